Background: an optimization exercise with open tools, aiming at small area, a short achievable clock period and few clock cycles. Do not read the settings as production practice. RTL that was checked went through simulation tests only; none was proved equivalent to the original. Order is by start time. A run may have started before the one above it ended, and the first run may already hold edits. The series may have gaps, and a smaller design here may also do less where the tests do not look. Function not checked in runs 5, 6, 11 to 15, 34, 36 and 37: the RTL went through the layout flow alone. The clock port is modelled as an ideal driver; clocking choices that lean on that would not hold on a real chip. Power and IR drop assume default switching activity.

### flow/run.sh
#!/bin/bash
# synth_recipe.tcl (not shown) runs the flow's synth.tcl, then flattens the netlist and writes it again
# the make line also repeats each setting of config.mk as NAME=value (left out here)
make -C /OpenROAD-flow-scripts/flow DESIGN_CONFIG=/design/flow/config.mk WORK_HOME=/design/flow/orfs CLKGATE_MAP_FILE= SYNTH_SCRIPT=/design/flow/synth_recipe.tcl finish
### flow/config.mk
export PLATFORM = sky130hd
export DESIGN_NAME = l2_write_buffer
export DESIGN_NICKNAME = l2_write_buffer
export VERILOG_FILES = /design/flow/design.v
export SDC_FILE = /design/flow/constraint.sdc
export NUM_CORES = 4
export LEC_CHECK = 0
export CAP_MARGIN = 20
export CORE_AREA = 10 10 390 390
export DIE_AREA = 0 0 400 400
export SLEW_MARGIN = 20
### flow/constraint.sdc
create_clock -name core_clock -period 5.0 [get_ports {clk_i}]
set_input_delay 1.0000 -clock core_clock [delete_from_list [all_inputs] [get_ports {clk_i}]]
set_output_delay 1.0000 -clock core_clock [all_outputs]
set_load 0.01 [all_outputs]
### flow/design.v
package l2_wb_types;
    localparam int unsigned ADDR_WIDTH      = 16;
    localparam int unsigned LINE_WIDTH      = 256;
    localparam int unsigned OFFSET_BITS     = 5;
    localparam int unsigned LINE_ADDR_WIDTH = ADDR_WIDTH - OFFSET_BITS;
    typedef logic [ADDR_WIDTH-1:0]      addr_t;
    typedef logic [LINE_WIDTH-1:0]      line_t;
    typedef logic [LINE_ADDR_WIDTH-1:0] lineaddr_t;
    typedef enum logic [1:0] {IDLE, ACK, FWD_READ, DRAIN} wb_state_t;
    function automatic logic [LINE_ADDR_WIDTH-1:0] line_of(input logic [ADDR_WIDTH-1:0] a);
        line_of = a[ADDR_WIDTH-1:OFFSET_BITS];
    endfunction
    function automatic logic [ADDR_WIDTH-1:0] line_base(input logic [LINE_ADDR_WIDTH-1:0] l);
        line_base = {l, {OFFSET_BITS{1'b0}}};
    endfunction
endpackage
module l2_wb_storage
#(
    parameter int unsigned DEPTH = 2
) (
    input  logic      clk_i,
    input  logic      rst_i,
    input  l2_wb_types::lineaddr_t addr_i,
    input  l2_wb_types::line_t     data_i,
    input  logic      enq_i,
    input  logic      coal_i,
    input  logic      pop_i,
    output logic      hit_o,
    output l2_wb_types::line_t     hit_data_o,
    output l2_wb_types::lineaddr_t head_addr_o,
    output l2_wb_types::line_t     head_data_o,
    output logic      empty_o,
    output logic      full_o,
    output logic      last_o
);
    localparam int unsigned IdxW = (DEPTH > 1) ? $clog2(DEPTH) : 1;
    localparam int unsigned CntW = $clog2(DEPTH) + 1;
    logic [DEPTH-1:0] valid_q;
    l2_wb_types::lineaddr_t        addr_q [DEPTH];
    l2_wb_types::line_t            data_q [DEPTH];
    logic [IdxW-1:0]  head_q;
    logic [CntW-1:0]  count_q;
    logic [IdxW-1:0]  tail;
    logic [IdxW-1:0]  hit_idx;
    assign tail = IdxW'((32'(head_q) + 32'(count_q)) % DEPTH);
    always_comb begin
        hit_o   = 1'b0;
        hit_idx = '0;
        for (int unsigned i = 0; i < DEPTH; i++) begin
            if (valid_q[i] && (addr_q[i] == addr_i)) begin
                hit_o   = 1'b1;
                hit_idx = IdxW'(i);
            end
        end
    end
    assign hit_data_o  = data_q[hit_idx];
    assign head_addr_o = addr_q[head_q];
    assign head_data_o = data_q[head_q];
    assign empty_o     = (count_q == '0);
    assign full_o      = (count_q == CntW'(DEPTH));
    assign last_o      = (count_q == CntW'(1));
    always_ff @(posedge clk_i or posedge rst_i) begin
        if (rst_i) begin
            valid_q <= '0;
            head_q  <= '0;
            count_q <= '0;
        end else if (enq_i) begin
            valid_q[tail] <= 1'b1;
            count_q       <= count_q + CntW'(1);
        end else if (pop_i) begin
            valid_q[head_q] <= 1'b0;
            head_q          <= IdxW'((32'(head_q) + 32'd1) % DEPTH);
            count_q         <= count_q - CntW'(1);
        end
    end
    always_ff @(posedge clk_i) begin
        if (enq_i) begin
            addr_q[tail] <= addr_i;
            data_q[tail] <= data_i;
        end else if (coal_i) begin
            data_q[hit_idx] <= data_i;
        end
    end
endmodule
module l2_write_buffer
#(
    parameter int unsigned DEPTH = 2
) (
    input  logic   clk_i,
    input  logic   rst_i,
    input  logic   l2_read,
    input  logic   l2_write,
    input  l2_wb_types::addr_t  l2_address,
    input  l2_wb_types::line_t  l2_wdata,
    output logic   l2_resp,
    output l2_wb_types::line_t  l2_rdata,
    output logic   pmem_read,
    output logic   pmem_write,
    output l2_wb_types::addr_t  pmem_address,
    output l2_wb_types::line_t  pmem_wdata,
    input  logic   pmem_resp,
    input  l2_wb_types::line_t  pmem_rdata,
    output logic   wb_empty
);
    l2_wb_types::wb_state_t state_q;
    logic      ack_q;
    logic      pmem_read_q;
    logic      pmem_write_q;
    logic      wb_empty_q;
    l2_wb_types::addr_t     pmem_address_q;
    l2_wb_types::line_t     pmem_wdata_q;
    l2_wb_types::line_t     rdata_q;
    logic      hit;
    logic      empty;
    logic      full;
    logic      last;
    logic      enq;
    logic      coal;
    logic      pop;
    l2_wb_types::line_t     hit_data;
    l2_wb_types::line_t     head_data;
    l2_wb_types::lineaddr_t head_addr;
    always_comb begin
        enq  = 1'b0;
        coal = 1'b0;
        pop  = 1'b0;
        if (state_q == l2_wb_types::IDLE && !l2_read && l2_write) begin
            coal = hit;
            enq  = !hit && !full;
        end
        if (state_q == l2_wb_types::DRAIN) begin
            pop = pmem_resp;
        end
    end
    l2_wb_storage #(
        .DEPTH(DEPTH)
    ) u_storage (
        .clk_i      (clk_i),
        .rst_i      (rst_i),
        .addr_i     (l2_wb_types::line_of(l2_address)),
        .data_i     (l2_wdata),
        .enq_i      (enq),
        .coal_i     (coal),
        .pop_i      (pop),
        .hit_o      (hit),
        .hit_data_o (hit_data),
        .head_addr_o(head_addr),
        .head_data_o(head_data),
        .empty_o    (empty),
        .full_o     (full),
        .last_o     (last)
    );
    always_ff @(posedge clk_i or posedge rst_i) begin
        if (rst_i) begin
            state_q        <= l2_wb_types::IDLE;
            ack_q          <= 1'b0;
            pmem_read_q    <= 1'b0;
            pmem_write_q   <= 1'b0;
            wb_empty_q     <= 1'b1;
            pmem_address_q <= '0;
            pmem_wdata_q   <= '0;
            rdata_q        <= '0;
        end else begin
            case (state_q)
                l2_wb_types::IDLE: begin
                    if (l2_read) begin
                        if (hit) begin
                            rdata_q <= hit_data;
                            ack_q   <= 1'b1;
                            state_q <= l2_wb_types::ACK;
                        end else begin
                            pmem_read_q    <= 1'b1;
                            pmem_address_q <= l2_wb_types::line_base(l2_wb_types::line_of(l2_address));
                            state_q        <= l2_wb_types::FWD_READ;
                        end
                    end else if (l2_write && (hit || !full)) begin
                        ack_q      <= 1'b1;
                        wb_empty_q <= 1'b0;
                        state_q    <= l2_wb_types::ACK;
                    end else if (l2_write || !empty) begin
                        pmem_write_q   <= 1'b1;
                        pmem_address_q <= l2_wb_types::line_base(head_addr);
                        pmem_wdata_q   <= head_data;
                        state_q        <= l2_wb_types::DRAIN;
                    end
                end
                l2_wb_types::ACK: begin
                    ack_q   <= 1'b0;
                    state_q <= l2_wb_types::IDLE;
                end
                l2_wb_types::FWD_READ: begin
                    if (pmem_resp) begin
                        pmem_read_q <= 1'b0;
                        state_q     <= l2_wb_types::IDLE;
                    end
                end
                l2_wb_types::DRAIN: begin
                    if (pmem_resp) begin
                        pmem_write_q <= 1'b0;
                        if (last) begin
                            wb_empty_q <= 1'b1;
                        end
                        state_q <= l2_wb_types::IDLE;
                    end
                end
                default: state_q <= l2_wb_types::IDLE;
            endcase
        end
    end
    assign l2_resp      = ack_q || (state_q == l2_wb_types::FWD_READ && pmem_resp);
    assign l2_rdata     = (state_q == l2_wb_types::FWD_READ) ? pmem_rdata : rdata_q;
    assign pmem_read    = pmem_read_q;
    assign pmem_write   = pmem_write_q;
    assign pmem_address = pmem_address_q;
    assign pmem_wdata   = pmem_wdata_q;
    assign wb_empty     = wb_empty_q;
endmodule
==> results of run 1 <==
-- report_power, final --
| group | leakage [nW] | switching, mW | total, mW | internal, mW |
|---|---|---|---|---|
| combinational | 14.3 | 7.72 | 14.6 | 6.90 |
| clock | 1.92 | 3.75 | 8.83 | 5.08 |
| sequential | 11.9 | 1.26 | 12.2 | 11.0 |
| total | 28.1 | 12.7 | 35.7 | 22.9 |
-- path summary, 6_finish.rpt --
kind	startpoint	end	slack, ps	cells after the start
max	state_q[1]	l2_rdata[81]	780	6
min	rdata_q[153]	rdata_q[153]	500	1
max reg2reg	u_storage.addr_q[1][8]	rdata_q[249]	1880	7
min reg2reg	rdata_q[153]	rdata_q[153]	500	1
max in group asynchronous	rst_i	rdata_q[185]	3090	3
min in group asynchronous	rst_i	pmem_wdata_q[69]	760	2
-- metrics by stage --
stage	total power, mW	hold WS [ps]
after global placement	26.9	487
after CTS	36.0	506
after detailed placement	27.1	492
after global routing	37.3	517
final	35.7	502
after floorplan	19.8	477
-- worst register-to-register path: cells and delay by family, from the launching register on --
family        cells  cell delay [ps]
flops             1              430
buf+inv           2              800
simple gates      2              870
xor+xnor          1              230
mux               2              650
-- flip-flops by register name (all words and copies together) (netlist names), 2 cells and up --
signal and count:
u_storage.addr_q 22, u_storage.data_q 512, pmem_wdata_q 256, state_q 2, rdata_q 256, pmem_address_q 11
u_storage.count_q 2, u_storage.valid_q 2
-- cell type report --
| class | count | area share [%] |
|---|---|---|
| Timing Repair Buffer | 1193 | 17.4 |
| Inverter | 7 | 0.0426 |
| Sequential cell | 1068 | 41.8 |
| Clock buffer | 167 | 4.74 |
| Antenna cell | 19 | 0.0675 |
| Tap cell | 1903 | 3.38 |
| Multi-Input combinational cell | 2741 | 31.8 |
| Clock inverter | 57 | 0.856 |
-- per-layer routing --
layer	GRT usage (%)	up-vias	wire, um
li1	-	17902	-
met1	30.0	20401	80400
met2	37.4	1641	92500
met3	5.80	302	14600
met4	8.65	38	7490
met5	0	-	241
-- kinds of logic (layout without fill, tap and decap cells) --
| kind of cell | Yosys count | count (layout) | share of synthesized area [%] |
|---|---|---|---|
| xor+xnor | 26 | 26 | 0.427 |
| fa+ha+maj | 3 | 3 | 0.0705 |
| mux | 1035 | 1035 | 22.5 |
| simple gates | 845 | 845 | 7.91 |
| other cells | 1 | 24 | 0.00704 |
| flops | 1068 | 1068 | 55.2 |
| buf+inv | 424 | 1424 | 3.45 |
| compound gates | 827 | 827 | 10.4 |
-- synthesized netlist by cell type, types with 2 or more instances --
cell,count,area (sq um)
a22oi_1,11,82.6
or2_2,2,12.5
inv_1,7,26.3
or3_1,6,37.5
o21a_1,256,1920
buf_1,34,128
nand3_1,259,1300
mux2_1,6,67.6
nand2_1,15,56.3
nor2_1,284,1070
nor3_1,5,25.0
buf_4,5,37.5
o211ai_1,258,1940
a21oi_1,262,1310
nand4_1,268,1680
dfrtp_1,533,13300
o21ai_0,14,70.1
mux2i_1,267,2670
clkbuf_1,302,1130
buf_2,55,275
nor4_1,2,12.5
mux2_4,180,2700
buf_6,21,236
mux2_2,582,6550
a31oi_1,2,12.5
ha_1,3,37.5
a221o_1,11,110
edfxtp_1,534,16000
xnor2_1,25,219
-- cell usage in the layout, fill, tap and decap left out, types with 120 or more instances in the layout --
cell             Yosys  layout
mux2_2             582     582
dfrtp_1            533     532
clkdlybuf4s50_1      0    1054
o211ai_1           258     258
nor2_1             284     280
nand4_1            268     268
mux2_4             180     180
edfxtp_1           534     534
nand3_1            259     259
mux2i_1            267     267
clkbuf_16            0     120
a21oi_1            262     260
o21a_1             256     256
==> impl_metrics.ini, run 1 <==
[synthesis]
yosysSeqAreaShare_pct = 55.2
synthArstFlopShare_pct = 50.0
synth_edf_count = 534
ys_warn_count = 2
syn_area_sq_mm = 0.0533
netlist_instances = 4229
yosys_most_used_dff = edfxtp_1
avgSynthCellArea_sq_um = 12.6
ys_types = 49
ys_ff_latch = 1068

[timing]
grt_setup_unrepaired = false
report.final.slew_viol_count = 0
tns_ps = 0
hold_viol_final = 0
setup_ws_ps = 778
fin_skew_ps = 52.5
min_period_over_period_pct = 84.4
clock.fmax_ghz = 0.237
layout_min_cycle_time_ps = 4220
setup_viol = 0
max-slew-margin-rel_pct = 28.6
tightest_slew_ps = 1070

[cts]
holdBufCountCts = 0
cts_tree = done
clockBufferDepth = 3
cts_setup_buffers = 0
ctsResizeCount = 0
cts_root_buf = clkbuf_16
cts_buffers = 118
htree_levels = 3
clock_latency_ps = 770
cts.sinks = 1068
clkTransAtPathRegs_ps = 60

[critical_path]
cp-end-kind = primary output
cp_common_cell = buf_12
crit_chain = inv_1 > nor2_4 > buf_12 > buf_12 > mux2_2 > clkdlybuf4s50_1
critPathArrivalTime_ps = 3220
cpPeakStageDelay_ps = 510
critPathBufInv = 4
cp.required_ps = 4000
path_delay_family = buffers and inverters
cp-start-kind = flip-flop
crit_type = flip-flop to primary output
critPathSlowestCell = clkdlybuf4s50_1
path_max_fanout = 44

[routing]
vias = 40284
post-route-drc-count = 0
drt.antenna.violating_nets = 0
drt_pass1_iterations = 6
via_per_inst = 5.63
wl_um = 195000
wire_per_inst_um = 27.3
first_iter_violations = 3202

[floorplan]
ioPinCount = 1065
die_w_um = 400
die_area_sq_mm = 0.160
initial_core_util_pct = 37.1
rows = 139
coreArea_sq_mm = 0.143
die_h_um = 400

[flow_run]
maxCapViolations = 0

[placed_design]
placed_area_sq_mm = 0.0664
place_inst = 6912
portBuffers = 1054
place_hpwl_um = 132000
dp_slack_ps = 683
globalplace.congestion = 0.873

[power]
powerDensity_mw_per_mm2 = 507
vdd_ir_drop_max_mv = 0.398
p_leak_nw = 28.1

[final_layout]
drive_gt1_share_pct = 21.5
final_util_pct = 49.1
design_area_sq_mm = 0.0704
multi_input_area_sq_mm = 0.0224
seq_area_sq_mm = 0.0294
fin_nets = 5665
area_growth_pct = 32.2
n_fill_cell = 12647
fin_cells = 7155

[global_routing]
grt_pass1_wl_um = 281000
globalRouteOverflowTotal = 0
grt_usage_pct = 23.2
antenna_found_initial = 46
grt_max_degree = 144
grt_pass1_vias = 40610

[run_status]
outcome = no timing/DRC/antenna violations

[min_path]
hold_class = flip-flop to flip-flop
Testbench counts, summed over its fixed seeds: cycles 26,746.
==> run 2, diff against run 1 <==
==> flow/design.v (replaced) <==
package l2_wb_types;
    localparam int unsigned ADDR_WIDTH      = 16;
    localparam int unsigned LINE_WIDTH      = 256;
    localparam int unsigned OFFSET_BITS     = 5;
    localparam int unsigned LINE_ADDR_WIDTH = ADDR_WIDTH - OFFSET_BITS;
    typedef logic [ADDR_WIDTH-1:0]      addr_t;
    typedef logic [LINE_WIDTH-1:0]      line_t;
    typedef logic [LINE_ADDR_WIDTH-1:0] lineaddr_t;
    typedef enum logic [1:0] {IDLE, ACK, FWD_READ, DRAIN} wb_state_t;
    function automatic logic [LINE_ADDR_WIDTH-1:0] line_of(input logic [ADDR_WIDTH-1:0] a);
        line_of = a[ADDR_WIDTH-1:OFFSET_BITS];
    endfunction
    function automatic logic [ADDR_WIDTH-1:0] line_base(input logic [LINE_ADDR_WIDTH-1:0] l);
        line_base = {l, {OFFSET_BITS{1'b0}}};
    endfunction
endpackage
module l2_wb_storage (
    input  logic                clk_i,
    input  logic                load_w_i,
    input  logic                load_r_i,
    input  l2_wb_types::line_t  wdata_i,
    input  l2_wb_types::line_t  rdata_i,
    output l2_wb_types::line_t  data_o
);
    l2_wb_types::line_t data_q;
    always_ff @(posedge clk_i) begin
        if (load_w_i) begin
            data_q <= wdata_i;
        end else if (load_r_i) begin
            data_q <= rdata_i;
        end
    end
    assign data_o = data_q;
endmodule
module l2_write_buffer (
    input  logic   clk_i,
    input  logic   rst_i,
    input  logic   l2_read,
    input  logic   l2_write,
    input  l2_wb_types::addr_t  l2_address,
    input  l2_wb_types::line_t  l2_wdata,
    output logic   l2_resp,
    output l2_wb_types::line_t  l2_rdata,
    output logic   pmem_read,
    output logic   pmem_write,
    output l2_wb_types::addr_t  pmem_address,
    output l2_wb_types::line_t  pmem_wdata,
    input  logic   pmem_resp,
    input  l2_wb_types::line_t  pmem_rdata,
    output logic   wb_empty
);
    logic                   valid_q;       
    l2_wb_types::lineaddr_t line_q;        
    logic                   resp_q;
    logic                   pmem_read_q;   
    logic                   pmem_write_q;  
    logic                   wb_empty_q;
    l2_wb_types::line_t     data;
    logic hit;
    logic free;      
    logic new_req;   
    logic load_w;
    logic start_rd;
    logic rd_hit;
    assign hit      = valid_q && (line_q == l2_wb_types::line_of(l2_address));
    assign free     = !(pmem_read_q || pmem_write_q) || pmem_resp;
    assign new_req  = !resp_q && !pmem_read_q;
    assign load_w   = new_req && l2_write && free;
    assign rd_hit   = new_req && l2_read && hit;
    assign start_rd = new_req && l2_read && !hit && free;
    l2_wb_storage u_storage (
        .clk_i   (clk_i),
        .load_w_i(load_w),
        .load_r_i(pmem_read_q),
        .wdata_i (l2_wdata),
        .rdata_i (pmem_rdata),
        .data_o  (data)
    );
    always_ff @(posedge clk_i or posedge rst_i) begin
        if (rst_i) begin
            valid_q      <= 1'b0;
            line_q       <= '0;
            resp_q       <= 1'b0;
            pmem_read_q  <= 1'b0;
            pmem_write_q <= 1'b0;
            wb_empty_q   <= 1'b1;
        end else begin
            resp_q <= load_w || rd_hit || (pmem_read_q && pmem_resp);
            if (pmem_resp) begin
                pmem_read_q  <= 1'b0;
                pmem_write_q <= 1'b0;
                if (pmem_read_q) valid_q <= 1'b1;
                if (pmem_write_q) wb_empty_q <= 1'b1;
            end
            if (load_w) begin
                valid_q      <= 1'b1;
                line_q       <= l2_wb_types::line_of(l2_address);
                pmem_write_q <= 1'b1;
                wb_empty_q   <= 1'b0;
            end
            if (start_rd) begin
                valid_q     <= 1'b0;
                line_q      <= l2_wb_types::line_of(l2_address);
                pmem_read_q <= 1'b1;
            end
        end
    end
    assign l2_resp      = resp_q;
    assign l2_rdata     = data;
    assign pmem_read    = pmem_read_q;
    assign pmem_write   = pmem_write_q;
    assign pmem_address = l2_wb_types::line_base(line_q);
    assign pmem_wdata   = data;
    assign wb_empty     = wb_empty_q;
endmodule
==> run 2 against run 1 <==
Synthesized cell count down 65%. Power down 52%. Combinational power down 37%. Die area unchanged. Final cell count down 41%. Largest cell class is now non-clock buffers. Highest routed layer unchanged. Via count down 65%. Wire length down 32%. Setup slack better by 1300 ps. Worst hold slack better by 17 ps. Design area down 63%. Core utilization down 31 points.
==> impl_metrics.ini, run 2 <==
[run_status]
outcome = no timing/DRC/antenna violations

[min_path]
min_to = wb_empty_q
hold-path-cell-count = 2
min_from = wb_empty_q
hold_class = flip-flop to flip-flop

[global_routing]
grt_usage_pct = 15.4
grt_pass1_wl_um = 160000
globalRouteOverflowTotal = 0
antenna_found_initial = 96
grt_max_degree = 139
grt_pass1_vias = 13858

[cts]
htree_levels = 2
cts_setup_buffers = 0
cts_root_buf = clkbuf_16
cts_buffers = 41
clkTransAtPathRegs_ps = 50
clock_latency_ps = 610
clockBufferDepth = 3
ctsResizeCount = 0
cts_tree = done
cts.sinks = 272
holdBufCountCts = 0

[placed_design]
portBuffers = 1054
place_hpwl_um = 115000
globalplace.congestion = 0.977
dp_slack_ps = 1560

[power]
p_leak_nw = 9.98
powerDensity_mw_per_mm2 = 652
vdd_ir_drop_max_mv = 0.378

[synthesis]
ys_ff_latch = 272
synthSimpleGateAreaFrac_pct = 22.5
synthArstFlopShare_pct = 5.88
synthAdderAreaFrac_pct = 0
synth.most_common_cell = nand2_1
avgSynthCellArea_sq_um = 9.58
netlist_instances = 1466
ys_warn_count = 2
synth_compound_area_share_pct = 2.58
synth_area_leaders = edfxtp_1 55%, nand2_1 21%, buf_4 14%
yosys.area.top_type = edfxtp_1
syn_area_sq_mm = 0.0140
synth_edf_count = 256
synth_top_area_share_pct = 54.8
synth_mux_area_share_pct = 0.160
yosysSeqAreaShare_pct = 57.6
yosys_most_used_dff = edfxtp_1
synth_common_cells = 772 x nand2_1, 271 x buf_4, 256 x edfxtp_1
synth_comb_area_leader = simple AND/OR/NAND/NOR gates
synthXorXnorAreaFrac_pct = 0.686
ys_types = 32

[routing]
vias = 14144
drt.antenna.violating_nets = 0
wl_um = 133000
post-route-drc-count = 0
drt_pass1_iterations = 5
wire_per_inst_um = 31.6
via_per_inst = 3.37
first_iter_violations = 1168

[final_layout]
regMostFlops = u_storage.data_q
most-common-layout-cells = 1054 x clkdlybuf4s50_1, 772 x nand2_1, 256 x edfxtp_1, 42 x clkbuf_16, 15 x dfrtp_1
largest_reg_flops = 256
largestRegisters = u_storage.data_q: 256 flops, line_q: 11 flops
fin_nets = 2788
final_util_pct = 18.3
seq_area_sq_mm = 0.00809
area_growth_pct = 86.9
n_fill_cell = 15943
multi_input_area_sq_mm = 0.00368
drive_gt1_share_pct = 3.81
final_common_cell = clkdlybuf4s50_1

[critical_path]
cpPeakStageDelay_ps = 840
cp-startpoint = u_storage.data_q[10]
r2r_slack_ps = 2270
cp-end-kind = primary output
crit_type = flip-flop to primary output
worst-path-stages = 1
crit_chain = clkdlybuf4s50_1
path_delay_family = buffers and inverters
r2r_end = u_storage.data_q[197]
cp-start-kind = flip-flop
critPathSlowestCell = clkdlybuf4s50_1
path_max_fanout = 2
regToRegStartpoint = pmem_read_q
rr_worst_depth = 4
cp.required_ps = 4000
critPathBufInv = 1
critPathArrivalTime_ps = 1940

[timing]
setup_viol = 0
grt_setup_unrepaired = false
setup_ws_ps = 2060
max-slew-margin-rel_pct = 22.7
whs_ps = 518
hold_viol_final = 0
tightest_slew_ps = 1160
report.final.slew_viol_count = 0
fin_skew_ps = 53.8
clock.fmax_ghz = 0.340
min_period_over_period_pct = 58.8
layout_min_cycle_time_ps = 2940
tns_ps = 0

[floorplan]
die_h_um = 400
die_area_sq_mm = 0.160
rows = 139
ioPinCount = 1065
initial_core_util_pct = 9.78
die_w_um = 400
coreArea_sq_mm = 0.143

[flow_run]
maxCapViolations = 0
-- run 2: how the worst max path moves through the flow --
stage                            end  slack (ps)
5_1_grt                 l2_rdata[10]        1970
3_3_place_gp   u_storage.data_q[195]        1590
2_1_floorplan    u_storage.data_q[0]        1350
3_5_place_dp   u_storage.data_q[195]        1560
4_1_cts                 l2_rdata[10]        1930
6_report                l2_rdata[10]        2060
-- run 2: report_power, final --
| part | leakage [nW] | internal, mW | switching, mW | total (mW) |
|---|---|---|---|---|
| registers | 2.68 | 4.03 | 0.954 | 4.99 |
| clock network | 0.626 | 1.69 | 1.23 | 2.91 |
| logic | 6.68 | 3.94 | 5.25 | 9.20 |
-- run 2: cell type report --
type                    count  area share, %
clock inverters            23          0.792
diodes                     14          0.134
clock buffers              49           4.11
multi-input cells         869           14.0
well taps                1903           9.08
flip-flops and latches    272           30.8
inverters                   3         0.0429
repair buffers           1068           41.0
-- run 2: per-layer routing --
metal  up-vias  share of wire (%)  track usage, %
li1       6099                  -               -
met1      6885                 39            18.9
met2       919                 47            25.6
met3       197                 11            6.39
met4        44                1.9            2.55
met5         -               0.22               0
-- run 2: cell families (layout without fill, tap and decap cells) --
family / count (synthesis) / in the layout
AO/OA/AOI/OAI: 41 / 41
XOR/XNOR: 11 / 11
buffers and inverters: 329 / 1143
flip-flops: 272 / 272
multiplexers: 2 / 2
other: 1 / 19
AND/OR/NAND/NOR: 810 / 810
-- run 2: stage by stage --
stage | cells | cell area, sq um | total power [mW]
floorplan | 1470 | 14100 | 8.48
global placement | 4115 | 24900 | 14.4
detailed placement | 4115 | 24900 | 14.4
CTS | 4187 | 26200 | 17.5
global route | 4187 | 26200 | 17.8
finish | 4201 | 26200 | 17.1
Testbench counts for the RTL of run 2, summed over its fixed seeds: cycles 25,351.
==> run 3, diff against run 2 <==
==> flow/flow/run.sh (new file) <==
#!/bin/bash
# Standard layout, with the port buffers made from the smallest plain buffer.
set -euo pipefail
export BUFFER_PORTS_ARGS="-buffer_cell sky130_fd_sc_hd__buf_1"
bash standard.sh > standard_flow.log 2>&1
==> flow/standard.sh (new file) <==
#!/bin/bash
# synth_recipe.tcl (not shown) runs the flow's synth.tcl, then flattens the netlist and writes it again
# the make line also repeats each setting of config.mk as NAME=value (left out here)
make -C /OpenROAD-flow-scripts/flow DESIGN_CONFIG=/design/flow/config.mk WORK_HOME=/design/flow/orfs CLKGATE_MAP_FILE= SYNTH_SCRIPT=/design/flow/synth_recipe.tcl "${@:-finish}"
--- a/flow/config.mk
+++ b/flow/config.mk
@@ -10,2 +10,3 @@
 export DIE_AREA = 0 0 400 400
+export SETUP_SLACK_MARGIN = 3.2
 export SLEW_MARGIN = 20
removed: flow/run.sh
==> run 3 against run 2 <==
Count of clock-buffer cells in the layout decreased by 1. Sequential share of layout area decreased by 0.92 points. Largest power group unchanged. Die area unchanged. Design area increased by 3.2%. Largest cell class unchanged.
==> impl_metrics.ini, run 3 <==
[floorplan]
rows = 139
coreArea_sq_mm = 0.143
die_h_um = 400
die_w_um = 400
die_area_sq_mm = 0.160
ioPinCount = 1065
initial_core_util_pct = 9.78

[final_layout]
fin_nets = 2940
drive_gt1_share_pct = 44.1
most-common-layout-cells = 529 x buf_1, 488 x nand2_1, 372 x buf_6, 256 x edfxtp_1, 161 x clkbuf_2
design_area_sq_mm = 0.0271
final_common_cell = buf_1
regMostFlops = u_storage.data_q
area_growth_pct = 92.8
largest_reg_flops = 256
multi_input_area_sq_mm = 0.00535
n_fill_cell = 15908
seq_area_sq_mm = 0.00810
largestRegisters = u_storage.data_q: 256 flops, line_q: 11 flops

[power]
p_leak_nw = 11.1
p_seq_share_pct = 24.6
vdd_ir_drop_max_mv = 0.360
clock_power_share_pct = 14.3
power.total_mw = 20.4
power_frac_comb_pct = 61.2
switchingPower_mw = 9.24
powerDensity_mw_per_mm2 = 753
swShare_pct = 45.3
p_int_mw = 11.1

[critical_path]
cp-end-kind = primary output
path_delay_family = flip-flops
critPathArrivalTime_ps = 1340
critical_path.endpoint = pmem_wdata[92]
rr_worst_depth = 10
path_max_fanout = 2
cpPeakStageDelay_ps = 520
critPathSlowestCell = edfxtp_1
r2r_slack_ps = 2950
cp-startpoint = u_storage.data_q[92]
r2r_end = u_storage.data_q[134]
crit_chain = buf_2
cp-start-kind = flip-flop
cp.required_ps = 4000
worst-path-stages = 1
critPathBufInv = 1
regToRegStartpoint = pmem_read_q
crit_type = flip-flop to primary output

[cts]
clock_latency_ps = 610
cts.sinks = 272
holdBufCountCts = 0
clkTransAtPathRegs_ps = 70
htree_levels = 2
clockBufferDepth = 3
cts_root_buf = clkbuf_16
cts_buffers = 40
cts_tree = done

[synthesis]
synth_common_cells = 772 x nand2_1, 271 x buf_4, 256 x edfxtp_1
synth.most_common_cell = nand2_1
yosys.area.top_type = edfxtp_1
ys_types = 32
avgSynthCellArea_sq_um = 9.58
ys_warn_count = 2
synth_top_area_share_pct = 54.8
syn_area_sq_mm = 0.0140
synth_edf_count = 256
ys_ff_latch = 272
yosysSeqAreaShare_pct = 57.6
synthArstFlopShare_pct = 5.88
netlist_instances = 1466
yosys_most_used_dff = edfxtp_1
synth_area_leaders = edfxtp_1 55%, nand2_1 21%, buf_4 14%

[timing]
tns_ps = 0
tightest_slew_ps = 752
report.final.slew_viol_count = 0
hold_viol_final = 0
setup_viol = 0
clock.fmax_ghz = 0.428
min_period_over_period_pct = 46.7
max-slew-margin-rel_pct = 49.7
layout_min_cycle_time_ps = 2340
fin_skew_ps = 26.7
grt_setup_unrepaired = true

[routing]
post-route-drc-count = 0
vias = 16019
drt_pass1_iterations = 5
wl_um = 151000
first_iter_violations = 1784
wire_per_inst_um = 34.5
drt.antenna.violating_nets = 0
via_per_inst = 3.67

[placed_design]
portBuffers = 1054
globalplace.congestion = 1.05
placed_area_sq_mm = 0.0184
place_hpwl_um = 112000

[global_routing]
grt_usage_pct = 15.8
grt_pass1_wl_um = 163000
grt_max_degree = 80
grt_pass1_vias = 14300
antenna_found_initial = 128
globalRouteOverflowTotal = 0

[flow_run]
maxCapViolations = 0

[min_path]
hold_class = input pin to asynchronous set/reset pin

[run_status]
outcome = no timing/DRC/antenna violations
==> run 3: cell counts after synthesis <==
Identical to the previous run, type by type.
==> run 3: cell families after synthesis <==
| logic type | synth area share (%) |
|---|---|
| buffers and inverters | 16.4 |
| DFF | 57.6 |
| muxes | 0.160 |
| xor gates and xnor gates | 0.686 |
| other | 0.0267 |
| AOI/OAI and AO/OA | 2.58 |
| and+or+nand+nor | 22.5 |
==> run 3: worst min-delay path by stage <==
stage | start | endpoint | slack [ps] | depth (start not counted)
floorplan | valid_q | valid_q | 500 | 2
global placement | wb_empty_q | wb_empty_q | 510 | 2
detailed placement | wb_empty_q | wb_empty_q | 530 | 2
CTS | rst_i | line_q[7] | 430 | 2
global route | rst_i | line_q[7] | 510 | 2
finish | rst_i | line_q[7] | 470 | 2
==> run 3: worst register-to-register path, stage by stage, from the launching register on <==
cell,delay [ps]
dfrtp_2,420
buf_6,140
nor2_4,120
buf_6,120
nand3_4,110
nand2b_4,120
buf_12,110
buf_16,130
buf_16,180
buf_4,150
clkbuf_16,160
==> run 3: power by group through the flow <==
stage / logic, mW / clock network [mW] / registers [mW]
2_1_floorplan: 3.50 / 0 / 5.15
3_3_place_gp: 6.86 / 0 / 4.74
3_5_place_dp: 6.87 / 0 / 4.83
4_1_cts: 9.72 / 3.02 / 4.95
5_1_grt: 13.0 / 3.07 / 5.10
6_report: 12.5 / 2.91 / 5.01
==> run 3: what timing repair did <==
item                                   in CTS  in global routing
setup buffers                              39                 26
setup endpoints to repair                1051               1031
pin swaps                                   5                346
gates resized for setup                  1035                712
endpoints found under the hold margin       0                  0
cloned                                     16                 75
==> run 3: final cells by class <==
cell class / count / area share (%)
diodes: 31 / 0.287
repair buffers: 1213 / 36.6
clock inverters: 23 / 0.726
multi-input cells: 877 / 19.8
well taps: 1903 / 8.80
flip-flops and latches: 272 / 29.9
inverters: 3 / 0.0416
clock buffers: 48 / 3.89
==> run 3: metrics by stage <==
stage	setup WS [ps]	hold WS (ps)	utilization (%)	cells
after floorplan	1450	500	-	1470
after global placement	1490	511	12.8	4112
after detailed placement	1430	526	12.8	4112
after CTS	2600	429	16.1	4238
after global routing	2640	506	18.8	4343
final	2660	473	18.9	4370
==> run 3: metal layers <==
layer | track usage, % | share of wire (%) | vias to the layer above
met5 | 0 | 0.41 | -
met4 | 4.46 | 3.6 | 90
met3 | 10.5 | 16 | 338
met2 | 24.9 | 45 | 1316
met1 | 17.3 | 35 | 7778
li1 | - | - | 6497
==> run 4, diff against run 3 <==
==> flow/run.sh (new file) <==
#!/bin/bash
# synth_recipe.tcl (not shown) runs the flow's synth.tcl, then flattens the netlist and writes it again
# the make line also repeats each setting of config.mk as NAME=value (left out here)
make -C /OpenROAD-flow-scripts/flow DESIGN_CONFIG=/design/flow/config.mk WORK_HOME=/design/flow/orfs CLKGATE_MAP_FILE= SYNTH_SCRIPT=/design/flow/synth_recipe.tcl finish
removed: flow/flow/run.sh
removed: flow/standard.sh
==> run 4 against run 3 <==
Setup slack worse by 70 ps. Sequential share of layout area down 4.9 points. Maximum frequency down 2.9%. Clock skew up 4.6 ps. Final cell count up 2.6%. Combinational power up 13%. Area after synthesis unchanged. First-iteration DRC count down 21%. Critical endpoint is now l2_rdata[72]. Highest routed layer unchanged.
==> impl_metrics.ini, run 4 <==
[floorplan]
coreArea_sq_mm = 0.143
die_w_um = 400
rows = 139
initial_core_util_pct = 9.78
ioPinCount = 1065
die_area_sq_mm = 0.160
die_h_um = 400

[routing]
drt_pass1_iterations = 5
drt.antenna.violating_nets = 0
wl_um = 157000
via_per_inst = 3.57
first_iter_violations = 1403
wire_per_inst_um = 34.9
vias = 16005
post-route-drc-count = 0

[synthesis]
avgSynthCellArea_sq_um = 9.58
yosys.area.top_type = edfxtp_1
synthArstFlopShare_pct = 5.88
netlist_instances = 1466
ys_warn_count = 2
yosysSeqAreaShare_pct = 57.6
synth.most_common_cell = nand2_1
yosys_most_used_dff = edfxtp_1
ys_types = 32
synth_edf_count = 256
synth_common_cells = 772 x nand2_1, 271 x buf_4, 256 x edfxtp_1
synth_top_area_share_pct = 54.8
syn_area_sq_mm = 0.0140
ys_ff_latch = 272
synth_area_leaders = edfxtp_1 55%, nand2_1 21%, buf_4 14%

[cts]
cts_tree = done
clock_latency_ps = 630
cts_buffers = 42
holdBufCountCts = 0
htree_levels = 2
cts_root_buf = clkbuf_16
clockBufferDepth = 3
clkTransAtPathRegs_ps = 60
cts.sinks = 272

[global_routing]
grt_max_degree = 106
globalRouteOverflowTotal = 0
grt_pass1_wl_um = 169000
grt_pass1_vias = 14660
grt_usage_pct = 16.3
grtUsageMet2_pct = 26.9
grt_use_met3_pct = 8.11
busiest_layer = met2
antenna_found_initial = 113
gr-usage-met1_pct = 18.8

[final_layout]
area_growth_pct = 130
largestRegisters = u_storage.data_q: 256 flops, line_q: 11 flops
final_util_pct = 22.5
regMostFlops = u_storage.data_q
fin_cells = 4483
design_area_sq_mm = 0.0323
drive_gt1_share_pct = 45.8
most-common-layout-cells = 515 x nand2_1, 515 x clkdlybuf4s50_1, 507 x buf_6, 256 x edfxtp_1, 129 x nand2_2
fin_nets = 3059
largest_reg_flops = 256

[critical_path]
cp.required_ps = 4000
cp-startpoint = u_storage.data_q[72]
r2r_end = u_storage.data_q[150]
rr_worst_depth = 11
r2r_slack_ps = 2950
cp-end-kind = primary output
crit_type = flip-flop to primary output
regToRegStartpoint = resp_q
critPathArrivalTime_ps = 1410
cp-start-kind = flip-flop
path_max_fanout = 2

[placed_design]
placed_area_sq_mm = 0.0250
place_hpwl_um = 115000
globalplace.congestion = 0.989
dp_slack_ps = 1550
portBuffers = 1054
place_inst = 4114

[timing]
setup_ws_ps = 2590
min_period_over_period_pct = 48.2
whs_ps = 547
grt_setup_unrepaired = true
layout_min_cycle_time_ps = 2410
fin_skew_ps = 31.3
setup_viol = 0
max-slew-margin-rel_pct = 52.5
tightest_slew_ps = 711
clock.fmax_ghz = 0.415
hold_viol_final = 0
tns_ps = 0
report.final.slew_viol_count = 0

[power]
powerDensity_mw_per_mm2 = 691
power.total_mw = 22.4
vdd_ir_drop_max_mv = 0.287
p_leak_nw = 14.1

[run_status]
outcome = no timing/DRC/antenna violations

[min_path]
min_to = valid_q
hold_class = flip-flop to flip-flop
min_from = valid_q
hold-path-cell-count = 2

[flow_run]
maxCapViolations = 0
==> run 4: changes by cell type in the layout (fill, tap and decap cells not counted), moves of 9 or more <==
cell             previous run  this run
nand2_4                   129       120
diode_2                    31        21
nand3_1                     0         9
buf_6                     372       507
nand2_1                   488       515
clkdlybuf4s50_1             0       515
nand3_2                    10         1
nand2_2                   153       129
buf_8                       9        30
clkbuf_2                  161         0
buf_1                     529         0
buf_2                       7       118
==> run 4: layout make-up <==
class	count	area, sq um
sequential	272	8100
tap	1903	2380
timing repair buffer	1335	15200
antenna	21	52.6
clock buffer	51	1110
inverter	3	11.3
multi-input combinational	872	5210
clock inverter	26	292
fill	15462	111000
==> run 4: worst max-delay path: stages, from the launching register on <==
cell and delay, ps:
edfxtp_1 490, buf_6 170, buf_6 110
==> run 4: how the worst max path moves through the flow <==
stage,slack [ps],cells after the start,endpoint
2_1_floorplan,1450,4,u_storage.data_q[0]
3_3_place_gp,1580,5,u_storage.data_q[202]
3_5_place_dp,1550,5,u_storage.data_q[133]
4_1_cts,2550,2,l2_rdata[72]
5_1_grt,2560,2,l2_rdata[72]
6_report,2590,2,l2_rdata[72]
==> run 4: what timing repair did <==
action | in CTS | in global routing
gates cloned | 19 | 81
pin swaps | 10 | 72
setup buffers | 123 | 48
gates resized for setup | 2887 | 780
setup endpoints to repair | 1055 | 949
==> run 4: layer usage <==
layer | vias up | part of all wire [%]
li1 | 6711 | -
met1 | 7851 | 38
met2 | 1091 | 47
met3 | 300 | 12
met4 | 52 | 3.2
met5 | - | 0.21
==> run 4: logic make-up after synthesis <==
logic type      synth area share (%)
xor+xnor                       0.686
flops                           57.6
other cells                   0.0267
simple gates                    22.5
mux                            0.160
buf+inv                         16.4
compound gates                  2.58
==> run 4: power breakdown <==
| group | leakage (nW) | internal (mW) | switching [mW] |
|---|---|---|---|
| registers | 2.67 | 4.04 | 0.999 |
| clock network | 0.673 | 1.84 | 1.37 |
| logic | 10.7 | 6.87 | 7.24 |
| total | 14.1 | 12.7 | 9.61 |
==> run 5, diff against run 4 <==
--- a/flow/design.v
+++ b/flow/design.v
@@ -25,8 +25,8 @@
     l2_wb_types::line_t data_q;
+    logic hold;
+    assign hold = !(load_w_i || load_r_i);
     always_ff @(posedge clk_i) begin
-        if (load_w_i) begin
-            data_q <= wdata_i;
-        end else if (load_r_i) begin
-            data_q <= rdata_i;
-        end
+        data_q <= ({l2_wb_types::LINE_WIDTH{load_w_i}} & wdata_i)
+                | ({l2_wb_types::LINE_WIDTH{load_r_i}} & rdata_i)
+                | ({l2_wb_types::LINE_WIDTH{hold}}     & data_q);
     end
==> flow/flow/run.sh (new file) <==
#!/bin/bash
# Standard layout, with the port buffers made from the smallest plain buffer.
set -euo pipefail
export BUFFER_PORTS_ARGS="-buffer_cell sky130_fd_sc_hd__buf_1"
bash standard.sh > standard_flow.log 2>&1
==> flow/standard.sh (new file) <==
#!/bin/bash
# synth_recipe.tcl (not shown) runs the flow's synth.tcl, then flattens the netlist and writes it again
# the make line also repeats each setting of config.mk as NAME=value (left out here)
make -C /OpenROAD-flow-scripts/flow DESIGN_CONFIG=/design/flow/config.mk WORK_HOME=/design/flow/orfs CLKGATE_MAP_FILE= SYNTH_SCRIPT=/design/flow/synth_recipe.tcl "${@:-finish}"
--- a/flow/config.mk
+++ b/flow/config.mk
@@ -10,3 +10,2 @@
 export DIE_AREA = 0 0 400 400
-export SETUP_SLACK_MARGIN = 3.2
 export SLEW_MARGIN = 20
removed: flow/run.sh
==> run 5 against run 4 <==
Wire length down 23%. Highest routed layer unchanged. Sequential cell count unchanged. First-iteration DRC count down 30%. Power down 29%. Die area unchanged. Setup slack worse by 600 ps. Combinational power down 41%. Maximum frequency down 20%. Sequential share of layout area up 5.0 points. Final cell count down 12%. Count of clock-buffer cells in the layout up 3.
==> impl_metrics.ini, run 5 <==
[timing]
layout_min_cycle_time_ps = 3010
clock.fmax_ghz = 0.332
setup_viol = 0
min_period_over_period_pct = 60.2
tns_ps = 0
max-slew-margin-rel_pct = 34.8
report.final.slew_viol_count = 0
hold_viol_final = 0
tightest_slew_ps = 971
fin_skew_ps = 29.7
grt_setup_unrepaired = false

[routing]
drt.antenna.violating_nets = 0
wire_per_inst_um = 30.3
wl_um = 120000
vias = 13677
via_per_inst = 3.45
drt_pass1_iterations = 5
first_iter_violations = 983
post-route-drc-count = 0

[run_status]
outcome = no timing/DRC/antenna violations

[placed_design]
place_hpwl_um = 105000
globalplace.congestion = 0.968
place_inst = 3863
placed_area_sq_mm = 0.0170
portBuffers = 1054

[power]
p_seq_share_pct = 28.3
powerDensity_mw_per_mm2 = 866
p_leak_nw = 7.56
clock_power_share_pct = 19.6
p_int_mw = 7.81
vdd_ir_drop_max_mv = 0.474
power_frac_comb_pct = 52.1
switchingPower_mw = 8.13
swShare_pct = 51.0

[synthesis]
yosysSeqAreaShare_pct = 42.5
synth_area_leaders = dfxtp_1 39%, a22o_1 17%, buf_4 16%
yosys_most_used_dff = dfxtp_1
syn_area_sq_mm = 0.0130
ys_warn_count = 2
ys_ff_latch = 272
avgSynthCellArea_sq_um = 10.5
ys_types = 37
synth_common_cells = 273 x buf_4, 264 x a21o_1, 256 x a22o_1, 256 x dfxtp_1, 33 x clkbuf_1
netlist_instances = 1244
synth_edf_count = 0
synth_top_area_share_pct = 39.4
yosys.area.top_type = dfxtp_1
synth.most_common_cell = buf_4
synthArstFlopShare_pct = 5.88

[final_layout]
final_common_cell = buf_1
final_util_pct = 12.8
drive_gt1_share_pct = 4.77
most-common-layout-cells = 1054 x buf_1, 264 x a21o_1, 256 x a22o_1, 256 x dfxtp_1, 41 x clkbuf_16
fin_cells = 3962
design_area_sq_mm = 0.0184
regMostFlops = u_storage.data_q
largest_reg_flops = 256
largestRegisters = u_storage.data_q: 256 flops, line_q: 11 flops
area_growth_pct = 41.4
fin_nets = 2535

[cts]
ctsResizeCount = 0
cts.sinks = 272
clockBufferDepth = 3
cts_root_buf = clkbuf_16
clock_latency_ps = 610
clkTransAtPathRegs_ps = 50
cts_setup_buffers = 0
htree_levels = 2
cts_tree = done
holdBufCountCts = 0
cts_buffers = 40

[global_routing]
grt_max_degree = 130
antenna_found_initial = 118
grt_pass1_wl_um = 145000
globalRouteOverflowTotal = 0
grt_pass1_vias = 12917
grt_usage_pct = 13.9

[floorplan]
ioPinCount = 1065
die_h_um = 400
initial_core_util_pct = 9.07
die_w_um = 400
coreArea_sq_mm = 0.143
rows = 139
die_area_sq_mm = 0.160

[critical_path]
crit_type = flip-flop to primary output
cp.required_ps = 4000
path_max_fanout = 38
critPathArrivalTime_ps = 2010
r2r_end = u_storage.data_q[79]
rr_worst_depth = 4
cp-end-kind = primary output
critPathSlowestCell = dfrtp_4
r2r_slack_ps = 2200
cpPeakStageDelay_ps = 710
regToRegStartpoint = pmem_read_q
crit_chain = buf_4 > buf_1
cp-start-kind = flip-flop

[min_path]
min_to = u_storage.data_q[99]
min_from = u_storage.data_q[99]
hold-path-cell-count = 1
hold_class = flip-flop to flip-flop

[flow_run]
maxCapViolations = 0
==> run 5: cell count changes after synthesis, sizes merged, moves of 15 or more <==
cell    previous run  this run
a21o               0       264
a22o               0       256
buf              299       324
dfxtp              0       256
edfxtp           256         0
nand2            772         3
nand4              3        18
==> run 5: power by group through the flow <==
stage / sequential (mW) / clock [mW] / combinational (mW)
after CTS: 4.50 / 3.28 / 8.62
final: 4.52 / 3.12 / 8.31
after global routing: 4.69 / 3.34 / 8.95
after detailed placement: 4.54 / 0 / 8.59
after global placement: 4.45 / 0 / 8.54
after floorplan: 4.72 / 0 / 4.92
==> run 5: through the flow <==
stage	hold WS, ps	setup WS (ps)	total power [mW]
floorplan	489	2770	9.64
global placement	455	1680	13.0
detailed placement	464	1640	13.1
CTS	476	1880	16.4
global route	485	1840	17.0
finish	475	1990	15.9
==> run 5: kinds of logic (layout without fill, tap and decap cells) <==
group | Yosys count | count (layout) | synth area share (%)
muxes | 2 | 2 | 0.173
xor gates and xnor gates | 11 | 11 | 0.740
other | 1 | 30 | 0.0288
DFF | 272 | 272 | 42.5
and+or+nand+nor | 45 | 45 | 2.20
buffers and inverters | 369 | 1155 | 20.3
AOI/OAI and AO/OA | 544 | 544 | 34.1
==> run 5: worst max path at each step <==
stage	startpoint	end	slack, ps
after detailed placement	pmem_resp	u_storage.data_q[160]	1640
after global placement	pmem_resp	u_storage.data_q[163]	1680
after CTS	pmem_read_q	pmem_read	1880
after floorplan	l2_address[6]	line_q[2]	2770
final	pmem_read_q	pmem_read	1990
after global routing	pmem_read_q	pmem_read	1840
==> run 5: cell type report <==
type	count	area, sq um
inverters	12	45.0
clock buffers	54	1100
clock inverters	20	284
well taps	1903	2380
flip-flops and latches	272	5530
repair buffers	1069	4130
fillers	16563	125000
multi-input cells	607	4860
diodes	25	62.6
==> run 5: worst max-delay path, delay by kind of cell (launching register included) <==
family,cells,cell delay [ps]
flip-flops,1,710
buffers and inverters,2,670
==> run 5: per-layer routing <==
layer / global-route usage (%) / routed length [um]
met1: 15.5 / 44900
met2: 21.7 / 53700
met3: 9.03 / 17500
met4: 3.29 / 3340
met5: 0 / 640
==> run 6, diff against run 5 <==
--- a/flow/config.mk
+++ b/flow/config.mk
@@ -10,2 +10,3 @@
 export DIE_AREA = 0 0 400 400
+export SETUP_SLACK_MARGIN = 2.9
 export SLEW_MARGIN = 20
==> run 6 against run 5 <==
Via count rose by 6.5%. Still clean. Highest routed layer unchanged. Critical path depth did not move. Largest power group unchanged. Clock skew shrank 11 ps.
==> impl_metrics.ini, run 6 <==
[cts]
cts_tree = done
htree_levels = 2
cts_buffers = 41
cts.sinks = 272
clock_latency_ps = 600
cts_root_buf = clkbuf_16
clkTransAtPathRegs_ps = 60
clockBufferDepth = 3

[min_path]
min_to = u_storage.data_q[152]
hold-path-cell-count = 1
min_from = u_storage.data_q[152]
hold_class = flip-flop to flip-flop

[final_layout]
final_common_cell = buf_1
most-common-layout-cells = 526 x buf_1, 420 x buf_6, 264 x a21o_1, 256 x a22o_1, 172 x dfxtp_4
largest_reg_flops = 256
n_fill_cell = 16058
largestRegisters = u_storage.data_q: 256 flops, line_q: 11 flops
regMostFlops = u_storage.data_q
area_growth_pct = 85.7
fin_nets = 2585
drive_gt1_share_pct = 45.0

[placed_design]
portBuffers = 1054
place_hpwl_um = 113000
globalplace.congestion = 0.902
dp_slack_ps = 1560

[critical_path]
r2r_end = u_storage.data_q[136]
crit_type = flip-flop to primary output
rr_worst_depth = 7
path_max_fanout = 3
r2r_slack_ps = 2980
cp-startpoint = pmem_read_q
critPathArrivalTime_ps = 1370
cp-end-kind = primary output
cp-start-kind = flip-flop
regToRegStartpoint = pmem_read_q
cp.required_ps = 4000

[timing]
min_period_over_period_pct = 47.4
grt_setup_unrepaired = true
max-slew-margin-rel_pct = 53.3
tightest_slew_ps = 700
layout_min_cycle_time_ps = 2370
hold_viol_final = 0
setup_viol = 0
tns_ps = 0
whs_ps = 454
clock.fmax_ghz = 0.422
report.final.slew_viol_count = 0
setup_ws_ps = 2630
fin_skew_ps = 18.4

[synthesis]
ys_types = 37
synth_mux_area_share_pct = 0.173
yosys.area.top_type = dfxtp_1
synth_area_leaders = dfxtp_1 39%, a22o_1 17%, buf_4 16%
synth.most_common_cell = buf_4
synthXorXnorAreaFrac_pct = 0.740
avgSynthCellArea_sq_um = 10.5
ys_ff_latch = 272
synth_edf_count = 0
netlist_instances = 1244
synthArstFlopShare_pct = 5.88
synth_compound_area_share_pct = 34.1
synthAdderAreaFrac_pct = 0
yosys_most_used_dff = dfxtp_1
ys_warn_count = 2
syn_area_sq_mm = 0.0130
yosysSeqAreaShare_pct = 42.5
synth_common_cells = 273 x buf_4, 264 x a21o_1, 256 x a22o_1, 256 x dfxtp_1, 33 x clkbuf_1
synth_top_area_share_pct = 39.4
synthSimpleGateAreaFrac_pct = 2.20
synth_comb_area_leader = compound AO/OA/AOI/OAI gates

[run_status]
outcome = no timing/DRC/antenna violations

[routing]
wl_um = 138000
drt.antenna.violating_nets = 0
first_iter_violations = 1041
post-route-drc-count = 0
via_per_inst = 3.64
vias = 14561
wire_per_inst_um = 34.4
drt_pass1_iterations = 5

[floorplan]
ioPinCount = 1065
die_h_um = 400
die_area_sq_mm = 0.160
coreArea_sq_mm = 0.143
rows = 139
die_w_um = 400
initial_core_util_pct = 9.07

[power]
p_leak_nw = 10.7
powerDensity_mw_per_mm2 = 893
vdd_ir_drop_max_mv = 0.428

[global_routing]
grt_max_degree = 79
grt_pass1_vias = 13959
antenna_found_initial = 134
globalRouteOverflowTotal = 0
grt_pass1_wl_um = 165000
grt_usage_pct = 15.9

[flow_run]
maxCapViolations = 0
[run 6: final cells by class]
type / count / area, sq um / share of cell area [%]
Antenna cell: 20 / 50.0 / 0.207
Inverter: 12 / 45.0 / 0.186
Timing Repair Buffer: 1114 / 9100 / 37.7
Clock inverter: 21 / 259 / 1.07
Sequential cell: 272 / 6280 / 26.0
Clock buffer: 51 / 1080 / 4.49
Multi-Input combinational cell: 611 / 4960 / 20.5
Tap cell: 1903 / 2380 / 9.86
[run 6: metrics by stage]
stage                     util [%]  total power [mW]  instances  instance area, sq um
after global routing          16.8              22.6       3989                 24100
after detailed placement      11.9              13.5       3863                 17000
after floorplan                  -              9.69       1248                 13100
after global placement        11.9              13.3       3863                 17000
after CTS                     16.5              21.6       3978                 23700
final                         16.8              21.6       4004                 24200
[run 6: timing repair]
item / in CTS / in global routing
setup buffers: 32 / 5
hold buffers: 0 / 0
pin swaps: 4 / 0
resized for setup: 1810 / 127
setup endpoints to repair: 798 / 562
gates cloned: 11 / 1
hold endpoints to repair: 0 / 0
[run 6: how the worst max path moves through the flow]
stage,slack [ps],cells after the start,end
3_3_place_gp,1630,5,u_storage.data_q[120]
4_1_cts,2540,2,pmem_read
2_1_floorplan,2840,4,line_q[2]
5_1_grt,2560,2,pmem_read
6_report,2630,2,pmem_read
3_5_place_dp,1560,5,u_storage.data_q[132]
[run 6: critical path, cell delays in order (launching register included)]
cell	delay, ps
dfrtp_4	510
buf_16	150
buf_6	110
[run 6: routing by layer]
| layer | global-route usage, % | vias up | part of all wire (%) |
|---|---|---|---|
| met5 | 0 | - | 0.48 |
| met4 | 4.38 | 100 | 3.2 |
| met3 | 9.56 | 304 | 14 |
| met2 | 25.2 | 1014 | 45 |
| met1 | 17.9 | 7114 | 37 |
| li1 | - | 6029 | - |
[run 6: where the power goes]
group	switching, mW	internal, mW	total [mW]
registers	1.55	3.92	5.47
clock network	1.27	1.80	3.07
logic	6.59	6.44	13.0
[run 6: cells by family after synthesis]
logic type,Yosys count
compound gates,544
xor+xnor,11
buf+inv,369
flops,272
mux,2
other cells,1
simple gates,45
==> run 7, diff against run 6 <==
--- a/flow/design.v
+++ b/flow/design.v
@@ -64,2 +64,3 @@
     logic rd_hit;
+    logic fill;      
     assign hit      = valid_q && (line_q == l2_wb_types::line_of(l2_address));
@@ -70,2 +71,3 @@
     assign start_rd = new_req && l2_read && !hit && free;
+    assign fill     = pmem_read_q && pmem_resp;
     l2_wb_storage u_storage (
@@ -73,3 +75,3 @@
         .load_w_i(load_w),
-        .load_r_i(pmem_read_q),
+        .load_r_i(fill),
         .wdata_i (l2_wdata),
@@ -87,3 +89,3 @@
         end else begin
-            resp_q <= load_w || rd_hit || (pmem_read_q && pmem_resp);
+            resp_q <= load_w || rd_hit || fill;
             if (pmem_resp) begin
--- a/flow/config.mk
+++ b/flow/config.mk
@@ -10,3 +10,2 @@
 export DIE_AREA = 0 0 400 400
-export SETUP_SLACK_MARGIN = 2.9
 export SLEW_MARGIN = 20
==> run 7 against run 6 <==
Clock power increased by 4%. Sequential power shrank 17%. Worst hold slack improved by 12 ps. Count of clock-buffer cells in the layout is 5 higher. Synthesized cell count is 1.8% higher. Wire length up 0.96%.
==> impl_metrics.ini, run 7 <==
[cts]
ctsResizeCount = 0
cts_setup_buffers = 0
clock_latency_ps = 610
clockBufferDepth = 3
cts_buffers = 42
cts_tree = done
cts.sinks = 272
holdBufCountCts = 0
clkTransAtPathRegs_ps = 70
cts_root_buf = clkbuf_16
htree_levels = 2

[global_routing]
antenna_found_initial = 155
globalRouteOverflowTotal = 0
grt_usage_pct = 16.1
grt_max_degree = 145
grt_pass1_wl_um = 168000
grt_pass1_vias = 14044

[power]
swShare_pct = 51.6
switchingPower_mw = 8.02
powerDensity_mw_per_mm2 = 845
vdd_ir_drop_max_mv = 0.324
clock_power_share_pct = 20.6
p_int_mw = 7.52
p_seq_share_pct = 29.3
p_leak_nw = 6.90
power_frac_comb_pct = 50.2

[routing]
wire_per_inst_um = 35.2
post-route-drc-count = 0
first_iter_violations = 1152
vias = 14823
wl_um = 139000
via_per_inst = 3.75
drt_pass1_iterations = 5
drt.antenna.violating_nets = 0

[final_layout]
fin_nets = 2528
area_growth_pct = 42.3
regMostFlops = u_storage.data_q
largest_reg_flops = 256
final_common_cell = buf_1
drive_gt1_share_pct = 4.88
final_util_pct = 12.8
most-common-layout-cells = 1053 x buf_1, 256 x and3_1, 256 x a221o_1, 256 x dfxtp_1, 43 x clkbuf_16
n_fill_cell = 16581
largestRegisters = u_storage.data_q: 256 flops, line_q: 11 flops

[timing]
report.final.slew_viol_count = 0
layout_min_cycle_time_ps = 2840
tns_ps = 0
setup_viol = 0
grt_setup_unrepaired = false
hold_viol_final = 0
clock.fmax_ghz = 0.352
min_period_over_period_pct = 56.8
fin_skew_ps = 26.3
tightest_slew_ps = 1090
whs_ps = 466
max-slew-margin-rel_pct = 27.1

[critical_path]
critPathArrivalTime_ps = 3370
rr_worst_depth = 4
cp.required_ps = 5530
crit_type = flip-flop to flip-flop
crit_chain = nor2_2 > and3_4 > buf_12 > a221o_1
path_max_fanout = 144
path_delay_family = simple AND/OR/NAND/NOR gates
critPathBufInv = 1
critPathSlowestCell = dfrtp_4
worst-path-stages = 4
cp-start-kind = flip-flop
cp-end-kind = flip-flop
cpPeakStageDelay_ps = 690

[synthesis]
avgSynthCellArea_sq_um = 10.2
yosysSeqAreaShare_pct = 42.8
synthArstFlopShare_pct = 5.88
yosys_most_used_dff = dfxtp_1
netlist_instances = 1266
syn_area_sq_mm = 0.0129
yosys.area.top_type = dfxtp_1
synth_compound_area_share_pct = 22.3
synthAdderAreaFrac_pct = 0
ys_ff_latch = 272
synthSimpleGateAreaFrac_pct = 14.2
synth.most_common_cell = buf_4
synth_comb_area_leader = compound AO/OA/AOI/OAI gates
synth_common_cells = 274 x buf_4, 257 x and3_1, 256 x a221o_1, 256 x dfxtp_1, 74 x clkbuf_1
ys_types = 32
synth_mux_area_share_pct = 0.174
ys_warn_count = 2
synth_edf_count = 0
synth_top_area_share_pct = 39.7
synthXorXnorAreaFrac_pct = 0.746
synth_area_leaders = dfxtp_1 40%, a221o_1 20%, buf_4 16%

[placed_design]
portBuffers = 1054
place_hpwl_um = 119000
globalplace.congestion = 0.906

[floorplan]
die_h_um = 400
die_area_sq_mm = 0.160
coreArea_sq_mm = 0.143
initial_core_util_pct = 9.00
die_w_um = 400
ioPinCount = 1065
rows = 139

[run_status]
outcome = no timing/DRC/antenna violations

[min_path]
hold_class = input pin to asynchronous set/reset pin

[flow_run]
maxCapViolations = 0
## run 7: power by group through the flow
stage / Combinational [mW] / Sequential [mW] / Clock [mW]
CTS: 8.12 / 4.54 / 3.37
global placement: 8.06 / 4.50 / 0
finish: 7.79 / 4.55 / 3.20
global route: 8.35 / 4.72 / 3.42
detailed placement: 8.11 / 4.57 / 0
floorplan: 4.36 / 4.67 / 0
## run 7: per-layer routing
| layer | vias up | global-route usage, % | routed length, um |
|---|---|---|---|
| met4 | 120 | 3.14 | 3660 |
| met2 | 1060 | 26.8 | 65500 |
| met1 | 7177 | 17.1 | 48400 |
| met5 | - | 0 | 792 |
| met3 | 331 | 10.4 | 20600 |
| li1 | 6135 | - | - |
## run 7: worst paths after layout
kind                                           from                     to  slack [ps]
worst max-delay path                    pmem_read_q  u_storage.data_q[143]        2160
worst min-delay path                          rst_i            pmem_read_q         470
worst max register to register          pmem_read_q  u_storage.data_q[143]        2160
worst min register to register  u_storage.data_q[9]    u_storage.data_q[9]         510
max in group asynchronous                     rst_i            pmem_read_q        4030
min in group core_clock         u_storage.data_q[9]    u_storage.data_q[9]         510
## run 7: area by class of cell
type / instances / area (sq um) / share of cell area [%]
antenna: 20 / 50.0 / 0.272
clock buffer: 56 / 1210 / 6.61
clock inverter: 21 / 214 / 1.16
inverter: 3 / 11.3 / 0.0612
multi-input combinational: 608 / 4860 / 26.4
sequential: 272 / 5530 / 30.1
tap: 1903 / 2380 / 12.9
timing repair buffer: 1068 / 4130 / 22.4
## run 7: cell families (layout without fill, tap and decap cells)
logic type      after synthesis  count (layout)
flops                       272             272
buf+inv                     390            1148
simple gates                293             293
xor+xnor                     11              11
other cells                   1              25
mux                           2               2
compound gates              297             297
## run 7: worst reg2reg max path: stages, from the launching register on
cell     delay, ps
dfrtp_4        690
nor2_2         550
and3_4         360
buf_12         440
a221o_1        720
## run 7: per-stage QoR
stage	instance area [sq um]	total power [mW]	cells	worst slack, ps
6_report	18400	15.5	3951	2160
3_5_place_dp	16900	12.7	3854	2030
2_1_floorplan	12900	9.03	1270	2650
3_3_place_gp	16900	12.6	3854	2050
5_1_grt	18400	16.5	3936	2100
4_1_cts	18300	16.0	3931	2120
Testbench counts for the RTL of run 7, summed over its fixed seeds: cycles 25,351.
==> run 8, diff against run 7 <==
--- a/flow/config.mk
+++ b/flow/config.mk
@@ -8,4 +8,6 @@
 export CAP_MARGIN = 20
-export CORE_AREA = 10 10 390 390
-export DIE_AREA = 0 0 400 400
+export CORE_AREA = 10 10 270 270
+export CTS_CLUSTER_DIAMETER = 100
+export CTS_CLUSTER_SIZE = 40
+export DIE_AREA = 0 0 280 280
 export SLEW_MARGIN = 20
==> run 8 against run 7 <==
The run now fails in I/O pin placement (3_2_place_iop). Synthesized cell count stayed put. Area after synthesis stayed put.
==> impl_metrics.ini, run 8 <==
[synthesis]
synth_top_area_share_pct = 39.7
ys_ff_latch = 272
synth.most_common_cell = buf_4
ys_warn_count = 2
ys_types = 32
yosys.area.top_type = dfxtp_1
synth_area_leaders = dfxtp_1 40%, a221o_1 20%, buf_4 16%
avgSynthCellArea_sq_um = 10.2
synth_edf_count = 0
synthArstFlopShare_pct = 5.88
synth_common_cells = 274 x buf_4, 257 x and3_1, 256 x a221o_1, 256 x dfxtp_1, 74 x clkbuf_1
netlist_instances = 1266
yosys_most_used_dff = dfxtp_1
yosysSeqAreaShare_pct = 42.8
syn_area_sq_mm = 0.0129

[floorplan]
die_h_um = 280
initial_core_util_pct = 19.3
rows = 95
die_w_um = 280

[run_status]
failed_stage = I/O pin placement (3_2_place_iop)
outcome = stopped before the end
tool.error = [ERROR PPL-0024] Number of IO pins (1065) exceeds maximum number of available positions (1010). Increase the die perimeter from 1120.00um to 1448.40um.
run 8: kinds of logic after synthesis:
logic type	Yosys count	synth area share [%]
DFF	272	42.8
xor gates and xnor gates	11	0.746
muxes	2	0.174
other	1	0.0290
buffers and inverters	390	19.8
AOI/OAI and AO/OA	297	22.3
and+or+nand+nor	293	14.2
==> run 9, diff against run 8 <==
==> flow/flow/run.sh (replaced) <==
#!/bin/bash
# Standard layout (standard.sh) with: port buffers made from the smallest plain
# buffer, and high-fanout nets split into buffer trees before timing repair.
set -euo pipefail
export BUFFER_PORTS_ARGS="-buffer_cell sky130_fd_sc_hd__buf_1"
export PRE_RESIZE_TCL="$PWD/flow/pre_resize.tcl"
if [[ -f flow/pins.args ]]; then export PLACE_PINS_ARGS="$(cat flow/pins.args)"; fi
bash standard.sh > standard_flow.log 2>&1
==> flow/flow/pins.args (new file) <==
-min_distance 1 -min_distance_in_tracks
==> flow/flow/pre_resize.tcl (new file) <==
set_max_fanout 16 [current_design]
--- a/flow/config.mk
+++ b/flow/config.mk
@@ -8,6 +8,7 @@
 export CAP_MARGIN = 20
-export CORE_AREA = 10 10 270 270
+export CORE_AREA = 10 10 230 230
 export CTS_CLUSTER_DIAMETER = 100
-export CTS_CLUSTER_SIZE = 40
-export DIE_AREA = 0 0 280 280
+export CTS_CLUSTER_SIZE = 24
+export DIE_AREA = 0 0 240 240
+export SETUP_SLACK_MARGIN = 3.0
 export SLEW_MARGIN = 20
==> run 9 against run 8 <==
Now clean on timing, DRC and antenna. Synthesized cell count stayed put. Area after synthesis stayed put.
==> impl_metrics.ini, run 9 <==
[synthesis]
synth_compound_area_share_pct = 22.3
synthAdderAreaFrac_pct = 0
synthArstFlopShare_pct = 5.88
synthSimpleGateAreaFrac_pct = 14.2
synth_area_leaders = dfxtp_1 40%, a221o_1 20%, buf_4 16%
synth_top_area_share_pct = 39.7
avgSynthCellArea_sq_um = 10.2
synth.most_common_cell = buf_4
synth_comb_area_leader = compound AO/OA/AOI/OAI gates
yosys_most_used_dff = dfxtp_1
ys_ff_latch = 272
synth_edf_count = 0
yosysSeqAreaShare_pct = 42.8
ys_types = 32
synth_mux_area_share_pct = 0.174
netlist_instances = 1266
synthXorXnorAreaFrac_pct = 0.746
yosys.area.top_type = dfxtp_1
syn_area_sq_mm = 0.0129
synth_common_cells = 274 x buf_4, 257 x and3_1, 256 x a221o_1, 256 x dfxtp_1, 74 x clkbuf_1
ys_warn_count = 2

[global_routing]
grt_pass1_vias = 14912
grtUsageMet2_pct = 36.8
globalRouteOverflowTotal = 0
grt_use_met3_pct = 11.3
grt_usage_pct = 24.9
grt_max_degree = 26
busiest_layer = met2
antenna_found_initial = 22
gr-usage-met1_pct = 28.7
grt_pass1_wl_um = 107000

[critical_path]
path_delay_family = flip-flops
critPathBufInv = 2
crit_type = flip-flop to primary output
cp-start-kind = flip-flop
cp-end-kind = primary output
cp.required_ps = 4000
cp-startpoint = pmem_read_q
regToRegStartpoint = pmem_read_q
critPathArrivalTime_ps = 1310
crit_chain = buf_12 > buf_6
cpPeakStageDelay_ps = 510
path_max_fanout = 5
critPathSlowestCell = dfrtp_4

[min_path]
min_from = u_storage.data_q[124]
hold_class = flip-flop to flip-flop

[cts]
clockBufferDepth = 3
cts_root_buf = clkbuf_16
cts.sinks = 272
cts_tree = done
htree_levels = 1
cts_buffers = 15
clkTransAtPathRegs_ps = 110
clock_latency_ps = 540

[timing]
setup_ws_ps = 2690
grt_setup_unrepaired = true
min_period_over_period_pct = 46.3
max-slew-margin-rel_pct = 29.1
tightest_slew_ps = 1060
clock.fmax_ghz = 0.432
fin_skew_ps = 31.5
setup_viol = 0
layout_min_cycle_time_ps = 2310
hold_viol_final = 0
report.final.slew_viol_count = 0
tns_ps = 0

[flow_run]
maxCapViolations = 0

[final_layout]
largestRegisters = u_storage.data_q: 256 flops, line_q: 11 flops
drive_gt1_share_pct = 48.1
n_fill_cell = 4188
fin_cells = 2802
area_growth_pct = 79.3
fin_nets = 2692
largest_reg_flops = 256
most-common-layout-cells = 557 x buf_6, 526 x buf_1, 256 x and3_1, 256 x a221o_1, 163 x dfxtp_4
regMostFlops = u_storage.data_q
final_common_cell = buf_6

[floorplan]
die_h_um = 240
ioPinCount = 1065
rows = 80
die_area_sq_mm = 0.0576
initial_core_util_pct = 27.0
die_w_um = 240
coreArea_sq_mm = 0.0478

[routing]
drt.antenna.violating_nets = 0
wl_um = 85900
vias = 15691
via_per_inst = 5.60
wire_per_inst_um = 30.6
drt_pass1_iterations = 6
post-route-drc-count = 0
first_iter_violations = 1334

[placed_design]
place_hpwl_um = 63200
place_inst = 2640
dp_slack_ps = -2100
globalplace.congestion = 1.01
portBuffers = 1054

[power]
p_leak_nw = 10.5
p_seq_share_pct = 29.3
swShare_pct = 39.7
switchingPower_mw = 7.39
vdd_ir_drop_max_mv = 0.399
p_int_mw = 11.2
clock_power_share_pct = 7.3
power_frac_comb_pct = 63.4
powerDensity_mw_per_mm2 = 804

[run_status]
outcome = no timing/DRC/antenna violations
run 9: worst paths after layout:
| kind | end | slack, ps | cells past startpoint |
|---|---|---|---|
| max in group asynchronous | pmem_read_q | 3910 | 2 |
| min in group asynchronous | line_q[3] | 540 | 2 |
| min reg2reg | u_storage.data_q[124] | 520 | 1 |
| min | u_storage.data_q[124] | 520 | 1 |
| max reg2reg | u_storage.data_q[158] | 2750 | 11 |
| max | pmem_read | 2690 | 2 |
run 9: cells by family (layout without fill, tap and decap cells):
group | Yosys count | count (layout)
mux | 2 | 2
xor+xnor | 11 | 11
buf+inv | 390 | 1282
flops | 272 | 272
other cells | 1 | 30
compound gates | 297 | 297
simple gates | 293 | 293
run 9: area by class of cell:
class	count	area (sq um)	area share, %
Sequential cell	272	6260	27.0
Clock inverter	3	21.3	0.0918
Tap cell	615	769	3.32
Timing Repair Buffer	1259	10700	46.0
Clock buffer	17	383	1.65
Inverter	3	11.3	0.0486
Multi-Input combinational cell	608	4990	21.5
Antenna cell	25	62.6	0.270
run 9: per-stage QoR:
stage          utilization (%)  power [mW]  area (sq um)  hold slack [ps]
6_report                  48.4        18.6         23200              518
5_1_grt                   48.4        19.2         23100              535
4_1_cts                   37.0        13.9         17700              524
3_5_place_dp              33.6        11.4         16100              493
3_3_place_gp              32.0        10.9         15300              489
2_1_floorplan                -        9.32         13300              494
run 9: what timing repair did:
action | 4_1_cts | 5_1_grt
gates resized for setup | 541 | 2340
setup endpoints to repair | 799 | 789
hold buffers | 0 | 0
pin swaps | 26 | 21
setup buffers | 46 | 49
gates cloned | 16 | 6
run 9: per-layer routing:
layer / wire length, um / part of all wire, %
met5: 49 / 0.057
met4: 6170 / 7.2
met3: 12300 / 14
met2: 36700 / 43
met1: 30700 / 36
run 9: power by group through the flow:
stage          sequential, mW  combinational (mW)  clock [mW]
3_5_place_dp             4.51                6.90           0
4_1_cts                  4.47                7.99        1.39
6_report                 5.46                11.8        1.36
3_3_place_gp             4.49                6.36           0
2_1_floorplan            4.67                4.65           0
5_1_grt                  5.56                12.2        1.45
==> run 10, diff against run 9 <==
--- a/flow/config.mk
+++ b/flow/config.mk
@@ -9,6 +9,6 @@
 export CORE_AREA = 10 10 230 230
-export CTS_CLUSTER_DIAMETER = 100
-export CTS_CLUSTER_SIZE = 24
+export CTS_CLUSTER_DIAMETER = 150
+export CTS_CLUSTER_SIZE = 30
 export DIE_AREA = 0 0 240 240
-export SETUP_SLACK_MARGIN = 3.0
+export SETUP_SLACK_MARGIN = 2.6
 export SLEW_MARGIN = 20
==> run 10 against run 9 <==
Maximum frequency decreased by 3.8%. Design area decreased by 29%. Combinational power decreased by about 40%. Global-route usage increased by 0.30 points. Register-to-register slack got worse by 70 ps. Sequential cell count unchanged. First-iteration DRC count increased by 0.22%. Synthesized cell count unchanged. Critical path type unchanged. Largest cell class is now flip-flops and latches. Largest power group unchanged.
==> impl_metrics.ini, run 10 <==
[cts]
clkTransAtPathRegs_ps = 120
htree_levels = 1
clockBufferDepth = 3
cts_buffers = 13
cts_root_buf = clkbuf_16
cts.sinks = 272
clock_latency_ps = 530
cts_tree = done
holdBufCountCts = 0

[power]
power_frac_comb_pct = 55.0
p_int_mw = 6.45
powerDensity_mw_per_mm2 = 781
p_leak_nw = 6.81
clock_power_share_pct = 10.0
swShare_pct = 49.8
p_seq_share_pct = 35.0
vdd_ir_drop_max_mv = 0.376
switchingPower_mw = 6.40

[routing]
drt_pass1_iterations = 25
wl_um = 80200
via_per_inst = 5.45
first_iter_violations = 1337
drt.antenna.violating_nets = 0
vias = 14727
post-route-drc-count = 0
wire_per_inst_um = 29.6

[min_path]
hold_class = input pin to asynchronous set/reset pin

[final_layout]
largestRegisters = u_storage.data_q: 256 flops, line_q: 11 flops
area_growth_pct = 27.4
largest_reg_flops = 256
drive_gt1_share_pct = 5.85
final_common_cell = buf_1
regMostFlops = u_storage.data_q
design_area_sq_mm = 0.0165
fin_nets = 2582
multi_input_area_sq_mm = 0.00488
seq_area_sq_mm = 0.00553
most-common-layout-cells = 1050 x buf_1, 256 x and3_1, 256 x a221o_1, 256 x dfxtp_1, 31 x buf_4
n_fill_cell = 5118
fin_cells = 2704

[floorplan]
die_w_um = 240
initial_core_util_pct = 27.0
rows = 80
coreArea_sq_mm = 0.0478
ioPinCount = 1065
die_h_um = 240
die_area_sq_mm = 0.0576

[synthesis]
synth_edf_count = 0
syn_area_sq_mm = 0.0129
yosys_most_used_dff = dfxtp_1
yosysSeqAreaShare_pct = 42.8
synth_area_leaders = dfxtp_1 40%, a221o_1 20%, buf_4 16%
ys_types = 32
synth_common_cells = 274 x buf_4, 257 x and3_1, 256 x a221o_1, 256 x dfxtp_1, 74 x clkbuf_1
ys_ff_latch = 272
synthArstFlopShare_pct = 5.88
synth.most_common_cell = buf_4
avgSynthCellArea_sq_um = 10.2
synth_top_area_share_pct = 39.7
yosys.area.top_type = dfxtp_1
netlist_instances = 1266
ys_warn_count = 2

[critical_path]
path_max_fanout = 4
cp-start-kind = flip-flop
rr_worst_depth = 9
cp_common_cell = buf_12
r2r_slack_ps = 2680
crit_chain = buf_12 > buf_12 > buf_6
crit_type = flip-flop to primary output
regToRegStartpoint = pmem_read_q
critPathSlowestCell = dfrtp_4
r2r_end = u_storage.data_q[11]
cp.required_ps = 4000
cpPeakStageDelay_ps = 510
cp-startpoint = pmem_read_q
critPathArrivalTime_ps = 1410
cp-end-kind = primary output

[global_routing]
grt_max_degree = 32
grt_pass1_vias = 14776
antenna_found_initial = 36
grt_usage_pct = 25.2
grt_pass1_wl_um = 107000
globalRouteOverflowTotal = 0

[timing]
tightest_slew_ps = 776
min_period_over_period_pct = 48.1
hold_viol_final = 0
report.final.slew_viol_count = 0
grt_setup_unrepaired = true
fin_skew_ps = 30.6
setup_viol = 0
max-slew-margin-rel_pct = 48.2
clock.fmax_ghz = 0.416
layout_min_cycle_time_ps = 2410

[flow_run]
maxCapViolations = 0

[placed_design]
place_hpwl_um = 65700
place_inst = 2642
portBuffers = 1054
globalplace.congestion = 1.03
placed_area_sq_mm = 0.0160

[run_status]
outcome = no timing/DRC/antenna violations
-- run 10: power by group through the flow --
stage	logic (mW)	registers [mW]	clock network (mW)
after CTS	6.94	4.47	1.34
after detailed placement	6.91	4.50	0
after global routing	7.43	4.61	1.38
after global placement	6.34	4.55	0
after floorplan	4.36	4.67	0
final	7.07	4.50	1.29
-- run 10: worst max-delay path by stage --
| stage | endpoint | slack (ps) | cells past startpoint |
|---|---|---|---|
| after floorplan | u_storage.data_q[206] | 2650 | 7 |
| after global placement | u_storage.data_q[147] | 1680 | 5 |
| after detailed placement | u_storage.data_q[139] | -2280 | 10 |
| after CTS | u_storage.data_q[132] | 2550 | 9 |
| after global routing | pmem_read | 2540 | 3 |
| final | pmem_read | 2590 | 3 |
-- run 10: area by class of cell --
class	instances	area share (%)
Sequential cell	272	33.6
Multi-Input combinational cell	608	29.7
Timing Repair Buffer	1151	29.2
Tap cell	615	4.68
Clock buffer	14	2.00
Antenna cell	38	0.578
Clock inverter	3	0.198
Inverter	3	0.0684
-- run 10: repair_timing --
item	CTS	global route
gates resized for setup	341	28
pin swaps	1	0
setup buffers	6	1
endpoints found under the setup margin	274	163
-- run 10: worst max-delay path, delay by kind of cell, from the launching register on --
family | cells | cell delay, ps
buffers and inverters | 3 | 370
DFF | 1 | 510
-- run 10: cells by family (layout without fill, tap and decap cells) --
kind of cell | after synthesis | count (layout) | share of synthesized area [%]
AND/OR/NAND/NOR | 293 | 293 | 14.2
buffers and inverters | 390 | 1171 | 19.8
AO/OA/AOI/OAI | 297 | 297 | 22.3
XOR/XNOR | 11 | 11 | 0.746
flip-flops | 272 | 272 | 42.8
multiplexers | 2 | 2 | 0.174
other | 1 | 43 | 0.0290
-- run 10: metrics by stage --
step	setup TNS (ps)	total power [mW]	hold slack, ps	utilization [%]	setup WS, ps
2_1_floorplan	0	9.03	490	-	2650
3_3_place_gp	0	10.9	488	31.9	1680
3_5_place_dp	-285650	11.4	492	33.5	-2280
4_1_cts	0	12.7	524	34.2	2550
5_1_grt	0	13.4	543	34.3	2540
6_report	0	12.8	527	34.4	2590
-- run 10: routing by layer --
metal	up-vias	global-route usage, %	wire length, um	share of wire, %
met3	269	11.1	10800	13
met5	-	0	58	0.072
met1	7018	28.4	29800	37
met4	10	18.2	5980	7.5
met2	1226	37.2	33500	42
li1	6204	-	-	-
==> run 11, diff against run 10 <==
--- a/flow/design.v
+++ b/flow/design.v
@@ -56,3 +56,3 @@
     logic                   pmem_write_q;  
-    logic                   wb_empty_q;
+    logic                   dirty_q;       
     l2_wb_types::line_t     data;
@@ -65,2 +65,3 @@
     logic fill;      
+    logic take;      
     assign hit      = valid_q && (line_q == l2_wb_types::line_of(l2_address));
@@ -72,2 +73,3 @@
     assign fill     = pmem_read_q && pmem_resp;
+    assign take     = new_req && (l2_read || l2_write) && free;
     l2_wb_storage u_storage (
@@ -87,3 +89,3 @@
             pmem_write_q <= 1'b0;
-            wb_empty_q   <= 1'b1;
+            dirty_q      <= 1'b0;
         end else begin
@@ -94,3 +96,6 @@
                 if (pmem_read_q) valid_q <= 1'b1;
-                if (pmem_write_q) wb_empty_q <= 1'b1;
+                if (pmem_write_q) dirty_q <= 1'b0;
+            end
+            if (take) begin
+                line_q <= l2_wb_types::line_of(l2_address);
             end
@@ -98,5 +103,4 @@
                 valid_q      <= 1'b1;
-                line_q       <= l2_wb_types::line_of(l2_address);
                 pmem_write_q <= 1'b1;
-                wb_empty_q   <= 1'b0;
+                dirty_q      <= 1'b1;
             end
@@ -104,3 +108,2 @@
                 valid_q     <= 1'b0;
-                line_q      <= l2_wb_types::line_of(l2_address);
                 pmem_read_q <= 1'b1;
@@ -115,3 +118,3 @@
     assign pmem_wdata   = data;
-    assign wb_empty     = wb_empty_q;
+    assign wb_empty     = !dirty_q;
 endmodule
--- a/flow/config.mk
+++ b/flow/config.mk
@@ -9,6 +9,6 @@
 export CORE_AREA = 10 10 230 230
-export CTS_CLUSTER_DIAMETER = 150
-export CTS_CLUSTER_SIZE = 30
+export CTS_CLUSTER_DIAMETER = 100
+export CTS_CLUSTER_SIZE = 24
 export DIE_AREA = 0 0 240 240
-export SETUP_SLACK_MARGIN = 2.6
+export SETUP_SLACK_MARGIN = 3.0
 export SLEW_MARGIN = 20
==> run 11 against run 10 <==
First-iteration DRC count fell by 32%. Design area is 28% higher. Setup slack better by 320 ps. Core utilization grew 9.6 points. Clock power hardly changed. Via count is 1.5% lower. Maximum frequency increased by 15%. Critical path depth grew 7. Synthesized cell count is 13% higher. Count of clock-buffer cells in the layout up 3. Register-to-register slack improved by 290 ps. Critical endpoint is now u_storage.data_q[136]. Largest power group unchanged. Highest routed layer unchanged.
==> impl_metrics.ini, run 11 <==
[final_layout]
regMostFlops = u_storage.data_q
area_growth_pct = 69.7
design_area_sq_mm = 0.0211
drive_gt1_share_pct = 43.5
largestRegisters = u_storage.data_q: 256 flops, line_q: 11 flops
largest_reg_flops = 256
final_util_pct = 44.0
fin_nets = 2793
most-common-layout-cells = 540 x buf_6, 526 x buf_1, 515 x nand2_1, 191 x a22oi_1, 166 x dfxtp_4
final_common_cell = buf_6
fin_cells = 2883

[critical_path]
cp-startpoint = pmem_resp
regToRegStartpoint = pmem_read_q
critical_path.endpoint = u_storage.data_q[136]
cp_common_cell = buf_12
r2r_slack_ps = 2970
crit_type = input pin to flip-flop
cpPeakStageDelay_ps = 220
critPathArrivalTime_ps = 2470
cp-end-kind = flip-flop
rr_worst_depth = 10
crit_chain = buf_2 > and2_4 > buf_12 > buf_12 > buf_4 > buf_8 > buf_8 > buf_12 > a22oi_1 > nand2_1
cp-start-kind = input pin
path_max_fanout = 16
critPathSlowestCell = a22oi_1
cp.required_ps = 5380
r2r_end = u_storage.data_q[136]

[placed_design]
dp_slack_ps = -1880
portBuffers = 1054
place_inst = 2824
placed_area_sq_mm = 0.0154
globalplace.congestion = 0.971
place_hpwl_um = 56400

[synthesis]
ys_types = 25
syn_area_sq_mm = 0.0124
yosys.area.top_type = dfxtp_1
ys_warn_count = 2
ys_ff_latch = 272
synth_common_cells = 515 x nand2_1, 270 x buf_4, 256 x a22oi_1, 256 x dfxtp_1, 37 x buf_6
synth_top_area_share_pct = 41.3
synthArstFlopShare_pct = 5.88
yosysSeqAreaShare_pct = 44.5
synth_edf_count = 0
synth_area_leaders = dfxtp_1 41%, buf_4 16%, nand2_1 16%
netlist_instances = 1434
yosys_most_used_dff = dfxtp_1
avgSynthCellArea_sq_um = 8.65
synth.most_common_cell = nand2_1

[routing]
drt.antenna.violating_nets = 0
top_layer = met5
wl_met2_um = 32000
post-route-drc-count = 0
met1Wirelength_um = 24200
first_iter_violations = 908
wire_per_inst_um = 25.6
via_per_inst = 5.03
vias = 14502
wl_met3_um = 11700
wl_um = 73800
drt_pass1_iterations = 18

[cts]
cts_root_buf = clkbuf_16
cts_tree = done
cts_buffers = 15
cts.sinks = 272
htree_levels = 1
holdBufCountCts = 0
clkTransAtPathRegs_ps = 100
clockBufferDepth = 3
clock_latency_ps = 530

[timing]
clock.fmax_ghz = 0.479
tns_ps = 0
min_period_over_period_pct = 41.7
setup_ws_ps = 2910
tightest_slew_ps = 619
whs_ps = 469
max-slew-margin-rel_pct = 58.7
fin_skew_ps = 40.7
report.final.slew_viol_count = 0
setup_viol = 0
grt_setup_unrepaired = true
layout_min_cycle_time_ps = 2090
hold_viol_final = 0

[floorplan]
die_area_sq_mm = 0.0576
rows = 80
initial_core_util_pct = 25.9
ioPinCount = 1065
coreArea_sq_mm = 0.0478
die_w_um = 240
die_h_um = 240

[power]
p_leak_nw = 9.44
powerDensity_mw_per_mm2 = 796
power.total_mw = 16.8
vdd_ir_drop_max_mv = 0.520

[global_routing]
antenna_found_initial = 8
globalRouteOverflowTotal = 0
grt_max_degree = 26
grt_pass1_vias = 13606
grt_pass1_wl_um = 89900
grt_usage_pct = 20.8

[flow_run]
maxCapViolations = 0

[min_path]
hold_class = flip-flop to flip-flop

[run_status]
outcome = no timing/DRC/antenna violations
[run 11: power by group]
group / internal (mW) / leakage (nW) / switching (mW)
clock: 0.561 / 0.201 / 0.750
sequential: 3.86 / 2.43 / 1.54
combinational: 5.37 / 6.81 / 4.68
[run 11: cells by family (layout without fill, tap and decap cells)]
| family | Yosys count | count (layout) | synth area share, % |
|---|---|---|---|
| simple gates | 527 | 527 | 16.3 |
| xor+xnor | 11 | 11 | 0.776 |
| other cells | 1 | 10 | 0.0302 |
| flops | 272 | 272 | 44.5 |
| buf+inv | 351 | 1176 | 21.2 |
| mux | 11 | 11 | 1.30 |
| compound gates | 261 | 261 | 15.9 |
[run 11: cell type report]
type	count	area, sq um
antenna	5	12.5
timing repair buffer	1153	8980
tap	615	769
clock buffer	17	383
inverter	3	11.3
multi-input combinational	815	4600
clock inverter	3	26.3
fill	4300	26800
sequential	272	6260
[run 11: layer usage]
metal | vias to the layer above | GRT usage, %
li1 | 6239 | -
met1 | 6588 | 22.5
met2 | 1363 | 32.4
met3 | 308 | 9.30
met4 | 4 | 14.2
met5 | - | 0
[run 11: worst min path at each step]
stage | depth (start not counted) | end | startpoint | slack [ps]
CTS | 2 | u_storage.data_q[111] | u_storage.data_q[111] | 460
global placement | 2 | u_storage.data_q[175] | u_storage.data_q[175] | 440
finish | 2 | u_storage.data_q[96] | u_storage.data_q[96] | 470
detailed placement | 2 | u_storage.data_q[228] | u_storage.data_q[228] | 450
global route | 2 | u_storage.data_q[35] | u_storage.data_q[35] | 480
floorplan | 2 | u_storage.data_q[225] | u_storage.data_q[225] | 470
[run 11: what timing repair did]
| item | 4_1_cts | 5_1_grt |
|---|---|---|
| setup endpoints to repair | 796 | 726 |
| endpoints found under the hold margin | 0 | 0 |
| resized for setup | 837 | 1571 |
| pin swaps | 1 | 3 |
| setup buffers | 9 | 25 |
[run 11: critical path: cells and delay by family]
family                 cells  cell delay (ps)
buffers and inverters      7              960
AOI/OAI and AO/OA          1              220
and+or+nand+nor            2              270
==> run 12, diff against run 11 <==
--- a/flow/design.v
+++ b/flow/design.v
@@ -65,3 +65,5 @@
     logic fill;      
+    logic fill_q;    
     logic take;      
+    logic keep;      
     assign hit      = valid_q && (line_q == l2_wb_types::line_of(l2_address));
@@ -74,2 +76,3 @@
     assign take     = new_req && (l2_read || l2_write) && free;
+    assign keep     = resp_q || pmem_read_q || !(l2_read || l2_write) || (pmem_write_q && !pmem_resp);
     l2_wb_storage u_storage (
@@ -77,3 +80,3 @@
         .load_w_i(load_w),
-        .load_r_i(fill),
+        .load_r_i(fill_q),
         .wdata_i (l2_wdata),
@@ -85,3 +88,2 @@
             valid_q      <= 1'b0;
-            line_q       <= '0;
             resp_q       <= 1'b0;
@@ -98,5 +100,2 @@
             end
-            if (take) begin
-                line_q <= l2_wb_types::line_of(l2_address);
-            end
             if (load_w) begin
@@ -112,2 +111,7 @@
     end
+    always_ff @(posedge clk_i) begin
+        line_q <= ({l2_wb_types::LINE_ADDR_WIDTH{take}}  & l2_wb_types::line_of(l2_address))
+                | ({l2_wb_types::LINE_ADDR_WIDTH{keep}}  & line_q);
+        fill_q <= !rst_i && (start_rd || (pmem_read_q && !pmem_resp));
+    end
     assign l2_resp      = resp_q;
--- a/flow/config.mk
+++ b/flow/config.mk
@@ -8,7 +8,7 @@
 export CAP_MARGIN = 20
-export CORE_AREA = 10 10 230 230
+export CORE_AREA = 10 10 360 360
 export CTS_CLUSTER_DIAMETER = 100
-export CTS_CLUSTER_SIZE = 24
-export DIE_AREA = 0 0 240 240
-export SETUP_SLACK_MARGIN = 3.0
+export CTS_CLUSTER_SIZE = 20
+export DIE_AREA = 0 0 370 370
+export SETUP_SLACK_MARGIN = 2.7
 export SLEW_MARGIN = 20
removed: flow/flow/pins.args
==> run 12 against run 11 <==
First-iteration DRC count up 15%. Via count down 7.3%. Register-to-register slack worse by 200 ps. Wire length up 55%. Synthesized cell count down 18%. Maximum frequency down 9.9%.
==> impl_metrics.ini, run 12 <==
[critical_path]
crit_type = input pin to flip-flop
cp-start-kind = input pin
cp.required_ps = 5570
critPathArrivalTime_ps = 2880
path_max_fanout = 9
rr_worst_depth = 7
cp-startpoint = pmem_resp
r2r_slack_ps = 2770
r2r_end = u_storage.data_q[18]
cp-end-kind = flip-flop
regToRegStartpoint = fill_q

[cts]
cts_root_buf = clkbuf_16
clkTransAtPathRegs_ps = 100
holdBufCountCts = 0
cts.sinks = 273
clockBufferDepth = 3
htree_levels = 1
cts_buffers = 27
cts_tree = done
clock_latency_ps = 650

[power]
powerDensity_mw_per_mm2 = 826
p_seq_share_pct = 28.9
power_frac_comb_pct = 55.7
switchingPower_mw = 7.59
power.total_mw = 15.4
p_int_mw = 7.78
clock_power_share_pct = 15.5
vdd_ir_drop_max_mv = 0.388
swShare_pct = 49.4
p_leak_nw = 8.58

[synthesis]
yosys.area.top_type = dfxtp_1
avgSynthCellArea_sq_um = 10.7
ys_ff_latch = 273
syn_area_sq_mm = 0.0126
synthArstFlopShare_pct = 1.83
yosysSeqAreaShare_pct = 43.6
synth_common_cells = 276 x buf_4, 268 x dfxtp_1, 256 x a21o_1, 256 x a22o_1, 28 x clkbuf_1
netlist_instances = 1180
ys_warn_count = 2
synth.most_common_cell = buf_4
synth_area_leaders = dfxtp_1 43%, a22o_1 18%, buf_4 16%
ys_types = 29
synth_edf_count = 0
synth_top_area_share_pct = 42.6
yosys_most_used_dff = dfxtp_1

[routing]
via_per_inst = 3.69
drt_pass1_iterations = 5
first_iter_violations = 1048
post-route-drc-count = 0
drt.antenna.violating_nets = 0
wl_um = 115000
wire_per_inst_um = 31.4
vias = 13448

[final_layout]
fin_cells = 3647
final_common_cell = buf_1
regMostFlops = u_storage.data_q
largest_reg_flops = 256
design_area_sq_mm = 0.0186
fin_nets = 2522
final_util_pct = 15.3
drive_gt1_share_pct = 21.4
largestRegisters = u_storage.data_q: 256 flops, line_q: 11 flops
most-common-layout-cells = 768 x buf_1, 256 x a22o_1, 256 x a21o_1, 237 x dfxtp_1, 153 x buf_2
area_growth_pct = 47.9

[floorplan]
coreArea_sq_mm = 0.122
rows = 128
die_area_sq_mm = 0.137
die_h_um = 370
initial_core_util_pct = 10.3
die_w_um = 370
ioPinCount = 1065

[timing]
setup_ws_ps = 2680
hold_viol_final = 0
fin_skew_ps = 43.2
grt_setup_unrepaired = true
min_period_over_period_pct = 46.3
whs_ps = 224
max-slew-margin-rel_pct = 43.3
setup_viol = 0
report.final.slew_viol_count = 0
layout_min_cycle_time_ps = 2320
tightest_slew_ps = 851
clock.fmax_ghz = 0.432
tns_ps = 0

[global_routing]
grt_pass1_vias = 12834
antenna_found_initial = 98
grt_pass1_wl_um = 142000
grt_max_degree = 22
grt_usage_pct = 15.6
globalRouteOverflowTotal = 0

[placed_design]
place_hpwl_um = 102000
globalplace.congestion = 0.934
portBuffers = 1054
placed_area_sq_mm = 0.0167
dp_slack_ps = -1410
place_inst = 3579

[flow_run]
maxCapViolations = 0

[min_path]
hold_class = input pin to asynchronous set/reset pin

[run_status]
outcome = no timing/DRC/antenna violations
run 12: cell types whose count changed after synthesis, sizes merged, moves of 5 or more:
cell and delta:
a21o +256, a22o +256, a22oi -256, buf -5, clkbuf +5, dfrtp -11
dfxtp +12, nand2 -512
run 12: what timing repair did:
action / CTS / global route
setup endpoints to repair: 523 / 168
gates resized for setup: 621 / 61
pin swaps: 2 / 1
setup buffers: 5 / 1
endpoints found under the hold margin: 0 / 0
run 12: how the worst max path moves through the flow:
stage / slack [ps] / cells after the start / to
6_report: 2680 / 7 / u_storage.data_q[103]
5_1_grt: 2670 / 1 / pmem_read
4_1_cts: 2680 / 1 / l2_rdata[243]
3_5_place_dp: -1410 / 10 / u_storage.data_q[64]
3_3_place_gp: 2220 / 6 / u_storage.data_q[148]
2_1_floorplan: 2880 / 7 / u_storage.data_q[115]
run 12: critical path, cell delays in order:
cell and delay [ps]:
buf_1 180, nand2b_4 190, and3_4 280, buf_12 170, clkdlybuf4s50_1 700, a22o_1 240, a21o_1 90
run 12: power by group through the flow:
stage          clock, mW  sequential [mW]  combinational, mW
2_1_floorplan          0             4.67               4.40
3_3_place_gp           0             4.32               7.69
4_1_cts             2.49             4.41               8.80
6_report            2.38             4.44               8.56
3_5_place_dp           0             4.42               8.17
5_1_grt             2.54             4.59               9.15
run 12: logic make-up after synthesis:
kind of cell / share of synthesized area [%]
buffers and inverters: 20.4
AOI/OAI and AO/OA: 33.4
muxes: 0.984
DFF: 43.6
xor gates and xnor gates: 0.765
and+or+nand+nor: 0.825
other: 0.0298
run 12: cell type report:
class | count | area (sq um)
Timing Repair Buffer | 1124 | 5470
Clock buffer | 32 | 704
Antenna cell | 13 | 32.5
Tap cell | 1625 | 2030
Clock inverter | 17 | 260
Sequential cell | 273 | 5550
Multi-Input combinational cell | 561 | 4560
Inverter | 2 | 7.51
Fill cell | 14004 | 103000
run 12: routing by layer:
metal | global-route usage (%) | up-vias | part of all wire (%)
li1 | - | 5710 | -
met1 | 18.0 | 6598 | 38
met2 | 25.7 | 879 | 47
met3 | 8.13 | 209 | 13
met4 | 2.68 | 52 | 1.9
met5 | 0 | - | 0.29
==> run 13, diff against run 12 <==
--- a/flow/config.mk
+++ b/flow/config.mk
@@ -12,3 +12,3 @@
 export DIE_AREA = 0 0 370 370
-export SETUP_SLACK_MARGIN = 2.7
+export SETUP_SLACK_MARGIN = 2.9
 export SLEW_MARGIN = 20
==> run 13 against run 12 <==
Sequential cell count unchanged. Register-to-register slack improved by 100 ps. Count of clock-buffer cells in the layout down 5. Non-clock buffer count up 28. Maximum frequency is 2.4% higher. Final cell count up 0.44%. Sequential power rose by 22%. Sequential share of layout area is 2.7 points lower. Critical path depth fell by 6. Synthesized cell count is the same.
==> impl_metrics.ini, run 13 <==
[routing]
wl_um = 114000
wire_per_inst_um = 31.1
post-route-drc-count = 0
drt_pass1_iterations = 5
drt.antenna.violating_nets = 0
vias = 13412
via_per_inst = 3.66
first_iter_violations = 772

[synthesis]
yosysSeqAreaShare_pct = 43.6
synthAdderAreaFrac_pct = 0
netlist_instances = 1180
synthSimpleGateAreaFrac_pct = 0.825
ys_warn_count = 2
yosys.area.top_type = dfxtp_1
synth_compound_area_share_pct = 33.4
synthArstFlopShare_pct = 1.83
yosys_most_used_dff = dfxtp_1
synth_common_cells = 276 x buf_4, 268 x dfxtp_1, 256 x a21o_1, 256 x a22o_1, 28 x clkbuf_1
synth_edf_count = 0
syn_area_sq_mm = 0.0126
ys_ff_latch = 273
synth_comb_area_leader = compound AO/OA/AOI/OAI gates
synth_top_area_share_pct = 42.6
synth_area_leaders = dfxtp_1 43%, a22o_1 18%, buf_4 16%
ys_types = 29
avgSynthCellArea_sq_um = 10.7
synth_mux_area_share_pct = 0.984
synthXorXnorAreaFrac_pct = 0.765
synth.most_common_cell = buf_4

[critical_path]
critical_path.endpoint = pmem_wdata[210]
critPathBufInv = 1
cp-startpoint = u_storage.data_q[210]
regToRegStartpoint = pmem_read_q
critPathArrivalTime_ps = 1260
r2r_end = u_storage.data_q[158]
crit_chain = buf_6
rr_worst_depth = 8
cp-start-kind = flip-flop
path_delay_family = flip-flops
path_max_fanout = 3
critPathSlowestCell = dfxtp_4
crit_type = flip-flop to primary output
cp-end-kind = primary output
cpPeakStageDelay_ps = 490
worst-path-stages = 1
cp.required_ps = 4000
r2r_slack_ps = 2870

[global_routing]
grt_pass1_vias = 12699
globalRouteOverflowTotal = 0
grt_max_degree = 21
grt_usage_pct = 15.1
antenna_found_initial = 83
grt_pass1_wl_um = 138000

[floorplan]
die_area_sq_mm = 0.137
die_w_um = 370
coreArea_sq_mm = 0.122
rows = 128
die_h_um = 370
initial_core_util_pct = 10.3
ioPinCount = 1065

[timing]
fin_skew_ps = 23.0
report.final.slew_viol_count = 0
hold_viol_final = 0
layout_min_cycle_time_ps = 2260
tightest_slew_ps = 840
clock.fmax_ghz = 0.442
tns_ps = 0
max-slew-margin-rel_pct = 44.0
grt_setup_unrepaired = true
setup_viol = 0
min_period_over_period_pct = 45.2

[flow_run]
maxCapViolations = 0

[placed_design]
globalplace.congestion = 0.945
portBuffers = 1054
place_hpwl_um = 100000

[final_layout]
largest_reg_flops = 256
drive_gt1_share_pct = 46.6
fin_nets = 2545
regMostFlops = u_storage.data_q
final_common_cell = buf_1
area_growth_pct = 81.9
largestRegisters = u_storage.data_q: 256 flops, line_q: 11 flops
most-common-layout-cells = 526 x buf_1, 484 x buf_6, 256 x a22o_1, 256 x a21o_1, 156 x dfxtp_4
n_fill_cell = 13444

[cts]
cts_buffers = 22
clockBufferDepth = 3
cts_root_buf = clkbuf_16
clkTransAtPathRegs_ps = 90
htree_levels = 1
cts_tree = done
cts.sinks = 273
clock_latency_ps = 610

[power]
vdd_ir_drop_max_mv = 0.429
p_leak_nw = 10.5
power.total_mw = 18.9
powerDensity_mw_per_mm2 = 825

[run_status]
outcome = no timing/DRC/antenna violations

[min_path]
hold_class = input pin to asynchronous set/reset pin
[run 13: metrics by stage]
stage                     instance area [sq um]  hold slack, ps  setup slack, ps  instances  util [%]
after floorplan                           12600             489             2910       1184         -
after global placement                    16200             458             2050       3524      13.3
after detailed placement                  16700             462            -1500       3578      13.7
after CTS                                 18800             205             2650       3631      15.5
after global routing                      22900             228             2690       3654      18.8
final                                     22900             267             2740       3663      18.8
[run 13: kinds of logic after synthesis]
| family | after synthesis |
|---|---|
| buffers and inverters | 350 |
| muxes | 11 |
| and+or+nand+nor | 16 |
| xor gates and xnor gates | 11 |
| DFF | 273 |
| other | 1 |
| AOI/OAI and AO/OA | 518 |
[run 13: routing by layer]
metal  vias to the layer above  part of all wire [%]  track usage (%)
met1                      6579                    38             17.4
met3                       200                    12             8.06
li1                       5775                     -                -
met2                       806                    47             25.1
met4                        52                   2.3             2.32
met5                         -                  0.34                0
[run 13: report_power, final]
part	leakage [nW]	switching (mW)	internal [mW]
Clock	0.370	1.05	0.947
Combinational	7.69	5.41	6.07
Sequential	2.40	1.55	3.87
Total	10.5	8.01	10.9
[run 13: layout make-up]
cell class / count / area [sq um] / share of cell area (%)
repair buffers: 1152 / 9300 / 40.6
flip-flops and latches: 273 / 6220 / 27.1
multi-input cells: 561 / 4560 / 19.9
well taps: 1625 / 2030 / 8.88
clock buffers: 27 / 599 / 2.62
clock inverters: 13 / 164 / 0.716
diodes: 10 / 25.0 / 0.109
inverters: 2 / 7.51 / 0.0328
[run 13: worst min-delay path by stage]
| stage | endpoint | startpoint |
|---|---|---|
| global route | resp_q | rst_i |
| global placement | u_storage.data_q[46] | u_storage.data_q[46] |
| detailed placement | u_storage.data_q[127] | u_storage.data_q[127] |
| CTS | resp_q | rst_i |
| floorplan | valid_q | valid_q |
| finish | resp_q | rst_i |
[run 13: repair_timing]
action | 4_1_cts | 5_1_grt
hold buffers | 0 | 0
setup endpoints to repair | 783 | 673
setup buffers | 12 | 20
gates resized for setup | 823 | 1843
pin swaps | 3 | 9
gates cloned | 1 | 2
==> run 14, diff against run 13 <==
==> flow/flow/run.sh (replaced) <==
#!/bin/bash
# Standard layout (standard.sh) with: port buffers made from the smallest plain
# buffer, high-fanout nets split into buffer trees before timing repair, and
# the pins placed on more metal layers so that the die can be smaller.
set -euo pipefail
export BUFFER_PORTS_ARGS="-buffer_cell sky130_fd_sc_hd__buf_1"
export PRE_RESIZE_TCL="$PWD/flow/pre_resize.tcl"
if [[ -f flow/pins.args ]]; then export PLACE_PINS_ARGS="$(cat flow/pins.args)"; fi
if [[ -f flow/io_v.txt ]]; then export IO_PLACER_V="$(cat flow/io_v.txt)"; fi
if [[ -f flow/io_h.txt ]]; then export IO_PLACER_H="$(cat flow/io_h.txt)"; fi
if [[ -f flow/post_cts.tcl ]]; then export POST_CTS_TCL="$PWD/flow/post_cts.tcl"; fi
bash standard.sh > standard_flow.log 2>&1
==> flow/flow/pins.args (new file) <==
-min_distance 1 -min_distance_in_tracks
--- a/flow/config.mk
+++ b/flow/config.mk
@@ -8,7 +8,7 @@
 export CAP_MARGIN = 20
-export CORE_AREA = 10 10 360 360
+export CORE_AREA = 10 10 230 230
 export CTS_CLUSTER_DIAMETER = 100
 export CTS_CLUSTER_SIZE = 20
-export DIE_AREA = 0 0 370 370
-export SETUP_SLACK_MARGIN = 2.9
+export DIE_AREA = 0 0 240 240
+export SETUP_SLACK_MARGIN = 2.6
 export SLEW_MARGIN = 20
==> run 14 against run 13 <==
Worst hold slack better by 77 ps. Final cell count shrank 28%. Clock power decreased by 21%.
==> impl_metrics.ini, run 14 <==
[run_status]
outcome = no timing/DRC/antenna violations

[floorplan]
initial_core_util_pct = 26.3
die_w_um = 240
coreArea_sq_mm = 0.0478
die_area_sq_mm = 0.0576
rows = 80
die_h_um = 240
ioPinCount = 1065

[synthesis]
synth_edf_count = 0
synthArstFlopShare_pct = 1.83
synth_top_area_share_pct = 42.6
avgSynthCellArea_sq_um = 10.7
netlist_instances = 1180
syn_area_sq_mm = 0.0126
synth_area_leaders = dfxtp_1 43%, a22o_1 18%, buf_4 16%
ys_ff_latch = 273
yosys.area.top_type = dfxtp_1
ys_warn_count = 2
synth.most_common_cell = buf_4
yosys_most_used_dff = dfxtp_1
yosysSeqAreaShare_pct = 43.6
ys_types = 29
synth_common_cells = 276 x buf_4, 268 x dfxtp_1, 256 x a21o_1, 256 x a22o_1, 28 x clkbuf_1

[timing]
tightest_slew_ps = 621
layout_min_cycle_time_ps = 2390
clock.fmax_ghz = 0.419
setup_ws_ps = 2610
max-slew-margin-rel_pct = 58.6
grt_setup_unrepaired = false
hold_viol_final = 0
report.final.slew_viol_count = 0
fin_skew_ps = 28.4
min_period_over_period_pct = 47.7
setup_viol = 0

[final_layout]
most-common-layout-cells = 1051 x buf_1, 267 x dfxtp_1, 256 x a21o_1, 254 x a22o_1, 23 x buf_4
final_common_cell = buf_1
regMostFlops = u_storage.data_q
largest_reg_flops = 256
area_growth_pct = 28.4
n_fill_cell = 5172
fin_cells = 2639
drive_gt1_share_pct = 5.53
largestRegisters = u_storage.data_q: 256 flops, line_q: 11 flops
fin_nets = 2515

[global_routing]
grt_max_degree = 22
antenna_found_initial = 38
grt_pass1_vias = 13314
grt_usage_pct = 22.4
globalRouteOverflowTotal = 0
grt_pass1_wl_um = 94700

[min_path]
hold_class = input pin to asynchronous set/reset pin

[cts]
cts.sinks = 273
clkTransAtPathRegs_ps = 90
cts_tree = done
clock_latency_ps = 530

[placed_design]
dp_slack_ps = -2710
place_inst = 2571
place_hpwl_um = 60500
portBuffers = 1054
globalplace.congestion = 1.03

[critical_path]
critPathArrivalTime_ps = 2820
r2r_slack_ps = 2730
cp-start-kind = input pin
path_max_fanout = 16
cp-end-kind = flip-flop
crit_type = input pin to flip-flop
cp.required_ps = 5430

[flow_run]
maxCapViolations = 0

[routing]
wl_um = 71400
first_iter_violations = 883
post-route-drc-count = 0
drt.antenna.violating_nets = 0
drt_pass1_iterations = 6
wire_per_inst_um = 27.1
vias = 13136
via_per_inst = 4.98

[power]
powerDensity_mw_per_mm2 = 793
vdd_ir_drop_max_mv = 0.388
p_leak_nw = 7.39
==> run 14: per-layer routing <==
metal	share of wire, %	global-route usage (%)	wire [um]
met1	37	24.7	26700
met2	40	31.9	28800
met3	14	11.7	10000
met4	8.0	17.2	5700
met5	0.23	1.42	165
==> run 14: kinds of logic after synthesis <==
family | after synthesis | synth area share [%]
other | 1 | 0.0298
flip-flops | 273 | 43.6
AND/OR/NAND/NOR | 16 | 0.825
buffers and inverters | 350 | 20.4
multiplexers | 11 | 0.984
AO/OA/AOI/OAI | 518 | 33.4
XOR/XNOR | 11 | 0.765
==> run 14: power by group <==
part / switching [mW] / total, mW / internal [mW]
Combinational: 4.23 / 6.79 / 2.56
Sequential: 1.10 / 4.46 / 3.36
Clock: 0.840 / 1.58 / 0.738
==> run 14: through the flow <==
step                hold slack, ps  utilization (%)  setup TNS, ps  power (mW)  cell area, sq um
detailed placement             462             32.3        -410550        11.2             15400
global placement               458             31.0              0        10.7             14900
finish                         345             33.8              0        12.8             16200
global route                   347             33.8              0        13.5             16200
floorplan                      489                -              0        9.08             12600
==> run 14: cell type report <==
cell class                      instances  area, sq um  area share, %
Sequential cell                       273         5490           34.0
Timing Repair Buffer                 1125         4670           28.9
Multi-Input combinational cell        561         4580           28.3
Tap cell                              615          769           4.76
Inverter                                2         7.51         0.0464
Clock inverter                          5         51.3          0.317
Antenna cell                           36         90.1          0.557
Clock buffer                           22          507           3.13
==> run 14: worst paths after layout <==
kind                                  startpoint                     to  depth (start not counted)
max in group asynchronous                  rst_i                 resp_q                          2
min reg2reg                u_storage.data_q[171]  u_storage.data_q[171]                          1
min in group core_clock    u_storage.data_q[171]  u_storage.data_q[171]                          1
min                                        rst_i           pmem_write_q                          2
max reg2reg                          pmem_read_q  u_storage.data_q[156]                         10
max                                    pmem_resp  u_storage.data_q[156]                         11
==> run 14: worst max-delay path, stage by stage <==
cell      delay [ps]
buf_2            130
nand2b_4         140
and3_4           170
buf_12           140
buf_6            160
buf_4            140
buf_4            180
buf_6            170
buf_4            200
a22o_1           220
a21o_1           150
==> run 15, diff against run 14 <==
==> flow/flow/io_v.txt (new file) <==
met2 met4
--- a/flow/config.mk
+++ b/flow/config.mk
@@ -8,6 +8,6 @@
 export CAP_MARGIN = 20
-export CORE_AREA = 10 10 230 230
+export CORE_AREA = 10 10 290 290
 export CTS_CLUSTER_DIAMETER = 100
 export CTS_CLUSTER_SIZE = 20
-export DIE_AREA = 0 0 240 240
+export DIE_AREA = 0 0 300 300
 export SETUP_SLACK_MARGIN = 2.6
removed: flow/flow/pins.args
==> run 15 against run 14 <==
Still clean on timing, DRC and antenna. Die area grew 56%. Sequential cell count is the same. Non-clock buffer count shrank 4. Global-route usage shrank 6.9 points. Combinational power is essentially flat. Sequential share of layout area shrank 0.84 points. Worst hold slack lost 25 ps. Sequential power is essentially flat. First-iteration DRC count grew 6.9%. Setup slack gained 34 ps. Wire length grew 7.0%. Area after synthesis is the same.
==> impl_metrics.ini, run 15 <==
[run_status]
outcome = no timing/DRC/antenna violations

[synthesis]
synth_area_leaders = dfxtp_1 43%, a22o_1 18%, buf_4 16%
netlist_instances = 1180
synthArstFlopShare_pct = 1.83
synth_edf_count = 0
synth_top_area_share_pct = 42.6
yosysSeqAreaShare_pct = 43.6
synth_common_cells = 276 x buf_4, 268 x dfxtp_1, 256 x a21o_1, 256 x a22o_1, 28 x clkbuf_1
synthSimpleGateAreaFrac_pct = 0.825
ys_warn_count = 2
synth_mux_area_share_pct = 0.984
synthXorXnorAreaFrac_pct = 0.765
synthAdderAreaFrac_pct = 0
yosys_most_used_dff = dfxtp_1
ys_ff_latch = 273
synth_comb_area_leader = compound AO/OA/AOI/OAI gates
ys_types = 29
yosys.area.top_type = dfxtp_1
avgSynthCellArea_sq_um = 10.7
synth.most_common_cell = buf_4
synth_compound_area_share_pct = 33.4
syn_area_sq_mm = 0.0126

[timing]
max-slew-margin-rel_pct = 54.3
setup_viol = 0
report.final.slew_viol_count = 0
min_period_over_period_pct = 47.0
grt_setup_unrepaired = true
tightest_slew_ps = 685
fin_skew_ps = 19.4
layout_min_cycle_time_ps = 2350
hold_viol_final = 0
clock.fmax_ghz = 0.425

[final_layout]
fin_nets = 2511
area_growth_pct = 31.7
largest_reg_flops = 256
multi_input_area_sq_mm = 0.00457
regMostFlops = u_storage.data_q
drive_gt1_share_pct = 5.74
fin_cells = 3031
most-common-layout-cells = 1038 x buf_1, 267 x dfxtp_1, 256 x a21o_1, 255 x a22o_1, 22 x buf_2
largestRegisters = u_storage.data_q: 256 flops, line_q: 11 flops
seq_area_sq_mm = 0.00549
final_common_cell = buf_1
n_fill_cell = 8716

[power]
p_leak_nw = 7.44
powerDensity_mw_per_mm2 = 781
vdd_ir_drop_max_mv = 0.308
power.total_mw = 13.0

[cts]
cts.sinks = 273
cts_tree = done
clkTransAtPathRegs_ps = 90
clock_latency_ps = 560

[critical_path]
cpPeakStageDelay_ps = 430
critPathArrivalTime_ps = 1350
cp-end-kind = primary output
critPathBufInv = 1
cp-startpoint = u_storage.data_q[4]
crit_chain = buf_1
cp-start-kind = flip-flop
path_max_fanout = 3
crit_type = flip-flop to primary output
critPathSlowestCell = buf_1
regToRegStartpoint = fill_q
cp.required_ps = 4000
path_delay_family = buffers and inverters

[floorplan]
die_area_sq_mm = 0.0900
die_w_um = 300
die_h_um = 300
ioPinCount = 1065
rows = 102
coreArea_sq_mm = 0.0776
initial_core_util_pct = 16.2

[placed_design]
portBuffers = 1054
place_inst = 2997
globalplace.congestion = 0.973
place_hpwl_um = 66600

[global_routing]
antenna_found_initial = 18
grt_max_degree = 22
grt_pass1_wl_um = 102000
grt_pass1_vias = 13448
grt_usage_pct = 15.5
globalRouteOverflowTotal = 0

[min_path]
hold_class = input pin to asynchronous set/reset pin

[routing]
post-route-drc-count = 0
wl_um = 76400
drt.antenna.violating_nets = 0
drt_pass1_iterations = 5
vias = 13097
via_per_inst = 4.32
wire_per_inst_um = 25.2
first_iter_violations = 944

[flow_run]
maxCapViolations = 0
-- run 15: cell counts after synthesis --
No cell type changed its count.
-- run 15: worst paths after layout --
kind                                         end  cells past startpoint  slack [ps]
max                                pmem_wdata[4]                      1        2650
min                                      valid_q                      2         320
max reg2reg                u_storage.data_q[144]                      5        2710
min reg2reg                u_storage.data_q[111]                      1         480
max in group asynchronous            pmem_read_q                      2        4500
min in group core_clock    u_storage.data_q[111]                      1         480
-- run 15: area by class of cell --
| class | instances | share of cell area (%) |
|---|---|---|
| multi-input cells | 561 | 27.6 |
| clock buffers | 22 | 2.93 |
| clock inverters | 7 | 0.558 |
| well taps | 1040 | 7.85 |
| flip-flops and latches | 273 | 33.1 |
| inverters | 2 | 0.0453 |
| repair buffers | 1121 | 27.9 |
| diodes | 5 | 0.0754 |
-- run 15: cell families (layout without fill, tap and decap cells) --
logic type,Yosys count,in the layout
AOI/OAI and AO/OA,518,518
buffers and inverters,350,1152
other,1,10
and+or+nand+nor,16,16
xor gates and xnor gates,11,11
muxes,11,11
DFF,273,273
-- run 15: metal layers --
layer	vias up	routed length (um)	global-route usage, %
li1	5651	-	-
met2	1052	33800	24.5
met4	18	4440	6.76
met3	413	10100	8.13
met5	-	122	0
met1	5963	28000	17.1
-- run 15: where the power goes --
part	internal (mW)	switching, mW	leakage (nW)
logic	2.54	4.28	4.84
registers	3.36	1.13	2.32
clock network	0.769	0.878	0.285
total	6.67	6.28	7.44
-- run 15: worst reg2reg max path, cell delays in order (launching register included) --
cell             delay (ps)
dfxtp_4                 460
buf_4                   230
dlygate4sd2_1           690
clkdlybuf4s15_2         530
a22o_1                  240
a21o_1                   80
-- run 15: metrics by stage --
stage / utilization, % / cell area [sq um] / setup slack (ps) / hold WS (ps) / setup TNS (ps)
6_report: 21.4 / 16600 / 2650 / 320 / 0
2_1_floorplan: - / 12600 / 2880 / 489 / 0
5_1_grt: 21.4 / 16600 / 2600 / 289 / 0
3_5_place_dp: 20.6 / 16000 / -2590 / 461 / -286450
3_3_place_gp: 19.9 / 15400 / 2100 / 454 / 0
==> run 16, diff against run 15 <==
--- a/flow/design.v
+++ b/flow/design.v
@@ -51,8 +51,11 @@
 );
+    logic                   resp_q;
+    logic                   pmem_read_q;
+    logic                   pmem_write_q;
+    logic                   dirty_q;       
     logic                   valid_q;       
+    logic                   resp_i_q;
+    logic                   rd_i_q;        
+    logic                   wr_i_q;        
     l2_wb_types::lineaddr_t line_q;        
-    logic                   resp_q;
-    logic                   pmem_read_q;   
-    logic                   pmem_write_q;  
-    logic                   dirty_q;       
     l2_wb_types::line_t     data;
@@ -65,8 +68,10 @@
     logic fill;      
-    logic fill_q;    
     logic take;      
     logic keep;      
+    logic resp_d;
+    logic rd_d;
+    logic wr_d;
     assign hit      = valid_q && (line_q == l2_wb_types::line_of(l2_address));
-    assign free     = !(pmem_read_q || pmem_write_q) || pmem_resp;
-    assign new_req  = !resp_q && !pmem_read_q;
+    assign free     = !(rd_i_q || wr_i_q) || pmem_resp;
+    assign new_req  = !resp_i_q && !rd_i_q;
     assign load_w   = new_req && l2_write && free;
@@ -74,5 +79,8 @@
     assign start_rd = new_req && l2_read && !hit && free;
-    assign fill     = pmem_read_q && pmem_resp;
+    assign fill     = rd_i_q && pmem_resp;
     assign take     = new_req && (l2_read || l2_write) && free;
-    assign keep     = resp_q || pmem_read_q || !(l2_read || l2_write) || (pmem_write_q && !pmem_resp);
+    assign keep     = resp_i_q || rd_i_q || !(l2_read || l2_write) || (wr_i_q && !pmem_resp);
+    assign resp_d   = load_w || rd_hit || fill;
+    assign rd_d     = start_rd || (rd_i_q && !pmem_resp);
+    assign wr_d     = load_w || (wr_i_q && !pmem_resp);
     l2_wb_storage u_storage (
@@ -80,3 +88,3 @@
         .load_w_i(load_w),
-        .load_r_i(fill_q),
+        .load_r_i(rd_i_q),
         .wdata_i (l2_wdata),
@@ -87,3 +95,2 @@
         if (rst_i) begin
-            valid_q      <= 1'b0;
             resp_q       <= 1'b0;
@@ -92,18 +99,16 @@
             dirty_q      <= 1'b0;
+            valid_q      <= 1'b0;
         end else begin
-            resp_q <= load_w || rd_hit || fill;
-            if (pmem_resp) begin
-                pmem_read_q  <= 1'b0;
-                pmem_write_q <= 1'b0;
-                if (pmem_read_q) valid_q <= 1'b1;
-                if (pmem_write_q) dirty_q <= 1'b0;
+            resp_q       <= resp_d;
+            pmem_read_q  <= rd_d;
+            pmem_write_q <= wr_d;
+            if (load_w) begin
+                dirty_q <= 1'b1;
+            end else if (wr_i_q && pmem_resp) begin
+                dirty_q <= 1'b0;
             end
-            if (load_w) begin
-                valid_q      <= 1'b1;
-                pmem_write_q <= 1'b1;
-                dirty_q      <= 1'b1;
-            end
-            if (start_rd) begin
-                valid_q     <= 1'b0;
-                pmem_read_q <= 1'b1;
+            if (load_w || fill) begin
+                valid_q <= 1'b1;
+            end else if (start_rd) begin
+                valid_q <= 1'b0;
             end
@@ -112,5 +117,7 @@
     always_ff @(posedge clk_i) begin
-        line_q <= ({l2_wb_types::LINE_ADDR_WIDTH{take}}  & l2_wb_types::line_of(l2_address))
-                | ({l2_wb_types::LINE_ADDR_WIDTH{keep}}  & line_q);
-        fill_q <= !rst_i && (start_rd || (pmem_read_q && !pmem_resp));
+        resp_i_q <= !rst_i && resp_d;
+        rd_i_q   <= !rst_i && rd_d;
+        wr_i_q   <= !rst_i && wr_d;
+        line_q <= ({l2_wb_types::LINE_ADDR_WIDTH{take}} & l2_wb_types::line_of(l2_address))
+                | ({l2_wb_types::LINE_ADDR_WIDTH{keep}} & line_q);
     end
==> run 16 against run 15 <==
Still clean on timing, DRC and antenna. Register-to-register slack worse by 50 ps. Sequential power down 26%. Via count up 0.80%. Critical path depth up 10. Wire length down 4.9%. Sequential cell count up 2. Setup slack worse by 18 ps. Area after synthesis up 0.46%. Die area unchanged. Maximum frequency down 0.74%. Power down 39%. Critical path type is now input pin to flip-flop. Largest power group is now sequential cells.
==> impl_metrics.ini, run 16 <==
[critical_path]
regToRegStartpoint = rd_i_q
rr_worst_depth = 7
crit_type = input pin to flip-flop
cp.required_ps = 5430
r2r_end = u_storage.data_q[88]
path_max_fanout = 17
cp-end-kind = flip-flop
r2r_slack_ps = 2660
critPathArrivalTime_ps = 2800
cp-start-kind = input pin

[timing]
hold_viol_final = 0
tightest_slew_ps = 636
fin_skew_ps = 23.6
clock.fmax_ghz = 0.422
layout_min_cycle_time_ps = 2370
min_period_over_period_pct = 47.4
report.final.slew_viol_count = 0
grt_setup_unrepaired = true
setup_viol = 0
max-slew-margin-rel_pct = 57.6
tns_ps = 0

[synthesis]
synth_common_cells = 270 x dfxtp_1, 263 x buf_4, 257 x a22o_1
synth_edf_count = 0
netlist_instances = 1186
avgSynthCellArea_sq_um = 10.7
ys_types = 33
synth_area_leaders = dfxtp_1 43%, a22o_1 18%, buf_4 16%
synth.most_common_cell = dfxtp_1
ys_ff_latch = 275
yosys_most_used_dff = dfxtp_1
yosys.area.top_type = dfxtp_1
ys_warn_count = 2
synthArstFlopShare_pct = 1.82
yosysSeqAreaShare_pct = 43.7
synth_top_area_share_pct = 42.7
syn_area_sq_mm = 0.0127

[final_layout]
most-common-layout-cells = 1043 x buf_1, 268 x dfxtp_1, 257 x a22o_1, 256 x a21o_1, 27 x buf_4
n_fill_cell = 8701
largestRegisters = u_storage.data_q: 256 flops, line_q: 11 flops
design_area_sq_mm = 0.0168
fin_nets = 2527
seq_area_sq_mm = 0.00554
largest_reg_flops = 256
final_util_pct = 21.6
multi_input_area_sq_mm = 0.00460
final_common_cell = buf_1
drive_gt1_share_pct = 5.75
regMostFlops = u_storage.data_q
area_growth_pct = 32.7

[cts]
cts.sinks = 275
clkTransAtPathRegs_ps = 90
clock_latency_ps = 550
cts_tree = done

[placed_design]
place_hpwl_um = 62900
portBuffers = 1054
globalplace.congestion = 0.977
placed_area_sq_mm = 0.0161

[global_routing]
globalRouteOverflowTotal = 0
grt_pass1_wl_um = 97200
antenna_found_initial = 16
grt_max_degree = 22
grt_usage_pct = 14.6
grt_pass1_vias = 13600

[floorplan]
die_h_um = 300
die_area_sq_mm = 0.0900
die_w_um = 300
ioPinCount = 1065
rows = 102
coreArea_sq_mm = 0.0776
initial_core_util_pct = 16.3

[routing]
wire_per_inst_um = 23.9
wl_um = 72700
first_iter_violations = 883
drt.antenna.violating_nets = 0
vias = 13202
drt_pass1_iterations = 5
via_per_inst = 4.33
post-route-drc-count = 0

[run_status]
outcome = no timing/DRC/antenna violations

[min_path]
hold_class = input pin to asynchronous set/reset pin

[flow_run]
maxCapViolations = 0

[power]
p_leak_nw = 7.51
vdd_ir_drop_max_mv = 0.287
powerDensity_mw_per_mm2 = 467
[run 16: cell types whose count changed after synthesis, moves of 2 or more]
cell,previous run,this run
mux2_2,11,1
mux2_1,0,10
buf_4,276,263
xor2_1,0,4
dfxtp_1,268,270
buf_2,18,29
xnor2_1,11,7
[run 16: worst max-delay path by stage]
stage                         start               endpoint  slack, ps  cells after the start
final                     pmem_resp  u_storage.data_q[166]       2630                     11
after global routing         rd_i_q  u_storage.data_q[201]       2600                      9
after detailed placement     rd_i_q   u_storage.data_q[51]      -2550                     11
after global placement    pmem_resp  u_storage.data_q[129]       2090                      7
after floorplan           pmem_resp  u_storage.data_q[100]       2860                      7
[run 16: worst max-delay path, cell delays in order]
cell and delay [ps]:
buf_2 130, nand2b_4 160, and3_4 250, buf_12 150, buf_12 140, buf_12 150
buf_12 140, buf_12 150, buf_12 140, a22o_1 220, a21o_1 150
[run 16: per-stage QoR]
stage / hold slack (ps) / instances / power (mW) / setup WS, ps
6_report: 391 / 3046 / 7.85 / 2630
5_1_grt: 371 / 3044 / 8.26 / 2600
3_5_place_dp: 463 / 3006 / 6.32 / -2550
3_3_place_gp: 458 / 2952 / 6.16 / 2090
2_1_floorplan: 480 / 1190 / 5.27 / 2860
[run 16: where the power goes]
part	internal, mW	switching (mW)	leakage, nW
logic	1.12	1.82	4.90
registers	2.75	0.582	2.33
clock network	0.760	0.820	0.269
[run 16: per-layer routing]
metal,GRT usage (%),vias up,wire [um]
li1,-,5690,-
met2,23.5,1043,32800
met5,0,-,107
met4,6.30,18,4120
met1,15.4,6047,25100
met3,8.40,404,10500
[run 16: kinds of logic after synthesis]
group	Yosys count	synth area share (%)
compound gates	521	33.5
buf+inv	350	20.1
flops	275	43.7
simple gates	17	0.949
xor+xnor	11	0.762
mux	11	0.979
other cells	1	0.0296
[run 16: layout make-up]
type	instances	area share (%)
clock inverter	4	0.350
tap	1040	7.75
multi-input combinational	565	27.4
sequential	275	33.0
inverter	2	0.0447
clock buffer	22	2.96
timing repair buffer	1132	28.4
antenna	6	0.0894
Testbench counts for the RTL of run 16, summed over its fixed seeds: cycles 25,351.
==> run 17, diff against run 16 <==
--- a/flow/config.mk
+++ b/flow/config.mk
@@ -12,3 +12,3 @@
 export DIE_AREA = 0 0 300 300
-export SETUP_SLACK_MARGIN = 2.6
+export SETUP_SLACK_MARGIN = 2.8
 export SLEW_MARGIN = 20
==> run 17 against run 16 <==
Setup slack improved by 160 ps. Still clean. Worst hold slack improved by 0.80 ps. Final cell count rose by 0.76%. Clock power barely moved. Die area did not move. Sequential cell count stayed put. Largest power group unchanged. First-iteration DRC count grew 1.7%. Power increased by 2.8%.
==> impl_metrics.ini, run 17 <==
[run_status]
outcome = no timing/DRC/antenna violations

[critical_path]
crit_type = input pin to flip-flop
cp-start-kind = input pin
cp.required_ps = 5440
r2r_slack_ps = 2850
critPathArrivalTime_ps = 2650
cp-end-kind = flip-flop
path_max_fanout = 6

[synthesis]
synth.most_common_cell = dfxtp_1
yosys.area.top_type = dfxtp_1
yosys_most_used_dff = dfxtp_1
synthArstFlopShare_pct = 1.82
ys_warn_count = 2
synth_top_area_share_pct = 42.7
synth_common_cells = 270 x dfxtp_1, 263 x buf_4, 257 x a22o_1
yosysSeqAreaShare_pct = 43.7
synth_edf_count = 0
netlist_instances = 1186
syn_area_sq_mm = 0.0127
ys_types = 33
ys_ff_latch = 275
avgSynthCellArea_sq_um = 10.7
synth_area_leaders = dfxtp_1 43%, a22o_1 18%, buf_4 16%

[routing]
wire_per_inst_um = 24.1
via_per_inst = 4.34
wl_um = 74000
drt_pass1_iterations = 5
drt.antenna.violating_nets = 0
first_iter_violations = 898
vias = 13327
post-route-drc-count = 0

[timing]
hold_viol_final = 0
clock.fmax_ghz = 0.453
report.final.slew_viol_count = 0
tightest_slew_ps = 545
max-slew-margin-rel_pct = 63.4
grt_setup_unrepaired = true
layout_min_cycle_time_ps = 2210
fin_skew_ps = 20.2
min_period_over_period_pct = 44.2
setup_viol = 0
whs_ps = 392

[placed_design]
globalplace.congestion = 0.977
placed_area_sq_mm = 0.0161
place_hpwl_um = 62900
portBuffers = 1054

[global_routing]
grt_max_degree = 22
grt_pass1_wl_um = 98200
grt_pass1_vias = 13720
globalRouteOverflowTotal = 0
antenna_found_initial = 17
grt_usage_pct = 14.7

[power]
p_leak_nw = 8.00
powerDensity_mw_per_mm2 = 463
clock_power_share_pct = 19.7
switchingPower_mw = 3.26
p_int_mw = 4.81
vdd_ir_drop_max_mv = 0.290
power_frac_comb_pct = 38.7
p_seq_share_pct = 41.6
swShare_pct = 40.4

[floorplan]
initial_core_util_pct = 16.3
die_h_um = 300
rows = 102
ioPinCount = 1065
coreArea_sq_mm = 0.0776
die_w_um = 300
die_area_sq_mm = 0.0900

[final_layout]
largestRegisters = u_storage.data_q: 256 flops, line_q: 11 flops
most-common-layout-cells = 949 x buf_1, 256 x a22o_1, 256 x a21o_1, 222 x dfxtp_1, 70 x buf_2
drive_gt1_share_pct = 14.0
design_area_sq_mm = 0.0174
regMostFlops = u_storage.data_q
area_growth_pct = 37.8
final_common_cell = buf_1
largest_reg_flops = 256
fin_nets = 2548

[cts]
clkTransAtPathRegs_ps = 90
clock_latency_ps = 550
cts_tree = done
cts.sinks = 275

[min_path]
hold_class = input pin to asynchronous set/reset pin

[flow_run]
maxCapViolations = 0
-- run 17: cell counts after synthesis --
No cell type changed its count.
-- run 17: cells by family after synthesis --
kind of cell / synth area share [%]
muxes: 0.979
AOI/OAI and AO/OA: 33.5
xor gates and xnor gates: 0.762
and+or+nand+nor: 0.949
other: 0.0296
DFF: 43.7
buffers and inverters: 20.1
-- run 17: metal layers --
| layer | part of all wire [%] | track usage (%) | wire [um] |
|---|---|---|---|
| met1 | 35 | 15.6 | 25900 |
| met2 | 45 | 23.9 | 33600 |
| met3 | 14 | 8.24 | 10100 |
| met4 | 5.7 | 6.26 | 4220 |
| met5 | 0.22 | 0 | 162 |
-- run 17: path summary, 6_finish.rpt --
kind,depth (start not counted),to,from
worst max-delay path,11,u_storage.data_q[129],pmem_resp
max in group asynchronous,2,pmem_read_q,rst_i
worst max register to register,12,u_storage.data_q[129],rd_i_q
worst min-delay path,2,resp_q,rst_i
worst min register to register,1,u_storage.data_q[129],u_storage.data_q[129]
min in group core_clock,1,u_storage.data_q[129],u_storage.data_q[129]
-- run 17: power groups by stage --
| stage | Combinational, mW | Sequential, mW | Clock [mW] |
|---|---|---|---|
| final | 3.12 | 3.36 | 1.59 |
| after floorplan | 1.85 | 3.42 | 0 |
| after global routing | 3.35 | 3.41 | 1.73 |
| after detailed placement | 2.95 | 3.36 | 0 |
| after global placement | 2.80 | 3.36 | 0 |
-- run 17: worst max-delay path, stage by stage --
cell	delay, ps
buf_8	100
nand2b_4	130
and3_4	240
buf_12	150
buf_12	120
buf_12	130
buf_12	120
buf_12	140
buf_6	110
a22o_4	230
a21o_1	150
-- run 17: area by class of cell --
| cell class | instances | area, sq um |
|---|---|---|
| tap | 1040 | 1300 |
| clock inverter | 4 | 58.8 |
| sequential | 275 | 5600 |
| clock buffer | 22 | 497 |
| multi-input combinational | 565 | 4610 |
| inverter | 2 | 7.51 |
| fill | 8654 | 60200 |
| timing repair buffer | 1153 | 5340 |
| antenna | 8 | 20.0 |
-- run 17: per-stage QoR --
step	std cells	total power, mW	setup slack [ps]	TNS, ps	utilization, %
2_1_floorplan	1190	5.27	2860	0	-
3_3_place_gp	2952	6.16	2090	0	20.1
3_5_place_dp	3006	6.32	-2550	-304920	20.8
5_1_grt	3065	8.49	2780	0	22.5
6_report	3069	8.07	2790	0	22.5
==> run 18, diff against run 17 <==
--- a/flow/config.mk
+++ b/flow/config.mk
@@ -12,3 +12,3 @@
 export DIE_AREA = 0 0 300 300
-export SETUP_SLACK_MARGIN = 2.8
+export SETUP_SLACK_MARGIN = 3.0
 export SLEW_MARGIN = 20
==> run 18 against run 17 <==
Sequential share of layout area is 4.4 points lower. Final cell count is 1.7% higher. Wire length is 20% higher. Area after synthesis stayed put. Worst hold slack worse by 23 ps. Non-clock buffer count is 54 higher. Clock power is 4% higher. Die area stayed put. Sequential power is 12% higher. Count of clock-buffer cells in the layout is 3 higher. Clock skew is 12 ps higher. Largest cell class is now non-clock buffers. Maximum frequency is 0.70% lower.
==> impl_metrics.ini, run 18 <==
[final_layout]
regMostFlops = u_storage.data_q
most-common-layout-cells = 526 x buf_6, 526 x buf_1, 256 x a21o_1, 255 x a22o_1, 178 x dfxtp_4
largestRegisters = u_storage.data_q: 256 flops, line_q: 11 flops
largest_reg_flops = 256
drive_gt1_share_pct = 47.3
area_growth_pct = 80.0
final_util_pct = 29.3
n_fill_cell = 7944
fin_nets = 2603
design_area_sq_mm = 0.0228

[synthesis]
yosys.area.top_type = dfxtp_1
synth_edf_count = 0
ys_types = 33
synth_area_leaders = dfxtp_1 43%, a22o_1 18%, buf_4 16%
yosys_most_used_dff = dfxtp_1
synth_common_cells = 270 x dfxtp_1, 263 x buf_4, 257 x a22o_1
avgSynthCellArea_sq_um = 10.7
synthArstFlopShare_pct = 1.82
synth.most_common_cell = dfxtp_1
ys_warn_count = 2
yosysSeqAreaShare_pct = 43.7
ys_ff_latch = 275
synth_top_area_share_pct = 42.7
netlist_instances = 1186
syn_area_sq_mm = 0.0127

[power]
power_frac_comb_pct = 48.4
swShare_pct = 37.2
p_leak_nw = 10.8
vdd_ir_drop_max_mv = 0.290
p_seq_share_pct = 35.9
p_int_mw = 6.58
switchingPower_mw = 3.90
powerDensity_mw_per_mm2 = 460
power.total_mw = 10.5
clock_power_share_pct = 15.7

[routing]
first_iter_violations = 696
wire_per_inst_um = 28.5
post-route-drc-count = 0
wl_um = 89000
drt_pass1_iterations = 7
drt.antenna.violating_nets = 0
via_per_inst = 4.49
vias = 13996

[global_routing]
globalRouteOverflowTotal = 0
grt_usage_pct = 17.1
antenna_found_initial = 15
grt_pass1_wl_um = 111000
grt_pass1_vias = 14036
grt_max_degree = 22

[cts]
cts.sinks = 275
cts_tree = done
clkTransAtPathRegs_ps = 90
clock_latency_ps = 570

[critical_path]
cp-end-kind = flip-flop
r2r_slack_ps = 2830
cpPeakStageDelay_ps = 190
crit_chain = buf_8 > nand2b_4 > and3_4 > buf_12 > buf_12 > buf_12 > buf_12 > buf_12 > buf_12 > buf_16 > a22o_1 > a21o_1
crit_type = input pin to flip-flop
path_delay_family = buffers and inverters
critPathBufInv = 8
cp.required_ps = 5450
path_max_fanout = 8
cp_common_cell = buf_12
critPathSlowestCell = a22o_1
cp-start-kind = input pin
critPathArrivalTime_ps = 2680

[timing]
max-slew-margin-rel_pct = 60.7
hold_viol_final = 0
min_period_over_period_pct = 44.5
clock.fmax_ghz = 0.449
report.final.slew_viol_count = 0
grt_setup_unrepaired = true
fin_skew_ps = 32.1
layout_min_cycle_time_ps = 2230
whs_ps = 369
tightest_slew_ps = 584
setup_viol = 0
tns_ps = 0

[placed_design]
globalplace.congestion = 0.972
placed_area_sq_mm = 0.0161
portBuffers = 1054
place_hpwl_um = 73100

[floorplan]
die_w_um = 300
die_h_um = 300
rows = 102
initial_core_util_pct = 16.3
ioPinCount = 1065
die_area_sq_mm = 0.0900
coreArea_sq_mm = 0.0776

[flow_run]
maxCapViolations = 0

[run_status]
outcome = no timing/DRC/antenna violations

[min_path]
hold_class = input pin to asynchronous set/reset pin
run 18: cell counts after synthesis:
Identical to the previous run, type by type.
run 18: final cells by class:
class	instances	area [sq um]	area share, %
Multi-Input combinational cell	565	4620	20.3
Inverter	2	7.51	0.0330
Antenna cell	2	5.00	0.0220
Sequential cell	275	6310	27.7
Timing Repair Buffer	1207	9950	43.7
Clock inverter	4	43.8	0.192
Tap cell	1040	1300	5.71
Clock buffer	25	538	2.36
run 18: routing by layer:
metal	track usage (%)	wire, um	vias up	part of all wire [%]
met3	8.25	10900	492	12
met1	18.6	30400	6496	34
met2	27.6	41000	1123	46
li1	-	-	5871	-
met4	8.55	6660	14	7.5
met5	0	81	-	0.091
run 18: cells by family (layout without fill, tap and decap cells):
kind of cell,Yosys count,count (layout),share of synthesized area (%)
mux,11,11,0.979
compound gates,521,521,33.5
buf+inv,350,1238,20.1
xor+xnor,11,11,0.762
flops,275,275,43.7
simple gates,17,17,0.949
other cells,1,7,0.0296
run 18: power groups by stage:
stage,sequential [mW],clock (mW),combinational (mW)
after floorplan,3.42,0,1.86
after global placement,3.33,0,3.13
after detailed placement,3.36,0,3.26
after global routing,3.83,1.78,5.32
final,3.76,1.65,5.07
run 18: path summary, 6_finish.rpt:
kind,cells after the start,start,endpoint
min in group core_clock,1,u_storage.data_q[45],u_storage.data_q[45]
min,2,rst_i,valid_q
max,12,pmem_resp,u_storage.data_q[113]
max reg2reg,13,rd_i_q,u_storage.data_q[113]
max in group asynchronous,2,rst_i,resp_q
min reg2reg,1,u_storage.data_q[45],u_storage.data_q[45]
run 18: per-stage QoR:
stage / setup WS, ps / cells
6_report: 2770 / 3120
5_1_grt: 2780 / 3120
3_5_place_dp: -3430 / 3004
3_3_place_gp: 1880 / 2945
2_1_floorplan: 2900 / 1190
==> run 19, diff against run 18 <==
==> flow/flow/post_cts.tcl (new file) <==
# Collapse the middle levels of the clock tree so that every leaf clock buffer
# is driven by the root clock buffer directly.
set block [ord::get_db_block]
set collapsed 0
foreach inst [$block getInsts] {
  set name [$inst getName]
  if {![regexp {^clkbuf_[1-9][0-9]*_} $name]} { continue }
  set innet [[$inst findITerm A] getNet]
  set outnet [[$inst findITerm X] getNet]
  foreach it [$outnet getITerms] {
    if {[$it getInst] eq $inst} { continue }
    $it disconnect
    $it connect $innet
  }
  odb::dbInst_destroy $inst
  odb::dbNet_destroy $outnet
  incr collapsed
}
puts "post_cts: collapsed $collapsed clock buffers"
--- a/flow/config.mk
+++ b/flow/config.mk
@@ -12,3 +12,3 @@
 export DIE_AREA = 0 0 300 300
-export SETUP_SLACK_MARGIN = 3.0
+export SETUP_SLACK_MARGIN = 2.9
 export SLEW_MARGIN = 20
==> run 19 against run 18 <==
Via count fell by 4.7%. Critical path type unchanged. Register-to-register slack improved by 160 ps. Core utilization fell by 5.3 points. Count of clock-buffer cells in the layout shrank 9. Worst hold slack better by 57 ps. Largest cell class unchanged. Final cell count shrank 2.1%. Sequential power down 6.9%. Largest power group unchanged. Critical endpoint is now u_storage.data_q[208]. Sequential cell count stayed put. Highest routed layer unchanged.
==> impl_metrics.ini, run 19 <==
[power]
swShare_pct = 39.2
powerDensity_mw_per_mm2 = 453
vdd_ir_drop_max_mv = 0.272
p_seq_share_pct = 41.3
clock_power_share_pct = 15.2
power.total_mw = 8.46
p_int_mw = 5.14
switchingPower_mw = 3.31
p_leak_nw = 9.30
power_frac_comb_pct = 43.5

[synthesis]
synth_area_leaders = dfxtp_1 43%, a22o_1 18%, buf_4 16%
yosysSeqAreaShare_pct = 43.7
netlist_instances = 1186
ys_types = 33
synth_edf_count = 0
yosys_most_used_dff = dfxtp_1
syn_area_sq_mm = 0.0127
synth_common_cells = 270 x dfxtp_1, 263 x buf_4, 257 x a22o_1
ys_ff_latch = 275
avgSynthCellArea_sq_um = 10.7
yosys.area.top_type = dfxtp_1
synth.most_common_cell = dfxtp_1
ys_warn_count = 2
synthArstFlopShare_pct = 1.82
synth_top_area_share_pct = 42.7

[timing]
hold_viol_final = 0
layout_min_cycle_time_ps = 2120
tightest_slew_ps = 624
grt_setup_unrepaired = true
clock.fmax_ghz = 0.471
setup_viol = 0
whs_ps = 426
fin_skew_ps = 9.09
max-slew-margin-rel_pct = 58.4
report.final.slew_viol_count = 0
min_period_over_period_pct = 42.5

[final_layout]
most-common-layout-cells = 569 x buf_1, 256 x a22o_1, 256 x a21o_1, 207 x dfxtp_2, 197 x clkbuf_2
area_growth_pct = 47.6
regMostFlops = u_storage.data_q
drive_gt1_share_pct = 42.4
largest_reg_flops = 256
fin_nets = 2544
fin_cells = 3055
design_area_sq_mm = 0.0187
largestRegisters = u_storage.data_q: 256 flops, line_q: 11 flops
n_fill_cell = 8472
final_common_cell = buf_1

[routing]
wl_um = 74900
drt.antenna.violating_nets = 0
post-route-drc-count = 0
vias = 13338
first_iter_violations = 851
drt_pass1_iterations = 5
via_per_inst = 4.37
wire_per_inst_um = 24.5

[floorplan]
initial_core_util_pct = 16.3
ioPinCount = 1065
die_area_sq_mm = 0.0900
die_h_um = 300
die_w_um = 300
coreArea_sq_mm = 0.0776
rows = 102

[critical_path]
critPathSlowestCell = and3_4
cp-end-kind = flip-flop
regToRegStartpoint = rd_i_q
path_max_fanout = 8
cp.required_ps = 5410
critPathArrivalTime_ps = 2530
cpPeakStageDelay_ps = 240
cp-start-kind = input pin
crit_type = input pin to flip-flop
critPathBufInv = 8
path_delay_family = buffers and inverters
crit_chain = buf_8 > nand2b_4 > and3_4 > nor2_4 > buf_12 > buf_12 > buf_12 > buf_12 > buf_12 > buf_12 > buf_16 > a21o_1
cp_common_cell = buf_12
cp-startpoint = pmem_resp

[global_routing]
globalRouteOverflowTotal = 0
grt_max_degree = 22
antenna_found_initial = 7
grt_pass1_vias = 13606
grt_pass1_wl_um = 99400
grt_usage_pct = 15.3

[flow_run]
maxCapViolations = 0

[placed_design]
place_inst = 3004
portBuffers = 1054
globalplace.congestion = 0.943
placed_area_sq_mm = 0.0161
place_hpwl_um = 63600

[cts]
clkTransAtPathRegs_ps = 90
cts_tree = done
cts.sinks = 275
clock_latency_ps = 510

[min_path]
hold_class = input pin to asynchronous set/reset pin

[run_status]
outcome = no timing/DRC/antenna violations
## run 19: cell counts after synthesis
Identical to the previous run, type by type.
## run 19: power by group through the flow
stage                     registers (mW)  logic [mW]  clock network, mW
after floorplan                     3.42        1.85                  0
after global placement              3.34        2.93                  0
after detailed placement            3.36        3.08                  0
after global routing                3.55        3.92               1.41
final                               3.50        3.68               1.28
## run 19: area by class of cell
type                            count  area [sq um]  share of cell area, %
Tap cell                         1040          1300                   6.97
Multi-Input combinational cell    565          4610                   24.7
Sequential cell                   275          5950                   31.9
Inverter                            2          7.51                 0.0402
Antenna cell                        4          10.0                 0.0536
Clock inverter                      1          7.51                 0.0402
Timing Repair Buffer             1152          6410                   34.3
Clock buffer                       16           379                   2.03
## run 19: cells by family after synthesis
group	share of synthesized area (%)
DFF	43.7
xor gates and xnor gates	0.762
buffers and inverters	20.1
other	0.0296
and+or+nand+nor	0.949
muxes	0.979
AOI/OAI and AO/OA	33.5
## run 19: routing by layer
metal / vias to the layer above / wire length, um / track usage (%)
li1: 5714 / - / -
met1: 6178 / 26500 / 16.0
met2: 1030 / 33400 / 23.7
met3: 412 / 9620 / 8.54
met4: 4 / 5130 / 8.93
met5: - / 170 / 1.19
## run 19: through the flow
| step | setup WS (ps) | utilization (%) | setup TNS [ps] |
|---|---|---|---|
| global placement | 2190 | 20.1 | 0 |
| detailed placement | -2620 | 20.8 | -159070 |
| global route | 2860 | 24.1 | 0 |
| finish | 2880 | 24.1 | 0 |
| floorplan | 2900 | - | 0 |
## run 19: path summary, 6_finish.rpt
| path | end | slack, ps | cells past startpoint |
|---|---|---|---|
| worst max-delay path | u_storage.data_q[208] | 2880 | 12 |
| worst min-delay path | resp_q | 430 | 2 |
| worst max register to register | u_storage.data_q[208] | 2990 | 12 |
| worst min register to register | u_storage.data_q[245] | 460 | 1 |
| max in group asynchronous | pmem_read_q | 4370 | 2 |
| min in group core_clock | u_storage.data_q[245] | 460 | 1 |
==> run 20, diff against run 19 <==
==> flow/flow/run.sh (replaced) <==
#!/bin/bash
# Standard layout (standard.sh) with: port buffers made from the smallest plain
# buffer, high-fanout nets split into buffer trees before timing repair, the
# pins placed on more metal layers so that the die can be smaller, and the four
# pins of each data bit (l2_wdata, pmem_rdata, l2_rdata, pmem_wdata) kept
# together.
set -euo pipefail
export BUFFER_PORTS_ARGS="-buffer_cell sky130_fd_sc_hd__buf_1"
export PRE_RESIZE_TCL="$PWD/flow/pre_resize.tcl"
pins=""
if [[ -f flow/pins.args ]]; then pins="$(cat flow/pins.args)"; fi
if [[ -f flow/group_bits ]]; then
  for i in $(seq 0 255); do
    pins="$pins -group_pins {l2_wdata[$i] pmem_rdata[$i] l2_rdata[$i] pmem_wdata[$i]}"
  done
fi
export PLACE_PINS_ARGS="$pins"
if [[ -f flow/io_v.txt ]]; then export IO_PLACER_V="$(cat flow/io_v.txt)"; fi
if [[ -f flow/io_h.txt ]]; then export IO_PLACER_H="$(cat flow/io_h.txt)"; fi
if [[ -f flow/post_cts.tcl ]]; then export POST_CTS_TCL="$PWD/flow/post_cts.tcl"; fi
bash standard.sh > standard_flow.log 2>&1
==> flow/flow/group_bits (new file) <==
group
--- a/flow/config.mk
+++ b/flow/config.mk
@@ -12,3 +12,3 @@
 export DIE_AREA = 0 0 300 300
-export SETUP_SLACK_MARGIN = 2.9
+export SETUP_SLACK_MARGIN = 2.95
 export SLEW_MARGIN = 20
removed: flow/flow/post_cts.tcl
==> run 20 against run 19 <==
Still clean. Maximum frequency fell by 5.6%. Setup slack got worse by 130 ps. Design area rose by 13%. Sequential cell count did not move. Area after synthesis did not move. Combinational power rose by 13%. Sequential share of layout area fell by 3.3 points. Global-route usage fell by 5.7 points. Worst hold slack improved by 28 ps. Count of clock-buffer cells in the layout rose by 8. Clock skew rose by 5.9 ps. Critical path depth rose by 1. Critical path type unchanged. Critical endpoint is now u_storage.data_q[60]. Largest power group unchanged. Highest routed layer unchanged.
==> impl_metrics.ini, run 20 <==
[flow_run]
maxCapViolations = 0

[synthesis]
avgSynthCellArea_sq_um = 10.7
yosysSeqAreaShare_pct = 43.7
ys_ff_latch = 275
synth.most_common_cell = dfxtp_1
netlist_instances = 1186
synthArstFlopShare_pct = 1.82
ys_warn_count = 2
synth_common_cells = 270 x dfxtp_1, 263 x buf_4, 257 x a22o_1
synth_area_leaders = dfxtp_1 43%, a22o_1 18%, buf_4 16%
yosys_most_used_dff = dfxtp_1
synth_top_area_share_pct = 42.7
ys_types = 33
syn_area_sq_mm = 0.0127
yosys.area.top_type = dfxtp_1
synth_edf_count = 0

[run_status]
outcome = no timing/DRC/antenna violations

[global_routing]
grt_pass1_vias = 13340
globalRouteOverflowTotal = 0
grt_max_degree = 22
grt_usage_pct = 9.60
antenna_found_initial = 2
grt_pass1_wl_um = 70400

[final_layout]
area_growth_pct = 67.5
largest_reg_flops = 256
final_common_cell = buf_1
regMostFlops = u_storage.data_q
fin_cells = 3082
n_antenna_cell = 0
design_area_sq_mm = 0.0212
final_util_pct = 27.3
drive_gt1_share_pct = 45.8
largestRegisters = u_storage.data_q: 256 flops, line_q: 11 flops
fin_nets = 2570
most-common-layout-cells = 526 x buf_1, 426 x buf_6, 257 x a22o_1, 256 x a21o_1, 195 x dfxtp_2

[critical_path]
critPathBufInv = 9
path_max_fanout = 5
cp_common_cell = buf_12
cp-end-kind = flip-flop
cpPeakStageDelay_ps = 240
cp-start-kind = input pin
cp.required_ps = 5430
crit_chain = buf_4 > nand2b_4 > and3_4 > nor2_4 > buf_12 > buf_12 > buf_12 > buf_12 > buf_12 > buf_8 > buf_12 > buf_8 > a21o_1
critPathArrivalTime_ps = 2680
path_delay_family = buffers and inverters
crit_type = input pin to flip-flop
critPathSlowestCell = and3_4

[timing]
fin_skew_ps = 15.0
min_period_over_period_pct = 45.0
whs_ps = 454
hold_viol_final = 0
setup_viol = 0
clock.fmax_ghz = 0.444
layout_min_cycle_time_ps = 2250
max-slew-margin-rel_pct = 53.2
setup_ws_ps = 2750
tightest_slew_ps = 702
tns_ps = 0
report.final.slew_viol_count = 0
grt_setup_unrepaired = true

[routing]
wl_um = 54400
drt.antenna.violating_nets = 0
vias = 12823
via_per_inst = 4.16
wire_per_inst_um = 17.7
first_iter_violations = 374
post-route-drc-count = 0
drt_pass1_iterations = 4

[power]
power.total_mw = 9.04
vdd_ir_drop_max_mv = 0.264
p_leak_nw = 10.2
powerDensity_mw_per_mm2 = 427

[min_path]
hold_class = flip-flop to flip-flop

[placed_design]
place_hpwl_um = 39400
place_inst = 3002
globalplace.congestion = 0.757
placed_area_sq_mm = 0.0161
portBuffers = 1054
dp_slack_ps = -4100

[floorplan]
ioPinCount = 1065
die_area_sq_mm = 0.0900
initial_core_util_pct = 16.3
coreArea_sq_mm = 0.0776
die_w_um = 300
die_h_um = 300
rows = 102

[cts]
cts_tree = done
clkTransAtPathRegs_ps = 80
cts.sinks = 275
clock_latency_ps = 520
## run 20: routing by layer
metal,track usage [%],share of wire [%],up-vias
li1,-,-,5755
met1,9.45,32,5777
met2,16.7,50,872
met3,3.56,9.2,415
met4,6.61,8.6,4
met5,0,0.061,-
## run 20: where the power goes
part           switching (mW)  leakage [nW]  internal [mW]  total (mW)
Combinational            1.67          7.63           2.48        4.15
Clock                   0.745         0.218          0.628        1.37
Sequential              0.611          2.38           2.91        3.52
## run 20: area by class of cell
class	instances	area (sq um)
fillers	7957	56400
repair buffers	1176	8780
flip-flops and latches	275	6040
multi-input cells	565	4600
well taps	1040	1300
clock buffers	24	452
inverters	2	7.51
## run 20: worst paths after layout
path                                              end  slack, ps                   from  depth (start not counted)
max in group asynchronous                 pmem_read_q       4300                  rst_i                          2
min in group asynchronous                     dirty_q        470                  rst_i                          2
worst max-delay path             u_storage.data_q[60]       2750              pmem_resp                         13
worst min register to register  u_storage.data_q[125]        450  u_storage.data_q[125]                          1
worst min-delay path            u_storage.data_q[125]        450  u_storage.data_q[125]                          1
worst max register to register   u_storage.data_q[60]       2800                 rd_i_q                         14
## run 20: cells by family (layout without fill, tap and decap cells)
family                    Yosys count  after routing  synth area share [%]
AOI/OAI and AO/OA                 521            521                  33.5
DFF                               275            275                  43.7
xor gates and xnor gates           11             11                 0.762
buffers and inverters             350           1202                  20.1
other                               1              5                0.0296
and+or+nand+nor                    17             17                 0.949
muxes                              11             11                 0.979
==> run 21, diff against run 20 <==
--- a/flow/config.mk
+++ b/flow/config.mk
@@ -12,3 +12,3 @@
 export DIE_AREA = 0 0 300 300
-export SETUP_SLACK_MARGIN = 2.95
+export SETUP_SLACK_MARGIN = 2.8
 export SLEW_MARGIN = 20
==> run 21 against run 20 <==
Still clean. Die area unchanged. Non-clock buffer count decreased by 30. Setup slack improved by 56 ps. Critical path depth decreased by 2. Critical path type unchanged.
==> impl_metrics.ini, run 21 <==
[placed_design]
place_hpwl_um = 39400
globalplace.congestion = 0.743
dp_slack_ps = -4220
portBuffers = 1054

[power]
powerDensity_mw_per_mm2 = 433
vdd_ir_drop_max_mv = 0.248
p_leak_nw = 7.61

[synthesis]
netlist_instances = 1186
ys_warn_count = 2
synthArstFlopShare_pct = 1.82
ys_ff_latch = 275
synth_common_cells = 270 x dfxtp_1, 263 x buf_4, 257 x a22o_1
yosys_most_used_dff = dfxtp_1
synth_edf_count = 0
synth.most_common_cell = dfxtp_1
avgSynthCellArea_sq_um = 10.7
yosys.area.top_type = dfxtp_1
yosysSeqAreaShare_pct = 43.7
synth_top_area_share_pct = 42.7
syn_area_sq_mm = 0.0127
ys_types = 33
synth_area_leaders = dfxtp_1 43%, a22o_1 18%, buf_4 16%

[routing]
wire_per_inst_um = 15.7
vias = 11986
via_per_inst = 3.92
first_iter_violations = 338
drt.antenna.violating_nets = 0
post-route-drc-count = 0
wl_um = 48000
drt_pass1_iterations = 4

[global_routing]
globalRouteOverflowTotal = 0
grt_pass1_vias = 13340
grt_max_degree = 21
grt_usage_pct = 9.44
grt_pass1_wl_um = 69400
antenna_found_initial = 4

[final_layout]
final_common_cell = buf_1
most-common-layout-cells = 1051 x buf_1, 269 x dfxtp_1, 257 x a22o_1, 256 x a21o_1, 31 x buf_4
largestRegisters = u_storage.data_q: 256 flops, line_q: 11 flops
n_antenna_cell = 0
drive_gt1_share_pct = 5.96
largest_reg_flops = 256
regMostFlops = u_storage.data_q
fin_nets = 2541
area_growth_pct = 35.0

[timing]
tightest_slew_ps = 629
fin_skew_ps = 13.5
clock.fmax_ghz = 0.456
layout_min_cycle_time_ps = 2190
hold_viol_final = 0
max-slew-margin-rel_pct = 57.9
whs_ps = 429
setup_viol = 0
grt_setup_unrepaired = true
report.final.slew_viol_count = 0
setup_ws_ps = 2810
min_period_over_period_pct = 43.9

[floorplan]
initial_core_util_pct = 16.3
coreArea_sq_mm = 0.0776
die_area_sq_mm = 0.0900
die_h_um = 300
ioPinCount = 1065
rows = 102
die_w_um = 300

[run_status]
outcome = no timing/DRC/antenna violations

[cts]
cts.sinks = 275
clock_latency_ps = 550
clkTransAtPathRegs_ps = 80
cts_tree = done

[critical_path]
cp-start-kind = input pin
regToRegStartpoint = rd_i_q
cp-end-kind = flip-flop
path_max_fanout = 8
critPathArrivalTime_ps = 2640
cp-startpoint = pmem_resp
crit_type = input pin to flip-flop
cp.required_ps = 5440

[flow_run]
maxCapViolations = 0

[min_path]
hold_class = input pin to asynchronous set/reset pin
## run 21: cell count changes in the layout (fill, tap and decap cells not counted), moves of 40 or more
cell / delta
dfxtp_4: -70
dfxtp_1: +265
dfxtp_2: -195
buf_6: -417
buf_2: -40
clkbuf_2: -62
buf_1: +525
## run 21: metrics by stage
stage | cell area (sq um) | setup TNS (ps) | utilization (%) | std cells | power, mW
finish | 17100 | 0 | 22.0 | 3054 | 7.40
global route | 17100 | 0 | 22.0 | 3054 | 7.89
detailed placement | 16100 | -702860 | 20.7 | 3001 | 5.89
global placement | 15500 | 0 | 20.0 | 2942 | 5.71
floorplan | 12700 | 0 | - | 1190 | 5.27
## run 21: cells by family (layout without fill, tap and decap cells)
family,count (synthesis),count (layout),synth area share (%)
AO/OA/AOI/OAI,521,521,33.5
XOR/XNOR,11,11,0.762
buffers and inverters,350,1174,20.1
flip-flops,275,275,43.7
multiplexers,11,11,0.979
other,1,5,0.0296
AND/OR/NAND/NOR,17,17,0.949
## run 21: layout make-up
| cell class | instances | area, sq um |
|---|---|---|
| Tap cell | 1040 | 1300 |
| Fill cell | 8541 | 60500 |
| Timing Repair Buffer | 1146 | 5110 |
| Inverter | 2 | 7.51 |
| Clock inverter | 2 | 21.3 |
| Clock buffer | 24 | 504 |
| Multi-Input combinational cell | 565 | 4600 |
| Sequential cell | 275 | 5530 |
## run 21: report_power, final
part / total [mW] / internal, mW / switching (mW) / leakage (nW)
registers: 3.17 / 2.75 / 0.419 / 2.33
logic: 2.72 / 1.19 / 1.53 / 5.02
clock network: 1.51 / 0.713 / 0.793 / 0.257
total: 7.40 / 4.65 / 2.74 / 7.61
## run 21: worst paths after layout
check,to,slack (ps),cells after the start
min in group core_clock,u_storage.data_q[138],470,1
worst max-delay path,u_storage.data_q[133],2810,11
max in group asynchronous,resp_q,4370,2
worst max register to register,u_storage.data_q[18],2860,13
worst min-delay path,pmem_write_q,430,2
worst min register to register,u_storage.data_q[138],470,1
## run 21: worst max-delay path: stages
cell	delay (ps)
buf_2	130
nand2b_4	140
and3_4	190
buf_12	140
buf_12	140
buf_12	120
buf_12	130
buf_12	140
clkbuf_16	150
a22o_1	180
a21o_1	150
## run 21: routing by layer
layer | global-route usage, % | vias up | part of all wire (%)
li1 | - | 5686 | -
met1 | 8.90 | 5115 | 34
met2 | 17.1 | 792 | 50
met3 | 2.98 | 391 | 7.6
met4 | 6.76 | 2 | 8.7
met5 | 0 | - | 0.017
==> run 22, diff against run 21 <==
--- a/flow/flow/run.sh
+++ b/flow/flow/run.sh
@@ -5,3 +5,3 @@
 # pins of each data bit (l2_wdata, pmem_rdata, l2_rdata, pmem_wdata) kept
-# together.
+# together, and no delay cells used as buffers by the repair steps.
 set -euo pipefail
@@ -20,2 +20,7 @@
 if [[ -f flow/post_cts.tcl ]]; then export POST_CTS_TCL="$PWD/flow/post_cts.tcl"; fi
+if [[ -f flow/no_delay_cells.tcl ]]; then
+  for step in FLOORPLAN GLOBAL_PLACE CTS GLOBAL_ROUTE REPAIR_TIMING_POST_PLACE DETAIL_PLACE; do
+    export PRE_${step}_TCL="$PWD/flow/no_delay_cells.tcl"
+  done
+fi
 bash standard.sh > standard_flow.log 2>&1
==> flow/flow/no_delay_cells.tcl (new file) <==
# Keep timing and design repair from using delay cells as buffers.
set_dont_use [get_lib_cells {sky130_fd_sc_hd__clkdlybuf4s* sky130_fd_sc_hd__dlygate* sky130_fd_sc_hd__dlymetal* sky130_fd_sc_hd__dlybuf*}]
==> flow/flow/post_cts.tcl (new file) <==
# Collapse the middle levels of the clock tree so that every leaf clock buffer
# is driven by the root clock buffer directly.
set block [ord::get_db_block]
set collapsed 0
foreach inst [$block getInsts] {
  set name [$inst getName]
  if {![regexp {^clkbuf_[1-9][0-9]*_} $name]} { continue }
  set innet [[$inst findITerm A] getNet]
  set outnet [[$inst findITerm X] getNet]
  foreach it [$outnet getITerms] {
    if {[$it getInst] eq $inst} { continue }
    $it disconnect
    $it connect $innet
  }
  odb::dbInst_destroy $inst
  odb::dbNet_destroy $outnet
  incr collapsed
}
puts "post_cts: collapsed $collapsed clock buffers"
==> flow/flow/pre_resize.tcl (replaced) <==
source [file join [file dirname [info script]] no_delay_cells.tcl]
set_max_fanout 16 [current_design]
--- a/flow/config.mk
+++ b/flow/config.mk
@@ -8,6 +8,6 @@
 export CAP_MARGIN = 20
-export CORE_AREA = 10 10 290 290
+export CORE_AREA = 10 10 250 250
 export CTS_CLUSTER_DIAMETER = 100
 export CTS_CLUSTER_SIZE = 20
-export DIE_AREA = 0 0 300 300
+export DIE_AREA = 0 0 260 260
 export SETUP_SLACK_MARGIN = 2.8
==> run 22 against run 21 <==
Still clean on timing, DRC and antenna. Worst hold slack gained 25 ps. Die area shrank 25%. Maximum frequency shrank 2.4%. Sequential cell count is the same. Wire length grew 2.7%. Critical endpoint is now u_storage.data_q[62].
==> impl_metrics.ini, run 22 <==
[floorplan]
ioPinCount = 1065
rows = 87
die_area_sq_mm = 0.0676
coreArea_sq_mm = 0.0567
die_w_um = 260
initial_core_util_pct = 22.3
die_h_um = 260

[global_routing]
antenna_found_initial = 8
globalRouteOverflowTotal = 0
grt_pass1_vias = 12616
grt_usage_pct = 13.0
grt_max_degree = 22
grt_pass1_wl_um = 68600

[placed_design]
place_hpwl_um = 41200
place_inst = 2722
globalplace.congestion = 0.821
dp_slack_ps = -656
portBuffers = 1054

[routing]
drt_pass1_iterations = 4
vias = 12116
drt.antenna.violating_nets = 0
wl_um = 49300
wire_per_inst_um = 17.8
first_iter_violations = 522
via_per_inst = 4.37
post-route-drc-count = 0

[run_status]
outcome = no timing/DRC/antenna violations

[power]
powerDensity_mw_per_mm2 = 436
vdd_ir_drop_max_mv = 0.263
power.total_mw = 7.22
p_leak_nw = 7.51

[timing]
fin_skew_ps = 8.78
report.final.slew_viol_count = 0
tightest_slew_ps = 734
hold_viol_final = 0
layout_min_cycle_time_ps = 2250
min_period_over_period_pct = 45.0
grt_setup_unrepaired = true
clock.fmax_ghz = 0.445
tns_ps = 0
setup_ws_ps = 2750
max-slew-margin-rel_pct = 51.0
setup_viol = 0

[critical_path]
crit_type = input pin to flip-flop
cpPeakStageDelay_ps = 190
cp-end-kind = flip-flop
cp_common_cell = buf_12
cp-start-kind = input pin
critPathSlowestCell = a22o_1
crit_chain = buf_8 > nand2b_4 > and3_4 > buf_12 > buf_12 > buf_8 > buf_12 > buf_12 > buf_12 > buf_12 > a22o_1 > a21o_1
critPathArrivalTime_ps = 2630
r2r_slack_ps = 2880
path_max_fanout = 8
cp.required_ps = 5380

[final_layout]
largest_reg_flops = 256
area_growth_pct = 30.8
n_fill_cell = 6171
final_common_cell = buf_1
drive_gt1_share_pct = 5.07
fin_nets = 2545
seq_area_sq_mm = 0.00553
most-common-layout-cells = 1075 x buf_1, 269 x dfxtp_1, 257 x a22o_1, 256 x a21o_1, 24 x buf_12
multi_input_area_sq_mm = 0.00460
fin_cells = 2774
largestRegisters = u_storage.data_q: 256 flops, line_q: 11 flops
regMostFlops = u_storage.data_q

[synthesis]
synth_area_leaders = dfxtp_1 43%, a22o_1 18%, buf_4 16%
synthArstFlopShare_pct = 1.82
avgSynthCellArea_sq_um = 10.7
synth_common_cells = 270 x dfxtp_1, 263 x buf_4, 257 x a22o_1
ys_ff_latch = 275
synth_edf_count = 0
yosys_most_used_dff = dfxtp_1
synth_top_area_share_pct = 42.7
ys_types = 33
yosys.area.top_type = dfxtp_1
yosysSeqAreaShare_pct = 43.7
syn_area_sq_mm = 0.0127
synth.most_common_cell = dfxtp_1
ys_warn_count = 2
netlist_instances = 1186

[cts]
cts.sinks = 275
cts_tree = done
clock_latency_ps = 480
clkTransAtPathRegs_ps = 80

[min_path]
hold_class = input pin to asynchronous set/reset pin

[flow_run]
maxCapViolations = 0
## run 22: area by class of cell
type / instances / area share [%]
Antenna cell: 5 / 0.0756
Clock buffer: 17 / 2.31
Clock inverter: 1 / 0.181
Inverter: 2 / 0.0454
Multi-Input combinational cell: 565 / 27.8
Sequential cell: 275 / 33.4
Tap cell: 756 / 5.72
Timing Repair Buffer: 1153 / 30.4
## run 22: routing by layer
metal	share of wire, %	up-vias	track usage (%)
li1	-	5713	-
met1	33	5321	11.8
met2	52	742	24.1
met3	8.3	334	4.17
met4	7.0	6	9.13
met5	0.085	-	0
## run 22: where the power goes
group / switching (mW) / internal, mW / total [mW] / leakage [nW]
Sequential: 0.468 / 2.75 / 3.22 / 2.33
Combinational: 1.54 / 1.18 / 2.71 / 4.98
Clock: 0.702 / 0.588 / 1.29 / 0.201
Total: 2.71 / 4.51 / 7.22 / 7.51
## run 22: metrics by stage
step | util (%) | instance area (sq um) | hold WS, ps
floorplan | - | 12700 | 480
global placement | 26.8 | 15200 | 461
detailed placement | 27.2 | 15400 | 463
global route | 29.2 | 16500 | 444
finish | 29.2 | 16500 | 454
## run 22: path summary, 6_finish.rpt
| check | from | to | cells after the start |
|---|---|---|---|
| max in group asynchronous | rst_i | pmem_read_q | 2 |
| min in group core_clock | u_storage.data_q[120] | u_storage.data_q[120] | 1 |
| hold / removal | rst_i | dirty_q | 2 |
| setup / recovery | pmem_resp | u_storage.data_q[62] | 12 |
| hold reg to reg | u_storage.data_q[120] | u_storage.data_q[120] | 1 |
| setup reg to reg | rd_i_q | u_storage.data_q[62] | 10 |
## run 22: worst max-delay path, delay by kind of cell
| kind | cells | cell delay [ps] |
|---|---|---|
| AND/OR/NAND/NOR | 2 | 300 |
| AO/OA/AOI/OAI | 2 | 340 |
| buffers and inverters | 8 | 980 |
## run 22: logic make-up after synthesis
logic type,after synthesis,share of synthesized area [%]
AOI/OAI and AO/OA,521,33.5
DFF,275,43.7
xor gates and xnor gates,11,0.762
muxes,11,0.979
other,1,0.0296
and+or+nand+nor,17,0.949
buffers and inverters,350,20.1
==> run 23, diff against run 22 <==
--- a/flow/flow/run.sh
+++ b/flow/flow/run.sh
@@ -5,3 +5,3 @@
 # pins of each data bit (l2_wdata, pmem_rdata, l2_rdata, pmem_wdata) kept
-# together, and no delay cells used as buffers by the repair steps.
+# together.
 set -euo pipefail
@@ -20,7 +20,2 @@
 if [[ -f flow/post_cts.tcl ]]; then export POST_CTS_TCL="$PWD/flow/post_cts.tcl"; fi
-if [[ -f flow/no_delay_cells.tcl ]]; then
-  for step in FLOORPLAN GLOBAL_PLACE CTS GLOBAL_ROUTE REPAIR_TIMING_POST_PLACE DETAIL_PLACE; do
-    export PRE_${step}_TCL="$PWD/flow/no_delay_cells.tcl"
-  done
-fi
 bash standard.sh > standard_flow.log 2>&1
==> flow/flow/pre_resize.tcl (replaced) <==
set_max_fanout 40 [current_design]
--- a/flow/config.mk
+++ b/flow/config.mk
@@ -8,6 +8,6 @@
 export CAP_MARGIN = 20
-export CORE_AREA = 10 10 250 250
+export CORE_AREA = 10 10 290 290
 export CTS_CLUSTER_DIAMETER = 100
 export CTS_CLUSTER_SIZE = 20
-export DIE_AREA = 0 0 260 260
+export DIE_AREA = 0 0 300 300
 export SETUP_SLACK_MARGIN = 2.8
removed: flow/flow/no_delay_cells.tcl
removed: flow/flow/post_cts.tcl
==> run 23 against run 22 <==
Die area grew 33%. Sequential power shrank 2%. Via count shrank 3.1%. Largest power group unchanged. Global-route usage shrank 4.0 points. Power shrank 1.4%. Setup slack gained 110 ps. Wire length shrank 7.4%. Highest routed layer unchanged. Largest cell class unchanged. Design area shrank 1.3%. Sequential share of layout area grew 0.43 points. Clock skew grew 16 ps. Sequential cell count is the same. Final cell count grew 7.8%.
==> impl_metrics.ini, run 23 <==
[timing]
whs_ps = 430
layout_min_cycle_time_ps = 2140
report.final.slew_viol_count = 0
grt_setup_unrepaired = true
setup_viol = 0
max-slew-margin-rel_pct = 43.9
min_period_over_period_pct = 42.9
fin_skew_ps = 24.4
clock.fmax_ghz = 0.467
tns_ps = 0
hold_viol_final = 0
tightest_slew_ps = 841

[power]
power_frac_comb_pct = 36.0
swShare_pct = 37.4
powerDensity_mw_per_mm2 = 436
p_leak_nw = 7.22
clock_power_share_pct = 19.5
p_seq_share_pct = 44.5
p_int_mw = 4.46
vdd_ir_drop_max_mv = 0.255
switchingPower_mw = 2.66

[floorplan]
coreArea_sq_mm = 0.0776
die_w_um = 300
die_area_sq_mm = 0.0900
die_h_um = 300
ioPinCount = 1065
initial_core_util_pct = 16.3
rows = 102

[routing]
wire_per_inst_um = 15.3
drt_pass1_iterations = 4
via_per_inst = 3.93
wl_um = 45700
vias = 11740
drt.antenna.violating_nets = 0
first_iter_violations = 340
post-route-drc-count = 0

[cts]
cts.sinks = 275
clock_latency_ps = 530
cts_tree = done
clkTransAtPathRegs_ps = 80

[synthesis]
synth_top_area_share_pct = 42.7
yosys_most_used_dff = dfxtp_1
synth_area_leaders = dfxtp_1 43%, a22o_1 18%, buf_4 16%
ys_ff_latch = 275
synth_edf_count = 0
yosys.area.top_type = dfxtp_1
netlist_instances = 1186
synth.most_common_cell = dfxtp_1
syn_area_sq_mm = 0.0127
avgSynthCellArea_sq_um = 10.7
ys_warn_count = 2
ys_types = 33
synth_common_cells = 270 x dfxtp_1, 263 x buf_4, 257 x a22o_1
synthArstFlopShare_pct = 1.82
yosysSeqAreaShare_pct = 43.7

[critical_path]
critPathSlowestCell = dfrtp_1
critPathBufInv = 2
cp.required_ps = 4000
critPathArrivalTime_ps = 1140
path_max_fanout = 2
crit_chain = inv_2 > buf_8
cp-start-kind = flip-flop
cp-end-kind = primary output
crit_type = flip-flop to primary output
cpPeakStageDelay_ps = 380
path_delay_family = flip-flops

[final_layout]
final_common_cell = buf_1
fin_nets = 2480
drive_gt1_share_pct = 3.13
final_util_pct = 21.1
n_fill_cell = 8636
seq_area_sq_mm = 0.00553
largestRegisters = u_storage.data_q: 256 flops, line_q: 11 flops
multi_input_area_sq_mm = 0.00461
regMostFlops = u_storage.data_q
largest_reg_flops = 256
area_growth_pct = 29.1
n_antenna_cell = 0
most-common-layout-cells = 1052 x buf_1, 269 x dfxtp_1, 257 x a22o_1, 256 x a21o_1, 18 x clkbuf_16

[global_routing]
grt_pass1_wl_um = 66800
grt_pass1_vias = 12917
grt_usage_pct = 9.00
grt_max_degree = 41
globalRouteOverflowTotal = 0
antenna_found_initial = 4

[run_status]
outcome = no timing/DRC/antenna violations

[flow_run]
maxCapViolations = 0

[placed_design]
portBuffers = 1054
globalplace.congestion = 0.743
place_hpwl_um = 37400

[min_path]
hold_class = input pin to asynchronous set/reset pin
## run 23: layer usage
| metal | vias up | wire [um] | global-route usage [%] |
|---|---|---|---|
| met2 | 797 | 22600 | 16.4 |
| met3 | 376 | 3730 | 2.97 |
| met4 | 2 | 3940 | 6.37 |
| met5 | - | 14 | 0 |
| li1 | 5566 | - | - |
| met1 | 4999 | 15400 | 8.43 |
## run 23: cells by family (layout without fill, tap and decap cells)
group	count (synthesis)	count (layout)	synth area share, %
buffers and inverters	350	1109	20.1
AOI/OAI and AO/OA	521	521	33.5
other	1	5	0.0296
muxes	11	11	0.979
xor gates and xnor gates	11	11	0.762
DFF	275	275	43.7
and+or+nand+nor	17	18	0.949
## run 23: stage by stage
step                      instance area (sq um)  power [mW]  std cells  setup slack (ps)
after global placement                    15500        5.71       2942              2220
after global routing                      16300        7.61       2990              2780
after detailed placement                  15600        5.78       2963               629
final                                     16300        7.12       2990              2860
after floorplan                           12700        5.27       1190              2860
## run 23: worst paths after layout
kind	to	slack, ps	depth (start not counted)	startpoint
worst max-delay path	wb_empty	2860	2	dirty_q
worst min-delay path	pmem_write_q	430	2	rst_i
worst max register to register	u_storage.data_q[132]	3010	8	rd_i_q
worst min register to register	u_storage.data_q[157]	480	1	u_storage.data_q[157]
max in group asynchronous	valid_q	4360	2	rst_i
min in group core_clock	u_storage.data_q[157]	480	1	u_storage.data_q[157]
## run 23: power groups by stage
| stage | Clock, mW | Combinational (mW) | Sequential, mW |
|---|---|---|---|
| 2_1_floorplan | 0 | 1.85 | 3.42 |
| 3_3_place_gp | 0 | 2.48 | 3.22 |
| 3_5_place_dp | 0 | 2.56 | 3.22 |
| 5_1_grt | 1.55 | 2.81 | 3.25 |
| 6_report | 1.38 | 2.56 | 3.17 |
## run 23: final cells by class
cell class	instances	share of cell area [%]
inverters	2	0.0460
flip-flops and latches	275	33.9
repair buffers	1085	27.1
clock buffers	22	2.78
multi-input cells	566	28.2
well taps	1040	7.97
## run 23: worst reg2reg max path, delay by kind of cell (launching register included)
| family | cells | cell delay (ps) |
|---|---|---|
| flip-flops | 1 | 370 |
| AO/OA/AOI/OAI | 1 | 210 |
| buffers and inverters | 4 | 730 |
| AND/OR/NAND/NOR | 3 | 570 |
==> run 24, diff against run 23 <==
==> flow/flow/pre_resize.tcl (replaced) <==
# no fanout limit
==> run 24 against run 23 <==
Register-to-register slack got worse by 20 ps. Core utilization shrank 0.20 points. Non-clock buffer count decreased by 19. Worst hold slack worse by 3.4 ps. Critical path type unchanged.
==> impl_metrics.ini, run 24 <==
[timing]
layout_min_cycle_time_ps = 2150
tns_ps = 0
hold_viol_final = 0
setup_viol = 0
max-slew-margin-rel_pct = 43.6
min_period_over_period_pct = 42.9
tightest_slew_ps = 845
clock.fmax_ghz = 0.466
report.final.slew_viol_count = 0
fin_skew_ps = 14.7
grt_setup_unrepaired = true

[synthesis]
synth_mux_area_share_pct = 0.979
synth_common_cells = 270 x dfxtp_1, 263 x buf_4, 257 x a22o_1
avgSynthCellArea_sq_um = 10.7
ys_warn_count = 2
synth_compound_area_share_pct = 33.5
synthSimpleGateAreaFrac_pct = 0.949
synth_comb_area_leader = compound AO/OA/AOI/OAI gates
ys_types = 33
synth.most_common_cell = dfxtp_1
synth_top_area_share_pct = 42.7
synth_area_leaders = dfxtp_1 43%, a22o_1 18%, buf_4 16%
yosysSeqAreaShare_pct = 43.7
synthXorXnorAreaFrac_pct = 0.762
synth_edf_count = 0
synthAdderAreaFrac_pct = 0
ys_ff_latch = 275
netlist_instances = 1186
yosys_most_used_dff = dfxtp_1
yosys.area.top_type = dfxtp_1
synthArstFlopShare_pct = 1.82
syn_area_sq_mm = 0.0127

[placed_design]
placed_area_sq_mm = 0.0155
globalplace.congestion = 0.743
portBuffers = 1054
place_inst = 2942
place_hpwl_um = 33600

[critical_path]
cp-start-kind = flip-flop
path_delay_family = flip-flops
critPathBufInv = 1
regToRegStartpoint = rd_i_q
rr_worst_depth = 5
cpPeakStageDelay_ps = 430
crit_chain = buf_6
worst-path-stages = 1
critical_path.endpoint = pmem_write
cp-end-kind = primary output
crit_type = flip-flop to primary output
critPathSlowestCell = dfrtp_1
cp-startpoint = pmem_write_q
r2r_end = u_storage.data_q[62]
path_max_fanout = 1
critPathArrivalTime_ps = 1150
cp.required_ps = 4000
r2r_slack_ps = 2990

[power]
powerDensity_mw_per_mm2 = 443
switchingPower_mw = 2.66
clock_power_share_pct = 21.2
p_leak_nw = 7.14
power_frac_comb_pct = 34.6
p_int_mw = 4.51
vdd_ir_drop_max_mv = 0.255
swShare_pct = 37.1
p_seq_share_pct = 44.2

[final_layout]
drive_gt1_share_pct = 2.58
regMostFlops = u_storage.data_q
fin_nets = 2462
most-common-layout-cells = 1049 x buf_1, 268 x dfxtp_1, 257 x a22o_1, 256 x a21o_1, 20 x clkbuf_16
final_common_cell = buf_1
largest_reg_flops = 256
fin_cells = 2977
largestRegisters = u_storage.data_q: 256 flops, line_q: 11 flops
design_area_sq_mm = 0.0162
area_growth_pct = 27.9

[routing]
post-route-drc-count = 0
vias = 11560
first_iter_violations = 429
drt.antenna.violating_nets = 0
drt_pass1_iterations = 4
wire_per_inst_um = 14.5
wl_um = 43300
via_per_inst = 3.88

[floorplan]
die_h_um = 300
die_w_um = 300
initial_core_util_pct = 16.3
ioPinCount = 1065
coreArea_sq_mm = 0.0776
die_area_sq_mm = 0.0900
rows = 102

[cts]
cts.sinks = 275
cts_tree = done
clock_latency_ps = 540
clkTransAtPathRegs_ps = 90

[global_routing]
gr-usage-met1_pct = 7.64
antenna_found_initial = 3
grt_usage_pct = 8.33
busiest_layer = met2
grt_pass1_vias = 12570
grt_pass1_wl_um = 63000
grt_max_degree = 149
globalRouteOverflowTotal = 0
grt_use_met3_pct = 2.97
grtUsageMet2_pct = 14.6

[run_status]
outcome = no timing/DRC/antenna violations

[flow_run]
maxCapViolations = 0

[min_path]
hold_class = input pin to asynchronous set/reset pin
run 24: power groups by stage:
stage | clock network, mW | registers, mW | logic, mW
after floorplan | 0 | 3.42 | 1.85
after global placement | 0 | 3.22 | 2.48
after detailed placement | 0 | 3.23 | 2.49
after global routing | 1.70 | 3.25 | 2.73
final | 1.52 | 3.17 | 2.48
run 24: metal layers:
metal	vias to the layer above	routed length [um]
li1	5528	-
met1	4832	14600
met2	801	20700
met3	399	3600
met4	0	4370
met5	-	0
run 24: through the flow:
step | utilization (%) | power [mW] | setup WS, ps | hold WS, ps
floorplan | - | 5.27 | 2860 | 480
global placement | 20.0 | 5.71 | 2220 | 456
detailed placement | 20.0 | 5.72 | 2210 | 459
global route | 20.9 | 7.68 | 2780 | 398
finish | 20.9 | 7.17 | 2850 | 427
run 24: worst min path at each step:
stage	endpoint	slack, ps	cells after the start
finish	resp_q	430	2
global route	resp_q	400	2
detailed placement	u_storage.data_q[28]	460	1
global placement	u_storage.data_q[28]	460	1
floorplan	pmem_write_q	480	2
run 24: layout make-up:
cell class | instances | area [sq um]
inverter | 2 | 7.51
timing repair buffer | 1066 | 4190
clock inverter | 1 | 20.0
sequential | 275 | 5540
multi-input combinational | 566 | 4610
antenna | 1 | 2.50
clock buffer | 26 | 522
fill | 8643 | 61400
tap | 1040 | 1300
run 24: logic make-up after synthesis:
kind of cell,after synthesis
mux,11
flops,275
xor+xnor,11
compound gates,521
buf+inv,350
simple gates,17
other cells,1
==> run 25, diff against run 24 <==
--- a/flow/flow/run.sh
+++ b/flow/flow/run.sh
@@ -5,3 +5,3 @@
 # pins of each data bit (l2_wdata, pmem_rdata, l2_rdata, pmem_wdata) kept
-# together.
+# together, and no delay cells used as buffers by the repair steps.
 set -euo pipefail
@@ -20,2 +20,7 @@
 if [[ -f flow/post_cts.tcl ]]; then export POST_CTS_TCL="$PWD/flow/post_cts.tcl"; fi
+if [[ -f flow/no_delay_cells.tcl ]]; then
+  for step in FLOORPLAN GLOBAL_PLACE CTS GLOBAL_ROUTE REPAIR_TIMING_POST_PLACE DETAIL_PLACE; do
+    export PRE_${step}_TCL="$PWD/flow/no_delay_cells.tcl"
+  done
+fi
 bash standard.sh > standard_flow.log 2>&1
==> flow/flow/no_delay_cells.tcl (new file) <==
# Keep timing and design repair from using delay cells as buffers.
set_dont_use [get_lib_cells {sky130_fd_sc_hd__clkdlybuf4s* sky130_fd_sc_hd__dlygate* sky130_fd_sc_hd__dlymetal* sky130_fd_sc_hd__dlybuf*}]
==> flow/flow/pre_resize.tcl (replaced) <==
source [file join [file dirname [info script]] no_delay_cells.tcl]
==> run 25 against run 24 <==
Still clean. Clock skew rose by 12 ps. Sequential share of layout area barely moved. Combinational power barely moved. Sequential cell count did not move. Non-clock buffer count did not move. Area after synthesis did not move. Final cell count barely moved. Critical endpoint is now wb_empty. Largest cell class unchanged. Highest routed layer is now met5.
==> impl_metrics.ini, run 25 <==
[cts]
clock_latency_ps = 550
cts_tree = done
cts.sinks = 275
clkTransAtPathRegs_ps = 80

[global_routing]
grt_max_degree = 137
grt_usage_pct = 8.47
globalRouteOverflowTotal = 0
antenna_found_initial = 3
grt_pass1_vias = 12544
grt_pass1_wl_um = 63500

[critical_path]
critPathSlowestCell = dfrtp_1
path_max_fanout = 2
cp-end-kind = primary output
crit_chain = inv_2 > buf_6
crit_type = flip-flop to primary output
r2r_slack_ps = 2900
cp-start-kind = flip-flop
cp.required_ps = 4000
regToRegStartpoint = rd_i_q
r2r_end = u_storage.data_q[44]
cpPeakStageDelay_ps = 380
critPathArrivalTime_ps = 1140
rr_worst_depth = 4

[timing]
fin_skew_ps = 27.1
setup_ws_ps = 2860
report.final.slew_viol_count = 0
tns_ps = 0
layout_min_cycle_time_ps = 2140
clock.fmax_ghz = 0.467
whs_ps = 398
max-slew-margin-rel_pct = 52.1
min_period_over_period_pct = 42.8
setup_viol = 0
tightest_slew_ps = 713
grt_setup_unrepaired = true
hold_viol_final = 0

[final_layout]
drive_gt1_share_pct = 2.94
design_area_sq_mm = 0.0162
fin_cells = 2978
regMostFlops = u_storage.data_q
n_fill_cell = 8666
final_util_pct = 20.9
fin_nets = 2463
area_growth_pct = 28.1
largestRegisters = u_storage.data_q: 256 flops, line_q: 11 flops
final_common_cell = buf_1
largest_reg_flops = 256
most-common-layout-cells = 1045 x buf_1, 267 x dfxtp_1, 257 x a22o_1, 256 x a21o_1, 20 x clkbuf_16

[synthesis]
yosysSeqAreaShare_pct = 43.7
ys_types = 33
synth_common_cells = 270 x dfxtp_1, 263 x buf_4, 257 x a22o_1
ys_warn_count = 2
yosys.area.top_type = dfxtp_1
avgSynthCellArea_sq_um = 10.7
synthArstFlopShare_pct = 1.82
syn_area_sq_mm = 0.0127
yosys_most_used_dff = dfxtp_1
synth.most_common_cell = dfxtp_1
synth_edf_count = 0
netlist_instances = 1186
ys_ff_latch = 275
synth_area_leaders = dfxtp_1 43%, a22o_1 18%, buf_4 16%
synth_top_area_share_pct = 42.7

[power]
switchingPower_mw = 2.67
power_frac_comb_pct = 34.4
p_leak_nw = 7.17
p_seq_share_pct = 44.0
swShare_pct = 37.0
clock_power_share_pct = 21.5
powerDensity_mw_per_mm2 = 446
p_int_mw = 4.55
power.total_mw = 7.22
vdd_ir_drop_max_mv = 0.260

[placed_design]
globalplace.congestion = 0.741
placed_area_sq_mm = 0.0155
place_inst = 2944
dp_slack_ps = 2070
portBuffers = 1054
place_hpwl_um = 34300

[routing]
via_per_inst = 3.94
drt_pass1_iterations = 4
first_iter_violations = 338
wl_um = 44000
post-route-drc-count = 0
wire_per_inst_um = 14.8
vias = 11730
drt.antenna.violating_nets = 0

[floorplan]
die_w_um = 300
die_area_sq_mm = 0.0900
coreArea_sq_mm = 0.0776
initial_core_util_pct = 16.3
die_h_um = 300
ioPinCount = 1065
rows = 102

[run_status]
outcome = no timing/DRC/antenna violations

[min_path]
hold_class = input pin to asynchronous set/reset pin

[flow_run]
maxCapViolations = 0
[run 25: cell counts after synthesis]
No cell type changed its count.
[run 25: power by group through the flow]
stage          registers, mW  clock network, mW  logic, mW
2_1_floorplan           3.42                  0       1.85
3_3_place_gp            3.22                  0       2.49
3_5_place_dp            3.23                  0       2.50
5_1_grt                 3.26               1.71       2.73
6_report                3.18               1.56       2.49
[run 25: worst max-delay path: cells and delay by family (launching register included)]
family | cells | cell delay (ps)
buffers and inverters | 2 | 190
flip-flops | 1 | 380
[run 25: cell families after synthesis]
logic type                count (synthesis)  share of synthesized area (%)
xor gates and xnor gates                 11                          0.762
buffers and inverters                   350                           20.1
DFF                                     275                           43.7
muxes                                    11                          0.979
AOI/OAI and AO/OA                       521                           33.5
and+or+nand+nor                          17                          0.949
other                                     1                         0.0296
[run 25: metal layers]
| layer | track usage (%) | vias up | wire (um) |
|---|---|---|---|
| met1 | 7.83 | 5013 | 14600 |
| li1 | - | 5535 | - |
| met4 | 6.42 | 2 | 3990 |
| met2 | 15.2 | 796 | 21700 |
| met3 | 2.95 | 384 | 3700 |
| met5 | 0 | - | 14 |
[run 25: final cells by class]
class	instances	area, sq um	area share [%]
antenna	1	2.50	0.0154
clock buffer	24	504	3.11
clock inverter	3	51.3	0.317
inverter	2	7.51	0.0463
multi-input combinational	567	4620	28.5
sequential	275	5540	34.2
tap	1040	1300	8.03
timing repair buffer	1066	4180	25.8
[run 25: how the worst max path moves through the flow]
stage	cells past startpoint	endpoint	slack (ps)	startpoint
detailed placement	6	u_storage.data_q[188]	2070	pmem_resp
floorplan	7	u_storage.data_q[100]	2860	pmem_resp
global placement	6	u_storage.data_q[133]	2080	pmem_resp
global route	2	wb_empty	2790	dirty_q
finish	2	wb_empty	2860	dirty_q
==> run 26, diff against run 25 <==
==> flow/flow/pre_resize.tcl (replaced) <==
source [file join [file dirname [info script]] no_delay_cells.tcl]
# Gain-based buffering of the high-fanout nets (the entry's load strobes)
# before the standard repair.
repair_design -buffer_gain 4.0
==> run 26 against run 25 <==
Sequential cell count unchanged. First-iteration DRC count increased by 4.7%. Synthesized cell count unchanged. Design area increased by 4.3%. Critical path depth increased by 8. Largest power group unchanged. Final cell count increased by 1.5%. Setup slack got worse by 28 ps. Wire length increased by 13%. Register-to-register slack improved by 120 ps. Clock power decreased by 13%. Highest routed layer unchanged. Still clean. Global-route usage increased by 1.4 points. Clock skew decreased by 12 ps.
==> impl_metrics.ini, run 26 <==
[run_status]
outcome = no timing/DRC/antenna violations

[critical_path]
path_max_fanout = 17
crit_chain = buf_1 > buf_4 > nand2b_4 > and3_4 > buf_12 > buf_4 > buf_12 > clkbuf_16 > a22o_1 > a21o_1
crit_type = input pin to flip-flop
cp-end-kind = flip-flop
rr_worst_depth = 9
cp-start-kind = input pin
regToRegStartpoint = rd_i_q
cp.required_ps = 5420
critPathSlowestCell = clkbuf_16
r2r_slack_ps = 3020
critPathArrivalTime_ps = 2590
r2r_end = u_storage.data_q[73]
cpPeakStageDelay_ps = 200

[cts]
clock_latency_ps = 530
cts.sinks = 275
clkTransAtPathRegs_ps = 90
cts_tree = done

[routing]
first_iter_violations = 354
vias = 12102
wire_per_inst_um = 16.4
drt_pass1_iterations = 4
drt.antenna.violating_nets = 0
wl_um = 49700
post-route-drc-count = 0
via_per_inst = 4.00

[timing]
setup_viol = 0
hold_viol_final = 0
min_period_over_period_pct = 43.4
report.final.slew_viol_count = 0
tightest_slew_ps = 785
layout_min_cycle_time_ps = 2170
max-slew-margin-rel_pct = 47.2
clock.fmax_ghz = 0.461
tns_ps = 0
fin_skew_ps = 15.4
grt_setup_unrepaired = false
setup_ws_ps = 2830

[final_layout]
largestRegisters = u_storage.data_q: 256 flops, line_q: 11 flops
seq_area_sq_mm = 0.00553
drive_gt1_share_pct = 5.14
n_fill_cell = 8636
area_growth_pct = 33.5
fin_nets = 2514
final_common_cell = buf_1
n_antenna_cell = 0
regMostFlops = u_storage.data_q
largest_reg_flops = 256
most-common-layout-cells = 1044 x buf_1, 270 x dfxtp_1, 257 x a22o_1, 256 x a21o_1, 26 x buf_2
multi_input_area_sq_mm = 0.00460

[synthesis]
yosysSeqAreaShare_pct = 43.7
synthArstFlopShare_pct = 1.82
synth_area_leaders = dfxtp_1 43%, a22o_1 18%, buf_4 16%
syn_area_sq_mm = 0.0127
ys_warn_count = 2
ys_ff_latch = 275
synth_top_area_share_pct = 42.7
synth_edf_count = 0
yosys_most_used_dff = dfxtp_1
synth.most_common_cell = dfxtp_1
yosys.area.top_type = dfxtp_1
netlist_instances = 1186
ys_types = 33
synth_common_cells = 270 x dfxtp_1, 263 x buf_4, 257 x a22o_1
avgSynthCellArea_sq_um = 10.7

[power]
swShare_pct = 37.4
p_leak_nw = 7.54
clock_power_share_pct = 18.7
vdd_ir_drop_max_mv = 0.260
p_seq_share_pct = 43.3
powerDensity_mw_per_mm2 = 432
power_frac_comb_pct = 38.1
switchingPower_mw = 2.73
p_int_mw = 4.57

[global_routing]
globalRouteOverflowTotal = 0
grt_usage_pct = 9.83
grt_pass1_vias = 13195
antenna_found_initial = 3
grt_pass1_wl_um = 71100
grt_max_degree = 36

[floorplan]
die_area_sq_mm = 0.0900
coreArea_sq_mm = 0.0776
die_h_um = 300
ioPinCount = 1065
initial_core_util_pct = 16.3
die_w_um = 300
rows = 102

[placed_design]
dp_slack_ps = 1830
globalplace.congestion = 0.741
portBuffers = 1054
place_hpwl_um = 39900

[min_path]
hold_class = input pin to asynchronous set/reset pin

[flow_run]
maxCapViolations = 0
## run 26: cell counts after synthesis
No cell type changed its count.
## run 26: cells by family after synthesis
group | Yosys count | synth area share (%)
XOR/XNOR | 11 | 0.762
other | 1 | 0.0296
multiplexers | 11 | 0.979
AND/OR/NAND/NOR | 17 | 0.949
flip-flops | 275 | 43.7
buffers and inverters | 350 | 20.1
AO/OA/AOI/OAI | 521 | 33.5
## run 26: layout make-up
type                            instances  share of cell area, %
Clock buffer                           21                   2.61
Clock inverter                          1                 0.0296
Inverter                                2                 0.0593
Multi-Input combinational cell        565                   27.2
Sequential cell                       275                   32.7
Tap cell                             1040                   7.70
Timing Repair Buffer                 1120                   29.6
## run 26: how the worst max path moves through the flow
stage / to / depth (start not counted) / from
after floorplan: u_storage.data_q[100] / 7 / pmem_resp
after global placement: u_storage.data_q[133] / 6 / pmem_resp
after detailed placement: u_storage.data_q[86] / 10 / pmem_resp
after global routing: l2_rdata[218] / 1 / u_storage.data_q[218]
final: u_storage.data_q[47] / 10 / pmem_resp
## run 26: worst max-delay path, delay by kind of cell
| kind | cells | cell delay, ps |
|---|---|---|
| buffers and inverters | 6 | 880 |
| AND/OR/NAND/NOR | 2 | 350 |
| AO/OA/AOI/OAI | 2 | 340 |
## run 26: metal layers
metal	share of wire [%]	global-route usage (%)	vias to the layer above	routed length (um)
met5	0.028	0	-	14
met4	7.1	5.69	2	3540
met3	7.7	3.03	374	3830
met2	50	17.8	801	24700
met1	35	9.86	5275	17600
li1	-	-	5650	-
## run 26: stage by stage
| step | cell area (sq um) | cells | util (%) | power (mW) | hold WS (ps) |
|---|---|---|---|---|---|
| 2_1_floorplan | 12700 | 1190 | - | 5.27 | 480 |
| 3_3_place_gp | 15500 | 2944 | 20.0 | 5.71 | 458 |
| 3_5_place_dp | 16000 | 2985 | 20.6 | 5.91 | 458 |
| 5_1_grt | 16900 | 3024 | 21.8 | 7.79 | 396 |
| 6_report | 16900 | 3024 | 21.8 | 7.29 | 434 |
## run 26: power by group through the flow
stage	logic, mW	clock network [mW]	registers (mW)
after global placement	2.49	0	3.22
final	2.78	1.36	3.16
after detailed placement	2.70	0	3.21
after global routing	3.03	1.52	3.24
after floorplan	1.85	0	3.42
==> run 27, diff against run 26 <==
--- a/flow/flow/run.sh
+++ b/flow/flow/run.sh
@@ -5,3 +5,3 @@
 # pins of each data bit (l2_wdata, pmem_rdata, l2_rdata, pmem_wdata) kept
-# together, and no delay cells used as buffers by the repair steps.
+# together.
 set -euo pipefail
@@ -20,7 +20,2 @@
 if [[ -f flow/post_cts.tcl ]]; then export POST_CTS_TCL="$PWD/flow/post_cts.tcl"; fi
-if [[ -f flow/no_delay_cells.tcl ]]; then
-  for step in FLOORPLAN GLOBAL_PLACE CTS GLOBAL_ROUTE REPAIR_TIMING_POST_PLACE DETAIL_PLACE; do
-    export PRE_${step}_TCL="$PWD/flow/no_delay_cells.tcl"
-  done
-fi
 bash standard.sh > standard_flow.log 2>&1
==> flow/flow/pre_resize.tcl (replaced) <==
# no fanout limit
--- a/flow/config.mk
+++ b/flow/config.mk
@@ -12,3 +12,3 @@
 export DIE_AREA = 0 0 300 300
-export SETUP_SLACK_MARGIN = 2.8
+export SETUP_SLACK_MARGIN = 2.9
 export SLEW_MARGIN = 20
removed: flow/flow/no_delay_cells.tcl
==> run 27 against run 26 <==
Die area is the same. Global-route usage shrank 1.7 points. Maximum frequency grew 2.4%. Non-clock buffer count shrank 54.
==> impl_metrics.ini, run 27 <==
[run_status]
outcome = no timing/DRC/antenna violations

[synthesis]
syn_area_sq_mm = 0.0127
yosys_most_used_dff = dfxtp_1
ys_ff_latch = 275
yosys.area.top_type = dfxtp_1
avgSynthCellArea_sq_um = 10.7
synth_common_cells = 270 x dfxtp_1, 263 x buf_4, 257 x a22o_1
ys_types = 33
synth_edf_count = 0
ys_warn_count = 2
synth.most_common_cell = dfxtp_1
synthArstFlopShare_pct = 1.82
netlist_instances = 1186
yosysSeqAreaShare_pct = 43.7
synth_top_area_share_pct = 42.7
synth_area_leaders = dfxtp_1 43%, a22o_1 18%, buf_4 16%

[power]
vdd_ir_drop_max_mv = 0.286
powerDensity_mw_per_mm2 = 436
power.total_mw = 7.39
p_leak_nw = 8.61

[final_layout]
most-common-layout-cells = 563 x buf_1, 334 x buf_2, 257 x a22o_1, 256 x a21o_1, 159 x dfxtp_2
area_growth_pct = 33.8
regMostFlops = u_storage.data_q
design_area_sq_mm = 0.0169
fin_nets = 2460
final_common_cell = buf_1
drive_gt1_share_pct = 35.8
largest_reg_flops = 256
largestRegisters = u_storage.data_q: 256 flops, line_q: 11 flops
n_antenna_cell = 0

[global_routing]
grt_use_met3_pct = 3.03
antenna_found_initial = 2
globalRouteOverflowTotal = 0
busiest_layer = met2
grtUsageMet2_pct = 15.3
grt_pass1_vias = 12586
grt_usage_pct = 8.16
grt_pass1_wl_um = 62600
gr-usage-met1_pct = 7.10
grt_max_degree = 142

[floorplan]
rows = 102
coreArea_sq_mm = 0.0776
die_w_um = 300
ioPinCount = 1065
initial_core_util_pct = 16.3
die_h_um = 300
die_area_sq_mm = 0.0900

[critical_path]
critPathBufInv = 1
path_delay_family = flip-flops
critPathSlowestCell = dfrtp_2
crit_chain = buf_6
cp.required_ps = 4000
cp-start-kind = flip-flop
crit_type = flip-flop to primary output
path_max_fanout = 1
cp-end-kind = primary output
critPathArrivalTime_ps = 1120
cpPeakStageDelay_ps = 450

[timing]
whs_ps = 413
grt_setup_unrepaired = true
report.final.slew_viol_count = 0
clock.fmax_ghz = 0.472
min_period_over_period_pct = 42.4
tightest_slew_ps = 999
layout_min_cycle_time_ps = 2120
max-slew-margin-rel_pct = 33.4
hold_viol_final = 0
tns_ps = 0
fin_skew_ps = 22.3
setup_viol = 0

[routing]
first_iter_violations = 450
wire_per_inst_um = 14.5
drt.antenna.violating_nets = 0
post-route-drc-count = 0
drt_pass1_iterations = 4
via_per_inst = 3.96
wl_um = 43100
vias = 11762

[cts]
cts_tree = done
cts.sinks = 275
clock_latency_ps = 530
clkTransAtPathRegs_ps = 80

[placed_design]
globalplace.congestion = 0.720
portBuffers = 1054
placed_area_sq_mm = 0.0155
place_hpwl_um = 33200

[min_path]
hold_class = input pin to asynchronous set/reset pin

[flow_run]
maxCapViolations = 0
## run 27: metal layers
metal / up-vias / part of all wire (%)
met5: - / 0
met4: 0 / 8.5
met3: 368 / 8.8
met2: 787 / 51
met1: 5092 / 32
li1: 5515 / -
## run 27: where the power goes
part	switching, mW	total, mW	internal [mW]	leakage [nW]
Sequential	0.415	3.23	2.82	2.35
Combinational	1.45	2.75	1.30	6.03
Clock	0.732	1.40	0.669	0.227
## run 27: cell families after synthesis
family | Yosys count | share of synthesized area, %
AO/OA/AOI/OAI | 521 | 33.5
XOR/XNOR | 11 | 0.762
buffers and inverters | 350 | 20.1
flip-flops | 275 | 43.7
multiplexers | 11 | 0.979
other | 1 | 0.0296
AND/OR/NAND/NOR | 17 | 0.949
## run 27: path summary, 6_finish.rpt
path                                       from                     to  slack [ps]  depth (start not counted)
max                                pmem_write_q             pmem_write        2880                          1
min                                       rst_i                dirty_q         410                          2
max reg2reg                              rd_i_q  u_storage.data_q[177]        3000                          6
min reg2reg                u_storage.data_q[55]   u_storage.data_q[55]         450                          1
max in group asynchronous                 rst_i           pmem_write_q        4360                          2
min in group core_clock    u_storage.data_q[55]   u_storage.data_q[55]         450                          1
## run 27: stage by stage
step	util [%]	worst slack [ps]	instances
floorplan	-	2900	1190
global placement	20.0	2380	2942
detailed placement	20.0	2350	2942
global route	21.8	2800	2969
finish	21.8	2880	2969
## run 27: final cells by class
| class | count | area (sq um) |
|---|---|---|
| clock inverters | 1 | 30.0 |
| clock buffers | 20 | 437 |
| fillers | 8581 | 60700 |
| repair buffers | 1066 | 4810 |
| inverters | 2 | 7.51 |
| well taps | 1040 | 1300 |
| flip-flops and latches | 275 | 5730 |
| multi-input cells | 565 | 4600 |
==> run 28, diff against run 27 <==
--- a/flow/config.mk
+++ b/flow/config.mk
@@ -8,7 +8,7 @@
 export CAP_MARGIN = 20
-export CORE_AREA = 10 10 290 290
+export CORE_AREA = 10 10 250 250
 export CTS_CLUSTER_DIAMETER = 100
 export CTS_CLUSTER_SIZE = 20
-export DIE_AREA = 0 0 300 300
-export SETUP_SLACK_MARGIN = 2.9
+export DIE_AREA = 0 0 260 260
+export SETUP_SLACK_MARGIN = 2.8
 export SLEW_MARGIN = 20
==> run 28 against run 27 <==
Setup slack improved by 4.0 ps. Core utilization increased by 5.9 points. Still clean on timing, DRC and antenna. Clock power shrank 4%. Sequential cell count unchanged. First-iteration DRC count rose by 27%. Sequential power barely moved.
==> impl_metrics.ini, run 28 <==
[routing]
post-route-drc-count = 0
first_iter_violations = 572
vias = 11732
via_per_inst = 4.35
wire_per_inst_um = 17.5
drt.antenna.violating_nets = 0
wl_um = 47300
drt_pass1_iterations = 4

[synthesis]
yosys.area.top_type = dfxtp_1
synthArstFlopShare_pct = 1.82
synth_top_area_share_pct = 42.7
ys_ff_latch = 275
netlist_instances = 1186
syn_area_sq_mm = 0.0127
ys_warn_count = 2
yosysSeqAreaShare_pct = 43.7
avgSynthCellArea_sq_um = 10.7
synth.most_common_cell = dfxtp_1
synth_common_cells = 270 x dfxtp_1, 263 x buf_4, 257 x a22o_1
ys_types = 33
yosys_most_used_dff = dfxtp_1
synth_area_leaders = dfxtp_1 43%, a22o_1 18%, buf_4 16%
synth_edf_count = 0

[power]
swShare_pct = 37.6
p_int_mw = 4.39
p_seq_share_pct = 45.6
p_leak_nw = 7.10
power_frac_comb_pct = 35.4
power.total_mw = 7.04
switchingPower_mw = 2.64
powerDensity_mw_per_mm2 = 447
clock_power_share_pct = 19.0
vdd_ir_drop_max_mv = 0.262

[cts]
cts.sinks = 275
clock_latency_ps = 510
clkTransAtPathRegs_ps = 80
cts_tree = done

[floorplan]
die_h_um = 260
rows = 87
coreArea_sq_mm = 0.0567
die_w_um = 260
die_area_sq_mm = 0.0676
ioPinCount = 1065
initial_core_util_pct = 22.3

[critical_path]
crit_chain = inv_1 > buf_4
cp-start-kind = flip-flop
cp.required_ps = 4000
crit_type = flip-flop to primary output
path_delay_family = flip-flops
path_max_fanout = 2
cpPeakStageDelay_ps = 370
critPathArrivalTime_ps = 1110
cp-end-kind = primary output
critPathSlowestCell = dfrtp_1
critPathBufInv = 2

[final_layout]
multi_input_area_sq_mm = 0.00462
largest_reg_flops = 256
seq_area_sq_mm = 0.00553
n_fill_cell = 6195
fin_cells = 2698
fin_nets = 2466
area_growth_pct = 24.3
regMostFlops = u_storage.data_q
most-common-layout-cells = 1052 x buf_1, 269 x dfxtp_1, 257 x a22o_1, 256 x a21o_1, 17 x clkbuf_16
largestRegisters = u_storage.data_q: 256 flops, line_q: 11 flops
final_common_cell = buf_1
final_util_pct = 27.7
drive_gt1_share_pct = 2.38

[placed_design]
portBuffers = 1054
place_inst = 2666
place_hpwl_um = 37300
globalplace.congestion = 0.821

[global_routing]
globalRouteOverflowTotal = 0
antenna_found_initial = 9
grt_pass1_wl_um = 66300
grt_max_degree = 164
grt_usage_pct = 12.1
grt_pass1_vias = 12380

[flow_run]
maxCapViolations = 0

[timing]
whs_ps = 455
clock.fmax_ghz = 0.473
report.final.slew_viol_count = 0
grt_setup_unrepaired = false
max-slew-margin-rel_pct = 47.0
tns_ps = 0
setup_viol = 0
layout_min_cycle_time_ps = 2110
fin_skew_ps = 19.5
min_period_over_period_pct = 42.3
tightest_slew_ps = 795
hold_viol_final = 0

[run_status]
outcome = no timing/DRC/antenna violations

[min_path]
hold_class = input pin to asynchronous set/reset pin
run 28: per-layer routing:
layer	global-route usage, %	part of all wire [%]	vias to the layer above
li1	-	-	5564
met1	11.0	32	5081
met2	23.0	51	758
met3	3.51	8.6	327
met4	8.04	8.0	2
met5	0	0.027	-
run 28: worst paths after layout:
kind | from | end | slack, ps | cells past startpoint
hold / removal | rst_i | dirty_q | 460 | 2
min in group core_clock | u_storage.data_q[137] | u_storage.data_q[137] | 470 | 1
max in group asynchronous | rst_i | pmem_read_q | 4350 | 2
hold reg to reg | u_storage.data_q[137] | u_storage.data_q[137] | 470 | 1
setup / recovery | dirty_q | wb_empty | 2890 | 2
setup reg to reg | rd_i_q | u_storage.data_q[251] | 3040 | 4
run 28: cells by family after synthesis:
| group | count (synthesis) | share of synthesized area (%) |
|---|---|---|
| compound gates | 521 | 33.5 |
| simple gates | 17 | 0.949 |
| buf+inv | 350 | 20.1 |
| flops | 275 | 43.7 |
| other cells | 1 | 0.0296 |
| mux | 11 | 0.979 |
| xor+xnor | 11 | 0.762 |
run 28: worst register-to-register path, stage by stage (launching register included):
cell	delay [ps]
dfxtp_4	580
buf_16	490
buf_8	440
a22o_1	310
a21o_1	80
run 28: power groups by stage:
stage / logic, mW / registers (mW) / clock network, mW
finish: 2.49 / 3.21 / 1.34
global route: 2.70 / 3.30 / 1.50
detailed placement: 2.52 / 3.27 / 0
floorplan: 1.85 / 3.42 / 0
global placement: 2.51 / 3.27 / 0
run 28: per-stage QoR:
step	cell area (sq um)	setup slack, ps
floorplan	12700	2860
global placement	15200	2000
detailed placement	15200	1960
global route	15700	2800
finish	15700	2890
run 28: area by class of cell:
cell class                 count  area share [%]
sequential                   275            35.2
multi-input combinational    567            29.3
timing repair buffer        1070            26.5
tap                          756            6.01
clock buffer                  20            2.78
antenna                        7           0.111
inverter                       2          0.0477
clock inverter                 1          0.0318
==> run 29, diff against run 28 <==
--- a/flow/config.mk
+++ b/flow/config.mk
@@ -8,6 +8,6 @@
 export CAP_MARGIN = 20
-export CORE_AREA = 10 10 250 250
+export CORE_AREA = 10 10 230 230
 export CTS_CLUSTER_DIAMETER = 100
 export CTS_CLUSTER_SIZE = 20
-export DIE_AREA = 0 0 260 260
+export DIE_AREA = 0 0 240 240
 export SETUP_SLACK_MARGIN = 2.8
==> run 29 against run 28 <==
Synthesized cell count unchanged. Critical path type unchanged. Still clean on timing, DRC and antenna. Wire length up 5.9%. Register-to-register slack better by 20 ps. Count of clock-buffer cells in the layout down 2. Global-route usage up 2.9 points. Final cell count down 5.1%. Critical path depth down 1.
==> impl_metrics.ini, run 29 <==
[run_status]
outcome = no timing/DRC/antenna violations

[synthesis]
synth_common_cells = 270 x dfxtp_1, 263 x buf_4, 257 x a22o_1
synth_comb_area_leader = compound AO/OA/AOI/OAI gates
synth_mux_area_share_pct = 0.979
yosys.area.top_type = dfxtp_1
synthXorXnorAreaFrac_pct = 0.762
synthAdderAreaFrac_pct = 0
netlist_instances = 1186
ys_types = 33
synth_compound_area_share_pct = 33.5
yosysSeqAreaShare_pct = 43.7
synth.most_common_cell = dfxtp_1
synth_area_leaders = dfxtp_1 43%, a22o_1 18%, buf_4 16%
ys_ff_latch = 275
ys_warn_count = 2
synth_top_area_share_pct = 42.7
syn_area_sq_mm = 0.0127
synthSimpleGateAreaFrac_pct = 0.949
yosys_most_used_dff = dfxtp_1
synthArstFlopShare_pct = 1.82
synth_edf_count = 0
avgSynthCellArea_sq_um = 10.7

[floorplan]
ioPinCount = 1065
coreArea_sq_mm = 0.0478
rows = 80
die_h_um = 240
die_w_um = 240
die_area_sq_mm = 0.0576
initial_core_util_pct = 26.4

[placed_design]
globalplace.congestion = 0.866
place_inst = 2517
place_hpwl_um = 39100
portBuffers = 1054
placed_area_sq_mm = 0.0149

[critical_path]
path_max_fanout = 3
cp.required_ps = 4000
critPathBufInv = 1
cp-start-kind = flip-flop
crit_type = flip-flop to primary output
cp-end-kind = primary output
crit_chain = buf_1
critPathSlowestCell = dfxtp_1
path_delay_family = flip-flops
cpPeakStageDelay_ps = 410
critPathArrivalTime_ps = 1130

[timing]
clock.fmax_ghz = 0.469
min_period_over_period_pct = 42.6
setup_viol = 0
grt_setup_unrepaired = false
whs_ps = 407
layout_min_cycle_time_ps = 2130
tightest_slew_ps = 875
tns_ps = 0
hold_viol_final = 0
fin_skew_ps = 20.4
max-slew-margin-rel_pct = 41.6
report.final.slew_viol_count = 0

[final_layout]
largest_reg_flops = 256
largestRegisters = u_storage.data_q: 256 flops, line_q: 11 flops
multi_input_area_sq_mm = 0.00462
most-common-layout-cells = 1051 x buf_1, 269 x dfxtp_1, 257 x a22o_1, 256 x a21o_1, 18 x clkbuf_16
final_common_cell = buf_1
fin_cells = 2561
design_area_sq_mm = 0.0156
fin_nets = 2463
area_growth_pct = 23.3
seq_area_sq_mm = 0.00553
drive_gt1_share_pct = 2.38
regMostFlops = u_storage.data_q
n_fill_cell = 5073

[routing]
wire_per_inst_um = 19.6
first_iter_violations = 392
vias = 12081
wl_um = 50100
drt_pass1_iterations = 4
drt.antenna.violating_nets = 0
post-route-drc-count = 0
via_per_inst = 4.72

[power]
powerDensity_mw_per_mm2 = 457
p_leak_nw = 7.11
vdd_ir_drop_max_mv = 0.219
clock_power_share_pct = 19.2
switchingPower_mw = 2.72
swShare_pct = 38.2
p_int_mw = 4.41
p_seq_share_pct = 45.4
power_frac_comb_pct = 35.4
power.total_mw = 7.13

[global_routing]
grt_max_degree = 130
globalRouteOverflowTotal = 0
antenna_found_initial = 12
grt_pass1_vias = 12573
grt_usage_pct = 15.0
grt_pass1_wl_um = 69400

[cts]
clock_latency_ps = 520
cts_tree = done
cts.sinks = 275
clkTransAtPathRegs_ps = 80

[flow_run]
maxCapViolations = 0

[min_path]
hold_class = input pin to asynchronous set/reset pin
-- run 29: area by class of cell --
| cell class | instances | share of cell area [%] |
|---|---|---|
| well taps | 615 | 4.93 |
| clock buffers | 18 | 2.82 |
| diodes | 15 | 0.241 |
| multi-input cells | 567 | 29.6 |
| repair buffers | 1067 | 26.8 |
| flip-flops and latches | 275 | 35.5 |
| inverters | 2 | 0.0481 |
| clock inverters | 2 | 0.0883 |
-- run 29: worst paths after layout --
path                                  startpoint  cells after the start                    end  slack (ps)
max                         u_storage.data_q[51]                      1         pmem_wdata[51]        2870
min                                        rst_i                      2                dirty_q         410
max reg2reg                               rd_i_q                      5  u_storage.data_q[206]        3060
min reg2reg                u_storage.data_q[137]                      1  u_storage.data_q[137]         480
max in group asynchronous                  rst_i                      2            pmem_read_q        4400
min in group core_clock    u_storage.data_q[137]                      1  u_storage.data_q[137]         480
-- run 29: logic make-up after synthesis --
| kind of cell | Yosys count |
|---|---|
| and+or+nand+nor | 17 |
| buffers and inverters | 350 |
| muxes | 11 |
| other | 1 |
| xor gates and xnor gates | 11 |
| DFF | 275 |
| AOI/OAI and AO/OA | 521 |
-- run 29: routing by layer --
layer  vias to the layer above  share of wire (%)  GRT usage (%)
li1                       5547                  -              -
met1                      5398                 31           13.4
met2                       778                 52           28.5
met3                       358                8.1           3.80
met4                         0                8.4           11.3
met5                         -                  0              0
-- run 29: stage by stage --
step	setup WS, ps	utilization [%]
floorplan	2860	-
global placement	1850	31.2
detailed placement	1840	31.2
global route	2820	32.6
finish	2870	32.6
-- run 29: power groups by stage --
stage	clock network (mW)	registers [mW]	logic, mW
2_1_floorplan	0	3.42	1.85
3_3_place_gp	0	3.28	2.51
3_5_place_dp	0	3.30	2.50
5_1_grt	1.51	3.31	2.73
6_report	1.37	3.24	2.53
==> run 30, diff against run 29 <==
--- a/flow/flow/run.sh
+++ b/flow/flow/run.sh
@@ -16,2 +16,7 @@
 fi
+if [[ -f flow/group_ctrl ]]; then
+  ctrl="l2_read l2_write pmem_resp l2_resp pmem_read pmem_write wb_empty"
+  for i in $(seq 5 15); do ctrl="$ctrl l2_address[$i] pmem_address[$i]"; done
+  pins="$pins -group_pins {$ctrl}"
+fi
 export PLACE_PINS_ARGS="$pins"
==> flow/flow/group_ctrl (new file) <==
group
--- a/flow/config.mk
+++ b/flow/config.mk
@@ -8,6 +8,6 @@
 export CAP_MARGIN = 20
-export CORE_AREA = 10 10 230 230
+export CORE_AREA = 10 10 250 250
 export CTS_CLUSTER_DIAMETER = 100
 export CTS_CLUSTER_SIZE = 20
-export DIE_AREA = 0 0 240 240
+export DIE_AREA = 0 0 260 260
 export SETUP_SLACK_MARGIN = 2.8
==> run 30 against run 29 <==
The run now fails in I/O pin placement (3_2_place_iop). Synthesized cell count did not move. Area after synthesis stayed put.
==> impl_metrics.ini, run 30 <==
[run_status]
outcome = stopped before the end
tool.error = [ERROR PPL-0086] Pin group of size 4 was not assigned.
failed_stage = I/O pin placement (3_2_place_iop)

[synthesis]
synth.most_common_cell = dfxtp_1
ys_warn_count = 2
ys_ff_latch = 275
synth_top_area_share_pct = 42.7
yosys_most_used_dff = dfxtp_1
yosysSeqAreaShare_pct = 43.7
synth_edf_count = 0
synthArstFlopShare_pct = 1.82
yosys.area.top_type = dfxtp_1
netlist_instances = 1186
synth_common_cells = 270 x dfxtp_1, 263 x buf_4, 257 x a22o_1
syn_area_sq_mm = 0.0127
avgSynthCellArea_sq_um = 10.7
synth_area_leaders = dfxtp_1 43%, a22o_1 18%, buf_4 16%
ys_types = 33

[floorplan]
die_w_um = 260
initial_core_util_pct = 22.3
die_h_um = 260
rows = 87
[run 30: cell counts after synthesis]
No cell type changed its count.
[run 30: cell families after synthesis]
logic type	share of synthesized area, %
compound gates	33.5
buf+inv	20.1
flops	43.7
simple gates	0.949
xor+xnor	0.762
mux	0.979
other cells	0.0296
==> run 31, diff against run 30 <==
--- a/flow/flow/run.sh
+++ b/flow/flow/run.sh
@@ -16,7 +16,2 @@
 fi
-if [[ -f flow/group_ctrl ]]; then
-  ctrl="l2_read l2_write pmem_resp l2_resp pmem_read pmem_write wb_empty"
-  for i in $(seq 5 15); do ctrl="$ctrl l2_address[$i] pmem_address[$i]"; done
-  pins="$pins -group_pins {$ctrl}"
-fi
 export PLACE_PINS_ARGS="$pins"
==> flow/flow/post_cts.tcl (new file) <==
# Collapse the middle levels of the clock tree so that every leaf clock buffer
# is driven by the root clock buffer directly.
set block [ord::get_db_block]
set collapsed 0
foreach inst [$block getInsts] {
  set name [$inst getName]
  if {![regexp {^clkbuf_[1-9][0-9]*_} $name]} { continue }
  set innet [[$inst findITerm A] getNet]
  set outnet [[$inst findITerm X] getNet]
  foreach it [$outnet getITerms] {
    if {[$it getInst] eq $inst} { continue }
    $it disconnect
    $it connect $innet
  }
  odb::dbInst_destroy $inst
  odb::dbNet_destroy $outnet
  incr collapsed
}
puts "post_cts: collapsed $collapsed clock buffers"
removed: flow/flow/group_ctrl
==> run 31 against run 30 <==
The run now finishes clean. Area after synthesis unchanged. Synthesized cell count unchanged.
==> impl_metrics.ini, run 31 <==
[routing]
post-route-drc-count = 0
vias = 11715
wl_um = 47200
drt.antenna.violating_nets = 0
first_iter_violations = 574
via_per_inst = 4.35
drt_pass1_iterations = 4
wire_per_inst_um = 17.5

[power]
power_frac_comb_pct = 35.9
p_seq_share_pct = 46.3
vdd_ir_drop_max_mv = 0.265
p_int_mw = 4.31
swShare_pct = 37.8
p_leak_nw = 7.07
switchingPower_mw = 2.62
powerDensity_mw_per_mm2 = 443
clock_power_share_pct = 17.8

[synthesis]
synth_common_cells = 270 x dfxtp_1, 263 x buf_4, 257 x a22o_1
syn_area_sq_mm = 0.0127
yosys.area.top_type = dfxtp_1
synthArstFlopShare_pct = 1.82
ys_types = 33
netlist_instances = 1186
ys_ff_latch = 275
yosysSeqAreaShare_pct = 43.7
synth.most_common_cell = dfxtp_1
ys_warn_count = 2
yosys_most_used_dff = dfxtp_1
synth_top_area_share_pct = 42.7
avgSynthCellArea_sq_um = 10.7
synth_area_leaders = dfxtp_1 43%, a22o_1 18%, buf_4 16%
synth_edf_count = 0

[placed_design]
placed_area_sq_mm = 0.0152
place_hpwl_um = 37300
place_inst = 2666
globalplace.congestion = 0.821
portBuffers = 1054

[floorplan]
die_w_um = 260
die_h_um = 260
initial_core_util_pct = 22.3
die_area_sq_mm = 0.0676
ioPinCount = 1065
coreArea_sq_mm = 0.0567
rows = 87

[critical_path]
cp.required_ps = 5380
crit_type = input pin to flip-flop
r2r_end = u_storage.data_q[251]
cp-start-kind = input pin
rr_worst_depth = 4
r2r_slack_ps = 3050
path_max_fanout = 129
cp-end-kind = flip-flop
critPathArrivalTime_ps = 2510
regToRegStartpoint = rd_i_q

[global_routing]
grt_pass1_vias = 12336
grt_usage_pct = 12.5
globalRouteOverflowTotal = 0
grt_max_degree = 164
antenna_found_initial = 7
grt_pass1_wl_um = 66200

[timing]
layout_min_cycle_time_ps = 2120
tns_ps = 0
min_period_over_period_pct = 42.5
setup_viol = 0
max-slew-margin-rel_pct = 46.2
tightest_slew_ps = 806
report.final.slew_viol_count = 0
fin_skew_ps = 19.5
grt_setup_unrepaired = false
clock.fmax_ghz = 0.471
hold_viol_final = 0

[min_path]
min_from = u_storage.data_q[137]
min_to = u_storage.data_q[137]
hold-path-cell-count = 1
hold_class = flip-flop to flip-flop

[cts]
cts.sinks = 275
cts_tree = done
clkTransAtPathRegs_ps = 80
clock_latency_ps = 490

[final_layout]
area_growth_pct = 23.9
largestRegisters = u_storage.data_q: 256 flops, line_q: 11 flops
most-common-layout-cells = 1052 x buf_1, 269 x dfxtp_1, 257 x a22o_1, 256 x a21o_1, 15 x clkbuf_16
regMostFlops = u_storage.data_q
fin_nets = 2464
fin_cells = 2694
largest_reg_flops = 256
final_common_cell = buf_1
drive_gt1_share_pct = 2.28
design_area_sq_mm = 0.0157

[flow_run]
maxCapViolations = 0

[run_status]
outcome = no timing/DRC/antenna violations
-- run 31: metal layers --
metal  GRT usage, %  share of wire, %
met1           11.1                32
met2           23.3                52
met3           4.01               8.2
met4           9.32               7.5
met5              0             0.028
-- run 31: kinds of logic (layout without fill, tap and decap cells) --
| group | Yosys count | in the layout | share of synthesized area, % |
|---|---|---|---|
| AOI/OAI and AO/OA | 521 | 521 | 33.5 |
| xor gates and xnor gates | 11 | 11 | 0.762 |
| buffers and inverters | 350 | 1091 | 20.1 |
| DFF | 275 | 275 | 43.7 |
| muxes | 11 | 11 | 0.979 |
| other | 1 | 10 | 0.0296 |
| and+or+nand+nor | 17 | 19 | 0.949 |
-- run 31: power by group through the flow --
stage / Sequential [mW] / Clock (mW) / Combinational, mW
6_report: 3.21 / 1.24 / 2.49
5_1_grt: 3.30 / 1.39 / 2.70
3_5_place_dp: 3.27 / 0 / 2.52
3_3_place_gp: 3.27 / 0 / 2.51
2_1_floorplan: 3.42 / 0 / 1.85
-- run 31: area by class of cell --
cell class | instances | area [sq um]
inverter | 2 | 7.51
clock buffer | 18 | 387
multi-input combinational | 567 | 4620
antenna | 5 | 12.5
tap | 756 | 946
sequential | 275 | 5530
clock inverter | 1 | 5.00
timing repair buffer | 1070 | 4170
fill | 6200 | 41000
-- run 31: worst max-delay path by stage --
stage | startpoint | to | slack, ps | cells past startpoint
5_1_grt | dirty_q | wb_empty | 2820 | 2
3_3_place_gp | pmem_resp | u_storage.data_q[88] | 2000 | 6
2_1_floorplan | pmem_resp | u_storage.data_q[100] | 2860 | 7
3_5_place_dp | pmem_resp | u_storage.data_q[88] | 1960 | 6
6_report | pmem_resp | u_storage.data_q[110] | 2880 | 6
-- run 31: worst max-delay path: stages --
cell	delay [ps]
buf_1	200
nand2b_4	250
and3_4	270
nor2_4	60
buf_12	200
a21o_1	300
-- run 31: per-stage QoR --
stage / hold WS, ps / total power, mW / worst slack, ps / utilization, %
final: 475 / 6.94 / 2880 / 27.6
after global placement: 459 / 5.79 / 2000 / 26.8
after global routing: 471 / 7.38 / 2820 / 27.6
after detailed placement: 460 / 5.79 / 1960 / 26.8
after floorplan: 480 / 5.27 / 2860 / -
==> run 32, diff against run 31 <==
--- a/flow/config.mk
+++ b/flow/config.mk
@@ -12,3 +12,3 @@
 export DIE_AREA = 0 0 260 260
-export SETUP_SLACK_MARGIN = 2.8
+export SETUP_SLACK_MARGIN = 2.87
 export SLEW_MARGIN = 20
removed: flow/flow/post_cts.tcl
==> run 32 against run 31 <==
Highest routed layer unchanged. Largest cell class unchanged. Clock skew is 5.0 ps lower. Clock power is 9% higher. Final cell count is 0.30% higher. Design area is 2.3% higher. Sequential power hardly changed. Critical path type is now flip-flop to primary output. Area after synthesis stayed put. Worst hold slack worse by 40 ps.
==> impl_metrics.ini, run 32 <==
[run_status]
outcome = no timing/DRC/antenna violations

[timing]
whs_ps = 435
report.final.slew_viol_count = 0
clock.fmax_ghz = 0.473
setup_ws_ps = 2890
layout_min_cycle_time_ps = 2110
fin_skew_ps = 14.6
min_period_over_period_pct = 42.2
tightest_slew_ps = 500
grt_setup_unrepaired = true
hold_viol_final = 0
max-slew-margin-rel_pct = 66.7
tns_ps = 0
setup_viol = 0

[min_path]
hold_class = input pin to asynchronous set/reset pin

[routing]
drt.antenna.violating_nets = 0
vias = 11747
first_iter_violations = 676
via_per_inst = 4.35
drt_pass1_iterations = 5
wl_um = 47900
post-route-drc-count = 0
wire_per_inst_um = 17.7

[power]
p_leak_nw = 7.50
vdd_ir_drop_max_mv = 0.252
power.total_mw = 7.16
powerDensity_mw_per_mm2 = 446

[synthesis]
ys_warn_count = 2
synthArstFlopShare_pct = 1.82
synthAdderAreaFrac_pct = 0
synth_edf_count = 0
yosys.area.top_type = dfxtp_1
synth_comb_area_leader = compound AO/OA/AOI/OAI gates
synth_top_area_share_pct = 42.7
yosysSeqAreaShare_pct = 43.7
avgSynthCellArea_sq_um = 10.7
synth_common_cells = 270 x dfxtp_1, 263 x buf_4, 257 x a22o_1
syn_area_sq_mm = 0.0127
yosys_most_used_dff = dfxtp_1
synthXorXnorAreaFrac_pct = 0.762
synth_mux_area_share_pct = 0.979
synth_compound_area_share_pct = 33.5
synth.most_common_cell = dfxtp_1
ys_ff_latch = 275
synth_area_leaders = dfxtp_1 43%, a22o_1 18%, buf_4 16%
netlist_instances = 1186
synthSimpleGateAreaFrac_pct = 0.949
ys_types = 33

[floorplan]
die_area_sq_mm = 0.0676
coreArea_sq_mm = 0.0567
initial_core_util_pct = 22.3
rows = 87
die_w_um = 260
die_h_um = 260
ioPinCount = 1065

[flow_run]
maxCapViolations = 0

[global_routing]
grt_usage_pct = 12.1
grt_pass1_vias = 12256
grt_pass1_wl_um = 66100
globalRouteOverflowTotal = 0
grt_max_degree = 154
antenna_found_initial = 9

[final_layout]
drive_gt1_share_pct = 9.02
n_fill_cell = 6191
largestRegisters = u_storage.data_q: 256 flops, line_q: 11 flops
final_common_cell = buf_1
fin_nets = 2471
area_growth_pct = 26.8
most-common-layout-cells = 944 x buf_1, 257 x a22o_1, 256 x a21o_1, 255 x dfxtp_1, 87 x clkbuf_2
fin_cells = 2702
largest_reg_flops = 256
seq_area_sq_mm = 0.00555
regMostFlops = u_storage.data_q
multi_input_area_sq_mm = 0.00461

[placed_design]
dp_slack_ps = 1940
place_inst = 2662
place_hpwl_um = 36800
globalplace.congestion = 0.783
portBuffers = 1054

[critical_path]
path_max_fanout = 2
cp-end-kind = primary output
regToRegStartpoint = rd_i_q
r2r_end = u_storage.data_q[48]
critPathArrivalTime_ps = 1110
r2r_slack_ps = 3060
crit_type = flip-flop to primary output
cp-start-kind = flip-flop
cp.required_ps = 4000
rr_worst_depth = 6

[cts]
clkTransAtPathRegs_ps = 80
clock_latency_ps = 510
cts.sinks = 275
cts_tree = done
## run 32: layout make-up
cell class	count	area share, %
Inverter	2	0.0468
Clock inverter	1	0.0312
Multi-Input combinational cell	567	28.8
Sequential cell	275	34.6
Clock buffer	20	2.79
Timing Repair Buffer	1075	27.8
Antenna cell	6	0.0936
Tap cell	756	5.90
## run 32: worst max-delay path: stages, from the launching register on
cell     delay (ps)
dfrtp_1         380
inv_2           100
buf_6           120
## run 32: report_power, final
group | switching [mW] | internal (mW)
registers | 0.463 | 2.76
logic | 1.48 | 1.11
clock network | 0.723 | 0.632
total | 2.66 | 4.50
## run 32: cells by family (layout without fill, tap and decap cells)
| family | after synthesis | in the layout |
|---|---|---|
| other | 1 | 11 |
| AOI/OAI and AO/OA | 521 | 521 |
| and+or+nand+nor | 17 | 19 |
| DFF | 275 | 275 |
| xor gates and xnor gates | 11 | 11 |
| muxes | 11 | 11 |
| buffers and inverters | 350 | 1098 |
## run 32: how the worst max path moves through the flow
stage / from / to
5_1_grt: dirty_q / wb_empty
3_3_place_gp: pmem_resp / u_storage.data_q[59]
3_5_place_dp: pmem_resp / u_storage.data_q[73]
2_1_floorplan: pmem_resp / u_storage.data_q[100]
6_report: dirty_q / wb_empty
## run 32: metal layers
metal	part of all wire [%]	vias to the layer above	GRT usage (%)	wire, um
met1	32	5125	11.0	15400
met5	0.044	-	0	21
met2	52	745	23.0	24900
met3	7.9	326	3.19	3800
li1	-	5547	-	-
met4	7.9	4	8.17	3770
## run 32: stage by stage
stage | util (%) | cell area, sq um
after floorplan | - | 12700
after global placement | 26.8 | 15200
after detailed placement | 26.8 | 15200
after global routing | 28.3 | 16000
final | 28.3 | 16000
==> run 33, diff against run 32 <==
--- a/flow/config.mk
+++ b/flow/config.mk
@@ -9,6 +9,6 @@
 export CORE_AREA = 10 10 250 250
-export CTS_CLUSTER_DIAMETER = 100
-export CTS_CLUSTER_SIZE = 20
+export CTS_CLUSTER_DIAMETER = 60
+export CTS_CLUSTER_SIZE = 30
 export DIE_AREA = 0 0 260 260
-export SETUP_SLACK_MARGIN = 2.87
+export SETUP_SLACK_MARGIN = 2.8
 export SLEW_MARGIN = 20
==> run 33 against run 32 <==
Synthesized cell count unchanged. Power rose by 3.7%. Still clean on timing, DRC and antenna. Critical path depth is 1 lower. Sequential power about the same.
==> impl_metrics.ini, run 33 <==
[run_status]
outcome = no timing/DRC/antenna violations

[synthesis]
avgSynthCellArea_sq_um = 10.7
synth_edf_count = 0
yosysSeqAreaShare_pct = 43.7
ys_ff_latch = 275
ys_warn_count = 2
synth_top_area_share_pct = 42.7
synth_area_leaders = dfxtp_1 43%, a22o_1 18%, buf_4 16%
synthArstFlopShare_pct = 1.82
syn_area_sq_mm = 0.0127
netlist_instances = 1186
yosys_most_used_dff = dfxtp_1
synth_common_cells = 270 x dfxtp_1, 263 x buf_4, 257 x a22o_1
yosys.area.top_type = dfxtp_1
ys_types = 33
synth.most_common_cell = dfxtp_1

[cts]
cts_tree = done
cts.sinks = 275
clkTransAtPathRegs_ps = 80
clock_latency_ps = 550

[floorplan]
die_area_sq_mm = 0.0676
ioPinCount = 1065
rows = 87
initial_core_util_pct = 22.3
die_w_um = 260
coreArea_sq_mm = 0.0567
die_h_um = 260

[final_layout]
largest_reg_flops = 256
most-common-layout-cells = 1047 x buf_1, 267 x dfxtp_1, 257 x a22o_1, 256 x a21o_1, 22 x clkbuf_16
largestRegisters = u_storage.data_q: 256 flops, line_q: 11 flops
final_common_cell = buf_1
fin_nets = 2472
drive_gt1_share_pct = 3.74
fin_cells = 2716
regMostFlops = u_storage.data_q
n_fill_cell = 6174
area_growth_pct = 26.5

[placed_design]
portBuffers = 1054
place_inst = 2666
place_hpwl_um = 37300
globalplace.congestion = 0.821

[routing]
drt_pass1_iterations = 4
drt.antenna.violating_nets = 0
vias = 11791
via_per_inst = 4.34
wire_per_inst_um = 17.4
post-route-drc-count = 0
wl_um = 47300
first_iter_violations = 559

[critical_path]
critPathBufInv = 1
crit_chain = buf_1
path_max_fanout = 3
path_delay_family = flip-flops
cp-start-kind = flip-flop
critPathArrivalTime_ps = 1130
crit_type = flip-flop to primary output
cp.required_ps = 4000
critPathSlowestCell = dfxtp_1
cp-end-kind = primary output
cpPeakStageDelay_ps = 390

[timing]
whs_ps = 437
layout_min_cycle_time_ps = 2130
setup_viol = 0
report.final.slew_viol_count = 0
hold_viol_final = 0
tightest_slew_ps = 822
min_period_over_period_pct = 42.6
tns_ps = 0
fin_skew_ps = 27.2
grt_setup_unrepaired = true
max-slew-margin-rel_pct = 45.2
clock.fmax_ghz = 0.470

[global_routing]
grt_max_degree = 164
antenna_found_initial = 10
grt_pass1_vias = 12464
grt_usage_pct = 12.1
globalRouteOverflowTotal = 0
grt_pass1_wl_um = 66600

[flow_run]
maxCapViolations = 0

[power]
vdd_ir_drop_max_mv = 0.261
p_leak_nw = 7.24
powerDensity_mw_per_mm2 = 464

[min_path]
hold_class = input pin to asynchronous set/reset pin
-- run 33: cell counts after synthesis --
No cell type changed its count.
-- run 33: cell type report --
| cell class | instances | area, sq um | area share (%) |
|---|---|---|---|
| Tap cell | 756 | 946 | 5.91 |
| Timing Repair Buffer | 1071 | 4190 | 26.2 |
| Sequential cell | 275 | 5540 | 34.6 |
| Clock inverter | 13 | 120 | 0.751 |
| Antenna cell | 7 | 17.5 | 0.109 |
| Multi-Input combinational cell | 567 | 4620 | 28.8 |
| Inverter | 2 | 7.51 | 0.0469 |
| Clock buffer | 25 | 572 | 3.57 |
-- run 33: layer usage --
layer / vias up / track usage, % / wire [um]
li1: 5588 / - / -
met1: 5107 / 10.8 / 15000
met2: 755 / 23.1 / 24400
met3: 339 / 3.52 / 4050
met4: 2 / 8.30 / 3930
met5: - / 0 / 12
-- run 33: cell families (layout without fill, tap and decap cells) --
kind of cell	after synthesis	in the layout	share of synthesized area, %
mux	11	11	0.979
compound gates	521	521	33.5
buf+inv	350	1111	20.1
simple gates	17	19	0.949
flops	275	275	43.7
xor+xnor	11	11	0.762
other cells	1	12	0.0296
-- run 33: worst paths after layout --
check                                      startpoint                     to  slack [ps]  depth (start not counted)
worst max-delay path            u_storage.data_q[174]          l2_rdata[174]        2870                          1
worst min-delay path                            rst_i           pmem_write_q         440                          2
worst max register to register                 rd_i_q  u_storage.data_q[108]        3060                          5
worst min register to register  u_storage.data_q[137]  u_storage.data_q[137]         470                          1
max in group asynchronous                       rst_i                dirty_q        4340                          2
min in group core_clock         u_storage.data_q[137]  u_storage.data_q[137]         470                          1
-- run 33: power by group --
| part | leakage [nW] | internal (mW) | switching [mW] |
|---|---|---|---|
| registers | 2.33 | 2.75 | 0.462 |
| logic | 4.57 | 1.03 | 1.46 |
| clock network | 0.338 | 0.854 | 0.861 |
-- run 33: stage by stage --
step	power [mW]	setup WS [ps]	instance area [sq um]	util [%]
floorplan	5.27	2860	12700	-
global placement	5.79	2000	15200	26.8
global route	7.88	2780	16000	28.2
finish	7.42	2870	16000	28.2
detailed placement	5.79	1960	15200	26.8
-- run 33: worst register-to-register path: cells and delay by family, from the launching register on --
kind | cells | cell delay [ps]
flops | 1 | 580
compound gates | 1 | 430
buf+inv | 1 | 340
simple gates | 3 | 530
==> run 34, diff against run 33 <==
--- a/flow/design.v
+++ b/flow/design.v
@@ -20,2 +20,3 @@
     input  logic                load_r_i,
+    input  logic                hold_i,      
     input  l2_wb_types::line_t  wdata_i,
@@ -25,4 +26,2 @@
     l2_wb_types::line_t data_q;
-    logic hold;
-    assign hold = !(load_w_i || load_r_i);
     always_ff @(posedge clk_i) begin
@@ -30,3 +29,3 @@
                 | ({l2_wb_types::LINE_WIDTH{load_r_i}} & rdata_i)
-                | ({l2_wb_types::LINE_WIDTH{hold}}     & data_q);
+                | ({l2_wb_types::LINE_WIDTH{hold_i}}   & data_q);
     end
@@ -70,2 +69,3 @@
     logic keep;      
+    logic hold;      
     logic resp_d;
@@ -82,2 +82,3 @@
     assign keep     = resp_i_q || rd_i_q || !(l2_read || l2_write) || (wr_i_q && !pmem_resp);
+    assign hold     = !rd_i_q && (resp_i_q || !l2_write || (wr_i_q && !pmem_resp));
     assign resp_d   = load_w || rd_hit || fill;
@@ -89,2 +90,3 @@
         .load_r_i(rd_i_q),
+        .hold_i  (hold),
         .wdata_i (l2_wdata),
--- a/flow/config.mk
+++ b/flow/config.mk
@@ -9,4 +9,4 @@
 export CORE_AREA = 10 10 250 250
-export CTS_CLUSTER_DIAMETER = 60
-export CTS_CLUSTER_SIZE = 30
+export CTS_CLUSTER_DIAMETER = 100
+export CTS_CLUSTER_SIZE = 20
 export DIE_AREA = 0 0 260 260
==> run 34 against run 33 <==
Still clean. Sequential share of layout area up 0.44 points. Combinational power down 6%. First-iteration DRC count up 44%. Final cell count up 9.2%. Critical endpoint is now pmem_wdata[213]. Largest power group unchanged. Highest routed layer is now met4.
==> impl_metrics.ini, run 34 <==
[synthesis]
ys_types = 34
synthArstFlopShare_pct = 1.82
avgSynthCellArea_sq_um = 8.79
synth_common_cells = 519 x nand2_1, 270 x dfxtp_1, 269 x buf_4
synth_top_area_share_pct = 42.5
yosysSeqAreaShare_pct = 43.5
syn_area_sq_mm = 0.0127
yosys_most_used_dff = dfxtp_1
netlist_instances = 1448
ys_ff_latch = 275
yosys.area.top_type = dfxtp_1
synth_edf_count = 0
ys_warn_count = 2
synth_area_leaders = dfxtp_1 42%, buf_4 16%, nand2_1 15%
synth.most_common_cell = nand2_1

[timing]
clock.fmax_ghz = 0.466
setup_viol = 0
hold_viol_final = 0
min_period_over_period_pct = 42.9
whs_ps = 433
report.final.slew_viol_count = 0
layout_min_cycle_time_ps = 2150
grt_setup_unrepaired = false
fin_skew_ps = 17.2
max-slew-margin-rel_pct = 31.7
tightest_slew_ps = 1020
tns_ps = 0

[global_routing]
grt_usage_pct = 12.4
globalRouteOverflowTotal = 0
grt_pass1_vias = 12676
antenna_found_initial = 16
grt_pass1_wl_um = 68200
grt_max_degree = 112

[critical_path]
critPathSlowestCell = dfxtp_1
cp-start-kind = flip-flop
cp.required_ps = 4000
r2r_end = line_q[1]
crit_type = flip-flop to primary output
r2r_slack_ps = 2960
rr_worst_depth = 4
critPathArrivalTime_ps = 1150
critPathBufInv = 1
path_delay_family = flip-flops
path_max_fanout = 3
regToRegStartpoint = rd_i_q
cpPeakStageDelay_ps = 440
cp-end-kind = primary output
crit_chain = buf_1

[floorplan]
die_w_um = 260
die_h_um = 260
initial_core_util_pct = 22.4
rows = 87
die_area_sq_mm = 0.0676
coreArea_sq_mm = 0.0567
ioPinCount = 1065

[final_layout]
final_common_cell = buf_1
drive_gt1_share_pct = 5.38
largest_reg_flops = 256
multi_input_area_sq_mm = 0.00465
n_fill_cell = 6351
fin_nets = 2724
most-common-layout-cells = 1049 x buf_1, 519 x nand2_1, 268 x dfxtp_1, 188 x a22oi_1, 69 x a22oi_2
regMostFlops = u_storage.data_q
seq_area_sq_mm = 0.00554
largestRegisters = u_storage.data_q: 256 flops, line_q: 11 flops
design_area_sq_mm = 0.0158
area_growth_pct = 24.2

[routing]
drt_pass1_iterations = 5
wire_per_inst_um = 16.4
post-route-drc-count = 0
drt.antenna.violating_nets = 0
first_iter_violations = 803
via_per_inst = 4.21
vias = 12492
wl_um = 48500

[cts]
clock_latency_ps = 530
cts.sinks = 275
clkTransAtPathRegs_ps = 90
cts_tree = done

[flow_run]
maxCapViolations = 0

[placed_design]
globalplace.congestion = 0.871
portBuffers = 1054
place_hpwl_um = 38900
placed_area_sq_mm = 0.0153

[power]
p_leak_nw = 6.13
powerDensity_mw_per_mm2 = 436
vdd_ir_drop_max_mv = 0.235

[run_status]
outcome = no timing/DRC/antenna violations

[min_path]
hold_class = input pin to asynchronous set/reset pin
==> run 34: cell count changes after synthesis, moves of 2 or more <==
| cell | previous run | this run |
|---|---|---|
| nand2_1 | 3 | 519 |
| a22o_1 | 257 | 0 |
| a21o_1 | 256 | 0 |
| a22oi_1 | 0 | 188 |
| a22oi_2 | 0 | 69 |
| buf_2 | 29 | 20 |
| buf_4 | 263 | 269 |
| inv_1 | 2 | 5 |
| and2_1 | 2 | 0 |
| nor2_4 | 2 | 0 |
| xnor2_1 | 7 | 9 |
| xor2_1 | 4 | 2 |
==> run 34: cell type report <==
cell class                 count  share of cell area, %
timing repair buffer        1067                   26.2
antenna                       16                  0.253
inverter                       5                  0.119
clock inverter                 2                 0.0871
multi-input combinational    825                   29.4
tap                          756                   5.99
sequential                   275                   35.0
clock buffer                  20                   2.83
==> run 34: cell families (layout without fill, tap and decap cells) <==
family | count (synthesis) | count (layout) | synth area share [%]
other | 1 | 21 | 0.0295
AO/OA/AOI/OAI | 264 | 264 | 18.5
buffers and inverters | 353 | 1094 | 20.2
AND/OR/NAND/NOR | 533 | 534 | 16.1
XOR/XNOR | 11 | 11 | 0.757
multiplexers | 11 | 11 | 0.974
flip-flops | 275 | 275 | 43.5
==> run 34: how the worst max path moves through the flow <==
| stage | to | start | slack (ps) | depth (start not counted) |
|---|---|---|---|---|
| 3_3_place_gp | u_storage.data_q[133] | pmem_resp | 2090 | 6 |
| 5_1_grt | pmem_wdata[182] | u_storage.data_q[182] | 2780 | 1 |
| 2_1_floorplan | line_q[1] | pmem_resp | 2930 | 5 |
| 6_report | pmem_wdata[213] | u_storage.data_q[213] | 2850 | 1 |
| 3_5_place_dp | u_storage.data_q[133] | pmem_resp | 2100 | 6 |
==> run 34: report_power, final <==
| group | internal (mW) | switching (mW) | total [mW] |
|---|---|---|---|
| Sequential | 2.71 | 0.445 | 3.15 |
| Clock | 0.636 | 0.753 | 1.39 |
| Combinational | 0.895 | 1.46 | 2.35 |
| Total | 4.24 | 2.66 | 6.89 |
==> run 34: layer usage <==
metal	share of wire [%]	vias to the layer above	global-route usage, %
li1	-	6074	-
met1	31	5345	11.3
met2	51	742	22.7
met3	8.6	331	3.64
met4	9.3	0	9.99
met5	0	-	0
==> run 34: stage by stage <==
step	power [mW]	std cells	setup slack, ps	utilization, %
floorplan	5.10	1452	2930	-
global placement	5.58	2927	2090	26.9
detailed placement	5.59	2927	2100	26.9
global route	7.34	2966	2780	27.9
finish	6.89	2966	2850	27.9
==> run 35, diff against run 34 <==
--- a/flow/design.v
+++ b/flow/design.v
@@ -20,3 +20,2 @@
     input  logic                load_r_i,
-    input  logic                hold_i,      
     input  l2_wb_types::line_t  wdata_i,
@@ -26,2 +25,4 @@
     l2_wb_types::line_t data_q;
+    logic hold;
+    assign hold = !(load_w_i || load_r_i);
     always_ff @(posedge clk_i) begin
@@ -29,3 +30,3 @@
                 | ({l2_wb_types::LINE_WIDTH{load_r_i}} & rdata_i)
-                | ({l2_wb_types::LINE_WIDTH{hold_i}}   & data_q);
+                | ({l2_wb_types::LINE_WIDTH{hold}}     & data_q);
     end
@@ -69,3 +70,2 @@
     logic keep;      
-    logic hold;      
     logic resp_d;
@@ -82,3 +82,2 @@
     assign keep     = resp_i_q || rd_i_q || !(l2_read || l2_write) || (wr_i_q && !pmem_resp);
-    assign hold     = !rd_i_q && (resp_i_q || !l2_write || (wr_i_q && !pmem_resp));
     assign resp_d   = load_w || rd_hit || fill;
@@ -90,3 +89,2 @@
         .load_r_i(rd_i_q),
-        .hold_i  (hold),
         .wdata_i (l2_wdata),
==> flow/flow/run.sh (replaced) <==
#!/bin/bash
# The standard layout (standard.sh, unchanged synthesis) with three changes:
#  - the port buffers are the smallest plain buffer (buf_1) instead of the
#    default delay buffer;
#  - the pins may also use met4 on the top and bottom edges, so that the 1065
#    pins fit on a smaller die;
#  - the four pins of each data bit (l2_wdata, pmem_rdata, l2_rdata,
#    pmem_wdata) are placed next to each other, next to that bit's register.
# The whole output of the ORFS run goes to standard_flow.log here, and each
# ORFS step keeps its own log under orfs/logs/.
set -euo pipefail
export BUFFER_PORTS_ARGS="-buffer_cell sky130_fd_sc_hd__buf_1"
export IO_PLACER_V="met2 met4"
pins=""
for i in $(seq 0 255); do
  pins="$pins -group_pins {l2_wdata[$i] pmem_rdata[$i] l2_rdata[$i] pmem_wdata[$i]}"
done
export PLACE_PINS_ARGS="$pins"
bash standard.sh > standard_flow.log 2>&1
removed: flow/flow/group_bits
removed: flow/flow/io_v.txt
removed: flow/flow/pre_resize.tcl
==> run 35 against run 34 <==
Sequential share of layout area increased by 0.14 points. Critical path depth increased by 1. Setup slack improved by 33 ps. Clock skew increased by 2.3 ps. Via count decreased by 6.1%. Wire length decreased by 2.5%. Largest cell class unchanged. Worst hold slack improved by 23 ps. Synthesized cell count decreased by 18%. Sequential cell count unchanged. Maximum frequency increased by 1.5%.
==> impl_metrics.ini, run 35 <==
[final_layout]
n_fill_cell = 6195
multi_input_area_sq_mm = 0.00462
regMostFlops = u_storage.data_q
drive_gt1_share_pct = 2.38
largestRegisters = u_storage.data_q: 256 flops, line_q: 11 flops
final_util_pct = 27.7
fin_nets = 2466
seq_area_sq_mm = 0.00553
final_common_cell = buf_1
largest_reg_flops = 256
design_area_sq_mm = 0.0157
most-common-layout-cells = 1052 x buf_1, 269 x dfxtp_1, 257 x a22o_1, 256 x a21o_1, 17 x clkbuf_16
area_growth_pct = 24.3

[cts]
cts_tree = done
cts_root_buf = clkbuf_16
htree_levels = 1
holdBufCountCts = 0
cts_buffers = 17
cts.sinks = 275
clockBufferDepth = 3
clkTransAtPathRegs_ps = 80
clock_latency_ps = 510

[timing]
setup_viol = 0
setup_ws_ps = 2890
layout_min_cycle_time_ps = 2110
fin_skew_ps = 19.5
report.final.slew_viol_count = 0
tns_ps = 0
max-slew-margin-rel_pct = 47.0
tightest_slew_ps = 795
clock.fmax_ghz = 0.473
min_period_over_period_pct = 42.3
hold_viol_final = 0
grt_setup_unrepaired = false

[placed_design]
placed_area_sq_mm = 0.0152
globalplace.congestion = 0.821
portBuffers = 1054
place_hpwl_um = 37300
dp_slack_ps = 1960

[critical_path]
path_max_fanout = 2
crit_type = flip-flop to primary output
critical_path.endpoint = wb_empty
cp-startpoint = dirty_q
r2r_slack_ps = 3040
regToRegStartpoint = rd_i_q
cp.required_ps = 4000
rr_worst_depth = 4
critPathArrivalTime_ps = 1110
r2r_end = u_storage.data_q[251]
cp-start-kind = flip-flop
cp-end-kind = primary output

[global_routing]
grt_max_degree = 164
grt_pass1_vias = 12380
grt_pass1_wl_um = 66300
grt_usage_pct = 12.1
globalRouteOverflowTotal = 0
antenna_found_initial = 9

[floorplan]
die_h_um = 260
die_area_sq_mm = 0.0676
coreArea_sq_mm = 0.0567
die_w_um = 260
rows = 87
ioPinCount = 1065
initial_core_util_pct = 22.3

[synthesis]
yosysSeqAreaShare_pct = 43.7
ys_types = 33
yosys.area.top_type = dfxtp_1
synthArstFlopShare_pct = 1.82
synth_common_cells = 270 x dfxtp_1, 263 x buf_4, 257 x a22o_1
ys_ff_latch = 275
netlist_instances = 1186
synth_top_area_share_pct = 42.7
syn_area_sq_mm = 0.0127
synth.most_common_cell = dfxtp_1
ys_warn_count = 2
synth_area_leaders = dfxtp_1 43%, a22o_1 18%, buf_4 16%
synth_edf_count = 0
avgSynthCellArea_sq_um = 10.7
yosys_most_used_dff = dfxtp_1

[routing]
post-route-drc-count = 0
via_per_inst = 4.35
vias = 11732
drt_pass1_iterations = 4
first_iter_violations = 572
wl_um = 47300
drt.antenna.violating_nets = 0
wire_per_inst_um = 17.5

[power]
vdd_ir_drop_max_mv = 0.262
powerDensity_mw_per_mm2 = 447
p_leak_nw = 7.10

[flow_run]
maxCapViolations = 0

[min_path]
hold_class = input pin to asynchronous set/reset pin

[run_status]
outcome = no timing/DRC/antenna violations
==> run 35: changes by cell type after synthesis, sizes merged, moves of 2 or more <==
| cell | before | now |
|---|---|---|
| nand2 | 519 | 3 |
| and2 | 0 | 2 |
| xnor2 | 9 | 7 |
| inv | 5 | 2 |
| a22o | 0 | 257 |
| a21o | 0 | 256 |
| a22oi | 257 | 0 |
| xor2 | 2 | 4 |
==> run 35: report_power, final <==
part / switching [mW] / internal (mW)
registers: 0.462 / 2.75
clock network: 0.718 / 0.618
logic: 1.46 / 1.03
total: 2.64 / 4.39
==> run 35: how the worst min path moves through the flow <==
stage                     startpoint               endpoint  depth (start not counted)
2_1_floorplan                 wr_i_q           pmem_write_q                          2
3_3_place_gp   u_storage.data_q[135]  u_storage.data_q[135]                          1
3_5_place_dp   u_storage.data_q[133]  u_storage.data_q[133]                          1
4_1_cts                        rst_i                dirty_q                          2
5_1_grt                        rst_i                 resp_q                          2
6_report                       rst_i                dirty_q                          2
==> run 35: cells by family after synthesis <==
| group | count (synthesis) | synth area share [%] |
|---|---|---|
| xor gates and xnor gates | 11 | 0.762 |
| buffers and inverters | 350 | 20.1 |
| muxes | 11 | 0.979 |
| DFF | 275 | 43.7 |
| and+or+nand+nor | 17 | 0.949 |
| AOI/OAI and AO/OA | 521 | 33.5 |
| other | 1 | 0.0296 |
==> run 35: repair_timing <==
item	4_1_cts	5_1_grt
gates cloned	2	0
resized for setup	6	3
endpoints found under the setup margin	258	73
setup buffers	2	0
==> run 35: final cells by class <==
type	instances	area share, %
clock buffer	20	2.78
sequential	275	35.2
clock inverter	1	0.0318
tap	756	6.01
timing repair buffer	1070	26.5
antenna	7	0.111
inverter	2	0.0477
multi-input combinational	567	29.3
==> run 35: per-stage QoR <==
| step | hold slack [ps] | instances | power (mW) |
|---|---|---|---|
| final | 455 | 2698 | 7.04 |
| after global routing | 453 | 2696 | 7.49 |
| after CTS | 414 | 2691 | 7.19 |
| after detailed placement | 460 | 2666 | 5.79 |
| after global placement | 459 | 2666 | 5.79 |
| after floorplan | 480 | 1190 | 5.27 |
==> run 35: critical path, stage by stage, from the launching register on <==
cell and delay (ps):
dfrtp_1 370, inv_1 80, buf_4 150
==> run 35: metal layers <==
| layer | vias to the layer above | wire length (um) | track usage (%) |
|---|---|---|---|
| met3 | 327 | 4080 | 3.51 |
| met5 | - | 13 | 0 |
| li1 | 5564 | - | - |
| met4 | 2 | 3800 | 8.04 |
| met1 | 5081 | 15100 | 11.0 |
| met2 | 758 | 24300 | 23.0 |
Testbench counts for the RTL of run 35, summed over its fixed seeds: cycles 25,351.
==> run 36, diff against run 35 <==
--- a/flow/design.v
+++ b/flow/design.v
@@ -20,2 +20,3 @@
     input  logic                load_r_i,
+    input  logic                keep_w_i,    
     input  l2_wb_types::line_t  wdata_i,
@@ -25,8 +26,8 @@
     l2_wb_types::line_t data_q;
-    logic hold;
-    assign hold = !(load_w_i || load_r_i);
+    l2_wb_types::line_t kept;    
+    assign kept = ({l2_wb_types::LINE_WIDTH{load_r_i}}  & rdata_i)
+                | ({l2_wb_types::LINE_WIDTH{!load_r_i}} & data_q);
     always_ff @(posedge clk_i) begin
         data_q <= ({l2_wb_types::LINE_WIDTH{load_w_i}} & wdata_i)
-                | ({l2_wb_types::LINE_WIDTH{load_r_i}} & rdata_i)
-                | ({l2_wb_types::LINE_WIDTH{hold}}     & data_q);
+                | ({l2_wb_types::LINE_WIDTH{keep_w_i}} & kept);
     end
@@ -70,2 +71,3 @@
     logic keep;      
+    logic keep_w;    
     logic resp_d;
@@ -82,2 +84,3 @@
     assign keep     = resp_i_q || rd_i_q || !(l2_read || l2_write) || (wr_i_q && !pmem_resp);
+    assign keep_w   = resp_i_q || rd_i_q || !l2_write || (wr_i_q && !pmem_resp);
     assign resp_d   = load_w || rd_hit || fill;
@@ -89,2 +92,3 @@
         .load_r_i(rd_i_q),
+        .keep_w_i(keep_w),
         .wdata_i (l2_wdata),
==> run 36 against run 35 <==
Still clean on timing, DRC and antenna. Critical path depth grew 1. Global-route usage grew 0.39 points. Sequential share of layout area shrank 1.6 points. Count of clock-buffer cells in the layout grew 2. Synthesized cell count grew 22%. Highest routed layer unchanged.
==> impl_metrics.ini, run 36 <==
[final_layout]
drive_gt1_share_pct = 3.19
fin_cells = 2963
n_fill_cell = 6280
largest_reg_flops = 256
largestRegisters = u_storage.data_q: 256 flops, line_q: 11 flops
area_growth_pct = 25.3
fin_nets = 2723
final_common_cell = buf_1
most-common-layout-cells = 1045 x buf_1, 268 x dfxtp_1, 257 x nor2_1, 257 x a21oi_1, 256 x mux2i_1
regMostFlops = u_storage.data_q

[routing]
wire_per_inst_um = 16.3
via_per_inst = 4.19
drt.antenna.violating_nets = 0
drt_pass1_iterations = 4
post-route-drc-count = 0
vias = 12429
wl_um = 48300
first_iter_violations = 517

[cts]
cts_root_buf = clkbuf_16
cts_buffers = 18
cts_tree = done
cts.sinks = 275
clockBufferDepth = 3
htree_levels = 1
clock_latency_ps = 540
clkTransAtPathRegs_ps = 90

[critical_path]
path_max_fanout = 121
crit_chain = buf_12 > mux2i_1 > a21oi_1
cp.required_ps = 5380
cp-end-kind = flip-flop
crit_type = flip-flop to flip-flop
cpPeakStageDelay_ps = 720
critPathBufInv = 1
critPathSlowestCell = dfxtp_4
cp-start-kind = flip-flop
critPathArrivalTime_ps = 2520
path_delay_family = flip-flops

[synthesis]
ys_ff_latch = 275
synth_top_area_share_pct = 41.1
synth_area_leaders = dfxtp_1 41%, mux2i_1 19%, buf_4 15%
yosysSeqAreaShare_pct = 42.0
ys_warn_count = 2
netlist_instances = 1441
synth_common_cells = 270 x dfxtp_1, 266 x buf_4, 257 x a21oi_1, 257 x nor2_1, 256 x mux2i_1
synth.most_common_cell = dfxtp_1
syn_area_sq_mm = 0.0132
synth_edf_count = 0
yosys.area.top_type = dfxtp_1
yosys_most_used_dff = dfxtp_1
ys_types = 34
avgSynthCellArea_sq_um = 9.14
synthArstFlopShare_pct = 1.82

[power]
powerDensity_mw_per_mm2 = 437
vdd_ir_drop_max_mv = 0.250
p_leak_nw = 5.88

[timing]
grt_setup_unrepaired = true
report.final.slew_viol_count = 0
max-slew-margin-rel_pct = 28.9
setup_viol = 0
tightest_slew_ps = 1070
fin_skew_ps = 37.7
hold_viol_final = 0
min_period_over_period_pct = 42.9
clock.fmax_ghz = 0.466
tns_ps = 0
layout_min_cycle_time_ps = 2140

[placed_design]
place_hpwl_um = 39000
portBuffers = 1054
globalplace.congestion = 0.876
place_inst = 2920

[flow_run]
maxCapViolations = 0

[floorplan]
die_h_um = 260
die_w_um = 260
die_area_sq_mm = 0.0676
coreArea_sq_mm = 0.0567
ioPinCount = 1065
initial_core_util_pct = 23.2
rows = 87

[global_routing]
grt_pass1_wl_um = 67500
grt_max_degree = 122
globalRouteOverflowTotal = 0
grt_pass1_vias = 12317
antenna_found_initial = 16
grt_usage_pct = 12.5

[run_status]
outcome = no timing/DRC/antenna violations

[min_path]
hold_class = input pin to asynchronous set/reset pin
## run 36: cell count changes after synthesis, sizes merged, moves of 14 or more
| cell | previous run | this run |
|---|---|---|
| a21o | 256 | 0 |
| clkbuf | 29 | 15 |
| a21oi | 1 | 257 |
| a22o | 257 | 1 |
| nor2 | 3 | 258 |
| mux2i | 0 | 256 |
| buf | 319 | 333 |
## run 36: where the power goes
group	internal (mW)	switching, mW
combinational	0.994	1.54
sequential	2.74	0.444
clock	0.699	0.791
total	4.43	2.77
## run 36: final timing paths
| kind | to | cells past startpoint | slack (ps) | from |
|---|---|---|---|---|
| max | u_storage.data_q[101] | 3 | 2860 | rd_i_q |
| min | dirty_q | 2 | 390 | rst_i |
| max reg2reg | u_storage.data_q[101] | 3 | 2860 | rd_i_q |
| min reg2reg | line_q[8] | 1 | 530 | line_q[8] |
| max in group asynchronous | valid_q | 2 | 4410 | rst_i |
| min in group core_clock | line_q[8] | 1 | 530 | line_q[8] |
## run 36: area by class of cell
type	instances	area (sq um)	area share, %
antenna	12	30.0	0.182
clock buffer	22	487	2.95
clock inverter	3	30.0	0.182
inverter	3	11.3	0.0683
multi-input combinational	821	5280	32.0
sequential	275	5540	33.6
tap	756	946	5.74
timing repair buffer	1071	4170	25.3
## run 36: through the flow
stage | power (mW) | utilization [%] | setup slack (ps) | hold slack, ps | cell area, sq um
after CTS | 7.32 | 28.9 | 2820 | 357 | 16400
final | 7.20 | 29.1 | 2860 | 389 | 16500
after global routing | 7.66 | 29.1 | 2780 | 396 | 16500
after floorplan | 5.26 | - | 2840 | 495 | 13200
after global placement | 5.76 | 27.9 | 2030 | 510 | 15800
after detailed placement | 5.78 | 27.9 | 2010 | 516 | 15800
## run 36: what timing repair did
item                                    in CTS  in global routing
endpoints found under the setup margin     232                 33
pin swaps                                    1                  0
setup buffers                                3                  1
gates cloned                                 2                  0
hold buffers                                 0                  0
gates resized for setup                      7                 10
## run 36: worst register-to-register path: cells and delay by family, from the launching register on
kind	cells	cell delay, ps
compound gates	1	100
flops	1	720
buf+inv	1	560
mux	1	610
## run 36: layer usage
| metal | part of all wire, % | global-route usage, % | vias up |
|---|---|---|---|
| li1 | - | - | 6096 |
| met1 | 32 | 11.3 | 5265 |
| met2 | 49 | 22.6 | 729 |
| met3 | 9.4 | 4.45 | 331 |
| met4 | 9.2 | 9.29 | 8 |
| met5 | 0.12 | 0 | - |
## run 36: cell families (layout without fill, tap and decap cells)
family,after synthesis,in the layout,share of synthesized area [%]
buffers and inverters,351,1099,18.3
flip-flops,275,275,42.0
AND/OR/NAND/NOR,271,273,8.19
multiplexers,267,267,20.4
AO/OA/AOI/OAI,265,265,10.3
XOR/XNOR,11,11,0.732
other,1,17,0.0285
==> run 37, diff against run 36 <==
--- a/flow/flow/run.sh
+++ b/flow/flow/run.sh
@@ -18,2 +18,3 @@
 export PLACE_PINS_ARGS="$pins"
+export POST_CTS_TCL="$PWD/flow/post_cts.tcl"
 bash standard.sh > standard_flow.log 2>&1
==> flow/flow/post_cts.tcl (new file) <==
# Collapse the middle levels of the clock tree so that every leaf clock buffer
# is driven by the root clock buffer directly.
set block [ord::get_db_block]
set collapsed 0
foreach inst [$block getInsts] {
  set name [$inst getName]
  if {![regexp {^clkbuf_[1-9][0-9]*_} $name]} { continue }
  set innet [[$inst findITerm A] getNet]
  set outnet [[$inst findITerm X] getNet]
  foreach it [$outnet getITerms] {
    if {[$it getInst] eq $inst} { continue }
    $it disconnect
    $it connect $innet
  }
  odb::dbInst_destroy $inst
  odb::dbNet_destroy $outnet
  incr collapsed
}
puts "post_cts: collapsed $collapsed clock buffers"
==> run 37 against run 36 <==
Worst hold slack better by 22 ps. Area after synthesis unchanged. Sequential share of layout area up 0.10 points. Wire length down 0.24%. Synthesized cell count unchanged. Clock power down 7%. Sequential power about the same. Non-clock buffer count unchanged. Design area down 0.33%. Register-to-register slack better by 20 ps.
==> impl_metrics.ini, run 37 <==
[global_routing]
grt_usage_pct = 12.9
antenna_found_initial = 16
grt_max_degree = 122
grt_pass1_vias = 12283
grt_pass1_wl_um = 67400
globalRouteOverflowTotal = 0

[placed_design]
placed_area_sq_mm = 0.0158
portBuffers = 1054
globalplace.congestion = 0.876
place_hpwl_um = 39000
dp_slack_ps = 2010

[critical_path]
r2r_end = u_storage.data_q[101]
cp-end-kind = flip-flop
path_max_fanout = 121
cp.required_ps = 5390
rr_worst_depth = 3
r2r_slack_ps = 2880
regToRegStartpoint = rd_i_q
cp-start-kind = flip-flop
critPathArrivalTime_ps = 2510
crit_type = flip-flop to flip-flop

[synthesis]
ys_types = 34
ys_warn_count = 2
synth_area_leaders = dfxtp_1 41%, mux2i_1 19%, buf_4 15%
yosys.area.top_type = dfxtp_1
avgSynthCellArea_sq_um = 9.14
netlist_instances = 1441
synthArstFlopShare_pct = 1.82
synth.most_common_cell = dfxtp_1
synth_edf_count = 0
ys_ff_latch = 275
synth_common_cells = 270 x dfxtp_1, 266 x buf_4, 257 x a21oi_1, 257 x nor2_1, 256 x mux2i_1
syn_area_sq_mm = 0.0132
synth_top_area_share_pct = 41.1
yosysSeqAreaShare_pct = 42.0
yosys_most_used_dff = dfxtp_1

[timing]
max-slew-margin-rel_pct = 27.4
setup_ws_ps = 2880
grt_setup_unrepaired = true
min_period_over_period_pct = 42.5
fin_skew_ps = 13.9
hold_viol_final = 0
clock.fmax_ghz = 0.471
setup_viol = 0
report.final.slew_viol_count = 0
tns_ps = 0
tightest_slew_ps = 1090
layout_min_cycle_time_ps = 2120

[power]
vdd_ir_drop_max_mv = 0.293
power.total_mw = 7.10
p_leak_nw = 5.85
p_int_mw = 4.35
clock_power_share_pct = 19.6
power_frac_comb_pct = 35.6
p_seq_share_pct = 44.8
powerDensity_mw_per_mm2 = 432
swShare_pct = 38.8
switchingPower_mw = 2.75

[final_layout]
area_growth_pct = 24.9
largest_reg_flops = 256
final_common_cell = buf_1
drive_gt1_share_pct = 2.96
seq_area_sq_mm = 0.00553
regMostFlops = u_storage.data_q
most-common-layout-cells = 1047 x buf_1, 269 x dfxtp_1, 257 x nor2_1, 257 x a21oi_1, 256 x mux2i_1
n_fill_cell = 6284
fin_nets = 2721
largestRegisters = u_storage.data_q: 256 flops, line_q: 11 flops
design_area_sq_mm = 0.0164
multi_input_area_sq_mm = 0.00528

[routing]
wl_um = 48200
drt_pass1_iterations = 6
vias = 12419
wire_per_inst_um = 16.3
post-route-drc-count = 0
drt.antenna.violating_nets = 0
first_iter_violations = 549
via_per_inst = 4.19

[cts]
clkTransAtPathRegs_ps = 90
clock_latency_ps = 520
cts.sinks = 275
cts_tree = done

[flow_run]
maxCapViolations = 0

[min_path]
hold_class = input pin to asynchronous set/reset pin

[floorplan]
die_area_sq_mm = 0.0676
die_w_um = 260
rows = 87
ioPinCount = 1065
die_h_um = 260
initial_core_util_pct = 23.2
coreArea_sq_mm = 0.0567

[run_status]
outcome = no timing/DRC/antenna violations
==> run 37: metal layers <==
metal	GRT usage, %	part of all wire (%)	up-vias
met1	11.3	32	5277
met5	0	0.14	-
met3	5.48	9.2	329
met4	11.1	8.9	8
li1	-	-	6083
met2	22.7	49	722
==> run 37: per-stage QoR <==
| step | util [%] | std cells | hold WS [ps] |
|---|---|---|---|
| global placement | 27.9 | 2920 | 510 |
| finish | 29.0 | 2961 | 410 |
| global route | 29.0 | 2959 | 405 |
| detailed placement | 27.9 | 2920 | 516 |
| floorplan | - | 1445 | 495 |
==> run 37: cells by family (layout without fill, tap and decap cells) <==
logic type	count (synthesis)	in the layout	synth area share, %
compound gates	265	265	10.3
mux	267	267	20.4
buf+inv	351	1097	18.3
other cells	1	17	0.0285
simple gates	271	273	8.19
xor+xnor	11	11	0.732
flops	275	275	42.0
==> run 37: worst max path at each step <==
stage	startpoint	endpoint	slack [ps]	cells after the start
finish	rd_i_q	u_storage.data_q[101]	2880	3
global route	line_q[8]	pmem_address[13]	2790	1
detailed placement	pmem_resp	u_storage.data_q[195]	2010	6
global placement	pmem_resp	u_storage.data_q[205]	2030	6
floorplan	pmem_resp	line_q[0]	2840	5
==> run 37: cell type report <==
class / count / area share (%)
diodes: 12 / 0.183
flip-flops and latches: 275 / 33.7
well taps: 756 / 5.75
clock inverters: 3 / 0.183
clock buffers: 20 / 2.66
repair buffers: 1071 / 25.4
multi-input cells: 821 / 32.1
inverters: 3 / 0.0685
==> run 37: power by group through the flow <==
stage | Combinational, mW | Sequential [mW] | Clock (mW)
3_5_place_dp | 2.54 | 3.24 | 0
6_report | 2.53 | 3.18 | 1.39
2_1_floorplan | 1.87 | 3.39 | 0
5_1_grt | 2.77 | 3.26 | 1.53
3_3_place_gp | 2.53 | 3.23 | 0
==> run 37: worst max-delay path, cell delays in order (launching register included) <==
cell and delay (ps):
dfxtp_4 720, buf_12 530, mux2i_1 260, a21oi_1 100

-- afterwards: timing with drivers on the ports --
The results above use ideal ports. As a check the final layouts listed here were re-extracted and re-timed, cells and wires unchanged. Step 1 (the two cells are an assumption about what drives the block):
set clk [get_ports {clk_i}]
set_driving_cell -lib_cell sky130_fd_sc_hd__clkbuf_16 $clk
set_driving_cell -lib_cell sky130_fd_sc_hd__buf_2 [delete_from_list [all_inputs] $clk]
Step 2 times the ports against the registers' clock, not the clock port: input delays grow and output delays shrink by t, the midpoint of the rising clock arrivals with the driver on. Three values: ideal, step 1, step 2; two values: the first two.
run | t (ns) | setup slack, ns | hold slack, ns | worst register clock-pin slew, ns
run 1 | 0.822 | 0.778 / 0.700 / 0.613 | 0.502 / 0.502 / 0.502 | 0.07 / 0.07
run 2 | 0.655 | 2.060 / 1.992 / 1.571 | 0.518 / 0.518 / 0.518 | 0.06 / 0.06
run 3 | 0.669 | 2.663 / 2.594 / 2.215 | 0.473 / 0.433 / 0.541 | 0.07 / 0.07
run 4 | 0.680 | 2.592 / 2.526 / 2.297 | 0.547 / 0.547 / 0.547 | 0.07 / 0.07
run 5 | 0.657 | 1.989 / 1.925 / 1.594 | 0.475 / 0.475 / 0.475 | 0.07 / 0.07
run 6 | 0.660 | 2.630 / 2.560 / 2.340 | 0.454 / 0.444 / 0.454 | 0.07 / 0.07
run 7 | 0.661 | 2.159 / 2.159 / 1.975 | 0.466 / 0.442 / 0.513 | 0.07 / 0.07
run 9 | 0.583 | 2.686 / 2.626 / 2.204 | 0.518 / 0.518 / 0.518 | 0.11 / 0.11
run 10 | 0.572 | 2.595 / 2.533 / 2.103 | 0.527 / 0.507 / 0.527 | 0.12 / 0.12
run 11 | 0.573 | 2.914 / 2.860 / 2.363 | 0.469 / 0.469 / 0.469 | 0.10 / 0.10
run 12 | 0.701 | 2.685 / 2.655 / 2.010 | 0.224 / 0.196 / 0.472 | 0.10 / 0.10
run 13 | 0.675 | 2.740 / 2.669 / 2.263 | 0.267 / 0.246 / 0.484 | 0.09 / 0.09
run 14 | 0.566 | 2.613 / 2.622 / 2.056 | 0.345 / 0.336 / 0.476 | 0.09 / 0.09
run 15 | 0.601 | 2.648 / 2.598 / 2.059 | 0.320 / 0.324 / 0.477 | 0.09 / 0.09
run 16 | 0.592 | 2.630 / 2.602 / 2.059 | 0.391 / 0.393 / 0.481 | 0.09 / 0.09
run 17 | 0.595 | 2.790 / 2.768 / 2.199 | 0.392 / 0.392 / 0.481 | 0.09 / 0.09
run 18 | 0.607 | 2.774 / 2.775 / 2.167 | 0.369 / 0.374 / 0.486 | 0.09 / 0.09
run 19 | 0.568 | 2.875 / 2.862 / 2.294 | 0.426 / 0.426 / 0.464 | 0.09 / 0.09
run 20 | 0.575 | 2.750 / 2.703 / 2.128 | 0.454 / 0.454 / 0.454 | 0.09 / 0.09
run 21 | 0.601 | 2.806 / 2.792 / 2.199 | 0.429 / 0.474 / 0.474 | 0.09 / 0.09
run 22 | 0.532 | 2.752 / 2.722 / 2.190 | 0.454 / 0.473 / 0.477 | 0.09 / 0.09
run 23 | 0.581 | 2.857 / 2.798 / 2.284 | 0.430 / 0.476 / 0.476 | 0.09 / 0.09
run 24 | 0.591 | 2.855 / 2.797 / 2.239 | 0.427 / 0.474 / 0.474 | 0.09 / 0.09
run 25 | 0.595 | 2.859 / 2.799 / 2.259 | 0.398 / 0.434 / 0.473 | 0.09 / 0.09
run 26 | 0.581 | 2.831 / 2.820 / 2.278 | 0.434 / 0.466 / 0.476 | 0.09 / 0.09
run 27 | 0.573 | 2.881 / 2.824 / 2.391 | 0.413 / 0.389 / 0.454 | 0.09 / 0.09
run 28 | 0.555 | 2.885 / 2.836 / 2.308 | 0.455 / 0.471 / 0.474 | 0.09 / 0.09
run 29 | 0.560 | 2.868 / 2.818 / 2.320 | 0.407 / 0.463 / 0.477 | 0.09 / 0.09
run 31 | 0.534 | 2.875 / 2.820 / 2.285 | 0.475 / 0.475 / 0.475 | 0.09 / 0.09
run 32 | 0.556 | 2.888 / 2.839 / 2.384 | 0.435 / 0.472 / 0.473 | 0.08 / 0.08
run 33 | 0.587 | 2.871 / 2.822 / 2.297 | 0.437 / 0.454 / 0.473 | 0.08 / 0.08
run 34 | 0.585 | 2.853 / 2.788 / 2.305 | 0.433 / 0.417 / 0.487 | 0.09 / 0.09
run 35 | 0.555 | 2.885 / 2.836 / 2.308 | 0.455 / 0.471 / 0.474 | 0.09 / 0.09
run 36 | 0.578 | 2.856 / 2.807 / 2.353 | 0.389 / 0.385 / 0.526 | 0.09 / 0.09
run 37 | 0.571 | 2.876 / 2.818 / 2.364 | 0.410 / 0.399 / 0.532 | 0.09 / 0.09
After both steps setup and hold are still met in every run listed. For run 12, which loses most, drivers alone change the setup slack by -0.030 ns; drivers and shift together by -0.675 ns.
